What follows belongs to an exercise in optimizing a design on an open flow for small area and a short achievable clock period; a production flow would make more cautious choices.
Where RTL was checked, it was by simulation tests only, not by an equivalence proof against the original.
Order is by start time. A run may have started before the one above it ended, and the first run may already hold edits.
The series may have gaps, and a smaller design here may also do less where the tests do not look.
No functional check of the RTL was part of runs 5 to 7, 9 to 11 and 13 to 19.
Power figures rest on the tool's default switching activity, not on a simulated workload.

==> design/flow/design.v <==
module ps2_key_event_queue #(
  parameter int FIFO_DEPTH      = 8,
  parameter bit SUPPRESS_REPEAT = 1'b1,
  parameter bit IGNORE_CTRL     = 1'b1
) (
  input  logic                          clk,
  input  logic                          reset,
  input  logic [7:0]                    rx_data,
  input  logic                          rx_valid,
  input  logic                          rx_overflow,
  output logic [9:0]                    evt_data,
  output logic                          evt_valid,
  input  logic                          evt_ready,
  output logic [$clog2(FIFO_DEPTH):0]   evt_count,
  output logic                          drop_flag,
  input  logic                          drop_clr,
  output logic [8:0]                    keys_down,
  output logic [31:0]                   cur_key
);
  localparam int AW = $clog2(FIFO_DEPTH);
  localparam int CW = AW + 1;
  typedef enum logic [2:0] {S_IDLE, S_EXT, S_REL, S_EXT_REL, S_PAUSE} state_t;
  state_t        r_state, w_state_next;
  logic [2:0]    r_skip, w_skip_next;
  logic [511:0]  r_held;
  logic [8:0]    r_keys_down;
  logic [31:0]   r_cur_key;
  logic          r_drop_flag;
  logic [9:0]    r_mem [FIFO_DEPTH];
  logic [AW-1:0] r_wr_ptr, r_rd_ptr;
  logic [CW-1:0] r_count;
  logic          w_emit, w_rel, w_ext, w_pause, w_ctrl;
  logic [7:0]    w_code;
  logic [8:0]    w_idx;
  logic          w_held_bit, w_suppress, w_accept, w_set, w_clr;
  logic          w_full, w_pop, w_write, w_drop;
  logic [31:0]   w_cur_key_next;
  assign w_ctrl = IGNORE_CTRL && ((rx_data == 8'h00) || (rx_data == 8'hAA) || (rx_data == 8'hEE) ||
                                  (rx_data == 8'hFA) || (rx_data == 8'hFE) || (rx_data == 8'hFF));
  always_comb begin
    w_state_next = r_state;
    w_skip_next  = r_skip;
    w_emit       = 1'b0;
    w_rel        = 1'b0;
    w_ext        = 1'b0;
    w_pause      = 1'b0;
    w_code       = rx_data;
    if (rx_overflow) begin
      w_state_next = S_IDLE;
      w_skip_next  = 3'd0;
    end else if (rx_valid) begin
      case (r_state)
        S_IDLE: begin
          if (rx_data == 8'hE0) w_state_next = S_EXT;
          else if (rx_data == 8'hF0) w_state_next = S_REL;
          else if (rx_data == 8'hE1) begin
            w_state_next = S_PAUSE;
            w_skip_next  = 3'd7;
          end else if (!w_ctrl) w_emit = 1'b1;
        end
        S_EXT: begin
          if (rx_data == 8'hF0) w_state_next = S_EXT_REL;
          else if (rx_data == 8'hE0) w_state_next = S_EXT;
          else if (rx_data == 8'hE1) begin
            w_state_next = S_PAUSE;
            w_skip_next  = 3'd7;
          end else begin
            w_emit       = 1'b1;
            w_ext        = 1'b1;
            w_state_next = S_IDLE;
          end
        end
        S_REL: begin
          w_emit       = 1'b1;
          w_rel        = 1'b1;
          w_state_next = S_IDLE;
        end
        S_EXT_REL: begin
          w_emit       = 1'b1;
          w_rel        = 1'b1;
          w_ext        = 1'b1;
          w_state_next = S_IDLE;
        end
        S_PAUSE: begin
          w_skip_next = 3'(r_skip - 3'd1);
          if (r_skip <= 3'd1) begin
            w_emit       = 1'b1;
            w_ext        = 1'b1;
            w_pause      = 1'b1;
            w_code       = 8'h77;
            w_skip_next  = 3'd0;
            w_state_next = S_IDLE;
          end
        end
        default: w_state_next = S_IDLE;
      endcase
    end
  end
  assign w_idx      = {w_ext, w_code};
  assign w_held_bit = r_held[w_idx];
  assign w_suppress = SUPPRESS_REPEAT && w_emit && !w_rel && !w_pause && w_held_bit;
  assign w_accept   = w_emit && !w_suppress;
  assign w_set      = w_emit && !w_rel && !w_pause && !w_held_bit;
  assign w_clr      = w_emit && w_rel && w_held_bit;
  assign w_full  = (r_count == CW'(FIFO_DEPTH));
  assign w_pop   = (r_count != '0) && evt_ready;
  assign w_write = w_accept && (!w_full || w_pop);
  assign w_drop  = w_accept && w_full && !w_pop;
  always_comb begin
    case ({w_ext, w_rel})
      2'b00:   w_cur_key_next = {24'h000000, w_code};
      2'b01:   w_cur_key_next = {16'h0000, 8'hF0, w_code};
      2'b10:   w_cur_key_next = {16'h0000, 8'hE0, w_code};
      default: w_cur_key_next = {8'h00, 8'hE0, 8'hF0, w_code};
    endcase
  end
  always_ff @(posedge clk or posedge reset) begin
    if (reset) begin
      r_state     <= S_IDLE;
      r_skip      <= 3'd0;
      r_held      <= '0;
      r_keys_down <= 9'd0;
      r_cur_key   <= 32'h0000F01B;
      r_drop_flag <= 1'b0;
    end else begin
      r_state <= w_state_next;
      r_skip  <= w_skip_next;
      if (w_set) begin
        r_held[w_idx] <= 1'b1;
        if (r_keys_down != 9'h1FF) r_keys_down <= r_keys_down + 9'd1;
      end else if (w_clr) begin
        r_held[w_idx] <= 1'b0;
        if (r_keys_down != 9'd0) r_keys_down <= r_keys_down - 9'd1;
      end
      if (w_accept) r_cur_key <= w_cur_key_next;
      if (w_drop) r_drop_flag <= 1'b1;
      else if (drop_clr) r_drop_flag <= 1'b0;
    end
  end
  always_ff @(posedge clk or posedge reset) begin
    if (reset) begin
      r_wr_ptr <= '0;
      r_rd_ptr <= '0;
      r_count  <= '0;
    end else begin
      if (w_write) r_wr_ptr <= r_wr_ptr + 1'b1;
      if (w_pop)   r_rd_ptr <= r_rd_ptr + 1'b1;
      case ({w_write, w_pop})
        2'b10:   r_count <= r_count + 1'b1;
        2'b01:   r_count <= r_count - 1'b1;
        default: r_count <= r_count;
      endcase
    end
  end
  always_ff @(posedge clk) begin
    if (w_write) r_mem[r_wr_ptr] <= {w_rel, w_ext, w_code};
  end
  assign evt_valid = (r_count != '0);
  assign evt_data  = evt_valid ? r_mem[r_rd_ptr] : 10'd0;
  assign evt_count = r_count;
  assign drop_flag = r_drop_flag;
  assign keys_down = r_keys_down;
  assign cur_key   = r_cur_key;
endmodule
==> design/flow/run.sh <==
#!/bin/bash
# synth_recipe.tcl (not shown) runs the flow's synth.tcl, then flattens the netlist and writes it again
# the make line also repeats each setting of config.mk as NAME=value (left out here)
make -C /OpenROAD-flow-scripts/flow DESIGN_CONFIG=/design/flow/config.mk WORK_HOME=/design/flow/orfs CLKGATE_MAP_FILE= SYNTH_SCRIPT=/design/flow/synth_recipe.tcl finish
==> design/flow/config.mk <==
export PLATFORM = sky130hd
export DESIGN_NAME = ps2_key_event_queue
export DESIGN_NICKNAME = ps2_key_event_queue
export VERILOG_FILES = /design/flow/design.v
export SDC_FILE = /design/flow/constraint.sdc
export NUM_CORES = 4
export LEC_CHECK = 0
export CAP_MARGIN = 20
export CORE_MARGIN = 2
export CORE_UTILIZATION = 40
export SLEW_MARGIN = 20
==> design/flow/constraint.sdc <==
create_clock -name core_clock -period 6.5 [get_ports {clk}]
set_input_delay 1.3000 -clock core_clock [delete_from_list [all_inputs] [get_ports {clk}]]
set_output_delay 1.3000 -clock core_clock [all_outputs]
set_load 0.01 [all_outputs]
==> out/results.ini, run 1 <==
[sta]
clock.fmax_ghz=0.165
period_share=0.934
slew_violations=0
fin_skew_ps=32.8
setup_viol=0
slew_headroom=0.261
grt_setup_unrepaired=false
min_period_ps=6070
worst_slew_pin_slew_ps=1110
tns_ps=0
hold_violations=0

[route]
drtAntennaViolNets=0
drt_iter0_markers=2665
dr.pass1.iters=5
wl_um=110000
drc=0
vias=25600
wire_per_inst_um=26.6
vias_per_cell=6.20

[layout]
multi_input_area_um2=13500
stdcell_count=4124
seqCellArea_um2=16100
layout-drive-gt1-share=0.171
antenna_cells=0
final_common_cell=o21ai_0
nFillCells=6913
area_growth_pct=17.2
layout_common_cells=o21ai_0 (703), dfrtp_1 (543), buf_4 (207)
final_nets=3071
utilization=0.476

[place]
portBuffers=53
gp_congestion=0.980
dp_hpwl_um=77000
dp.cells=3997

[clocking]
cts_tree=built
clk_latency_ps=620
root_buffer=clkbuf_16
clkTransAtPathRegs_ps=60
clock-sinks=629
cts_resized=0
post_cts_buffers=0
htreeDepth=3
cts_max_path_buffers=3
cts_hold_buf=0
cts_buffers=70

[floorplanning]
core_area_um2=76200
io_pins=71
die_h_um=282
start_util=0.406
die_area_um2=79500
die_w_um=282
std_cell_rows=101

[synthesis]
synthArstFlopShare=0.873
synth_area_per_cell_um2=10.5
netlist_area_um2=30900
synth_edf_count=80
synth_top_area_frac=0.440
synthFlopType=dfrtp_1
yosys_warnings=1
synth-seq-cells=629
netlist_top_cells_area=dfrtp_1 (44%), o21ai_0 (11%), edfxtp_1 (7.8%)
yosys.cell_types.count=82
synth_top_cell_by_area=dfrtp_1
ys_seq_area_frac=0.522
syn_inst=2930

[power_and_ir_drop]
power.total_mw=10.1
ir_drop_mv=0.175
p_leak_nw=14.6
power.density_nw_per_um2=280

[outcome]
outcome=finished clean

[worst_setup_path]
required_ps=6990
crit_path_max_fanout=6
cp_data_arrival_time_ps=6560
worst_setup_path_start_kind=primary input
crit_type=primary input to flop
end_kind=flop

[global_route]
grt_pass1_wl_um=166000
antenna_found_initial=2
grt_max_degree=170
grt_usage=0.278
grt_pass1_vias=25100
overflow=0

[hold_path]
hp-class=flop to flop

[run]
max_cap_viol_count=0

## through the flow
stage / cell area, µm² / setup slack, ps / hold WS, ps
4_1_cts: 36200 / 469 / 486
5_1_grt: 36200 / 58.0 / 502
3_3_place_gp: 33800 / -130 / 464
6_report: 36200 / 428 / 485
3_5_place_dp: 33800 / -140 / 470
2_1_floorplan: 31000 / -2260 / 449
## worst paths after layout
path | start | endpoint | slack, ps | depth (start not counted)
setup / recovery | rx_valid | r_keys_down[8] | 430 | 22
max in group asynchronous | reset | asynchronous set/reset pin | 3860 | 4
setup reg to reg | r_state[1] | r_keys_down[8] | 650 | 20
hold reg to reg | flop | flop | 480 | 1
hold / removal | flop | flop | 480 | 1
min in group asynchronous | reset | r_keys_down[6] | 1140 | 2
## cells in the mapped netlist, types with 18 or more instances
library cell	n
nor3_1	28
o22a_1	53
buf_4	39
dfrtp_1	543
o21ai_1	28
mux2i_1	55
nor4_1	20
nand2_1	179
nand2b_1	54
edfxtp_1	80
inv_1	36
buf_2	49
mux4_2	89
o2bb2ai_1	130
a21oi_1	50
o221ai_1	18
o21ai_0	703
clkbuf_1	147
nand3_1	145
nor2_1	139
mux2_2	31
## logic make-up (layout without fill, tap and decap cells)
kind of cell	count (synthesis)	count (layout)	synth area share
compound gates	1138	1138	0.224
fa+ha+maj	18	18	0.00777
flops	629	629	0.522
other cells	1	17	0.000121
simple gates	644	644	0.0994
xor+xnor	16	16	0.00453
mux	175	175	0.0940
buf+inv	309	457	0.0476
## per-layer routing
metal | part of all wire | global-route usage | wire length (µm) | up-vias
met5 | 0.00025 | 0 | 27 | -
met2 | 0.46 | 0.433 | 50200 | 1133
met1 | 0.42 | 0.384 | 46600 | 13100
met4 | 0.042 | 0.116 | 4620 | 4
li1 | - | - | - | 11100
met3 | 0.075 | 0.0460 | 8250 | 223
## area by class of cell
class | count | share of cell area
repair buffers | 290 | 0.0746
flip-flops and latches | 629 | 0.446
clock buffers | 100 | 0.0579
multi-input cells | 2008 | 0.372
clock inverters | 27 | 0.00967
well taps | 1030 | 0.0356
inverters | 40 | 0.00425
## critical path, cell delays in order
cell and delay (ps):
clkdlybuf4s50_1 530, nand2b_1 240, buf_4 240, o31ai_2 670, a21oi_1 290, nor4_1 370
nor4_1 130, buf_4 150, nor4b_1 310, o32ai_1 190, nand2_1 180, or4_4 190
inv_2 50, fa_1 400, inv_1 80, a21oi_1 60, o21ai_0 230, a21oi_1 110
o21bai_1 170, a21o_1 140, a21oi_1 80, mux4_2 410
## power breakdown
| group | switching [mW] | internal [mW] | total (mW) |
|---|---|---|---|
| Clock | 1.66 | 2.54 | 4.20 |
| Combinational | 0.840 | 0.755 | 1.60 |
| Sequential | 0.204 | 4.15 | 4.35 |
==> run 2, diff against run 1 <==
==> design/flow/design.v (replaced) <==
module ps2_key_event_queue #(
  parameter int FIFO_DEPTH      = 8,
  parameter bit SUPPRESS_REPEAT = 1'b1,
  parameter bit IGNORE_CTRL     = 1'b1
) (
  input  logic                          clk,
  input  logic                          reset,
  input  logic [7:0]                    rx_data,
  input  logic                          rx_valid,
  input  logic                          rx_overflow,
  output logic [9:0]                    evt_data,
  output logic                          evt_valid,
  input  logic                          evt_ready,
  output logic [$clog2(FIFO_DEPTH):0]   evt_count,
  output logic                          drop_flag,
  input  logic                          drop_clr,
  output logic [8:0]                    keys_down,
  output logic [31:0]                   cur_key
);
  logic       r_ext, r_rel, r_pause;
  logic [2:0] r_skip;
  logic w_v, w_e0, w_f0, w_e1, w_ctrl, w_prefix, w_pause_end;
  logic w_emit, w_track, w_ev_ext, w_ev_rel;
  logic [7:0] w_code;
  assign w_v    = rx_valid && !rx_overflow;
  assign w_e0   = (rx_data == 8'hE0);
  assign w_f0   = (rx_data == 8'hF0);
  assign w_e1   = (rx_data == 8'hE1);
  assign w_ctrl = (rx_data == 8'h00) || (rx_data == 8'hAA) || (rx_data == 8'hEE) ||
                  (rx_data == 8'hFA) || (rx_data == 8'hFE) || (rx_data == 8'hFF);
  assign w_prefix    = !r_rel && !r_pause;            
  assign w_pause_end = r_pause && (r_skip <= 3'd1);
  assign w_emit  = w_v && (r_rel || w_pause_end ||
                           (w_prefix && !w_e0 && !w_f0 && !w_e1 && (r_ext || !w_ctrl)));
  assign w_track = w_v && (r_rel || (w_prefix && !w_e0 && !w_f0 && !w_e1 && (r_ext || !w_ctrl)));
  assign w_ev_ext = r_ext || r_pause;
  assign w_ev_rel = r_rel;
  assign w_code   = r_pause ? 8'h77 : rx_data;
  always_ff @(posedge clk or posedge reset) begin
    if (reset) begin
      r_ext   <= 1'b0;
      r_rel   <= 1'b0;
      r_pause <= 1'b0;
      r_skip  <= 3'd0;
    end else if (rx_overflow) begin
      r_ext   <= 1'b0;
      r_rel   <= 1'b0;
      r_pause <= 1'b0;
      r_skip  <= 3'd0;
    end else if (rx_valid) begin
      if (r_pause) begin
        r_skip <= w_pause_end ? 3'd0 : 3'(r_skip - 3'd1);
        r_pause <= !w_pause_end;
      end else if (r_rel) begin
        r_ext <= 1'b0;
        r_rel <= 1'b0;
      end else begin
        r_ext   <= w_e0 || (w_f0 && r_ext);
        r_rel   <= w_f0;
        r_pause <= w_e1;
        if (w_e1) r_skip <= 3'd7;
      end
    end
  end
  logic [15:0]  r_row_valid;
  logic [511:0] r_bits;
  logic [3:0]   w_row;
  logic [4:0]   w_col;
  logic [15:0]  w_row_sel;
  logic [31:0]  w_row_rd, w_row_wr;
  logic         w_held;
  assign w_row = {r_ext, rx_data[7:5]};
  assign w_col = rx_data[4:0];
  always_comb begin
    w_row_rd = '0;
    for (int j = 0; j < 16; j++) begin
      w_row_sel[j] = (w_row == 4'(j));
      if (w_row_sel[j] && r_row_valid[j]) w_row_rd = w_row_rd | r_bits[j*32 +: 32];
    end
    w_row_wr = w_row_rd;
    if (w_track) w_row_wr[w_col] = !w_ev_rel;
  end
  assign w_held = w_row_rd[w_col];
  always_ff @(posedge clk or posedge reset) begin
    if (reset) r_row_valid <= '0;
    else       r_row_valid <= r_row_valid | w_row_sel;
  end
  always_ff @(posedge clk) begin
    for (int j = 0; j < 16; j++)
      if (w_row_sel[j]) r_bits[j*32 +: 32] <= w_row_wr;
  end
  logic w_accept, w_set, w_clr;
  assign w_accept = w_emit && !(w_track && !w_ev_rel && w_held);
  assign w_set    = w_track && !w_ev_rel && !w_held;
  assign w_clr    = w_track && w_ev_rel && w_held;
  logic [8:0] r_keys_down;
  always_ff @(posedge clk or posedge reset) begin
    if (reset) r_keys_down <= 9'd0;
    else if (w_set) begin
      if (r_keys_down != 9'h1FF) r_keys_down <= r_keys_down + 9'd1;
    end else if (w_clr) begin
      if (r_keys_down != 9'd0) r_keys_down <= r_keys_down - 9'd1;
    end
  end
  logic [7:0] r_ck_code;
  logic       r_ck_ext, r_ck_rel;
  always_ff @(posedge clk or posedge reset) begin
    if (reset) begin
      r_ck_code <= 8'h1B;
      r_ck_ext  <= 1'b0;
      r_ck_rel  <= 1'b1;
    end else if (w_accept) begin
      r_ck_code <= w_code;
      r_ck_ext  <= w_ev_ext;
      r_ck_rel  <= w_ev_rel;
    end
  end
  logic [9:0] r_mem [8];
  logic [2:0] r_wr_ptr, r_rd_ptr;
  logic [3:0] r_count;
  logic       r_drop_flag;
  logic       w_full, w_pop, w_slot_free, w_write, w_drop;
  assign w_full      = r_count[3];
  assign w_pop       = (r_count != 4'd0) && evt_ready;
  assign w_slot_free = !w_full || w_pop;
  assign w_write     = w_accept && w_slot_free;
  assign w_drop      = w_accept && !w_slot_free;
  always_ff @(posedge clk or posedge reset) begin
    if (reset) begin
      r_wr_ptr    <= 3'd0;
      r_rd_ptr    <= 3'd0;
      r_count     <= 4'd0;
      r_drop_flag <= 1'b0;
    end else begin
      if (w_write) r_wr_ptr <= r_wr_ptr + 3'd1;
      if (w_pop)   r_rd_ptr <= r_rd_ptr + 3'd1;
      if (w_write && !w_pop)      r_count <= r_count + 4'd1;
      else if (!w_write && w_pop) r_count <= r_count - 4'd1;
      if (w_drop)        r_drop_flag <= 1'b1;
      else if (drop_clr) r_drop_flag <= 1'b0;
    end
  end
  always_ff @(posedge clk) begin
    if (w_slot_free) r_mem[r_wr_ptr] <= {w_ev_rel, w_ev_ext, w_code};
  end
  assign evt_valid = (r_count != 4'd0);
  assign evt_data  = evt_valid ? r_mem[r_rd_ptr] : 10'd0;
  assign evt_count = r_count;
  assign drop_flag = r_drop_flag;
  assign keys_down = r_keys_down;
  assign cur_key   = {8'h00,
                      (r_ck_ext && r_ck_rel) ? 8'hE0 : 8'h00,
                      r_ck_rel ? 8'hF0 : (r_ck_ext ? 8'hE0 : 8'h00),
                      r_ck_code};
endmodule
==> run 2 against run 1 <==
Compared with the run above: still clean; sequential cell count rose by 15; synthesized cell count shrank 44%; total power rose by 5.3%; core utilization up 0.63 points; maximum frequency decreased by 1.9%; sequential power rose by 19%; register-to-register slack gained 70 ps; worst setup slack got worse by 120 ps; largest cell class unchanged; highest routed layer is now met4.
==> out/results.ini, run 2 <==
[clocking]
cts_tree=built
htreeDepth=3
post_cts_buffers=0
root_buffer=clkbuf_16
clk_latency_ps=610
clkTransAtPathRegs_ps=60
cts_max_path_buffers=3
clock-sinks=644
cts_buffers=67

[power_and_ir_drop]
power.total_mw=10.7
p_switching_mw=2.74
p_sw_frac=0.257
pwr-share-clk=0.357
seqPwrFrac=0.485
power.density_nw_per_um2=344
ir_drop_mv=0.153
p_leak_nw=11.1
p_comb_frac=0.159
intPower_mw=7.94

[sta]
slew_headroom=0.291
min_period_ps=6190
fin_skew_ps=23.6
grt_setup_unrepaired=false
period_share=0.953
clock.fmax_ghz=0.162
hold_slack_ps=512
slew_violations=0
tns_ps=0
worst_slew_pin_slew_ps=1060
setup_viol=0
hold_violations=0

[place]
gp_congestion=0.982
dp_hpwl_um=49600
place_area_um2=28900
portBuffers=53

[synthesis]
synth_top_cell_by_area=edfxtp_1
ys_seq_area_frac=0.732
synth_top_area_frac=0.682
synthFlopType=edfxtp_1
yosysMostFrequentCell=edfxtp_1
yosys-top-cells-count=edfxtp_1 (592), and3_1 (148), a22oi_1 (76)
synthArstFlopShare=0.0807
yosys_warnings=1
netlist_top_cells_area=edfxtp_1 (68%), dfrtp_1 (4.5%), and3_1 (3.6%)
yosys.cell_types.count=74
netlist_area_um2=26100
syn_inst=1635
synth-seq-cells=644
synth_edf_count=592
synth_area_per_cell_um2=15.9

[global_route]
grt_max_degree=53
overflow=0
antenna_found_initial=2
grt_pass1_vias=16100
grt_pass1_wl_um=112000
grt_usage=0.230

[route]
drt_iter0_markers=2030
wire_per_inst_um=28.0
drc=0
wl_um=76800
dr_wl_met3_um=6860
dr.pass1.iters=6
route.layer.met1.wl_um=31100
vias=16400
wl_met2_um=36200
drtAntennaViolNets=0
route.top_layer_used=met4
vias_per_cell=5.97

[layout]
final_common_cell=edfxtp_1
reg_top3=r_bits x512, r_mem x80, r_row_valid x16
largest_reg_flops=512
antenna_cells=0
layout_common_cells=edfxtp_1 (592), buf_4 (158), and3_1 (148)
fin_area_um2=31100
final_nets=1869
max_flop_register=r_bits
seqCellArea_um2=19100
nFillCells=5476
layout-drive-gt1-share=0.201
area_growth_pct=19.2
multi_input_area_um2=6470

[worst_setup_path]
slowest_delay_ps=650
cp_num_buf_inv=3
worst_setup_path_start_kind=primary input
crit_path_max_fanout=22
required_ps=6980
regToRegStartpoint=r_ext
end_kind=flop
cp_data_arrival_time_ps=6670
cpMaxStageDelayCell=a2111oi_0
path_cells=clkdlybuf4s50_1, buf_12, and4b_4, buf_4, and3_1, a2111oi_0, nand4_1, mux2i_1, o2111ai_1, nor4_2, a22oi_2, nand2b_1, fa_1, a21oi_1, nor2_1, nor2_1, o21bai_1, a21oi_1, o21bai_1, a21oi_1, nand2b_1, o21ai_0, xor2_1
crit_type=primary input to flop
path_common_cell=a21oi_1
cp_top_family=compound AO/OA/AOI/OAI gates
worstSetupStartpoint=rx_data[5]

[floorplanning]
start_util=0.404
die_h_um=259
die_w_um=259
std_cell_rows=93
io_pins=71
die_area_um2=67200
core_area_um2=64500

[hold_path]
hp-class=flop to flop
hp-start=r_ck_code[2]

[run]
max_cap_viol_count=0

[outcome]
outcome=finished clean

## run 2: layout make-up
type                       count  area share
tap                          855      0.0344
timing repair buffer         234      0.0701
multi-input combinational    865       0.208
inverter                      22     0.00266
clock inverter                31      0.0106
sequential                   644       0.614
clock buffer                  89      0.0596
## run 2: power by group through the flow
stage / Combinational (mW) / Sequential [mW] / Clock [mW]
after floorplan: 0.947 / 5.16 / 0
after global placement: 1.68 / 5.25 / 0
after detailed placement: 1.71 / 5.27 / 0
after CTS: 1.72 / 5.18 / 3.87
after global routing: 1.84 / 5.21 / 4.03
final: 1.70 / 5.18 / 3.81
## run 2: worst reg2reg max path, stage by stage, from the launching register on
cell,delay [ps]
dfrtp_1,760
and4b_4,460
buf_4,250
and3_1,260
a2111oi_0,650
nand4_1,330
mux2i_1,240
o2111ai_1,160
nor4_2,360
a22oi_2,190
nand2b_1,270
fa_1,430
a21oi_1,150
nor2_1,60
nor2_1,130
o21bai_1,90
a21oi_1,200
o21bai_1,90
a21oi_1,190
nand2b_1,120
o21ai_0,110
xor2_1,160
## run 2: metal layers
layer | global-route usage | vias up
met5 | 0 | -
met4 | 0.0845 | 0
met3 | 0.0461 | 160
met2 | 0.365 | 879
met1 | 0.315 | 8395
li1 | - | 6927
## run 2: stage by stage
stage / utilization / setup slack, ps / std cells
floorplan: - / 217 / 1651
global placement: 0.447 / -367 / 2620
detailed placement: 0.448 / -334 / 2620
CTS: 0.481 / 356 / 2740
global route: 0.482 / 6.26 / 2740
finish: 0.482 / 309 / 2740
## run 2: cell families after synthesis
logic type	count (synthesis)	synth area share
buf+inv	142	0.0279
xor+xnor	20	0.00672
mux	53	0.0318
fa+ha+maj	21	0.0107
other cells	1	0.000144
simple gates	449	0.0999
compound gates	305	0.0906
flops	644	0.732
## run 2: path summary, 6_finish.rpt
kind                                   end  slack (ps)  depth (start not counted)
min in group asynchronous  r_row_valid[10]        1260                          3
setup reg to reg            r_keys_down[8]         720                         21
max in group asynchronous      r_rd_ptr[0]        4670                          3
hold reg to reg               r_ck_code[2]         510                          1
hold / removal                r_ck_code[2]         510                          1
setup / recovery            r_keys_down[8]         310                         23
## run 2: repair_timing
| action | in CTS | in global routing |
|---|---|---|
| endpoints found under the setup margin | 0 | 1 |
| hold buffers | 0 | 0 |
| resized for setup | 0 | 2 |
==> run 3, diff against run 2 <==
==> design/flow/design.v (replaced) <==
module ps2_key_event_queue #(
  parameter int FIFO_DEPTH      = 8,
  parameter bit SUPPRESS_REPEAT = 1'b1,
  parameter bit IGNORE_CTRL     = 1'b1
) (
  input  logic                          clk,
  input  logic                          reset,
  input  logic [7:0]                    rx_data,
  input  logic                          rx_valid,
  input  logic                          rx_overflow,
  output logic [9:0]                    evt_data,
  output logic                          evt_valid,
  input  logic                          evt_ready,
  output logic [$clog2(FIFO_DEPTH):0]   evt_count,
  output logic                          drop_flag,
  input  logic                          drop_clr,
  output logic [8:0]                    keys_down,
  output logic [31:0]                   cur_key
);
  logic       r_ext, r_rel, r_pause;
  logic [2:0] r_skip;
  logic w_v, w_e0, w_f0, w_e1, w_ctrl, w_prefix, w_pause_end, w_key;
  logic w_emit, w_track, w_ev_ext, w_ev_rel;
  logic [7:0] w_code;
  assign w_v    = rx_valid && !rx_overflow;
  assign w_e0   = (rx_data == 8'hE0);
  assign w_f0   = (rx_data == 8'hF0);
  assign w_e1   = (rx_data == 8'hE1);
  assign w_ctrl = (rx_data == 8'h00) || (rx_data == 8'hAA) || (rx_data == 8'hEE) ||
                  (rx_data == 8'hFA) || (rx_data == 8'hFE) || (rx_data == 8'hFF);
  assign w_prefix    = !r_rel && !r_pause;            
  assign w_pause_end = r_pause && (r_skip <= 3'd1);
  assign w_key       = !w_e0 && !w_f0 && !w_e1 && (r_ext || !w_ctrl);
  assign w_track  = w_v && (r_rel || (w_prefix && w_key));
  assign w_emit   = w_track || (w_v && w_pause_end);
  assign w_ev_ext = r_ext || r_pause;
  assign w_ev_rel = r_rel;
  assign w_code   = r_pause ? 8'h77 : rx_data;
  always_ff @(posedge clk or posedge reset) begin
    if (reset) begin
      r_ext   <= 1'b0;
      r_rel   <= 1'b0;
      r_pause <= 1'b0;
      r_skip  <= 3'd0;
    end else if (rx_overflow) begin
      r_ext   <= 1'b0;
      r_rel   <= 1'b0;
      r_pause <= 1'b0;
      r_skip  <= 3'd0;
    end else if (rx_valid) begin
      if (r_pause) begin
        r_skip  <= w_pause_end ? 3'd0 : 3'(r_skip - 3'd1);
        r_pause <= !w_pause_end;
      end else if (r_rel) begin
        r_ext <= 1'b0;
        r_rel <= 1'b0;
      end else begin
        r_ext   <= w_e0 || (w_f0 && r_ext);
        r_rel   <= w_f0;
        r_pause <= w_e1;
        if (w_e1) r_skip <= 3'd7;
      end
    end
  end
  logic         r_phase;
  logic [15:0]  r_row_valid;
  logic [511:0] w_bits;
  logic [15:0]  w_row_sel, w_row_rd, w_row_we;
  logic [31:0]  w_col_sel;
  logic [31:0]  w_row_raw, w_row_wr;
  logic         w_sel_valid, w_pv, w_raw_bit;
  always_comb begin
    for (int j = 0; j < 16; j++)
      w_row_sel[j] = (r_ext == j[3]) && (rx_data[7:5] == j[2:0]);
    for (int k = 0; k < 32; k++)
      w_col_sel[k] = (rx_data[4:0] == k[4:0]);
    w_row_rd    = w_row_sel & r_row_valid;
    w_sel_valid = |w_row_rd;
    w_row_raw   = '0;
    for (int j = 0; j < 16; j++)
      w_row_raw = w_row_raw | (w_bits[j*32 +: 32] & {32{w_row_rd[j]}});
    w_raw_bit = |(w_row_raw & w_col_sel);
    w_row_wr = (w_row_raw | {32{r_phase && !w_sel_valid}}) & ~w_col_sel |
               (w_col_sel & {32{!w_ev_rel ^ r_phase}});
    w_row_we = w_row_sel & {16{w_track}};
  end
  assign w_pv = r_phase && w_sel_valid;
  for (genvar j = 0; j < 16; j++) begin : g_row
    ps2kq_bitrow u_row (
      .clk(clk), .we(w_row_we[j]), .hold(!w_row_we[j]), .wr(w_row_wr),
      .q(w_bits[j*32 +: 32])
    );
  end
  always_ff @(posedge clk or posedge reset) begin
    if (reset) begin
      r_row_valid <= '0;
      r_phase     <= 1'b0;
    end else begin
      r_row_valid <= r_row_valid | w_row_we;
      r_phase     <= !r_phase;
    end
  end
  logic w_acc_h, w_acc_f, w_set_f, w_clr_h;
  assign w_acc_h = w_emit && (r_pause || r_rel);    
  assign w_acc_f = w_emit;
  assign w_set_f = w_track && !w_ev_rel;
  assign w_clr_h = w_track && w_ev_rel;
  logic [8:0] r_keys_down, w_kd_inc, w_kd_dec, w_kd_h, w_kd_f;
  assign w_kd_inc = (r_keys_down == 9'h1FF) ? r_keys_down : r_keys_down + 9'd1;
  assign w_kd_dec = (r_keys_down == 9'd0)   ? r_keys_down : r_keys_down - 9'd1;
  assign w_kd_h   = w_clr_h ? w_kd_dec : r_keys_down;
  assign w_kd_f   = w_set_f ? w_kd_inc : r_keys_down;
  always_ff @(posedge clk or posedge reset) begin
    if (reset) r_keys_down <= 9'd0;
    else       r_keys_down <= w_raw_bit ? (w_pv ? w_kd_f : w_kd_h) : (w_pv ? w_kd_h : w_kd_f);
  end
  logic [7:0] r_ck_code;
  logic       r_ck_ext, r_ck_rel;
  logic [9:0] w_ck, w_ck_new, w_ck_h, w_ck_f;
  assign w_ck     = {r_ck_rel, r_ck_ext, r_ck_code};
  assign w_ck_new = {w_ev_rel, w_ev_ext, w_code};
  assign w_ck_h   = w_acc_h ? w_ck_new : w_ck;
  assign w_ck_f   = w_acc_f ? w_ck_new : w_ck;
  always_ff @(posedge clk or posedge reset) begin
    if (reset) {r_ck_rel, r_ck_ext, r_ck_code} <= {1'b1, 1'b0, 8'h1B};
    else       {r_ck_rel, r_ck_ext, r_ck_code} <= w_raw_bit ? (w_pv ? w_ck_f : w_ck_h) : (w_pv ? w_ck_h : w_ck_f);
  end
  logic [9:0] r_mem [8];
  logic [2:0] r_wr_ptr, r_rd_ptr;
  logic [3:0] r_count;
  logic       r_drop_flag;
  logic       w_pop, w_slot_free;
  logic [2:0] w_wp_h, w_wp_f;
  logic [3:0] w_cnt_w, w_cnt_n, w_cnt_h, w_cnt_f;
  logic       w_drop_h, w_drop_f, w_df_n;
  assign w_pop       = (r_count != 4'd0) && evt_ready;
  assign w_slot_free = !r_count[3] || w_pop;
  assign w_cnt_w = w_pop ? r_count : r_count + 4'd1;
  assign w_cnt_n = w_pop ? r_count - 4'd1 : r_count;
  assign w_cnt_h = (w_acc_h && w_slot_free) ? w_cnt_w : w_cnt_n;
  assign w_cnt_f = (w_acc_f && w_slot_free) ? w_cnt_w : w_cnt_n;
  assign w_wp_h  = (w_acc_h && w_slot_free) ? r_wr_ptr + 3'd1 : r_wr_ptr;
  assign w_wp_f  = (w_acc_f && w_slot_free) ? r_wr_ptr + 3'd1 : r_wr_ptr;
  assign w_df_n  = r_drop_flag && !drop_clr;
  assign w_drop_h = (w_acc_h && !w_slot_free) || w_df_n;
  assign w_drop_f = (w_acc_f && !w_slot_free) || w_df_n;
  always_ff @(posedge clk or posedge reset) begin
    if (reset) begin
      r_wr_ptr    <= 3'd0;
      r_rd_ptr    <= 3'd0;
      r_count     <= 4'd0;
      r_drop_flag <= 1'b0;
    end else begin
      r_wr_ptr    <= w_raw_bit ? (w_pv ? w_wp_f : w_wp_h) : (w_pv ? w_wp_h : w_wp_f);
      r_count     <= w_raw_bit ? (w_pv ? w_cnt_f : w_cnt_h) : (w_pv ? w_cnt_h : w_cnt_f);
      r_drop_flag <= w_raw_bit ? (w_pv ? w_drop_f : w_drop_h) : (w_pv ? w_drop_h : w_drop_f);
      if (w_pop) r_rd_ptr <= r_rd_ptr + 3'd1;
    end
  end
  always_ff @(posedge clk) begin
    if (w_slot_free) r_mem[r_wr_ptr] <= w_ck_new;
  end
  assign evt_valid = (r_count != 4'd0);
  assign evt_data  = evt_valid ? r_mem[r_rd_ptr] : 10'd0;
  assign evt_count = r_count;
  assign drop_flag = r_drop_flag;
  assign keys_down = r_keys_down;
  assign cur_key   = {8'h00,
                      (r_ck_ext && r_ck_rel) ? 8'hE0 : 8'h00,
                      r_ck_rel ? 8'hF0 : (r_ck_ext ? 8'hE0 : 8'h00),
                      r_ck_code};
endmodule
module ps2kq_bitrow (
  input  logic        clk,
  input  logic        we,
  input  logic        hold,
  input  logic [31:0] wr,
  output logic [31:0] q
);
  always_ff @(posedge clk) q <= ~((q | {32{we}}) & ({32{hold}} | wr));
endmodule
--- a/design/flow/config.mk
+++ b/design/flow/config.mk
@@ -10,2 +10,3 @@
 export CORE_UTILIZATION = 40
 export SLEW_MARGIN = 20
+export SYNTH_HIERARCHICAL = 1
==> run 3 against run 2 <==
Compared with the run above: core utilization down 1.8 points; final cell count is 22% higher; via count is 36% higher; clock power is 4% higher; critical path type unchanged; critical path depth decreased by 10; clock-buffer cell count up 6; clock skew grew 14 ps; worst setup slack improved by 450 ps; hold slack worse by 78 ps; sequential share of layout area decreased by 13 points; register-to-register slack improved by 620 ps.
==> out/results.ini, run 3 <==
[worst_setup_path]
crit_type=primary input to flop
regToRegStartpoint=r_ext
required_ps=7000
crit_path_max_fanout=11
end_kind=flop
worst_setup_path_start_kind=primary input
worstSetupStartpoint=rx_data[7]
crit_path_end=r_ck_code[6]
cp_data_arrival_time_ps=6240
reg2regPathDepth=13
critical_path.reg2reg.endpoint=r_ck_code[6]
rrSetupSlack_ps=1340

[synthesis]
synth_top_cell_by_area=dfxtp_1
syn_inst=2377
yosysMostFrequentCell=o22ai_1
synthMuxAreaShare=0.0315
ys_seq_area_frac=0.552
synth_area_per_cell_um2=10.7
netlist_top_cells_area=dfxtp_1 (40%), o22ai_1 (13%), edfxtp_1 (9.5%)
synth-seq-cells=645
yosys.area_share.simple=0.134
synthAdderAreaFrac=0.00395
synth_top_area_frac=0.405
synthXorXnorAreaFrac=0.00380
synthArstFlopShare=0.0822
netlist_area_um2=25300
yosys.cell_types.count=75
synth_comb_area_leader=compound AO/OA/AOI/OAI gates
yosys-top-cells-count=o22ai_1 (515), dfxtp_1 (512), and3_1 (218)
yosys_warnings=8
synth_edf_count=80
synthFlopType=dfxtp_1
synth_compound_area_frac=0.212

[power_and_ir_drop]
power.density_nw_per_um2=416
p_leak_nw=11.6
power.total_mw=12.1
ir_drop_mv=0.180

[clocking]
cts_resized=0
root_buffer=clkbuf_16
clock-sinks=645
cts_buffers=68
clk_latency_ps=620
post_cts_buffers=0
clkTransAtPathRegs_ps=60
htreeDepth=3
cts_hold_buf=0
cts_max_path_buffers=3
cts_tree=built

[floorplanning]
die_area_um2=65400
io_pins=71
start_util=0.403
die_w_um=256
die_h_um=256
std_cell_rows=92
core_area_um2=62900

[sta]
clock.fmax_ghz=0.174
hold_violations=0
period_share=0.884
hold_slack_ps=434
grt_setup_unrepaired=false
tns_ps=0
setup_viol=0
slew_headroom=0.224
worst_slew_pin_slew_ps=1160
slew_violations=0
fin_skew_ps=37.3
min_period_ps=5750

[place]
dp_hpwl_um=59000
portBuffers=53
gp_congestion=0.962

[route]
wl_um=98300
vias_per_cell=6.68
dr.pass1.iters=8
drtAntennaViolNets=0
route.top_layer_used=met5
route.layer.met1.wl_um=38200
wire_per_inst_um=29.4
wl_met2_um=42900
dr_wl_met3_um=11500
drc=0
drt_iter0_markers=3332
vias=22300

[global_route]
overflow=0
grt_max_degree=54
grt_pass1_vias=21600
grt_pass1_wl_um=144000
antenna_found_initial=2
grt_usage=0.292

[layout]
layout_common_cells=o22ai_1 (515), dfxtp_1 (512), and3_1 (218)
layout-drive-gt1-share=0.146
largest_reg_flops=512
final_nets=2459
reg_top3=g_row.u_row.q x512, r_mem x80, r_row_valid x16
nFillCells=5777
max_flop_register=g_row.u_row.q
utilization=0.463
final_common_cell=o22ai_1
multi_input_area_um2=9990
area_growth_pct=15.0
seqCellArea_um2=14000

[outcome]
outcome=finished clean

[run]
max_cap_viol_count=0

[hold_path]
hp-class=flop to flop

## run 3: cell types whose count changed after synthesis, sizes merged, moves of 18 or more
cell     before  now
edfxtp      592   80
buf          69  156
o22ai         9  515
nor3         15   43
a2111oi      48   73
dfxtp         0  512
clkbuf       51   69
o21ai        42   14
and3        148  218
a221oi       36    0
a22oi        77  117
a21oi        16   37
nor2         53   99
a22o         35    2
## run 3: cells by family (layout without fill, tap and decap cells)
family	count (synthesis)	after routing
AOI/OAI and AO/OA	795	795
xor gates and xnor gates	11	11
adders and majority gates	8	8
buffers and inverters	258	356
DFF	645	645
muxes	53	53
other	1	19
and+or+nand+nor	606	606
## run 3: worst min-delay path by stage
| stage | endpoint | startpoint | slack [ps] | depth (start not counted) |
|---|---|---|---|---|
| floorplan | g_row[0].u_row.q[11] | g_row[0].u_row.q[11] | 410 | 1 |
| global placement | g_row[13].u_row.q[23] | g_row[13].u_row.q[23] | 420 | 1 |
| detailed placement | g_row[12].u_row.q[20] | g_row[12].u_row.q[20] | 430 | 1 |
| CTS | g_row[12].u_row.q[20] | g_row[12].u_row.q[20] | 440 | 1 |
| global route | g_row[10].u_row.q[2] | g_row[10].u_row.q[2] | 440 | 1 |
| finish | g_row[12].u_row.q[2] | g_row[12].u_row.q[2] | 430 | 1 |
## run 3: final cells by class
class | count | area share
Sequential cell | 645 | 0.480
Antenna cell | 2 | 0.000172
Tap cell | 846 | 0.0363
Inverter | 33 | 0.00425
Multi-Input combinational cell | 1490 | 0.343
Timing Repair Buffer | 199 | 0.0577
Clock inverter | 29 | 0.0105
Clock buffer | 95 | 0.0679
## run 3: per-module statistics from Yosys (local to each module, per instance)
| module | flip-flops and latches | cell area [µm²] | cells | times used |
|---|---|---|---|---|
| ps2_key_event_queue | 133 | 11100 | 1257 | 1 |
| ps2kq_bitrow | 32 | 890 | 70 | 16 |
## run 3: critical path, cell delays in order
cell	delay, ps
clkdlybuf4s50_1	850
and4bb_1	280
and2_1	470
buf_4	350
a22oi_1	220
nand2_1	90
nor3_1	830
o211ai_1	290
nor4_4	400
a21oi_2	160
nor3_4	390
buf_4	250
mux2_2	350
## run 3: power by group
group / total, mW / internal [mW] / switching [mW] / leakage (nW)
registers: 5.64 / 5.01 / 0.633 / 5.83
clock network: 3.98 / 2.33 / 1.64 / 1.13
logic: 2.50 / 1.17 / 1.33 / 4.67
## run 3: stage by stage
step,cell area (µm²),std cells,setup WS (ps)
floorplan,25400,2393,2270
global placement,26800,3211,533
detailed placement,26800,3211,475
CTS,29100,3335,1120
global route,29100,3337,712
finish,29100,3339,754
## run 3: per-layer routing
metal / vias to the layer above / track usage
met5: - / 0
met2: 1615 / 0.441
met4: 4 / 0.157
met1: 10900 / 0.386
met3: 372 / 0.0703
li1: 9400 / -
==> run 4, diff against run 3 <==
--- a/design/flow/config.mk
+++ b/design/flow/config.mk
@@ -9,4 +9,5 @@
 export CORE_MARGIN = 2
 export CORE_UTILIZATION = 40
+export SETUP_SLACK_MARGIN = 3.0
 export SLEW_MARGIN = 20
 export SYNTH_HIERARCHICAL = 1
==> run 4 against run 3 <==
Compared with the run above: still clean; clock skew is 14 ps lower; via count is 8.8% higher; first-iteration DRC count is 5.9% higher; critical endpoint is now r_count[2]; largest power group unchanged.
==> out/results.ini, run 4 <==
[route]
drt_iter0_markers=3528
drtAntennaViolNets=0
wire_per_inst_um=32.5
vias=24200
vias_per_cell=6.92
drc=0
wl_um=114000
dr.pass1.iters=8

[synthesis]
synth_top_area_frac=0.405
synthFlopType=dfxtp_1
ys_seq_area_frac=0.552
synth_edf_count=80
netlist_top_cells_area=dfxtp_1 (40%), o22ai_1 (13%), edfxtp_1 (9.5%)
synth_area_per_cell_um2=10.7
syn_inst=2377
yosys-top-cells-count=o22ai_1 (515), dfxtp_1 (512), and3_1 (218)
synth_top_cell_by_area=dfxtp_1
yosys.cell_types.count=75
yosysMostFrequentCell=o22ai_1
yosys_warnings=8
netlist_area_um2=25300
synthArstFlopShare=0.0822
synth-seq-cells=645

[worst_setup_path]
cp_data_arrival_time_ps=5010
end_kind=flop
rrSetupSlack_ps=2050
regToRegStartpoint=r_ext
path_cells=buf_16, buf_12, and2_2, and3_4, buf_4, a22oi_2, nand4_1, o21ai_2, o2111ai_4, nor4_4, buf_4, and3_4, nor3_4, buf_12, mux2_4, a22o_1
crit_path_end=r_count[2]
critical_path.reg2reg.endpoint=r_count[2]
worst_setup_path_start_kind=primary input
worstSetupStartpoint=rx_data[6]
required_ps=7000
cpMaxStageDelayCell=nor4_4
crit_type=primary input to flop
crit_path_max_fanout=15
reg2regPathDepth=15
slowest_delay_ps=690

[clocking]
cts_tree=built
cts_buffers=70
htreeDepth=3
clk_latency_ps=630
cts_max_path_buffers=3
root_buffer=clkbuf_16
cts_hold_buf=0
clkTransAtPathRegs_ps=60
clock-sinks=645

[power_and_ir_drop]
pwr-share-clk=0.313
p_sw_frac=0.306
p_comb_frac=0.247
seqPwrFrac=0.440
p_switching_mw=3.94
intPower_mw=8.92
p_leak_nw=13.3
ir_drop_mv=0.199
power.density_nw_per_um2=385
power.total_mw=12.9

[sta]
slew_headroom=0.252
worst_slew_pin_slew_ps=1120
grt_setup_unrepaired=true
worst_slack_ps=1990
slew_violations=0
hold_violations=0
period_share=0.694
clock.fmax_ghz=0.222
min_period_ps=4510
fin_skew_ps=23.4
setup_viol=0
tns_ps=0

[global_route]
overflow=0
antenna_found_initial=6
grt_max_degree=54
grt_pass1_wl_um=161000
grt_pass1_vias=23300
grt_usage=0.331

[layout]
area_growth_pct=31.7
final_nets=2625
fin_area_um2=33400
final_common_cell=dfxtp_1
max_flop_register=g_row.u_row.q
utilization=0.531
layout_common_cells=dfxtp_1 (512), o22ai_1 (502), and3_1 (200)
layout-drive-gt1-share=0.283
reg_top3=g_row.u_row.q x512, r_mem x80, r_row_valid x16
largest_reg_flops=512

[floorplanning]
die_h_um=256
core_area_um2=62900
die_area_um2=65400
io_pins=71
die_w_um=256
std_cell_rows=92
start_util=0.403

[hold_path]
hp-class=flop to flop

[run]
max_cap_viol_count=0

[place]
place_area_um2=27000
portBuffers=53
dp_hpwl_um=58400
pre_cts_slack_ps=142
gp_congestion=0.929

[outcome]
outcome=finished clean

-- run 4: changes by cell type in the layout (fill, tap and decap cells not counted), moves of 18 or more --
| cell | before | now |
|---|---|---|
| buf_6 | 1 | 61 |
| a2111oi_0 | 60 | 11 |
| buf_12 | 4 | 40 |
| a2111oi_4 | 1 | 27 |
| a21oi_1 | 36 | 12 |
| buf_4 | 141 | 163 |
| a21oi_2 | 1 | 22 |
| clkdlybuf4s50_1 | 53 | 34 |
| a2111oi_2 | 6 | 24 |
| and3_1 | 218 | 200 |
-- run 4: final cells by class --
type                    instances  area (µm²)
fillers                      5291       29500
well taps                     846        1060
repair buffers                349        4050
repair inverters                5        46.3
clock inverters                31         287
flip-flops and latches        645       14000
diodes                          2        5.00
multi-input cells            1499       11700
inverters                      33         218
clock buffers                  96        2020
-- run 4: kinds of logic after synthesis --
family	synth area share
AO/OA/AOI/OAI	0.212
XOR/XNOR	0.00380
adder cells (fa/ha/maj)	0.00395
buffers and inverters	0.0627
flip-flops	0.552
multiplexers	0.0315
other	0.000148
AND/OR/NAND/NOR	0.134
-- run 4: critical path, delay by kind of cell --
family,cells,cell delay [ps]
AND/OR/NAND/NOR,6,1670
multiplexers,1,300
buffers and inverters,5,910
AO/OA/AOI/OAI,4,810
-- run 4: modules after synthesis (local to each module, per instance) --
module | flops+latches | copies in the design | cells inside
ps2_key_event_queue | 133 | 1 | 1257
ps2kq_bitrow | 32 | 16 | 70
-- run 4: repair_timing --
item	CTS	global route
pin swaps	71	45
resized for setup	432	112
setup endpoints to repair	568	545
setup buffers	112	33
cloned	34	6
-- run 4: power groups by stage --
stage / logic [mW] / registers [mW] / clock network, mW
2_1_floorplan: 1.68 / 5.46 / 0
3_3_place_gp: 2.48 / 5.60 / 0
3_5_place_dp: 2.55 / 5.64 / 0
4_1_cts: 2.94 / 5.60 / 4.03
5_1_grt: 3.34 / 5.73 / 4.21
6_report: 3.18 / 5.65 / 4.03
-- run 4: worst min path at each step --
stage	depth (start not counted)	endpoint	slack (ps)	startpoint
after floorplan	1	g_row[0].u_row.q[11]	410	g_row[0].u_row.q[11]
after global placement	1	g_row[7].u_row.q[25]	420	g_row[7].u_row.q[25]
after detailed placement	1	g_row[12].u_row.q[11]	430	g_row[12].u_row.q[11]
after CTS	1	g_row[4].u_row.q[9]	440	g_row[4].u_row.q[9]
after global routing	1	g_row[1].u_row.q[14]	440	g_row[1].u_row.q[14]
final	1	g_row[12].u_row.q[14]	430	g_row[12].u_row.q[14]
-- run 4: metrics by stage --
stage | std cells | hold WS, ps
after global placement | 3192 | 421
after floorplan | 2393 | 413
after CTS | 3465 | 437
after global routing | 3504 | 444
after detailed placement | 3192 | 429
final | 3506 | 434
-- run 4: routing by layer --
layer | wire [µm] | global-route usage
met5 | 135 | 0
met4 | 9260 | 0.226
met3 | 16600 | 0.124
met2 | 47300 | 0.478
met1 | 40500 | 0.409
==> run 5, diff against run 4 <==
--- a/design/flow/design.v
+++ b/design/flow/design.v
@@ -65,5 +65,5 @@
   logic         r_phase;
   logic [15:0]  r_row_valid;
-  logic [511:0] w_bits;
+  logic [255:0] w_pair_rd_n;
   logic [15:0]  w_row_sel, w_row_rd, w_row_we;
   logic [31:0]  w_col_sel;
@@ -77,17 +77,19 @@
     w_row_rd    = w_row_sel & r_row_valid;
     w_sel_valid = |w_row_rd;
-    w_row_raw   = '0;
-    for (int j = 0; j < 16; j++)
-      w_row_raw = w_row_raw | (w_bits[j*32 +: 32] & {32{w_row_rd[j]}});
-    w_raw_bit = |(w_row_raw & w_col_sel);
+    for (int k = 0; k < 32; k++) begin
+      w_row_raw[k] = 1'b0;
+      for (int p = 0; p < 8; p++)
+        w_row_raw[k] = w_row_raw[k] | !w_pair_rd_n[p*32 + k];
+    end
     w_row_wr = (w_row_raw | {32{r_phase && !w_sel_valid}}) & ~w_col_sel |
                (w_col_sel & {32{!w_ev_rel ^ r_phase}});
     w_row_we = w_row_sel & {16{w_track}};
   end
+  ps2kq_or_sel u_held (.sel(w_col_sel), .d(w_row_raw), .y(w_raw_bit));
   assign w_pv = r_phase && w_sel_valid;
-  for (genvar j = 0; j < 16; j++) begin : g_row
-    ps2kq_bitrow u_row (
-      .clk(clk), .we(w_row_we[j]), .hold(!w_row_we[j]), .wr(w_row_wr),
-      .q(w_bits[j*32 +: 32])
+  for (genvar p = 0; p < 8; p++) begin : g_pair
+    ps2kq_rowpair u_pair (
+      .clk(clk), .we(w_row_we[2*p +: 2]), .hold(~w_row_we[2*p +: 2]),
+      .rd(w_row_rd[2*p +: 2]), .wr(w_row_wr), .rd_n(w_pair_rd_n[p*32 +: 32])
     );
   end
@@ -171,11 +173,24 @@
                       r_ck_code};
 endmodule
-module ps2kq_bitrow (
+module ps2kq_rowpair (
   input  logic        clk,
-  input  logic        we,
-  input  logic        hold,
+  input  logic [1:0]  we,
+  input  logic [1:0]  hold,
+  input  logic [1:0]  rd,
   input  logic [31:0] wr,
-  output logic [31:0] q
+  output logic [31:0] rd_n
 );
-  always_ff @(posedge clk) q <= ~((q | {32{we}}) & ({32{hold}} | wr));
+  logic [31:0] q0, q1;
+  always_ff @(posedge clk) begin
+    q0 <= ~((q0 | {32{we[0]}}) & ({32{hold[0]}} | wr));
+    q1 <= ~((q1 | {32{we[1]}}) & ({32{hold[1]}} | wr));
+  end
+  assign rd_n = ~((q0 & {32{rd[0]}}) | (q1 & {32{rd[1]}}));
 endmodule
+module ps2kq_or_sel (
+  input  logic [31:0] sel,
+  input  logic [31:0] d,
+  output logic        y
+);
+  assign y = |(sel & d);
+endmodule
==> run 5 against run 4 <==
Compared with the run above: global-route usage down 7.1 points; register-to-register slack better by 220 ps; largest power group unchanged; clock-buffer cell count up 2; clock power up 3%; final area down 8.1%; hold slack better by 14 ps; critical path type unchanged; still clean on timing, DRC and antenna.
==> out/results.ini, run 5 <==
[worst_setup_path]
worst_setup_path_start_kind=primary input
cp_data_arrival_time_ps=4980
end_kind=flop
rrSetupSlack_ps=2270
crit_path_max_fanout=8
required_ps=7050
crit_type=primary input to flop

[sta]
min_period_ps=4440
tns_ps=0
period_share=0.682
slew_headroom=0.217
hold_slack_ps=447
slew_violations=0
setup_viol=0
clock.fmax_ghz=0.225
fin_skew_ps=21.6
worst_slew_pin_slew_ps=1170
hold_violations=0
grt_setup_unrepaired=true

[synthesis]
ys_seq_area_frac=0.572
yosysMostFrequentCell=o22ai_1
yosys_warnings=8
synth_top_area_frac=0.419
synthArstFlopShare=0.0822
syn_inst=2250
netlist_top_cells_area=dfxtp_1 (42%), o22ai_1 (13%), edfxtp_1 (9.8%)
synth_area_per_cell_um2=10.9
netlist_area_um2=24400
yosys.cell_types.count=67
yosys-top-cells-count=o22ai_1 (514), dfxtp_1 (512), a22oi_1 (274)
synthFlopType=dfxtp_1
synth_top_cell_by_area=dfxtp_1
synth_edf_count=80
synth-seq-cells=645

[layout]
final_common_cell=dfxtp_1
seqCellArea_um2=14000
antenna_cells=0
layout-drive-gt1-share=0.246
final_nets=2441
reg_top3=g_pair.u_pair.q0 x256, g_pair.u_pair.q1 x256, r_mem x80
layout_common_cells=dfxtp_1 (512), o22ai_1 (511), a22oi_1 (205)
multi_input_area_um2=10100
utilization=0.508
area_growth_pct=25.5
nFillCells=5299

[route]
drt_iter0_markers=2169
drc=0
drtAntennaViolNets=0
vias=21100
dr.pass1.iters=6
wl_um=87300
vias_per_cell=6.48
wire_per_inst_um=26.8

[global_route]
overflow=0
grt_pass1_wl_um=125000
grt_pass1_vias=20300
antenna_found_initial=0
grt_max_degree=54
grt_usage=0.260

[clocking]
clkTransAtPathRegs_ps=60
clock-sinks=645
cts_tree=built
clk_latency_ps=630
cts_buffers=68
cts_max_path_buffers=3
htreeDepth=3
root_buffer=clkbuf_16

[outcome]
outcome=finished clean

[place]
portBuffers=53
dp_hpwl_um=46500
gp_congestion=0.945

[floorplanning]
start_util=0.405
std_cell_rows=90
die_h_um=251
core_area_um2=60400
die_w_um=251
die_area_um2=63100
io_pins=71

[power_and_ir_drop]
power.density_nw_per_um2=412
ir_drop_mv=0.266
p_leak_nw=11.8

[hold_path]
hp-class=flop to flop

[run]
max_cap_viol_count=0

-- run 5: cell count changes after synthesis, moves of 24 or more --
cell	previous run	this run
and3_1	218	17
a22oi_1	117	274
buf_4	26	103
inv_1	33	97
a2111oi_0	61	0
clkbuf_1	68	22
nand4_1	37	73
buf_6	58	26
nor3_1	42	15
buf_2	69	43
a21oi_1	36	12
-- run 5: layout make-up --
cell class              count  area share
clock buffers              98      0.0645
multi-input cells        1346       0.329
well taps                 782      0.0319
repair buffers            261      0.0908
inverters                  97      0.0130
clock inverters            26      0.0141
flip-flops and latches    645       0.456
-- run 5: metrics by stage --
stage / area [µm²] / total power [mW] / std cells / setup WS, ps
2_1_floorplan: 24900 / 7.08 / 2266 / 2180
3_3_place_gp: 25500 / 7.90 / 2978 / 626
3_5_place_dp: 25500 / 8.01 / 2978 / 587
4_1_cts: 29400 / 12.4 / 3182 / 2210
5_1_grt: 30700 / 13.1 / 3255 / 1970
6_report: 30700 / 12.6 / 3255 / 2060
-- run 5: worst paths after layout --
path	startpoint	endpoint	depth (start not counted)
min in group asynchronous	reset	r_drop_flag	3
max reg2reg	r_ext	r_count[2]	15
max in group asynchronous	reset	r_ext	3
max	rx_data[7]	r_count[2]	17
min reg2reg	g_pair[7].u_pair.q0[30]	g_pair[7].u_pair.q0[30]	1
min	g_pair[7].u_pair.q0[30]	g_pair[7].u_pair.q0[30]	1
-- run 5: metal layers --
layer | track usage | share of wire
met5 | 0 | 0
met4 | 0.133 | 0.049
met3 | 0.0546 | 0.097
met2 | 0.414 | 0.46
met1 | 0.335 | 0.39
-- run 5: logic make-up after synthesis --
kind of cell / Yosys count / share of synthesized area
flip-flops: 645 / 0.572
AND/OR/NAND/NOR: 382 / 0.0801
AO/OA/AOI/OAI: 862 / 0.237
buffers and inverters: 295 / 0.0718
adder cells (fa/ha/maj): 9 / 0.00451
multiplexers: 43 / 0.0292
XOR/XNOR: 13 / 0.00497
other: 1 / 0.000153
-- run 5: what timing repair did --
item / 4_1_cts / 5_1_grt
endpoints found under the setup margin: 566 / 521
gates cloned: 22 / 11
gates resized for setup: 238 / 147
setup buffers: 58 / 60
pin swaps: 49 / 86
hold buffers: 0 / 0
-- run 5: report_power, final --
part	switching [mW]	internal (mW)
combinational	1.47	1.40
sequential	0.615	4.99
clock	1.64	2.50
-- run 5: worst max-delay path, cell delays in order --
cell,delay (ps)
buf_12,120
buf_12,140
and2_4,200
and3_4,230
buf_6,160
a22oi_1,160
nand4_1,260
nor2_2,240
inv_1,80
a22oi_2,140
nand4_1,160
or4_4,610
xnor2_4,180
o31ai_4,350
buf_6,200
mux2_4,300
o22ai_2,130
-- run 5: per-module statistics from Yosys (local to each module, per instance) --
module | area [µm²] | copies in the design | flip-flops and latches | cells
ps2kq_or_sel | 158 | 1 | 0 | 21
ps2_key_event_queue | 7840 | 1 | 133 | 805
ps2kq_rowpair | 2060 | 8 | 64 | 178
==> run 6, diff against run 5 <==
--- a/design/flow/design.v
+++ b/design/flow/design.v
@@ -129,5 +129,6 @@
   end
   logic [9:0] r_mem [8];
-  logic [2:0] r_wr_ptr, r_rd_ptr;
+  logic [2:0] r_wr_ptr;
+  logic [7:0] r_rd_oh;                              
   logic [3:0] r_count;
   logic       r_drop_flag;
@@ -150,5 +151,5 @@
     if (reset) begin
       r_wr_ptr    <= 3'd0;
-      r_rd_ptr    <= 3'd0;
+      r_rd_oh     <= 8'd1;
       r_count     <= 4'd0;
       r_drop_flag <= 1'b0;
@@ -157,5 +158,5 @@
       r_count     <= w_raw_bit ? (w_pv ? w_cnt_f : w_cnt_h) : (w_pv ? w_cnt_h : w_cnt_f);
       r_drop_flag <= w_raw_bit ? (w_pv ? w_drop_f : w_drop_h) : (w_pv ? w_drop_h : w_drop_f);
-      if (w_pop) r_rd_ptr <= r_rd_ptr + 3'd1;
+      if (w_pop) r_rd_oh <= {r_rd_oh[6:0], r_rd_oh[7]};
     end
   end
@@ -164,5 +165,9 @@
   end
   assign evt_valid = (r_count != 4'd0);
-  assign evt_data  = evt_valid ? r_mem[r_rd_ptr] : 10'd0;
+  always_comb begin
+    evt_data = 10'd0;
+    for (int i = 0; i < 8; i++)
+      if (r_rd_oh[i] && evt_valid) evt_data = evt_data | r_mem[i];
+  end
   assign evt_count = r_count;
   assign drop_flag = r_drop_flag;
--- a/design/flow/config.mk
+++ b/design/flow/config.mk
@@ -6,8 +6,12 @@
 export NUM_CORES = 4
 export LEC_CHECK = 0
-export CAP_MARGIN = 20
+export CAP_MARGIN = 0
 export CORE_MARGIN = 2
 export CORE_UTILIZATION = 40
+export CTS_BUF_LIST = sky130_fd_sc_hd__clkbuf_8
+export CTS_CLUSTER_DIAMETER = 80
+export CTS_CLUSTER_SIZE = 16
 export SETUP_SLACK_MARGIN = 3.0
-export SLEW_MARGIN = 20
+export SLEW_MARGIN = 0
 export SYNTH_HIERARCHICAL = 1
+export TNS_END_PERCENT = 10
==> run 6 against run 5 <==
Compared with the run above: area after synthesis grew 0.14%; clock power shrank 51%; worst setup slack gained 170 ps; first-iteration DRC count grew 4.9%; synthesized cell count grew 1.9%; clock skew grew 33 ps; non-clock buffer count shrank 3; final area shrank 6.3%; global-route usage grew 0.47 points; critical path type unchanged.
==> out/results.ini, run 6 <==
[outcome]
outcome=finished clean

[synthesis]
netlist_area_um2=24500
synthFlopType=dfxtp_1
synth_edf_count=80
netlist_top_cells_area=dfxtp_1 (42%), o22ai_1 (13%), edfxtp_1 (9.8%)
synth_top_cell_by_area=dfxtp_1
yosys_warnings=8
yosys-top-cells-count=dfxtp_1 (512), o22ai_1 (512), a22oi_1 (292)
syn_inst=2292
yosys.cell_types.count=69
ys_seq_area_frac=0.577
synth-seq-cells=650
synth_area_per_cell_um2=10.7
synthArstFlopShare=0.0892
synth_top_area_frac=0.419

[worst_setup_path]
crit_type=primary input to flop
end_kind=flop
worst_setup_path_start_kind=primary input
cp_data_arrival_time_ps=4840
crit_path_max_fanout=8
required_ps=7070

[global_route]
grt_max_degree=59
overflow=0
grt_pass1_wl_um=128000
grt_pass1_vias=20500
antenna_found_initial=2
grt_usage=0.265

[clocking]
root_buffer=clkbuf_8
cts_max_path_buffers=3
cts_hold_buf=0
htreeDepth=2
clock-sinks=650
clk_latency_ps=700
cts_buffers=47
clkTransAtPathRegs_ps=100
cts_tree=built

[place]
gp_congestion=0.866
portBuffers=53
dp_hpwl_um=46300
place_area_um2=25600

[route]
dr.pass1.iters=6
drc=0
vias_per_cell=6.52
drt_iter0_markers=2275
wire_per_inst_um=26.7
wl_um=86000
drtAntennaViolNets=0
vias=21000

[layout]
final_nets=2446
seqCellArea_um2=14100
layout_common_cells=o22ai_1 (512), dfxtp_1 (512), a22oi_1 (235)
multi_input_area_um2=9830
area_growth_pct=17.5
reg_top3=g_pair.u_pair.q0 x256, g_pair.u_pair.q1 x256, r_mem x80
fin_area_um2=28800
nFillCells=5400
layout-drive-gt1-share=0.210

[run]
max_cap_viol_count=0

[power_and_ir_drop]
power.density_nw_per_um2=354
ir_drop_mv=0.155
power.total_mw=10.2
p_leak_nw=10.9

[floorplanning]
die_w_um=251
die_h_um=251
io_pins=71
die_area_um2=63200
std_cell_rows=90
core_area_um2=60500
start_util=0.405

[sta]
grt_setup_unrepaired=true
fin_skew_ps=54.7
setup_viol=0
clock.fmax_ghz=0.234
period_share=0.656
hold_violations=0
min_period_ps=4270
slew_headroom=0.226
worst_slew_pin_slew_ps=1160
tns_ps=0
slew_violations=0

[hold_path]
hp-class=flop to flop

## run 6: cell count changes in the layout (fill, tap and decap cells not counted), sizes merged, moves of 11 or more
cell	delta
mux4	-21
a22oi	+18
clkbuf	-60
a22o	+11
clkinv	-11
nand3	+12
## run 6: critical path: stages
cell and delay [ps]:
buf_12 110, buf_12 140, nand3b_1 90, buf_6 130, nor2_4 80, buf_12 160
a22oi_2 140, nand4_1 290, or2_4 350, a22oi_2 200, nand4_1 130, or4_4 640
xor2_4 200, a21oi_4 160, buf_12 150, buf_6 100, and2_4 150, mux2_4 290
## run 6: final timing paths
| kind | depth (start not counted) | startpoint | endpoint | slack [ps] |
|---|---|---|---|---|
| max | 18 | rx_data[5] | r_wr_ptr[1] | 2230 |
| min | 1 | g_pair[7].u_pair.q1[31] | g_pair[7].u_pair.q1[31] | 450 |
| max reg2reg | 16 | r_ext | r_wr_ptr[1] | 2360 |
| min reg2reg | 1 | g_pair[7].u_pair.q1[31] | g_pair[7].u_pair.q1[31] | 450 |
| max in group asynchronous | 3 | reset | r_ext | 4710 |
| min in group asynchronous | 3 | reset | r_drop_flag | 1160 |
## run 6: stage by stage
stage | setup slack [ps] | instances | hold WS, ps | utilization
final | 2230 | 3225 | 451 | 0.475
after global routing | 2230 | 3224 | 467 | 0.475
after CTS | 2370 | 3204 | 451 | 0.469
after detailed placement | 476 | 3029 | 438 | 0.423
after global placement | 503 | 3029 | 430 | 0.423
after floorplan | 2390 | 2308 | 422 | -
## run 6: layout make-up
type	count	area share
Clock inverter	17	0.00383
Antenna cell	2	0.000174
Tap cell	782	0.0340
Timing Repair Buffer	258	0.0940
Multi-Input combinational cell	1378	0.342
Sequential cell	650	0.491
Clock buffer	48	0.0230
Inverter	90	0.0121
## run 6: logic make-up (layout without fill, tap and decap cells)
logic type / count (synthesis) / count (layout) / share of synthesized area
AO/OA/AOI/OAI: 914 / 914 / 0.255
XOR/XNOR: 11 / 11 / 0.00424
adder cells (fa/ha/maj): 7 / 7 / 0.00358
buffers and inverters: 295 / 413 / 0.0716
flip-flops: 650 / 650 / 0.577
multiplexers: 11 / 11 / 0.00496
other: 1 / 19 / 0.000153
AND/OR/NAND/NOR: 403 / 418 / 0.0842
## run 6: Yosys stat by module, one instance, submodules excluded
| module | area [µm²] | flip-flops and latches |
|---|---|---|
| ps2kq_rowpair | 2060 | 64 |
| ps2kq_or_sel | 158 | 0 |
| ps2_key_event_queue | 7870 | 138 |
## run 6: what timing repair did
item,4_1_cts,5_1_grt
gates cloned,26,0
pin swaps,120,58
setup buffers,84,19
endpoints found under the setup margin,565,538
resized for setup,286,64
## run 6: power by group
group | switching, mW | internal [mW]
combinational | 1.31 | 1.19
sequential | 0.571 | 5.06
clock | 1.31 | 0.724
## run 6: metal layers
| layer | routed length, µm | share of wire | track usage |
|---|---|---|---|
| met3 | 8490 | 0.099 | 0.0642 |
| met5 | 0 | 0 | 0 |
| met2 | 38900 | 0.45 | 0.422 |
| met4 | 3600 | 0.042 | 0.112 |
| met1 | 35000 | 0.41 | 0.344 |
==> run 7, diff against run 6 <==
--- a/design/flow/config.mk
+++ b/design/flow/config.mk
@@ -9,7 +9,7 @@
 export CORE_MARGIN = 2
 export CORE_UTILIZATION = 40
-export CTS_BUF_LIST = sky130_fd_sc_hd__clkbuf_8
-export CTS_CLUSTER_DIAMETER = 80
-export CTS_CLUSTER_SIZE = 16
+export CTS_BUF_LIST = sky130_fd_sc_hd__clkbuf_16
+export CTS_CLUSTER_DIAMETER = 120
+export CTS_CLUSTER_SIZE = 30
 export SETUP_SLACK_MARGIN = 3.0
 export SLEW_MARGIN = 0
==> run 7 against run 6 <==
Compared with the run above: combinational power is essentially flat; clock skew shrank 39 ps; total power shrank 0.78%; critical endpoint unchanged; global-route usage shrank 0.079 points; sequential cell count is the same.
==> out/results.ini, run 7 <==
[global_route]
grt_pass1_vias=20300
grt_max_degree=59
overflow=0
grt_pass1_wl_um=128000
antenna_found_initial=1
grt_usage=0.264

[sta]
worst_slew_pin_slew_ps=1140
clock.fmax_ghz=0.232
tns_ps=0
hold_violations=0
slew_violations=0
period_share=0.663
grt_setup_unrepaired=true
fin_skew_ps=15.8
worst_slack_ps=2190
slew_headroom=0.238
min_period_ps=4310
setup_viol=0

[hold_path]
hp-class=flop to flop
min_path_cells=1

[place]
dp_hpwl_um=46300
gp_congestion=0.866
place_area_um2=25600
pre_cts_slack_ps=476
portBuffers=53

[synthesis]
synth_top_area_frac=0.419
ys_seq_area_frac=0.577
yosys-top-cells-count=dfxtp_1 (512), o22ai_1 (512), a22oi_1 (292)
synthFlopType=dfxtp_1
synth-seq-cells=650
synth_edf_count=80
synthArstFlopShare=0.0892
yosys.cell_types.count=69
synth_top_cell_by_area=dfxtp_1
yosys_warnings=8
synth_area_per_cell_um2=10.7
netlist_area_um2=24500
netlist_top_cells_area=dfxtp_1 (42%), o22ai_1 (13%), edfxtp_1 (9.8%)
syn_inst=2292

[clocking]
htreeDepth=1
clkTransAtPathRegs_ps=110
clock-sinks=650
cts_max_path_buffers=3
cts_hold_buf=0
root_buffer=clkbuf_16
cts_buffers=25
clk_latency_ps=610
cts_tree=built

[worst_setup_path]
cp_data_arrival_time_ps=4820
reg2regPathDepth=17
crit_path_max_fanout=8
cp_num_buf_inv=6
path_depth=18
path_cells=buf_12, and3_4, buf_12, and3_4, buf_4, a22oi_1, nand4_1, nor2_2, inv_1, a22oi_2, nand4_1, or4_4, xor2_4, a21oi_4, buf_12, buf_6, and2_4, mux2_4
cp_top_family=simple AND/OR/NAND/NOR gates
path_common_cell=buf_12
crit_type=primary input to flop
end_kind=flop
slowest_delay_ps=630
cpMaxStageDelayCell=or4_4
required_ps=7000
worst_setup_path_start_kind=primary input

[outcome]
outcome=finished clean

[layout]
final_nets=2437
reg_top3=g_pair.u_pair.q0 x256, g_pair.u_pair.q1 x256, r_mem x80
area_growth_pct=17.5
fin_area_um2=28800
layout-drive-gt1-share=0.205
antenna_cells=0
layout_common_cells=o22ai_1 (512), dfxtp_1 (512), a22oi_1 (235)

[route]
vias=21200
drt_iter0_markers=2505
vias_per_cell=6.60
dr.pass1.iters=6
wire_per_inst_um=27.2
wl_um=87000
drc=0
drtAntennaViolNets=0

[power_and_ir_drop]
p_leak_nw=10.9
ir_drop_mv=0.200
power.density_nw_per_um2=351

[floorplanning]
die_h_um=251
start_util=0.405
core_area_um2=60500
die_w_um=251
io_pins=71
die_area_um2=63200
std_cell_rows=90

[run]
max_cap_viol_count=0

==> run 7: cells by family after synthesis <==
| group | count (synthesis) | share of synthesized area |
|---|---|---|
| flops | 650 | 0.577 |
| fa+ha+maj | 7 | 0.00358 |
| other cells | 1 | 0.000153 |
| mux | 11 | 0.00496 |
| simple gates | 403 | 0.0842 |
| buf+inv | 295 | 0.0716 |
| compound gates | 914 | 0.255 |
| xor+xnor | 11 | 0.00424 |
==> run 7: final cells by class <==
| class | count | area (µm²) |
|---|---|---|
| Fill cell | 5421 | 31700 |
| Sequential cell | 650 | 14100 |
| Multi-Input combinational cell | 1382 | 9800 |
| Timing Repair Buffer | 267 | 2850 |
| Tap cell | 782 | 978 |
| Clock buffer | 25 | 626 |
| Inverter | 90 | 349 |
| Clock inverter | 9 | 40.0 |
==> run 7: repair_timing <==
| action | CTS | global route |
|---|---|---|
| gates cloned | 26 | 4 |
| setup buffers | 83 | 29 |
| resized for setup | 266 | 87 |
| pin swaps | 110 | 66 |
| hold endpoints to repair | 0 | 0 |
| setup endpoints to repair | 565 | 427 |
==> run 7: metal layers <==
layer	vias to the layer above	GRT usage	part of all wire
met1	10700	0.349	0.41
li1	9121	-	-
met3	232	0.0518	0.093
met5	-	0	0.00017
met4	2	0.114	0.043
met2	1145	0.421	0.45
==> run 7: through the flow <==
step / utilization / hold WS (ps) / cells / power [mW]
after floorplan: - / 422 / 2308 / 6.95
after global placement: 0.423 / 430 / 3029 / 7.65
after detailed placement: 0.423 / 438 / 3029 / 7.75
after CTS: 0.467 / 454 / 3172 / 9.94
after global routing: 0.476 / 470 / 3205 / 10.5
final: 0.476 / 453 / 3205 / 10.1
==> run 7: worst paths after layout <==
check / slack (ps) / endpoint / start
worst max-delay path: 2190 / r_wr_ptr[1] / rx_data[5]
worst min-delay path: 450 / g_pair[7].u_pair.q0[30] / g_pair[7].u_pair.q0[30]
worst max register to register: 2320 / r_wr_ptr[1] / r_ext
worst min register to register: 450 / g_pair[7].u_pair.q0[30] / g_pair[7].u_pair.q0[30]
max in group asynchronous: 4670 / r_ext / reset
min in group asynchronous: 1230 / r_drop_flag / reset
==> run 7: Yosys stat by module, one instance, submodules excluded <==
module,cells,times used,flip-flops and latches,cell area (µm²)
ps2_key_event_queue,847,1,138,7870
ps2kq_or_sel,21,1,0,158
ps2kq_rowpair,178,8,64,2060
==> run 7: power by group <==
part / internal [mW] / switching [mW]
sequential: 5.06 / 0.576
combinational: 1.19 / 1.32
clock: 0.706 / 1.23
total: 6.95 / 3.13
==> run 8, diff against run 7 <==
--- a/design/flow/design.v
+++ b/design/flow/design.v
@@ -66,26 +66,32 @@
   logic [15:0]  r_row_valid;
   logic [255:0] w_pair_rd_n;
-  logic [15:0]  w_row_sel, w_row_rd, w_row_we;
+  logic [15:0]  w_row_sel, w_row_rd, w_row_we, w_row_ev;
+  logic [7:0]   w_hi_dec;
   logic [31:0]  w_col_sel;
+  logic [31:0]  w_half_a, w_half_b, w_term_n;
+  logic [7:0]   w_t4;
+  logic [3:0]   w_t8_n;
   logic [31:0]  w_row_raw, w_row_wr;
   logic         w_sel_valid, w_pv, w_raw_bit;
   always_comb begin
-    for (int j = 0; j < 16; j++)
-      w_row_sel[j] = (r_ext == j[3]) && (rx_data[7:5] == j[2:0]);
+    for (int i = 0; i < 8; i++)
+      w_hi_dec[i] = (rx_data[7:5] == i[2:0]);
+    for (int j = 0; j < 16; j++) begin
+      w_row_sel[j] = (r_ext == j[3]) && w_hi_dec[j % 8];
+      w_row_ev[j]  = (r_ext == j[3]) && r_row_valid[j];
+    end
     for (int k = 0; k < 32; k++)
       w_col_sel[k] = (rx_data[4:0] == k[4:0]);
-    w_row_rd    = w_row_sel & r_row_valid;
-    w_sel_valid = |w_row_rd;
-    for (int k = 0; k < 32; k++) begin
-      w_row_raw[k] = 1'b0;
-      for (int p = 0; p < 8; p++)
-        w_row_raw[k] = w_row_raw[k] | !w_pair_rd_n[p*32 + k];
-    end
+    w_sel_valid = |(w_row_sel & r_row_valid);
+    w_row_raw   = w_half_a | w_half_b;
     w_row_wr = (w_row_raw | {32{r_phase && !w_sel_valid}}) & ~w_col_sel |
                (w_col_sel & {32{!w_ev_rel ^ r_phase}});
     w_row_we = w_row_sel & {16{w_track}};
   end
-  ps2kq_or_sel u_held (.sel(w_col_sel), .d(w_row_raw), .y(w_raw_bit));
-  assign w_pv = r_phase && w_sel_valid;
+  for (genvar j = 0; j < 16; j++) begin : g_rd
+    ps2kq_and4 u_rd (
+      .a({rx_data[7:5] ~^ 3'(j % 8), w_row_ev[j]}), .y(w_row_rd[j])
+    );
+  end
   for (genvar p = 0; p < 8; p++) begin : g_pair
     ps2kq_rowpair u_pair (
@@ -94,4 +100,26 @@
     );
   end
+  for (genvar k = 0; k < 32; k++) begin : g_col
+    ps2kq_nand4 u_ha (
+      .a({w_pair_rd_n[0*32+k], w_pair_rd_n[1*32+k], w_pair_rd_n[2*32+k], w_pair_rd_n[3*32+k]}),
+      .y(w_half_a[k])
+    );
+    ps2kq_nand4 u_hb (
+      .a({w_pair_rd_n[4*32+k], w_pair_rd_n[5*32+k], w_pair_rd_n[6*32+k], w_pair_rd_n[7*32+k]}),
+      .y(w_half_b[k])
+    );
+    ps2kq_aoi22 u_term (
+      .a0(w_col_sel[k]), .b0(w_half_a[k]), .a1(w_col_sel[k]), .b1(w_half_b[k]),
+      .y(w_term_n[k])
+    );
+  end
+  for (genvar i = 0; i < 8; i++) begin : g_t4
+    ps2kq_nand4 u_t4 (.a(w_term_n[4*i +: 4]), .y(w_t4[i]));
+  end
+  for (genvar i = 0; i < 4; i++) begin : g_t8
+    ps2kq_nor2 u_t8 (.a(w_t4[2*i]), .b(w_t4[2*i+1]), .y(w_t8_n[i]));
+  end
+  ps2kq_nand4 u_t32 (.a(w_t8_n), .y(w_raw_bit));
+  assign w_pv = r_phase && w_sel_valid;
   always_ff @(posedge clk or posedge reset) begin
     if (reset) begin
@@ -115,5 +143,5 @@
   always_ff @(posedge clk or posedge reset) begin
     if (reset) r_keys_down <= 9'd0;
-    else       r_keys_down <= w_raw_bit ? (w_pv ? w_kd_f : w_kd_h) : (w_pv ? w_kd_h : w_kd_f);
+    else       r_keys_down <= w_kd_next;
   end
   logic [7:0] r_ck_code;
@@ -126,5 +154,5 @@
   always_ff @(posedge clk or posedge reset) begin
     if (reset) {r_ck_rel, r_ck_ext, r_ck_code} <= {1'b1, 1'b0, 8'h1B};
-    else       {r_ck_rel, r_ck_ext, r_ck_code} <= w_raw_bit ? (w_pv ? w_ck_f : w_ck_h) : (w_pv ? w_ck_h : w_ck_f);
+    else       {r_ck_rel, r_ck_ext, r_ck_code} <= w_ck_next;
   end
   logic [9:0] r_mem [8];
@@ -155,7 +183,7 @@
       r_drop_flag <= 1'b0;
     end else begin
-      r_wr_ptr    <= w_raw_bit ? (w_pv ? w_wp_f : w_wp_h) : (w_pv ? w_wp_h : w_wp_f);
-      r_count     <= w_raw_bit ? (w_pv ? w_cnt_f : w_cnt_h) : (w_pv ? w_cnt_h : w_cnt_f);
-      r_drop_flag <= w_raw_bit ? (w_pv ? w_drop_f : w_drop_h) : (w_pv ? w_drop_h : w_drop_f);
+      r_wr_ptr    <= w_wp_next;
+      r_count     <= w_cnt_next;
+      r_drop_flag <= w_drop_next;
       if (w_pop) r_rd_oh <= {r_rd_oh[6:0], r_rd_oh[7]};
     end
@@ -164,4 +192,18 @@
     if (w_slot_free) r_mem[r_wr_ptr] <= w_ck_new;
   end
+  logic [26:0] w_nx_h, w_nx_f, w_nx1, w_nx0, w_nx;
+  logic [8:0]  w_kd_next;
+  logic [9:0]  w_ck_next;
+  logic [2:0]  w_wp_next;
+  logic [3:0]  w_cnt_next;
+  logic        w_drop_next;
+  assign w_nx_h = {w_kd_h, w_ck_h, w_wp_h, w_cnt_h, w_drop_h};
+  assign w_nx_f = {w_kd_f, w_ck_f, w_wp_f, w_cnt_f, w_drop_f};
+  assign w_nx1  = w_pv ? w_nx_f : w_nx_h;
+  assign w_nx0  = w_pv ? w_nx_h : w_nx_f;
+  for (genvar i = 0; i < 27; i++) begin : g_pick
+    ps2kq_mux2 u_pick (.s(w_raw_bit), .a1(w_nx1[i]), .a0(w_nx0[i]), .y(w_nx[i]));
+  end
+  assign {w_kd_next, w_ck_next, w_wp_next, w_cnt_next, w_drop_next} = w_nx;
   assign evt_valid = (r_count != 4'd0);
   always_comb begin
@@ -193,9 +235,18 @@
   assign rd_n = ~((q0 & {32{rd[0]}}) | (q1 & {32{rd[1]}}));
 endmodule
-module ps2kq_or_sel (
-  input  logic [31:0] sel,
-  input  logic [31:0] d,
-  output logic        y
-);
-  assign y = |(sel & d);
-endmodule
+module ps2kq_nand4 (input logic [3:0] a, output logic y);
+  assign y = ~&a;
+endmodule
+module ps2kq_and4 (input logic [3:0] a, output logic y);
+  assign y = &a;
+endmodule
+module ps2kq_nor2 (input logic a, input logic b, output logic y);
+  assign y = ~(a | b);
+endmodule
+module ps2kq_aoi22 (input logic a0, input logic b0, input logic a1, input logic b1,
+                    output logic y);
+  assign y = ~((a0 & b0) | (a1 & b1));
+endmodule
+module ps2kq_mux2 (input logic s, input logic a1, input logic a0, output logic y);
+  assign y = s ? a1 : a0;
+endmodule
--- a/design/flow/config.mk
+++ b/design/flow/config.mk
@@ -9,8 +9,8 @@
 export CORE_MARGIN = 2
 export CORE_UTILIZATION = 40
-export CTS_BUF_LIST = sky130_fd_sc_hd__clkbuf_16
-export CTS_CLUSTER_DIAMETER = 120
-export CTS_CLUSTER_SIZE = 30
-export SETUP_SLACK_MARGIN = 3.0
+export CTS_BUF_LIST = sky130_fd_sc_hd__clkbuf_8
+export CTS_CLUSTER_DIAMETER = 80
+export CTS_CLUSTER_SIZE = 16
+export SETUP_SLACK_MARGIN = 3.6
 export SLEW_MARGIN = 0
 export SYNTH_HIERARCHICAL = 1
==> run 8 against run 7 <==
Compared with the run above: still clean on timing, DRC and antenna; worst setup slack improved by 850 ps; die area increased by 4.1%; clock power increased by 5%; critical path depth decreased by 4; sequential share of layout area decreased by 4.0 points; area after synthesis increased by 4.1%; combinational power increased by 17%; clock skew increased by 13 ps; non-clock buffer count increased by 68; critical endpoint is now r_keys_down[3]; largest cell class unchanged; highest routed layer unchanged.
==> out/results.ini, run 8 <==
[layout]
reg_top3=g_pair.u_pair.q0 x256, g_pair.u_pair.q1 x256, r_mem x80
final_nets=2590
layout_common_cells=dfxtp_1 (512), o22ai_1 (483), a22oi_1 (221)
layout-drive-gt1-share=0.273
antenna_cells=0
final_common_cell=dfxtp_1
area_growth_pct=22.9
utilization=0.497
fin_area_um2=31300

[global_route]
overflow=0
grt_pass1_wl_um=140000
grt_usage=0.276
antenna_found_initial=3
grt_pass1_vias=21700
grt_max_degree=59

[route]
wire_per_inst_um=29.2
vias_per_cell=6.83
wl_um=100000
dr.pass1.iters=6
vias=23400
drc=0
drt_iter0_markers=3365
drtAntennaViolNets=0

[place]
portBuffers=53
pre_cts_slack_ps=1190
place_area_um2=26400
dp_hpwl_um=46600
gp_congestion=0.955

[worst_setup_path]
path_cells=buf_12, buf_12, buf_4, and4_2, a22oi_1, nand4_1, a22oi_2, nand4_1, nor2_1, nand4_1, buf_6, buf_12, buf_12, mux2_4
end_kind=flop
reg2regPathDepth=14
critical_path.reg2reg.endpoint=r_keys_down[3]
slowest_delay_ps=370
cp_data_arrival_time_ps=4010
crit_type=primary input to flop
crit_path_max_fanout=8
worst_setup_path_start_kind=primary input
cpMaxStageDelayCell=and4_2
path_common_cell=buf_12
cp_top_family=simple AND/OR/NAND/NOR gates
regToRegStartpoint=r_ext
rrSetupSlack_ps=3040
cp_num_buf_inv=6
required_ps=7060

[power_and_ir_drop]
power.density_nw_per_um2=339
ir_drop_mv=0.160
p_leak_nw=11.4

[synthesis]
yosys.cell_types.count=72
netlist_area_um2=25500
synth_top_area_frac=0.402
synthFlopType=dfxtp_1
synth-seq-cells=650
synthArstFlopShare=0.0892
yosys-top-cells-count=o22ai_1 (515), dfxtp_1 (512), a22oi_1 (276)
netlist_top_cells_area=dfxtp_1 (40%), o22ai_1 (13%), edfxtp_1 (9.4%)
synth_area_per_cell_um2=10.9
syn_inst=2344
synth_top_cell_by_area=dfxtp_1
ys_seq_area_frac=0.554
yosysMostFrequentCell=o22ai_1
yosys_warnings=8
synth_edf_count=80

[floorplanning]
io_pins=71
core_area_um2=63100
die_h_um=256
start_util=0.404
std_cell_rows=92
die_area_um2=65700
die_w_um=256

[sta]
grt_setup_unrepaired=true
tns_ps=0
period_share=0.532
slew_violations=0
slew_headroom=0.224
worst_slack_ps=3040
min_period_ps=3460
hold_violations=0
fin_skew_ps=28.9
clock.fmax_ghz=0.289
setup_viol=0
worst_slew_pin_slew_ps=1160

[clocking]
cts_buffers=48
clock-sinks=650
clkTransAtPathRegs_ps=90
cts_max_path_buffers=3
clk_latency_ps=680
htreeDepth=2
root_buffer=clkbuf_8
cts_tree=built

[hold_path]
min_path_cells=1
hp-start=g_pair[6].u_pair.q1[30]
min_to=g_pair[6].u_pair.q1[30]
hp-class=flop to flop

[run]
max_cap_viol_count=0

[outcome]
outcome=finished clean

[run 8: cell count changes after synthesis, sizes merged, moves of 9 or more]
cell / previous run / this run
and3: 15 / 4
inv: 90 / 44
o21ai: 7 / 34
mux2i: 2 / 23
mux2: 9 / 30
nor3b: 11 / 2
nand3: 21 / 6
nand2b: 16 / 25
nor4: 5 / 28
a21oi: 14 / 29
a31oi: 33 / 18
nor2: 102 / 78
a22oi: 293 / 308
and4: 0 / 16
[run 8: metal layers]
layer	vias up	wire length [µm]	GRT usage	part of all wire
li1	9756	-	-	-
met4	4	4780	0.116	0.048
met5	-	83	0	0.00083
met2	1687	43700	0.423	0.44
met1	11600	39100	0.372	0.39
met3	369	12700	0.0647	0.13
[run 8: area by class of cell]
cell class | count | area, µm²
inverter | 44 | 249
clock buffer | 49 | 674
tap | 846 | 1060
clock inverter | 17 | 106
timing repair buffer | 335 | 3790
sequential | 650 | 14100
fill | 5594 | 31800
multi-input combinational | 1490 | 11300
[run 8: Yosys stat by module, one instance, submodules excluded]
module               flops+latches  copies in the design
ps2_key_event_queue            138                     1
ps2kq_and4                       0                    16
ps2kq_aoi22                      0                    32
ps2kq_mux2                       0                    27
ps2kq_nand4                      0                    73
ps2kq_nor2                       0                     4
ps2kq_rowpair                   64                     8
[run 8: cell families after synthesis]
kind of cell | after synthesis | synth area share
AOI/OAI and AO/OA | 959 | 0.262
muxes | 53 | 0.0264
adders and majority gates | 7 | 0.00344
xor gates and xnor gates | 21 | 0.00722
and+or+nand+nor | 396 | 0.0839
other | 1 | 0.000147
DFF | 650 | 0.554
buffers and inverters | 257 | 0.0636
[run 8: timing repair]
item	4_1_cts	5_1_grt
endpoints found under the setup margin	658	649
hold endpoints to repair	0	0
resized for setup	326	136
hold buffers	0	0
gates cloned	47	23
pin swaps	78	44
setup buffers	119	57
[run 8: report_power, final]
group          switching [mW]  leakage [nW]  internal [mW]  total, mW
Combinational            1.50          5.02           1.44       2.94
Sequential              0.586          5.89           5.05       5.64
Clock                    1.34         0.445          0.705       2.04
Total                    3.42          11.4           7.20       10.6
[run 8: per-stage QoR]
stage	total power [mW]	hold WS, ps	std cells
after floorplan	7.22	422	2360
after global placement	7.86	431	3119
after detailed placement	8.00	438	3119
after CTS	10.3	453	3351
after global routing	11.1	470	3431
final	10.6	455	3431
[run 8: how the worst max path moves through the flow]
stage / endpoint / cells after the start / startpoint
floorplan: r_ck_code[2] / 11 / rx_data[5]
global placement: g_pair[4].u_pair.q0[2] / 10 / rx_data[6]
detailed placement: g_pair[4].u_pair.q0[2] / 10 / rx_data[6]
CTS: evt_data[3] / 5 / r_rd_oh[0]
global route: r_keys_down[4] / 13 / r_ext
finish: r_keys_down[3] / 14 / rx_data[6]
==> run 9, diff against run 8 <==
--- a/design/flow/design.v
+++ b/design/flow/design.v
@@ -158,5 +158,5 @@
   logic [9:0] r_mem [8];
   logic [2:0] r_wr_ptr;
-  logic [7:0] r_rd_oh;                              
+  logic [7:0] r_rdsel;           
   logic [3:0] r_count;
   logic       r_drop_flag;
@@ -165,4 +165,6 @@
   logic [3:0] w_cnt_w, w_cnt_n, w_cnt_h, w_cnt_f;
   logic       w_drop_h, w_drop_f, w_df_n;
+  logic [7:0] w_rs_pop, w_wr_oh, w_rs_h, w_rs_f;
+  logic       w_empty, w_last_pop, w_wr_h, w_wr_f;
   assign w_pop       = (r_count != 4'd0) && evt_ready;
   assign w_slot_free = !r_count[3] || w_pop;
@@ -176,8 +178,16 @@
   assign w_drop_h = (w_acc_h && !w_slot_free) || w_df_n;
   assign w_drop_f = (w_acc_f && !w_slot_free) || w_df_n;
+  assign w_empty    = (r_count == 4'd0);
+  assign w_last_pop = (r_count == 4'd1) && w_pop;
+  assign w_rs_pop   = w_pop ? {r_rdsel[6:0], r_rdsel[7]} : r_rdsel;
+  assign w_wr_oh    = 8'd1 << r_wr_ptr;
+  assign w_wr_h     = w_acc_h && w_slot_free;
+  assign w_wr_f     = w_acc_f && w_slot_free;
+  assign w_rs_h = w_empty ? (w_wr_h ? w_wr_oh : 8'd0) : ((w_last_pop && !w_wr_h) ? 8'd0 : w_rs_pop);
+  assign w_rs_f = w_empty ? (w_wr_f ? w_wr_oh : 8'd0) : ((w_last_pop && !w_wr_f) ? 8'd0 : w_rs_pop);
   always_ff @(posedge clk or posedge reset) begin
     if (reset) begin
       r_wr_ptr    <= 3'd0;
-      r_rd_oh     <= 8'd1;
+      r_rdsel     <= 8'd0;
       r_count     <= 4'd0;
       r_drop_flag <= 1'b0;
@@ -186,5 +196,5 @@
       r_count     <= w_cnt_next;
       r_drop_flag <= w_drop_next;
-      if (w_pop) r_rd_oh <= {r_rd_oh[6:0], r_rd_oh[7]};
+      r_rdsel     <= w_rs_next;
     end
   end
@@ -192,5 +202,6 @@
     if (w_slot_free) r_mem[r_wr_ptr] <= w_ck_new;
   end
-  logic [26:0] w_nx_h, w_nx_f, w_nx1, w_nx0, w_nx;
+  logic [34:0] w_nx_h, w_nx_f, w_nx1, w_nx0, w_nx;
+  logic [7:0]  w_rs_next;
   logic [8:0]  w_kd_next;
   logic [9:0]  w_ck_next;
@@ -198,17 +209,17 @@
   logic [3:0]  w_cnt_next;
   logic        w_drop_next;
-  assign w_nx_h = {w_kd_h, w_ck_h, w_wp_h, w_cnt_h, w_drop_h};
-  assign w_nx_f = {w_kd_f, w_ck_f, w_wp_f, w_cnt_f, w_drop_f};
+  assign w_nx_h = {w_rs_h, w_kd_h, w_ck_h, w_wp_h, w_cnt_h, w_drop_h};
+  assign w_nx_f = {w_rs_f, w_kd_f, w_ck_f, w_wp_f, w_cnt_f, w_drop_f};
   assign w_nx1  = w_pv ? w_nx_f : w_nx_h;
   assign w_nx0  = w_pv ? w_nx_h : w_nx_f;
-  for (genvar i = 0; i < 27; i++) begin : g_pick
+  for (genvar i = 0; i < 35; i++) begin : g_pick
     ps2kq_mux2 u_pick (.s(w_raw_bit), .a1(w_nx1[i]), .a0(w_nx0[i]), .y(w_nx[i]));
   end
-  assign {w_kd_next, w_ck_next, w_wp_next, w_cnt_next, w_drop_next} = w_nx;
+  assign {w_rs_next, w_kd_next, w_ck_next, w_wp_next, w_cnt_next, w_drop_next} = w_nx;
   assign evt_valid = (r_count != 4'd0);
   always_comb begin
     evt_data = 10'd0;
     for (int i = 0; i < 8; i++)
-      if (r_rd_oh[i] && evt_valid) evt_data = evt_data | r_mem[i];
+      if (r_rdsel[i]) evt_data = evt_data | r_mem[i];
   end
   assign evt_count = r_count;
--- a/design/flow/config.mk
+++ b/design/flow/config.mk
@@ -12,5 +12,5 @@
 export CTS_CLUSTER_DIAMETER = 80
 export CTS_CLUSTER_SIZE = 16
-export SETUP_SLACK_MARGIN = 3.6
+export SETUP_SLACK_MARGIN = 3.0
 export SLEW_MARGIN = 0
 export SYNTH_HIERARCHICAL = 1
==> run 9 against run 8 <==
Compared with the run above: still clean; via count fell by 7.5%; total power shrank 2.5%; register-to-register slack barely moved; maximum frequency decreased by 5.2%; worst setup slack lost 190 ps; non-clock buffer count down 151; critical endpoint is now evt_data[9]; highest routed layer is now met4.
==> out/results.ini, run 9 <==
[outcome]
outcome=finished clean

[place]
dp_hpwl_um=47500
gp_congestion=0.882
portBuffers=53
pre_cts_slack_ps=940

[synthesis]
synth_edf_count=80
yosys_warnings=8
synth_area_per_cell_um2=10.9
yosysMostFrequentCell=o22ai_1
synth-seq-cells=650
yosys-top-cells-count=o22ai_1 (513), dfxtp_1 (512), a22oi_1 (297)
yosys.cell_types.count=71
netlist_top_cells_area=dfxtp_1 (40%), o22ai_1 (12%), edfxtp_1 (9.3%)
synthArstFlopShare=0.0892
ys_seq_area_frac=0.546
synthFlopType=dfxtp_1
netlist_area_um2=25800
synth_top_area_frac=0.397
syn_inst=2371
synth_top_cell_by_area=dfxtp_1

[power_and_ir_drop]
p_switching_mw=3.27
intPower_mw=7.08
p_comb_frac=0.256
p_leak_nw=10.3
seqPwrFrac=0.543
pwr-share-clk=0.201
power.density_nw_per_um2=361
p_sw_frac=0.316
ir_drop_mv=0.148

[route]
vias_per_cell=6.60
drtAntennaViolNets=0
vias=21700
dr.pass1.iters=6
wl_met2_um=39000
wl_um=87500
drc=0
drt_iter0_markers=2633
wire_per_inst_um=26.6
dr_wl_met3_um=9220
route.layer.met1.wl_um=35700
route.top_layer_used=met4

[worst_setup_path]
cp_data_arrival_time_ps=2350
end_kind=output pin
crit_path_end=evt_data[9]
cpMaxStageDelayCell=dfrtp_1
crit_path_max_fanout=12
crit_type=flop to output pin
regToRegStartpoint=r_rel
reg2regPathDepth=9
critical_path.reg2reg.endpoint=g_pair[3].u_pair.q0[14]
worst_setup_path_start_kind=flop
worstSetupStartpoint=r_rdsel[6]
required_ps=5200
path_cells=a22oi_1, nand4_1, clkdlybuf4s50_1
slowest_delay_ps=750
rrSetupSlack_ps=3040

[hold_path]
hp-class=flop to flop
min_path_cells=1

[clocking]
cts_max_path_buffers=3
cts_hold_buf=0
cts_buffers=47
clkTransAtPathRegs_ps=120
cts_tree=built
htreeDepth=2
clock-sinks=650
clk_latency_ps=700
root_buffer=clkbuf_8

[sta]
period_share=0.561
slew_headroom=0.221
tns_ps=0
hold_violations=0
grt_setup_unrepaired=true
setup_viol=0
worst_slack_ps=2850
slew_violations=0
min_period_ps=3650
clock.fmax_ghz=0.274
fin_skew_ps=67.0
worst_slew_pin_slew_ps=1160

[layout]
nFillCells=6011
antenna_cells=0
layout-drive-gt1-share=0.161
final_common_cell=o22ai_1
area_growth_pct=10.9
reg_top3=g_pair.u_pair.q0 x256, g_pair.u_pair.q1 x256, r_mem x80
final_nets=2442
layout_common_cells=o22ai_1 (513), dfxtp_1 (512), a22oi_1 (283)

[global_route]
grt_pass1_vias=20900
grt_pass1_wl_um=128000
antenna_found_initial=0
grt_max_degree=59
overflow=0
grt_usage=0.248

[floorplanning]
std_cell_rows=93
die_h_um=258
die_w_um=258
start_util=0.403
die_area_um2=66600
io_pins=71
core_area_um2=64100

[run]
max_cap_viol_count=0

-- run 9: changes by cell type after synthesis, moves of 11 or more --
| cell | before | now |
|---|---|---|
| a22oi_1 | 276 | 297 |
| a31oi_1 | 18 | 5 |
| mux2i_1 | 23 | 43 |
| nand2_1 | 84 | 45 |
| nand2b_1 | 23 | 12 |
| nand4_1 | 76 | 87 |
| nor2_1 | 78 | 92 |
-- run 9: logic make-up after synthesis --
group                    after synthesis  share of synthesized area
buffers and inverters                259                     0.0632
flip-flops                           650                      0.546
AO/OA/AOI/OAI                        960                      0.256
AND/OR/NAND/NOR                      387                     0.0823
other                                  1                   0.000145
multiplexers                          81                     0.0385
adder cells (fa/ha/maj)               14                    0.00669
XOR/XNOR                              19                    0.00644
-- run 9: critical path, delay by kind of cell, from the launching register on --
kind	cells	cell delay, ps
AO/OA/AOI/OAI	1	190
AND/OR/NAND/NOR	1	180
buffers and inverters	1	550
flip-flops	1	750
-- run 9: timing repair --
item | 4_1_cts | 5_1_grt
gates resized for setup | 87 | 51
setup buffers | 23 | 21
pin swaps | 26 | 25
endpoints found under the hold margin | 0 | 0
cloned | 15 | 5
setup endpoints to repair | 612 | 426
-- run 9: how the worst min path moves through the flow --
stage,startpoint,end,slack (ps)
2_1_floorplan,g_pair[0].u_pair.q0[30],g_pair[0].u_pair.q0[30],420
5_1_grt,g_pair[2].u_pair.q0[31],g_pair[2].u_pair.q0[31],470
3_3_place_gp,g_pair[4].u_pair.q0[30],g_pair[4].u_pair.q0[30],430
3_5_place_dp,g_pair[6].u_pair.q1[30],g_pair[6].u_pair.q1[30],440
6_report,g_pair[6].u_pair.q0[31],g_pair[6].u_pair.q0[31],450
4_1_cts,g_pair[6].u_pair.q0[31],g_pair[6].u_pair.q0[31],450
-- run 9: per-module statistics from Yosys (local to each module, per instance) --
| module | cells inside | area [µm²] | flip-flops and latches |
|---|---|---|---|
| ps2_key_event_queue | 787 | 7840 | 138 |
| ps2kq_rowpair | 178 | 2060 | 64 |
| ps2kq_mux2 | 1 | 15.0 | 0 |
| ps2kq_aoi22 | 1 | 12.5 | 0 |
| ps2kq_and4 | 1 | 8.76 | 0 |
| ps2kq_nand4 | 1 | 6.26 | 0 |
| ps2kq_nor2 | 1 | 3.75 | 0 |
-- run 9: area by class of cell --
| class | instances | area, µm² | share of cell area |
|---|---|---|---|
| Clock buffer | 48 | 661 | 0.0231 |
| Timing Repair Buffer | 184 | 1830 | 0.0640 |
| Inverter | 40 | 191 | 0.00669 |
| Multi-Input combinational cell | 1492 | 10600 | 0.371 |
| Tap cell | 855 | 1070 | 0.0374 |
| Clock inverter | 18 | 149 | 0.00520 |
| Sequential cell | 650 | 14100 | 0.493 |
-- run 9: routing by layer --
metal  track usage  up-vias
met5             0        -
met4        0.0938        0
met3        0.0622      239
met2         0.390     1231
met1         0.330    10800
li1              -     9432
-- run 9: stage by stage --
step	power, mW	cells	area, µm²	utilization	hold slack [ps]
6_report	10.3	3287	28600	0.447	454
2_1_floorplan	7.30	2387	26000	-	422
5_1_grt	10.8	3287	28600	0.447	470
3_3_place_gp	8.04	3157	26800	0.418	430
3_5_place_dp	8.17	3157	26800	0.418	439
4_1_cts	10.3	3261	28200	0.440	453
-- run 9: power groups by stage --
stage          Clock, mW  Sequential [mW]  Combinational, mW
5_1_grt             2.26             5.73               2.85
6_report            2.08             5.62               2.65
4_1_cts             2.11             5.60               2.59
3_5_place_dp           0             5.69               2.48
3_3_place_gp           0             5.64               2.39
2_1_floorplan          0             5.52               1.78
==> run 10, diff against run 9 <==
--- a/design/flow/config.mk
+++ b/design/flow/config.mk
@@ -12,5 +12,5 @@
 export CTS_CLUSTER_DIAMETER = 80
 export CTS_CLUSTER_SIZE = 16
-export SETUP_SLACK_MARGIN = 3.0
+export SETUP_SLACK_MARGIN = 3.4
 export SLEW_MARGIN = 0
 export SYNTH_HIERARCHICAL = 1
==> run 10 against run 9 <==
Compared with the run above: clock power hardly changed; sequential power about the same; worst setup slack better by 68 ps; register-to-register slack improved by 30 ps; final cell count increased by 1.9%; clock skew shrank 14 ps; critical path depth up 12; critical endpoint is now r_rdsel[5]; largest cell class unchanged; largest power group unchanged.
==> out/results.ini, run 10 <==
[power_and_ir_drop]
p_sw_frac=0.322
ir_drop_mv=0.163
power.total_mw=10.7
seqPwrFrac=0.525
intPower_mw=7.22
p_comb_frac=0.277
p_leak_nw=10.8
power.density_nw_per_um2=359
pwr-share-clk=0.198
p_switching_mw=3.44

[sta]
worst_slew_pin_slew_ps=886
tns_ps=0
slew_headroom=0.407
min_period_ps=3580
clock.fmax_ghz=0.279
fin_skew_ps=52.9
hold_violations=0
period_share=0.551
hold_slack_ps=451
grt_setup_unrepaired=true
setup_viol=0
slew_violations=0

[route]
wl_um=92700
vias_per_cell=6.69
drt_iter0_markers=2644
dr.pass1.iters=5
drtAntennaViolNets=0
vias=22400
drc=0
wire_per_inst_um=27.7

[place]
portBuffers=53
gp_congestion=0.880
dp_hpwl_um=47900
dp.cells=3153

[worst_setup_path]
regToRegStartpoint=r_ext
crit_path_max_fanout=8
cpMaxStageDelayCell=mux2_4
rrSetupSlack_ps=3070
reg2regPathDepth=13
crit_type=primary input to flop
cp_num_buf_inv=7
path_cells=buf_8, buf_6, clkinvlp_4, buf_8, and4_4, buf_12, a22oi_1, nand4_1, a22oi_2, nand4_1, nor2_1, nand4_1, buf_12, clkbuf_16, mux2_4
required_ps=7090
path_common_cell=nand4_1
cp_top_family=buffers and inverters
end_kind=flop
slowest_delay_ps=300
worst_setup_path_start_kind=primary input
cp_data_arrival_time_ps=4170
critical_path.reg2reg.endpoint=r_rdsel[5]

[synthesis]
netlist_area_um2=25800
synthFlopType=dfxtp_1
synth_top_cell_by_area=dfxtp_1
synth_edf_count=80
yosys_warnings=8
synth-seq-cells=650
syn_inst=2371
netlist_top_cells_area=dfxtp_1 (40%), o22ai_1 (12%), edfxtp_1 (9.3%)
ys_seq_area_frac=0.546
yosys.cell_types.count=71
yosys-top-cells-count=o22ai_1 (513), dfxtp_1 (512), a22oi_1 (297)
synth_area_per_cell_um2=10.9
yosysMostFrequentCell=o22ai_1
synthArstFlopShare=0.0892
synth_top_area_frac=0.397

[layout]
seqCellArea_um2=14100
final_nets=2502
layout_common_cells=o22ai_1 (512), dfxtp_1 (512), a22oi_1 (272)
area_growth_pct=14.9
reg_top3=g_pair.u_pair.q0 x256, g_pair.u_pair.q1 x256, r_mem x80
stdcell_count=3351
nFillCells=5877
multi_input_area_um2=11000
layout-drive-gt1-share=0.208
utilization=0.463

[clocking]
clk_latency_ps=710
cts_max_path_buffers=3
cts_buffers=48
root_buffer=clkbuf_8
cts_tree=built
clock-sinks=650
htreeDepth=2
clkTransAtPathRegs_ps=110

[floorplanning]
die_area_um2=66600
std_cell_rows=93
core_area_um2=64100
io_pins=71
start_util=0.403
die_w_um=258
die_h_um=258

[global_route]
grt_usage=0.266
antenna_found_initial=0
grt_pass1_wl_um=137000
overflow=0
grt_pass1_vias=21600
grt_max_degree=59

[hold_path]
hp-start=g_pair[2].u_pair.q1[31]
hp-class=flop to flop
min_path_cells=1
min_to=g_pair[2].u_pair.q1[31]

[run]
max_cap_viol_count=0

[outcome]
outcome=finished clean

[run 10: cell types whose count changed in the layout (fill, tap and decap cells not counted), sizes merged, moves of 2 or more]
cell           delta
clkinvlp          -2
clkdlybuf4s50    -12
nor2              +2
dlygate4sd2      +11
inv               +2
dlymetal6s2s      -3
buf              +50
clkinv            +3
and4              +7
bufbuf            +2
clkdlybuf4s15     +3
[run 10: Yosys stat by module, one instance, submodules excluded]
| module | flip-flops and latches | cells inside | copies in the design |
|---|---|---|---|
| ps2kq_nand4 | 0 | 1 | 73 |
| ps2kq_and4 | 0 | 1 | 16 |
| ps2kq_aoi22 | 0 | 1 | 32 |
| ps2kq_mux2 | 0 | 1 | 35 |
| ps2kq_rowpair | 64 | 178 | 8 |
| ps2_key_event_queue | 138 | 787 | 1 |
| ps2kq_nor2 | 0 | 1 | 4 |
[run 10: power groups by stage]
stage,logic [mW],registers [mW],clock network (mW)
6_report,2.96,5.59,2.11
5_1_grt,3.14,5.70,2.29
4_1_cts,2.85,5.57,2.14
3_5_place_dp,2.51,5.69,0
3_3_place_gp,2.43,5.64,0
2_1_floorplan,1.79,5.52,0
[run 10: timing repair]
item / CTS / global route
endpoints found under the setup margin: 637 / 599
hold buffers: 0 / 0
setup buffers: 84 / 5
cloned: 34 / 4
pin swaps: 52 / 18
gates resized for setup: 241 / 25
[run 10: layout make-up]
cell class                 instances  share of cell area
sequential                       650               0.476
tap                              855              0.0360
multi-input combinational       1502               0.372
inverter                          40             0.00687
timing repair buffer             233              0.0815
antenna                            1           0.0000843
clock inverter                    20             0.00476
clock buffer                      50              0.0232
[run 10: worst max path at each step]
stage          slack, ps  cells past startpoint       start              to
5_1_grt             2900                     15  rx_data[7]      r_rdsel[5]
6_report            2920                     15  rx_data[7]      r_rdsel[5]
3_5_place_dp        1110                     11  rx_data[6]    r_ck_code[2]
4_1_cts             3170                      4  r_rdsel[3]     evt_data[4]
3_3_place_gp        1100                     11  rx_data[6]  r_keys_down[7]
2_1_floorplan       1450                     11  rx_data[7]    r_ck_code[2]
[run 10: logic make-up (layout without fill, tap and decap cells)]
kind of cell,count (synthesis),in the layout,synth area share
mux,81,81,0.0385
flops,650,650,0.546
xor+xnor,19,19,0.00644
buf+inv,259,343,0.0632
simple gates,387,409,0.0823
fa+ha+maj,14,14,0.00669
other cells,1,18,0.000145
compound gates,960,962,0.256
[run 10: per-stage QoR]
stage          worst slack [ps]  area (µm²)
3_5_place_dp               1110       26800
2_1_floorplan              1450       26100
3_3_place_gp               1100       26800
6_report                   2920       29700
5_1_grt                    2900       29700
4_1_cts                    3170       29500
[run 10: routing by layer]
metal	up-vias	part of all wire	GRT usage
li1	9600	-	-
met1	11300	0.40	0.352
met2	1276	0.45	0.419
met3	249	0.10	0.0610
met4	0	0.043	0.112
met5	-	0	0
==> run 11, diff against run 10 <==
--- a/design/flow/design.v
+++ b/design/flow/design.v
@@ -120,5 +120,10 @@
     ps2kq_nor2 u_t8 (.a(w_t4[2*i]), .b(w_t4[2*i+1]), .y(w_t8_n[i]));
   end
-  ps2kq_nand4 u_t32 (.a(w_t8_n), .y(w_raw_bit));
+  logic [1:0] w_raw_bit_c, w_raw_bit_n;
+  for (genvar i = 0; i < 2; i++) begin : g_t32
+    ps2kq_nand4 u_t32   (.a(w_t8_n), .y(w_raw_bit_c[i]));
+    ps2kq_and4  u_t32_n (.a(w_t8_n), .y(w_raw_bit_n[i]));
+  end
+  assign w_raw_bit = w_raw_bit_c[0];
   assign w_pv = r_phase && w_sel_valid;
   always_ff @(posedge clk or posedge reset) begin
@@ -214,5 +219,8 @@
   assign w_nx0  = w_pv ? w_nx_h : w_nx_f;
   for (genvar i = 0; i < 35; i++) begin : g_pick
-    ps2kq_mux2 u_pick (.s(w_raw_bit), .a1(w_nx1[i]), .a0(w_nx0[i]), .y(w_nx[i]));
+    ps2kq_aoi22 u_pick (
+      .a0(w_raw_bit_c[i % 2]), .b0(!w_nx1[i]), .a1(w_raw_bit_n[i % 2]), .b1(!w_nx0[i]),
+      .y(w_nx[i])
+    );
   end
   assign {w_rs_next, w_kd_next, w_ck_next, w_wp_next, w_cnt_next, w_drop_next} = w_nx;
--- a/design/flow/config.mk
+++ b/design/flow/config.mk
@@ -12,5 +12,5 @@
 export CTS_CLUSTER_DIAMETER = 80
 export CTS_CLUSTER_SIZE = 16
-export SETUP_SLACK_MARGIN = 3.4
+export SETUP_SLACK_MARGIN = 3.0
 export SLEW_MARGIN = 0
 export SYNTH_HIERARCHICAL = 1
==> run 11 against run 10 <==
Compared with the run above: critical path type is now flop to output pin; largest power group unchanged; largest cell class unchanged; combinational power rose by 5%; core utilization is 0.70 points lower; clock skew grew 51 ps; routed wire length increased by 3.3%; register-to-register slack worse by 80 ps; still clean on timing, DRC and antenna; total power is 3.1% higher; worst setup slack improved by 4.1 ps; global-route usage down 0.59 points.
==> out/results.ini, run 11 <==
[route]
drtAntennaViolNets=0
vias_per_cell=6.83
drc=0
vias=22800
wl_um=95800
dr.pass1.iters=6
drt_iter0_markers=2943
wire_per_inst_um=28.7

[synthesis]
ys_seq_area_frac=0.543
yosys_warnings=8
netlist_area_um2=26000
synthFlopType=dfxtp_1
synth_edf_count=80
yosys.cell_types.count=76
synthArstFlopShare=0.0892
netlist_top_cells_area=dfxtp_1 (39%), o22ai_1 (12%), edfxtp_1 (9.3%)
synth_top_area_frac=0.395
yosys-top-cells-count=dfxtp_1 (512), o22ai_1 (512), a22oi_1 (302)
synth_area_per_cell_um2=10.8
synth-seq-cells=650
syn_inst=2394
synth_top_cell_by_area=dfxtp_1

[layout]
final_nets=2488
seqCellArea_um2=14100
layout_common_cells=o22ai_1 (512), dfxtp_1 (512), a22oi_1 (281)
area_growth_pct=13.0
multi_input_area_um2=11000
stdcell_count=3335
layout-drive-gt1-share=0.184
reg_top3=g_pair.u_pair.q0 x256, g_pair.u_pair.q1 x256, r_mem x80
nFillCells=5982

[sta]
clock.fmax_ghz=0.280
min_period_ps=3580
worst_slack_ps=2920
hold_violations=0
tns_ps=0
worst_slew_pin_slew_ps=1410
setup_viol=0
hold_slack_ps=452
period_share=0.550
slew_violations=0
grt_setup_unrepaired=true
fin_skew_ps=103
slew_headroom=0.0597

[place]
gp_congestion=0.886
dp.cells=3186
pre_cts_slack_ps=1110
portBuffers=53
dp_hpwl_um=51200

[clocking]
cts_hold_buf=0
clk_latency_ps=730
clock-sinks=650
clkTransAtPathRegs_ps=110
cts_max_path_buffers=3
cts_tree=built
cts_buffers=48
htreeDepth=2
root_buffer=clkbuf_8

[floorplanning]
die_area_um2=67000
core_area_um2=64300
io_pins=71
start_util=0.403
std_cell_rows=93
die_h_um=259
die_w_um=259

[global_route]
grt_pass1_vias=21300
antenna_found_initial=4
overflow=0
grt_max_degree=59
grt_usage=0.260
grt_pass1_wl_um=134000

[worst_setup_path]
cp_num_buf_inv=3
crit_type=flop to output pin
crit_path_max_fanout=10
cpMaxStageDelayCell=clkdlybuf4s50_1
cp_data_arrival_time_ps=2280
regToRegStartpoint=r_ext
path_cells=inv_2, ha_2, and2_4, inv_4, clkdlybuf4s50_1
end_kind=output pin
required_ps=5200
worstSetupStartpoint=r_count[1]
worst_setup_path_start_kind=flop
cp_top_family=buffers and inverters
slowest_delay_ps=480

[power_and_ir_drop]
intPower_mw=7.22
seqPwrFrac=0.525
p_comb_frac=0.282
p_sw_frac=0.343
p_leak_nw=10.4
pwr-share-clk=0.193
ir_drop_mv=0.162
p_switching_mw=3.77
power.density_nw_per_um2=375

[outcome]
outcome=finished clean

[run]
max_cap_viol_count=0

[hold_path]
hp-class=flop to flop
hp-start=g_pair[3].u_pair.q0[30]

## run 11: Yosys stat by module, one instance, submodules excluded
module	copies in the design	flip-flops and latches	cells
ps2_key_event_queue	1	138	807
ps2kq_rowpair	8	64	178
ps2kq_aoi22	67	0	1
ps2kq_and4	18	0	1
ps2kq_nand4	74	0	1
ps2kq_nor2	4	0	1
## run 11: timing repair
action,4_1_cts,5_1_grt
setup buffers,24,24
pin swaps,19,43
gates resized for setup,103,93
cloned,11,21
setup endpoints to repair,573,535
## run 11: kinds of logic (layout without fill, tap and decap cells)
family          count (synthesis)  count (layout)  synth area share
xor+xnor                       19              19           0.00641
buf+inv                       259             305            0.0630
compound gates               1003            1004             0.273
simple gates                  397             418            0.0860
flops                         650             650             0.543
other cells                     1              19          0.000144
fa+ha+maj                      13              13           0.00627
mux                            52              52            0.0213
## run 11: worst paths after layout
kind / end / slack (ps) / depth (start not counted)
worst max-delay path: evt_valid / 2920 / 5
min in group asynchronous: r_keys_down[5] / 1120 / 3
worst max register to register: g_pair[2].u_pair.q0[25] / 2990 / 9
worst min register to register: g_pair[3].u_pair.q0[30] / 450 / 1
worst min-delay path: g_pair[3].u_pair.q0[30] / 450 / 1
max in group asynchronous: r_count[1] / 4700 / 3
## run 11: layer usage
layer  global-route usage  vias to the layer above  wire, µm
li1                     -                     9630         -
met4                0.119                        4      4450
met3               0.0540                      274      9920
met1                0.351                    11400     38800
met5                    0                        -        23
met2                0.401                     1478     42500
## run 11: area by class of cell
class,instances,share of cell area
diodes,2,0.000171
clock buffers,50,0.0235
clock inverters,17,0.00473
inverters,40,0.00695
multi-input cells,1523,0.375
flip-flops and latches,650,0.481
well taps,855,0.0365
repair buffers,198,0.0716
## run 11: power by group through the flow
stage | logic [mW] | clock network (mW) | registers, mW
detailed placement | 2.84 | 0 | 5.84
finish | 3.10 | 2.12 | 5.77
CTS | 2.97 | 2.13 | 5.74
global route | 3.32 | 2.28 | 5.87
floorplan | 2.05 | 0 | 5.56
global placement | 2.73 | 0 | 5.78
## run 11: through the flow
stage | area, µm² | util | power, mW
2_1_floorplan | 26100 | - | 7.61
3_3_place_gp | 27000 | 0.420 | 8.51
3_5_place_dp | 27000 | 0.420 | 8.67
4_1_cts | 28600 | 0.444 | 10.8
5_1_grt | 29300 | 0.456 | 11.5
6_report | 29300 | 0.456 | 11.0
==> run 12, diff against run 11 <==
==> design/flow/design.v: back to that of run 8 <==
==> run 12 against run 11 <==
Compared with the run above: first-iteration DRC count fell by 23%; core utilization fell by 1.4 points; final area fell by 4.9%; routed wire length fell by 14%; maximum frequency fell by 1.7%; critical endpoint unchanged; non-clock buffer count fell by 21; sequential power fell by 3%; still clean on timing, DRC and antenna.
==> out/results.ini, run 12 <==
[outcome]
outcome=finished clean

[place]
dp.cells=3125
dp_hpwl_um=48400
gp_congestion=0.866
place_area_um2=26400
portBuffers=53
pre_cts_slack_ps=900

[worst_setup_path]
crit_path_max_fanout=11
crit_type=flop to output pin
rrSetupSlack_ps=3000
required_ps=5200
worstSetupStartpoint=r_count[1]
slowest_delay_ps=490
cp_data_arrival_time_ps=2340
crit_path_end=evt_valid
critical_path.reg2reg.endpoint=r_count[3]
regToRegStartpoint=r_ext
worst_setup_path_start_kind=flop
cpMaxStageDelayCell=clkdlybuf4s50_1
path_common_cell=inv_1
path_cells=inv_1, ha_1, and2_4, inv_1, clkdlybuf4s50_1
end_kind=output pin
cp_num_buf_inv=3
reg2regPathDepth=12
path_depth=5
cp_top_family=buffers and inverters

[synthesis]
yosys_warnings=8
synthMuxAreaShare=0.0264
syn_inst=2344
synth_area_per_cell_um2=10.9
yosysMostFrequentCell=o22ai_1
synth-seq-cells=650
netlist_top_cells_area=dfxtp_1 (40%), o22ai_1 (13%), edfxtp_1 (9.4%)
synth_comb_area_leader=compound AO/OA/AOI/OAI gates
synth_top_cell_by_area=dfxtp_1
synth_top_area_frac=0.402
ys_seq_area_frac=0.554
synth_edf_count=80
synthXorXnorAreaFrac=0.00722
netlist_area_um2=25500
synth_compound_area_frac=0.262
yosys.area_share.simple=0.0839
yosys-top-cells-count=o22ai_1 (515), dfxtp_1 (512), a22oi_1 (276)
yosys.cell_types.count=72
synthFlopType=dfxtp_1
synthArstFlopShare=0.0892
synthAdderAreaFrac=0.00344

[global_route]
grt_usage=0.240
grt_pass1_vias=20200
grtUsageMet1=0.326
grtUsageMet3=0.0393
busiest_layer=met2
grtUsageMet2=0.382
antenna_found_initial=1
grt_pass1_wl_um=124000
grt_max_degree=59
overflow=0

[clocking]
cts_hold_buf=0
root_buffer=clkbuf_8
cts_buffers=48
cts_max_path_buffers=3
clkTransAtPathRegs_ps=100
clock-sinks=650
cts_tree=built
clk_latency_ps=700
htreeDepth=2

[route]
dr.pass1.iters=7
vias_per_cell=6.50
drc=0
drt_iter0_markers=2274
wire_per_inst_um=25.4
vias=21100
wl_um=82300
drtAntennaViolNets=0

[floorplanning]
std_cell_rows=92
core_area_um2=63100
die_w_um=256
start_util=0.404
die_area_um2=65700
die_h_um=256
io_pins=71

[sta]
slew_headroom=0.233
period_share=0.560
slew_violations=0
setup_viol=0
worst_slack_ps=2860
grt_setup_unrepaired=true
fin_skew_ps=57.4
hold_violations=0
hold_slack_ps=452
clock.fmax_ghz=0.275
min_period_ps=3640
worst_slew_pin_slew_ps=1150
tns_ps=0

[power_and_ir_drop]
power.total_mw=10.1
power.density_nw_per_um2=364
ir_drop_mv=0.162
p_leak_nw=9.93

[layout]
utilization=0.442
area_growth_pct=9.49
final_common_cell=o22ai_1
final_nets=2401
layout_common_cells=o22ai_1 (514), dfxtp_1 (512), a22oi_1 (263)
nFillCells=5987
layout-drive-gt1-share=0.157
reg_top3=g_pair.u_pair.q0 x256, g_pair.u_pair.q1 x256, r_mem x80
fin_area_um2=27900
stdcell_count=3245

[run]
max_cap_viol_count=0

[hold_path]
hp-class=flop to flop

## run 12: cell count changes after synthesis, moves of 11 or more
cell and delta:
nand2_1 +43, nand4_1 -11, a22oi_2 -35, nor2_1 -15, a31oi_1 +14, mux2i_1 -16
a22oi_1 -26, a21oi_1 -23, mux2_4 +27
## run 12: cells by family (layout without fill, tap and decap cells)
| group | count (synthesis) | in the layout |
|---|---|---|
| AO/OA/AOI/OAI | 959 | 961 |
| flip-flops | 650 | 650 |
| AND/OR/NAND/NOR | 396 | 398 |
| buffers and inverters | 257 | 291 |
| multiplexers | 53 | 53 |
| XOR/XNOR | 21 | 21 |
| adder cells (fa/ha/maj) | 7 | 7 |
| other | 1 | 18 |
## run 12: worst min path at each step
stage,slack (ps),depth (start not counted),start,endpoint
global route,470,1,g_pair[2].u_pair.q1[31],g_pair[2].u_pair.q1[31]
floorplan,420,1,g_pair[0].u_pair.q0[30],g_pair[0].u_pair.q0[30]
global placement,430,1,g_pair[6].u_pair.q0[31],g_pair[6].u_pair.q0[31]
CTS,450,1,g_pair[6].u_pair.q1[30],g_pair[6].u_pair.q1[30]
finish,450,1,g_pair[1].u_pair.q0[30],g_pair[1].u_pair.q0[30]
detailed placement,440,1,g_pair[6].u_pair.q1[30],g_pair[6].u_pair.q1[30]
## run 12: modules after synthesis, one instance, submodules excluded
module	flip-flops and latches	times used	cells inside	area [µm²]
ps2_key_event_queue	138	1	768	7620
ps2kq_and4	0	16	1	8.76
ps2kq_aoi22	0	32	1	12.5
ps2kq_mux2	0	27	1	15.0
ps2kq_nand4	0	73	1	6.26
ps2kq_nor2	0	4	1	3.75
ps2kq_rowpair	64	8	178	2060
## run 12: final cells by class
class                      count  area (µm²)  share of cell area
antenna                        1        2.50           0.0000897
clock buffer                  51         702              0.0252
clock inverter                17        96.3             0.00345
inverter                      44         229             0.00821
multi-input combinational   1457       10100               0.364
sequential                   650       14100               0.506
tap                          846        1060              0.0379
timing repair buffer         177        1530              0.0548
timing repair inverter         2        15.0            0.000538
## run 12: layer usage
| metal | share of wire | wire length (µm) |
|---|---|---|
| met5 | 0 | 0 |
| met4 | 0.042 | 3430 |
| met3 | 0.081 | 6680 |
| met2 | 0.46 | 37800 |
| met1 | 0.42 | 34400 |
## run 12: power by group
group          total, mW  internal [mW]  switching [mW]
Combinational       2.53           1.19            1.34
Clock               2.03          0.726            1.31
Sequential          5.59           5.05           0.542
Total               10.1           6.96            3.19
## run 12: worst register-to-register path: stages (launching register included)
cell and delay, ps:
dfrtp_1 370, buf_4 230, nor2b_1 530, and4_4 580, a22oi_1 180, nand4_1 240, a22oi_2 140, nand4_1 200
nor2_1 70, nand4_1 90, buf_4 170, buf_4 290, mux2_4 340
## run 12: repair_timing
item	4_1_cts	5_1_grt
pin swaps	10	1
endpoints found under the setup margin	564	372
gates resized for setup	99	15
cloned	6	0
setup buffers	36	9
==> run 13, diff against run 12 <==
--- a/design/flow/design.v
+++ b/design/flow/design.v
@@ -72,6 +72,7 @@
   logic [7:0]   w_t4;
   logic [3:0]   w_t8_n;
-  logic [31:0]  w_row_raw, w_row_wr;
-  logic         w_sel_valid, w_pv, w_raw_bit;
+  logic [31:0]  w_row_wr;
+  logic         w_sel_valid, w_pv, w_raw_bit, w_fill, w_wr_bit_n;
+  logic [31:0]  w_col_wr, w_keep_n;
   always_comb begin
     for (int i = 0; i < 8; i++)
@@ -84,8 +85,8 @@
       w_col_sel[k] = (rx_data[4:0] == k[4:0]);
     w_sel_valid = |(w_row_sel & r_row_valid);
-    w_row_raw   = w_half_a | w_half_b;
-    w_row_wr = (w_row_raw | {32{r_phase && !w_sel_valid}}) & ~w_col_sel |
-               (w_col_sel & {32{!w_ev_rel ^ r_phase}});
-    w_row_we = w_row_sel & {16{w_track}};
+    w_fill   = r_phase && !w_sel_valid;
+    w_wr_bit_n = !(!w_ev_rel ^ r_phase);
+    w_col_wr = w_col_sel & {32{w_track}};
+    w_row_we = w_row_sel;
   end
   for (genvar j = 0; j < 16; j++) begin : g_rd
@@ -109,4 +110,6 @@
       .y(w_half_b[k])
     );
+    ps2kq_nor3 u_keep (.a(w_half_a[k]), .b(w_half_b[k]), .c(w_fill), .y(w_keep_n[k]));
+    ps2kq_mux2i u_wr (.s(w_col_wr[k]), .a1(w_wr_bit_n), .a0(w_keep_n[k]), .y(w_row_wr[k]));
     ps2kq_aoi22 u_term (
       .a0(w_col_sel[k]), .b0(w_half_a[k]), .a1(w_col_sel[k]), .b1(w_half_b[k]),
@@ -120,5 +123,10 @@
     ps2kq_nor2 u_t8 (.a(w_t4[2*i]), .b(w_t4[2*i+1]), .y(w_t8_n[i]));
   end
-  ps2kq_nand4 u_t32 (.a(w_t8_n), .y(w_raw_bit));
+  logic [1:0] w_raw_bit_c, w_raw_bit_n;
+  for (genvar i = 0; i < 2; i++) begin : g_t32
+    ps2kq_nand4 u_t32   (.a(w_t8_n), .y(w_raw_bit_c[i]));
+    ps2kq_and4  u_t32_n (.a(w_t8_n), .y(w_raw_bit_n[i]));
+  end
+  assign w_raw_bit = w_raw_bit_c[0];
   assign w_pv = r_phase && w_sel_valid;
   always_ff @(posedge clk or posedge reset) begin
@@ -158,5 +166,6 @@
   logic [9:0] r_mem [8];
   logic [2:0] r_wr_ptr;
-  logic [7:0] r_rd_oh;                              
+  logic [7:0] r_rdsel;           
+  logic       r_valid;           
   logic [3:0] r_count;
   logic       r_drop_flag;
@@ -165,4 +174,6 @@
   logic [3:0] w_cnt_w, w_cnt_n, w_cnt_h, w_cnt_f;
   logic       w_drop_h, w_drop_f, w_df_n;
+  logic [7:0] w_rs_pop, w_wr_oh, w_rs_h, w_rs_f;
+  logic       w_empty, w_last_pop, w_wr_h, w_wr_f;
   assign w_pop       = (r_count != 4'd0) && evt_ready;
   assign w_slot_free = !r_count[3] || w_pop;
@@ -176,8 +187,17 @@
   assign w_drop_h = (w_acc_h && !w_slot_free) || w_df_n;
   assign w_drop_f = (w_acc_f && !w_slot_free) || w_df_n;
+  assign w_empty    = (r_count == 4'd0);
+  assign w_last_pop = (r_count == 4'd1) && w_pop;
+  assign w_rs_pop   = w_pop ? {r_rdsel[6:0], r_rdsel[7]} : r_rdsel;
+  assign w_wr_oh    = 8'd1 << r_wr_ptr;
+  assign w_wr_h     = w_acc_h && w_slot_free;
+  assign w_wr_f     = w_acc_f && w_slot_free;
+  assign w_rs_h = w_empty ? (w_wr_h ? w_wr_oh : 8'd0) : ((w_last_pop && !w_wr_h) ? 8'd0 : w_rs_pop);
+  assign w_rs_f = w_empty ? (w_wr_f ? w_wr_oh : 8'd0) : ((w_last_pop && !w_wr_f) ? 8'd0 : w_rs_pop);
   always_ff @(posedge clk or posedge reset) begin
     if (reset) begin
       r_wr_ptr    <= 3'd0;
-      r_rd_oh     <= 8'd1;
+      r_rdsel     <= 8'd0;
+      r_valid     <= 1'b0;
       r_count     <= 4'd0;
       r_drop_flag <= 1'b0;
@@ -186,5 +206,6 @@
       r_count     <= w_cnt_next;
       r_drop_flag <= w_drop_next;
-      if (w_pop) r_rd_oh <= {r_rd_oh[6:0], r_rd_oh[7]};
+      r_rdsel     <= w_rs_next;
+      r_valid     <= w_valid_next;
     end
   end
@@ -192,5 +213,7 @@
     if (w_slot_free) r_mem[r_wr_ptr] <= w_ck_new;
   end
-  logic [26:0] w_nx_h, w_nx_f, w_nx1, w_nx0, w_nx;
+  logic [35:0] w_nx_h, w_nx_f, w_nx1, w_nx0, w_nx;
+  logic        w_valid_next;
+  logic [7:0]  w_rs_next;
   logic [8:0]  w_kd_next;
   logic [9:0]  w_ck_next;
@@ -198,17 +221,20 @@
   logic [3:0]  w_cnt_next;
   logic        w_drop_next;
-  assign w_nx_h = {w_kd_h, w_ck_h, w_wp_h, w_cnt_h, w_drop_h};
-  assign w_nx_f = {w_kd_f, w_ck_f, w_wp_f, w_cnt_f, w_drop_f};
+  assign w_nx_h = {(w_cnt_h != 4'd0), w_rs_h, w_kd_h, w_ck_h, w_wp_h, w_cnt_h, w_drop_h};
+  assign w_nx_f = {(w_cnt_f != 4'd0), w_rs_f, w_kd_f, w_ck_f, w_wp_f, w_cnt_f, w_drop_f};
   assign w_nx1  = w_pv ? w_nx_f : w_nx_h;
   assign w_nx0  = w_pv ? w_nx_h : w_nx_f;
-  for (genvar i = 0; i < 27; i++) begin : g_pick
-    ps2kq_mux2 u_pick (.s(w_raw_bit), .a1(w_nx1[i]), .a0(w_nx0[i]), .y(w_nx[i]));
-  end
-  assign {w_kd_next, w_ck_next, w_wp_next, w_cnt_next, w_drop_next} = w_nx;
-  assign evt_valid = (r_count != 4'd0);
+  for (genvar i = 0; i < 36; i++) begin : g_pick
+    ps2kq_aoi22 u_pick (
+      .a0(w_raw_bit_c[i % 2]), .b0(!w_nx1[i]), .a1(w_raw_bit_n[i % 2]), .b1(!w_nx0[i]),
+      .y(w_nx[i])
+    );
+  end
+  assign {w_valid_next, w_rs_next, w_kd_next, w_ck_next, w_wp_next, w_cnt_next, w_drop_next} = w_nx;
+  assign evt_valid = r_valid;
   always_comb begin
     evt_data = 10'd0;
     for (int i = 0; i < 8; i++)
-      if (r_rd_oh[i] && evt_valid) evt_data = evt_data | r_mem[i];
+      if (r_rdsel[i]) evt_data = evt_data | r_mem[i];
   end
   assign evt_count = r_count;
@@ -248,4 +274,10 @@
   assign y = ~((a0 & b0) | (a1 & b1));
 endmodule
+module ps2kq_nor3 (input logic a, input logic b, input logic c, output logic y);
+  assign y = ~(a | b | c);
+endmodule
+module ps2kq_mux2i (input logic s, input logic a1, input logic a0, output logic y);
+  assign y = ~(s ? a1 : a0);
+endmodule
 module ps2kq_mux2 (input logic s, input logic a1, input logic a0, output logic y);
   assign y = s ? a1 : a0;
==> design/flow/flow/run.sh (new file) <==
#!/bin/bash
# Layout flow: the standard flow, with the port buffers made plain
# buffers (sky130_fd_sc_hd__buf_4) instead of the default delay-cell choice.
export BUFFER_PORTS_ARGS="-buffer_cell sky130_fd_sc_hd__buf_4"
bash standard.sh > standard.log 2>&1
==> design/flow/standard.sh (new file) <==
#!/bin/bash
# synth_recipe.tcl (not shown) runs the flow's synth.tcl, then flattens the netlist and writes it again
# the make line also repeats each setting of config.mk as NAME=value (left out here)
make -C /OpenROAD-flow-scripts/flow DESIGN_CONFIG=/design/flow/config.mk WORK_HOME=/design/flow/orfs CLKGATE_MAP_FILE= SYNTH_SCRIPT=/design/flow/synth_recipe.tcl "${@:-finish}"
--- a/design/flow/config.mk
+++ b/design/flow/config.mk
@@ -6,5 +6,5 @@
 export NUM_CORES = 4
 export LEC_CHECK = 0
-export CAP_MARGIN = 0
+export CAP_MARGIN = 10
 export CORE_MARGIN = 2
 export CORE_UTILIZATION = 40
@@ -13,5 +13,5 @@
 export CTS_CLUSTER_SIZE = 16
 export SETUP_SLACK_MARGIN = 3.0
-export SLEW_MARGIN = 0
+export SLEW_MARGIN = 10
 export SYNTH_HIERARCHICAL = 1
 export TNS_END_PERCENT = 10
removed: design/flow/run.sh
==> run 13 against run 12 <==
Compared with the run above: register-to-register slack improved by 70 ps; routed wire length grew 10%; global-route usage up 1.7 points; clock skew up 25 ps; sequential cell count rose by 1; die area increased by 3.8%; clock-buffer cell count shrank 1; largest cell class unchanged.
==> out/results.ini, run 13 <==
[worst_setup_path]
rrSetupSlack_ps=3070
crit_type=primary input to flop
required_ps=7060
end_kind=flop
reg2regPathDepth=11
cp_data_arrival_time_ps=4100
crit_path_max_fanout=32
worst_setup_path_start_kind=primary input
critical_path.reg2reg.endpoint=g_pair[3].u_pair.q1[1]
regToRegStartpoint=r_ext

[global_route]
grt_pass1_vias=21900
antenna_found_initial=2
overflow=0
grt_max_degree=60
grt_pass1_wl_um=135000
grt_usage=0.257

[route]
dr.pass1.iters=8
drtAntennaViolNets=0
wire_per_inst_um=27.0
wl_met2_um=41100
vias_per_cell=6.67
wl_um=90800
route.top_layer_used=met4
route.layer.met1.wl_um=36500
drc=0
drt_iter0_markers=2376
dr_wl_met3_um=9350
vias=22400

[power_and_ir_drop]
p_leak_nw=10.4
ir_drop_mv=0.259
power.density_nw_per_um2=385

[synthesis]
synthFlopType=dfxtp_1
synth_top_cell_by_area=dfxtp_1
ys_seq_area_frac=0.534
synth-seq-cells=651
synthXorXnorAreaFrac=0.00629
synth_compound_area_frac=0.264
synth_comb_area_leader=compound AO/OA/AOI/OAI gates
netlist_top_cells_area=dfxtp_1 (39%), o22ai_1 (12%), edfxtp_1 (9.1%)
netlist_area_um2=26500
synthMuxAreaShare=0.0355
yosys_warnings=8
yosysMostFrequentCell=o22ai_1
yosys-top-cells-count=o22ai_1 (513), dfxtp_1 (512), a22oi_1 (301)
yosys.cell_types.count=76
syn_inst=2444
yosys.area_share.simple=0.0942
synthAdderAreaFrac=0.00614
synth_area_per_cell_um2=10.8
synthArstFlopShare=0.0906
synth_top_area_frac=0.387
synth_edf_count=80

[floorplanning]
std_cell_rows=94
core_area_um2=65600
die_h_um=261
die_w_um=261
die_area_um2=68300
start_util=0.403
io_pins=71

[sta]
slew_headroom=0.239
hold_slack_ps=449
grt_setup_unrepaired=true
worst_slew_pin_slew_ps=1140
fin_skew_ps=82.1
tns_ps=0
period_share=0.546
hold_violations=0
slew_violations=0
min_period_ps=3550
setup_viol=0
clock.fmax_ghz=0.282

[clocking]
clock-sinks=651
cts_buffers=49
root_buffer=clkbuf_8
cts_tree=built
clkTransAtPathRegs_ps=100
clk_latency_ps=740
htreeDepth=2
cts_hold_buf=0
cts_max_path_buffers=3

[place]
portBuffers=53
dp_hpwl_um=50100
place_area_um2=27200
gp_congestion=0.835

[layout]
utilization=0.444
layout_common_cells=o22ai_1 (513), dfxtp_1 (512), a22oi_1 (298)
area_growth_pct=10.0
reg_top3=g_pair.u_pair.q0 x256, g_pair.u_pair.q1 x256, r_mem x80
fin_area_um2=29100
final_nets=2505
final_common_cell=o22ai_1
layout-drive-gt1-share=0.179

[hold_path]
min_path_cells=1
hp-start=g_pair[6].u_pair.q0[30]
hp-class=flop to flop
min_to=g_pair[6].u_pair.q0[30]

[run]
max_cap_viol_count=0

[outcome]
outcome=finished clean

==> run 13: changes by cell type in the layout (fill, tap and decap cells not counted), moves of 14 or more <==
cell and change:
nor2_1 +45, mux2i_1 +38, nand2_1 -37, a22oi_1 +35, clkdlybuf4s50_1 -34, buf_4 +32, nor3_2 +32, a22oi_2 +26
mux2_4 -26, nor4_1 -26, mux2i_4 +16, and4_1 +15, a31oi_1 -14, nand4_1 +14
==> run 13: worst max path at each step <==
stage	startpoint	endpoint	slack, ps	cells after the start
2_1_floorplan	rx_data[5]	r_ck_code[0]	2650	11
3_3_place_gp	rx_data[4]	g_pair[0].u_pair.q1[21]	1610	11
3_5_place_dp	rx_data[4]	g_pair[3].u_pair.q1[25]	1530	11
4_1_cts	rx_data[4]	g_pair[1].u_pair.q1[18]	2910	12
5_1_grt	rx_data[6]	g_pair[7].u_pair.q0[6]	2940	12
6_report	rx_data[6]	r_keys_down[5]	2950	12
==> run 13: power by group <==
group / switching (mW) / total [mW] / internal, mW
logic: 1.66 / 3.13 / 1.46
registers: 0.762 / 5.97 / 5.21
clock network: 1.36 / 2.13 / 0.769
==> run 13: kinds of logic after synthesis <==
group / Yosys count
compound gates: 977
mux: 90
xor+xnor: 19
fa+ha+maj: 13
other cells: 1
simple gates: 442
buf+inv: 251
flops: 651
==> run 13: repair_timing <==
item                       in CTS  in global routing
setup endpoints to repair     546                478
resized for setup              63                 23
setup buffers                  39                 18
cloned                          2                  1
pin swaps                      10                 13
==> run 13: final cells by class <==
class                      count  area (µm²)
tap                          864        1080
timing repair buffer         178        1600
timing repair inverter         2        15.0
antenna                        1        2.50
inverter                      37         146
clock inverter                19         161
fill                        6152       36500
clock buffer                  50         688
multi-input combinational   1559       11300
sequential                   651       14100
==> run 13: worst max-delay path, stage by stage <==
cell,delay (ps)
buf_6,200
clkinvlp_4,190
and4_1,240
buf_4,300
a22oi_1,240
nand4_1,280
a22oi_2,210
nand4_1,250
nor2_2,240
and4_4,320
buf_12,200
a22oi_2,70
==> run 13: modules after synthesis, one instance, submodules excluded <==
module / area (µm²) / flip-flops and latches / cells inside
ps2_key_event_queue: 7900 / 139 / 792
ps2kq_and4: 8.76 / 0 / 1
ps2kq_aoi22: 12.5 / 0 / 1
ps2kq_mux2i: 10.0 / 0 / 1
ps2kq_nand4: 6.26 / 0 / 1
ps2kq_nor2: 3.75 / 0 / 1
ps2kq_nor3: 10.0 / 0 / 1
ps2kq_rowpair: 2060 / 64 / 178
==> run 13: routing by layer <==
| layer | GRT usage | vias up |
|---|---|---|
| met5 | 0 | - |
| met4 | 0.108 | 0 |
| met3 | 0.0535 | 307 |
| met2 | 0.410 | 1296 |
| met1 | 0.338 | 11100 |
| li1 | - | 9666 |
==> run 13: stage by stage <==
| stage | instances | setup WS [ps] | power [mW] |
|---|---|---|---|
| 3_5_place_dp | 3230 | 1530 | 8.87 |
| 3_3_place_gp | 3230 | 1610 | 8.70 |
| 4_1_cts | 3340 | 2910 | 11.2 |
| 5_1_grt | 3361 | 2940 | 11.8 |
| 2_1_floorplan | 2460 | 2650 | 7.92 |
| 6_report | 3361 | 2950 | 11.2 |
==> run 14, diff against run 13 <==
--- a/design/flow/design.v
+++ b/design/flow/design.v
@@ -73,5 +73,5 @@
   logic [3:0]   w_t8_n;
   logic [31:0]  w_row_wr;
-  logic         w_sel_valid, w_pv, w_raw_bit, w_fill, w_wr_bit_n;
+  logic         w_pv, w_raw_bit, w_fill, w_wr_bit_n;
   logic [31:0]  w_col_wr, w_keep_n;
   always_comb begin
@@ -84,6 +84,4 @@
     for (int k = 0; k < 32; k++)
       w_col_sel[k] = (rx_data[4:0] == k[4:0]);
-    w_sel_valid = |(w_row_sel & r_row_valid);
-    w_fill   = r_phase && !w_sel_valid;
     w_wr_bit_n = !(!w_ev_rel ^ r_phase);
     w_col_wr = w_col_sel & {32{w_track}};
@@ -123,11 +121,12 @@
     ps2kq_nor2 u_t8 (.a(w_t4[2*i]), .b(w_t4[2*i+1]), .y(w_t8_n[i]));
   end
-  logic [1:0] w_raw_bit_c, w_raw_bit_n;
-  for (genvar i = 0; i < 2; i++) begin : g_t32
-    ps2kq_nand4 u_t32   (.a(w_t8_n), .y(w_raw_bit_c[i]));
-    ps2kq_and4  u_t32_n (.a(w_t8_n), .y(w_raw_bit_n[i]));
-  end
-  assign w_raw_bit = w_raw_bit_c[0];
-  assign w_pv = r_phase && w_sel_valid;
+  ps2kq_nand4 u_t32 (.a(w_t8_n), .y(w_raw_bit));
+  logic [15:0] w_row_fi, w_row_fev;
+  for (genvar j = 0; j < 16; j++) begin : g_fi
+    assign w_row_fev[j] = (r_ext == j[3]) && !r_row_valid[j] && r_phase;
+    ps2kq_and4 u_fi (.a({rx_data[7:5] ~^ 3'(j % 8), w_row_fev[j]}), .y(w_row_fi[j]));
+  end
+  assign w_fill = |w_row_fi;
+  assign w_pv = r_phase && !w_fill;
   always_ff @(posedge clk or posedge reset) begin
     if (reset) begin
@@ -139,4 +138,14 @@
     end
   end
+  logic        r_raw;
+  logic [27:0] r_c1, r_c0, w_cur;
+  logic        w_valid;
+  logic [8:0]  w_kd;
+  logic [9:0]  w_ck;
+  logic [2:0]  w_wr_ptr;
+  logic [3:0]  w_count;
+  logic        w_drop_flag;
+  assign w_cur = r_raw ? r_c1 : r_c0;
+  assign {w_valid, w_kd, w_ck, w_wr_ptr, w_count, w_drop_flag} = w_cur;
   logic w_acc_h, w_acc_f, w_set_f, w_clr_h;
   assign w_acc_h = w_emit && (r_pause || r_rel);    
@@ -144,105 +153,67 @@
   assign w_set_f = w_track && !w_ev_rel;
   assign w_clr_h = w_track && w_ev_rel;
-  logic [8:0] r_keys_down, w_kd_inc, w_kd_dec, w_kd_h, w_kd_f;
-  assign w_kd_inc = (r_keys_down == 9'h1FF) ? r_keys_down : r_keys_down + 9'd1;
-  assign w_kd_dec = (r_keys_down == 9'd0)   ? r_keys_down : r_keys_down - 9'd1;
-  assign w_kd_h   = w_clr_h ? w_kd_dec : r_keys_down;
-  assign w_kd_f   = w_set_f ? w_kd_inc : r_keys_down;
-  always_ff @(posedge clk or posedge reset) begin
-    if (reset) r_keys_down <= 9'd0;
-    else       r_keys_down <= w_kd_next;
-  end
-  logic [7:0] r_ck_code;
-  logic       r_ck_ext, r_ck_rel;
-  logic [9:0] w_ck, w_ck_new, w_ck_h, w_ck_f;
-  assign w_ck     = {r_ck_rel, r_ck_ext, r_ck_code};
+  logic [8:0] w_kd_inc, w_kd_dec, w_kd_h, w_kd_f;
+  assign w_kd_inc = (w_kd == 9'h1FF) ? w_kd : w_kd + 9'd1;
+  assign w_kd_dec = (w_kd == 9'd0)   ? w_kd : w_kd - 9'd1;
+  assign w_kd_h   = w_clr_h ? w_kd_dec : w_kd;
+  assign w_kd_f   = w_set_f ? w_kd_inc : w_kd;
+  logic [9:0] w_ck_new, w_ck_h, w_ck_f;
   assign w_ck_new = {w_ev_rel, w_ev_ext, w_code};
   assign w_ck_h   = w_acc_h ? w_ck_new : w_ck;
   assign w_ck_f   = w_acc_f ? w_ck_new : w_ck;
-  always_ff @(posedge clk or posedge reset) begin
-    if (reset) {r_ck_rel, r_ck_ext, r_ck_code} <= {1'b1, 1'b0, 8'h1B};
-    else       {r_ck_rel, r_ck_ext, r_ck_code} <= w_ck_next;
-  end
   logic [9:0] r_mem [8];
-  logic [2:0] r_wr_ptr;
-  logic [7:0] r_rdsel;           
-  logic       r_valid;           
-  logic [3:0] r_count;
-  logic       r_drop_flag;
+  logic [7:0] r_rd_oh;                              
   logic       w_pop, w_slot_free;
   logic [2:0] w_wp_h, w_wp_f;
   logic [3:0] w_cnt_w, w_cnt_n, w_cnt_h, w_cnt_f;
   logic       w_drop_h, w_drop_f, w_df_n;
-  logic [7:0] w_rs_pop, w_wr_oh, w_rs_h, w_rs_f;
-  logic       w_empty, w_last_pop, w_wr_h, w_wr_f;
-  assign w_pop       = (r_count != 4'd0) && evt_ready;
-  assign w_slot_free = !r_count[3] || w_pop;
-  assign w_cnt_w = w_pop ? r_count : r_count + 4'd1;
-  assign w_cnt_n = w_pop ? r_count - 4'd1 : r_count;
-  assign w_cnt_h = (w_acc_h && w_slot_free) ? w_cnt_w : w_cnt_n;
-  assign w_cnt_f = (w_acc_f && w_slot_free) ? w_cnt_w : w_cnt_n;
-  assign w_wp_h  = (w_acc_h && w_slot_free) ? r_wr_ptr + 3'd1 : r_wr_ptr;
-  assign w_wp_f  = (w_acc_f && w_slot_free) ? r_wr_ptr + 3'd1 : r_wr_ptr;
-  assign w_df_n  = r_drop_flag && !drop_clr;
+  assign w_pop       = w_valid && evt_ready;
+  assign w_slot_free = !w_count[3] || w_pop;
+  assign w_cnt_w  = w_pop ? w_count : w_count + 4'd1;
+  assign w_cnt_n  = w_pop ? w_count - 4'd1 : w_count;
+  assign w_cnt_h  = (w_acc_h && w_slot_free) ? w_cnt_w : w_cnt_n;
+  assign w_cnt_f  = (w_acc_f && w_slot_free) ? w_cnt_w : w_cnt_n;
+  assign w_wp_h   = (w_acc_h && w_slot_free) ? w_wr_ptr + 3'd1 : w_wr_ptr;
+  assign w_wp_f   = (w_acc_f && w_slot_free) ? w_wr_ptr + 3'd1 : w_wr_ptr;
+  assign w_df_n   = w_drop_flag && !drop_clr;
   assign w_drop_h = (w_acc_h && !w_slot_free) || w_df_n;
   assign w_drop_f = (w_acc_f && !w_slot_free) || w_df_n;
-  assign w_empty    = (r_count == 4'd0);
-  assign w_last_pop = (r_count == 4'd1) && w_pop;
-  assign w_rs_pop   = w_pop ? {r_rdsel[6:0], r_rdsel[7]} : r_rdsel;
-  assign w_wr_oh    = 8'd1 << r_wr_ptr;
-  assign w_wr_h     = w_acc_h && w_slot_free;
-  assign w_wr_f     = w_acc_f && w_slot_free;
-  assign w_rs_h = w_empty ? (w_wr_h ? w_wr_oh : 8'd0) : ((w_last_pop && !w_wr_h) ? 8'd0 : w_rs_pop);
-  assign w_rs_f = w_empty ? (w_wr_f ? w_wr_oh : 8'd0) : ((w_last_pop && !w_wr_f) ? 8'd0 : w_rs_pop);
-  always_ff @(posedge clk or posedge reset) begin
-    if (reset) begin
-      r_wr_ptr    <= 3'd0;
-      r_rdsel     <= 8'd0;
-      r_valid     <= 1'b0;
-      r_count     <= 4'd0;
-      r_drop_flag <= 1'b0;
-    end else begin
-      r_wr_ptr    <= w_wp_next;
-      r_count     <= w_cnt_next;
-      r_drop_flag <= w_drop_next;
-      r_rdsel     <= w_rs_next;
-      r_valid     <= w_valid_next;
-    end
+  always_ff @(posedge clk or posedge reset) begin
+    if (reset) r_rd_oh <= 8'd1;
+    else if (w_pop) r_rd_oh <= {r_rd_oh[6:0], r_rd_oh[7]};
   end
   always_ff @(posedge clk) begin
-    if (w_slot_free) r_mem[r_wr_ptr] <= w_ck_new;
-  end
-  logic [35:0] w_nx_h, w_nx_f, w_nx1, w_nx0, w_nx;
-  logic        w_valid_next;
-  logic [7:0]  w_rs_next;
-  logic [8:0]  w_kd_next;
-  logic [9:0]  w_ck_next;
-  logic [2:0]  w_wp_next;
-  logic [3:0]  w_cnt_next;
-  logic        w_drop_next;
-  assign w_nx_h = {(w_cnt_h != 4'd0), w_rs_h, w_kd_h, w_ck_h, w_wp_h, w_cnt_h, w_drop_h};
-  assign w_nx_f = {(w_cnt_f != 4'd0), w_rs_f, w_kd_f, w_ck_f, w_wp_f, w_cnt_f, w_drop_f};
+    if (w_slot_free) r_mem[w_wr_ptr] <= w_ck_new;
+  end
+  logic [27:0] w_nx_h, w_nx_f, w_nx1, w_nx0;
+  localparam logic [27:0] C_RESET = {1'b0, 9'd0, {1'b1, 1'b0, 8'h1B}, 3'd0, 4'd0, 1'b0};
+  assign w_nx_h = {(w_cnt_h != 4'd0), w_kd_h, w_ck_h, w_wp_h, w_cnt_h, w_drop_h};
+  assign w_nx_f = {(w_cnt_f != 4'd0), w_kd_f, w_ck_f, w_wp_f, w_cnt_f, w_drop_f};
   assign w_nx1  = w_pv ? w_nx_f : w_nx_h;
   assign w_nx0  = w_pv ? w_nx_h : w_nx_f;
-  for (genvar i = 0; i < 36; i++) begin : g_pick
-    ps2kq_aoi22 u_pick (
-      .a0(w_raw_bit_c[i % 2]), .b0(!w_nx1[i]), .a1(w_raw_bit_n[i % 2]), .b1(!w_nx0[i]),
-      .y(w_nx[i])
-    );
-  end
-  assign {w_valid_next, w_rs_next, w_kd_next, w_ck_next, w_wp_next, w_cnt_next, w_drop_next} = w_nx;
-  assign evt_valid = r_valid;
+  always_ff @(posedge clk or posedge reset) begin
+    if (reset) begin
+      r_raw <= 1'b0;
+      r_c1  <= C_RESET;
+      r_c0  <= C_RESET;
+    end else begin
+      r_raw <= w_raw_bit;
+      r_c1  <= w_nx1;
+      r_c0  <= w_nx0;
+    end
+  end
+  assign evt_valid = w_valid;
   always_comb begin
     evt_data = 10'd0;
     for (int i = 0; i < 8; i++)
-      if (r_rdsel[i]) evt_data = evt_data | r_mem[i];
-  end
-  assign evt_count = r_count;
-  assign drop_flag = r_drop_flag;
-  assign keys_down = r_keys_down;
+      if (r_rd_oh[i] && w_valid) evt_data = evt_data | r_mem[i];
+  end
+  assign evt_count = w_count;
+  assign drop_flag = w_drop_flag;
+  assign keys_down = w_kd;
   assign cur_key   = {8'h00,
-                      (r_ck_ext && r_ck_rel) ? 8'hE0 : 8'h00,
-                      r_ck_rel ? 8'hF0 : (r_ck_ext ? 8'hE0 : 8'h00),
-                      r_ck_code};
+                      (w_ck[8] && w_ck[9]) ? 8'hE0 : 8'h00,
+                      w_ck[9] ? 8'hF0 : (w_ck[8] ? 8'hE0 : 8'h00),
+                      w_ck[7:0]};
 endmodule
 module ps2kq_rowpair (
==> run 14 against run 13 <==
Compared with the run above: first-iteration DRC count fell by 2.6%; die area rose by 1.1%; register-to-register slack got worse by 20 ps; routed wire length fell by 2.2%; maximum frequency fell by 4.9%; clock power rose by 3%; global-route usage fell by 1.1 points; combinational power fell by 12%; clock-buffer cell count rose by 2.
==> out/results.ini, run 14 <==
[synthesis]
synth_top_area_frac=0.383
synth_top_cell_by_area=dfxtp_1
synth_edf_count=80
yosysMostFrequentCell=o22ai_1
syn_inst=2497
synth_area_per_cell_um2=10.7
synthArstFlopShare=0.129
netlist_top_cells_area=dfxtp_1 (38%), o22ai_1 (12%), edfxtp_1 (9.0%)
yosys-top-cells-count=o22ai_1 (518), dfxtp_1 (512), a22oi_1 (296)
synth-seq-cells=680
netlist_area_um2=26800
yosys_warnings=8
ys_seq_area_frac=0.555
yosys.cell_types.count=63
synthFlopType=dfxtp_1

[layout]
multi_input_area_um2=10800
nFillCells=6181
final_nets=2552
layout-drive-gt1-share=0.166
reg_top3=g_pair.u_pair.q0 x256, g_pair.u_pair.q1 x256, r_mem x80
stdcell_count=3418
layout_common_cells=o22ai_1 (518), dfxtp_1 (512), a22oi_1 (281)
area_growth_pct=9.06
seqCellArea_um2=14900
final_common_cell=o22ai_1

[worst_setup_path]
reg2regPathDepth=9
crit_type=flop to output pin
worst_setup_path_start_kind=flop
end_kind=output pin
rrSetupSlack_ps=3050
cp_data_arrival_time_ps=2430
critical_path.reg2reg.endpoint=g_pair[6].u_pair.q1[31]
required_ps=5200
crit_path_max_fanout=6
regToRegStartpoint=r_ext

[outcome]
outcome=finished clean

[run]
max_cap_viol_count=0

[clocking]
cts_max_path_buffers=3
cts_tree=built
root_buffer=clkbuf_8
clkTransAtPathRegs_ps=100
htreeDepth=2
cts_buffers=50
clock-sinks=680
clk_latency_ps=710

[hold_path]
hp-class=flop to flop
hp-start=g_pair[6].u_pair.q0[30]
min_to=g_pair[6].u_pair.q0[30]
min_path_cells=1

[route]
wire_per_inst_um=26.0
wl_um=88900
vias=22300
dr.pass1.iters=6
drtAntennaViolNets=0
vias_per_cell=6.51
drt_iter0_markers=2315
drc=0

[power_and_ir_drop]
p_sw_frac=0.319
p_comb_frac=0.250
p_switching_mw=3.49
p_leak_nw=10.7
seqPwrFrac=0.550
ir_drop_mv=0.156
power.density_nw_per_um2=375
intPower_mw=7.45
pwr-share-clk=0.200

[sta]
clock.fmax_ghz=0.268
slew_headroom=0.224
grt_setup_unrepaired=true
slew_violations=0
tns_ps=0
hold_violations=0
fin_skew_ps=61.3
period_share=0.574
min_period_ps=3730
worst_slew_pin_slew_ps=1160
setup_viol=0

[global_route]
grt_pass1_wl_um=133000
grt_max_degree=57
antenna_found_initial=0
grt_pass1_vias=21900
overflow=0
grt_usage=0.246

[floorplanning]
die_h_um=263
io_pins=71
std_cell_rows=94
start_util=0.406
die_w_um=263
core_area_um2=66000
die_area_um2=69000

[place]
dp.cells=3306
dp_hpwl_um=51500
portBuffers=53
gp_congestion=0.893

==> run 14: kinds of logic (layout without fill, tap and decap cells) <==
| logic type | Yosys count | in the layout | synth area share |
|---|---|---|---|
| AO/OA/AOI/OAI | 942 | 942 | 0.241 |
| XOR/XNOR | 23 | 23 | 0.00752 |
| adder cells (fa/ha/maj) | 6 | 6 | 0.00280 |
| buffers and inverters | 260 | 291 | 0.0604 |
| flip-flops | 680 | 680 | 0.555 |
| multiplexers | 74 | 76 | 0.0285 |
| other | 1 | 18 | 0.000140 |
| AND/OR/NAND/NOR | 511 | 518 | 0.105 |
==> run 14: area by class of cell <==
cell class	instances	area share
inverter	50	0.00728
clock inverter	21	0.00518
sequential	680	0.509
clock buffer	52	0.0245
antenna	1	0.0000857
timing repair buffer	168	0.0459
tap	864	0.0370
multi-input combinational	1582	0.371
==> run 14: repair_timing <==
| action | CTS | global route |
|---|---|---|
| setup buffers | 10 | 19 |
| endpoints found under the setup margin | 458 | 539 |
| hold buffers | 0 | 0 |
| gates cloned | 8 | 1 |
| pin swaps | 20 | 7 |
| gates resized for setup | 54 | 36 |
==> run 14: per-layer routing <==
metal	vias up	share of wire	GRT usage
li1	9714	-	-
met2	1121	0.47	0.405
met5	-	0	0
met4	0	0.025	0.0798
met3	183	0.091	0.0473
met1	11200	0.42	0.326
==> run 14: worst max-delay path, cell delays in order (launching register included) <==
cell,delay (ps)
dfrtp_4,550
mux2_4,380
and2_4,210
a22oi_2,160
nand2_1,70
nand3b_1,210
buf_4,180
==> run 14: modules after synthesis, one instance, submodules excluded <==
module / area [µm²] / flip-flops and latches / copies in the design
ps2kq_nor3: 10.0 / 0 / 32
ps2kq_mux2i: 10.0 / 0 / 32
ps2kq_nand4: 6.26 / 0 / 73
ps2kq_and4: 8.76 / 0 / 32
ps2kq_rowpair: 2060 / 64 / 8
ps2_key_event_queue: 8540 / 168 / 1
ps2kq_aoi22: 12.5 / 0 / 32
ps2kq_nor2: 3.75 / 0 / 4
==> run 14: worst max-delay path by stage <==
| stage | startpoint | to | slack [ps] |
|---|---|---|---|
| after floorplan | rx_data[5] | r_c1[6] | 2000 |
| after global placement | rx_data[6] | g_pair[3].u_pair.q1[20] | 1750 |
| after detailed placement | rx_data[6] | g_pair[2].u_pair.q1[20] | 1560 |
| after CTS | r_raw | evt_data[9] | 2770 |
| after global routing | r_raw | evt_data[9] | 2700 |
| final | r_raw | evt_data[9] | 2770 |
==> run 14: power groups by stage <==
stage          registers (mW)  logic [mW]  clock network (mW)
5_1_grt                  6.14        2.94                2.38
4_1_cts                  5.99        2.62                2.22
6_report                 6.02        2.74                2.19
2_1_floorplan            5.93        1.83                   0
3_5_place_dp             6.10        2.50                   0
3_3_place_gp             6.04        2.40                   0
==> run 14: stage by stage <==
step                total power, mW  hold slack [ps]  instance area [µm²]  setup slack [ps]  utilization
floorplan                      7.75              422                27000              2000            -
global placement               8.43              431                27600              1750        0.419
detailed placement             8.60              439                27600              1560        0.419
CTS                            10.8              452                28900              2770        0.438
global route                   11.5              466                29200              2700        0.443
finish                         10.9              451                29200              2770        0.443
==> run 15, diff against run 14 <==
--- a/design/flow/config.mk
+++ b/design/flow/config.mk
@@ -12,5 +12,5 @@
 export CTS_CLUSTER_DIAMETER = 80
 export CTS_CLUSTER_SIZE = 16
-export SETUP_SLACK_MARGIN = 3.0
+export SETUP_SLACK_MARGIN = 3.4
 export SLEW_MARGIN = 10
 export SYNTH_HIERARCHICAL = 1
==> run 15 against run 14 <==
Compared with the run above: still clean on timing, DRC and antenna; core utilization grew 0.063 points; via count decreased by 0.38%; combinational power is 1% lower; sequential share of layout area down 0.059 points; critical path depth is the same; die area stayed put; critical path type unchanged; critical endpoint unchanged; largest cell class unchanged; highest routed layer unchanged.
==> out/results.ini, run 15 <==
[sta]
worst_slack_ps=2780
grt_setup_unrepaired=true
fin_skew_ps=61.6
setup_viol=0
min_period_ps=3720
period_share=0.572
slew_violations=0
slew_headroom=0.189
clock.fmax_ghz=0.269
hold_violations=0
tns_ps=0
worst_slew_pin_slew_ps=1210

[worst_setup_path]
cp_num_buf_inv=1
worstSetupStartpoint=r_raw
cp_top_family=simple AND/OR/NAND/NOR gates
reg2regPathDepth=9
end_kind=output pin
worst_setup_path_start_kind=flop
path_cells=mux2_2, and2_4, a22oi_2, nand2_1, nand3b_1, buf_4
cp_data_arrival_time_ps=2420
slowest_delay_ps=490
crit_path_max_fanout=10
cpMaxStageDelayCell=dfrtp_4
crit_type=flop to output pin
required_ps=5200
regToRegStartpoint=r_raw
path_depth=6

[floorplanning]
core_area_um2=66000
start_util=0.406
std_cell_rows=94
die_area_um2=69000
die_w_um=263
io_pins=71
die_h_um=263

[clocking]
cts_max_path_buffers=3
root_buffer=clkbuf_8
cts_buffers=50
clock-sinks=680
htreeDepth=2
clk_latency_ps=700
cts_tree=built
clkTransAtPathRegs_ps=90

[place]
dp_hpwl_um=50200
gp_congestion=0.883
portBuffers=53
pre_cts_slack_ps=1510

[global_route]
antenna_found_initial=0
grt_pass1_vias=21700
grt_pass1_wl_um=133000
grt_max_degree=75
grt_usage=0.246
overflow=0

[power_and_ir_drop]
power.density_nw_per_um2=371
ir_drop_mv=0.162
p_leak_nw=10.7

[hold_path]
hp-start=g_pair[6].u_pair.q0[31]
min_path_cells=1
hp-class=flop to flop

[layout]
layout_common_cells=o22ai_1 (518), dfxtp_1 (512), a22oi_1 (284)
area_growth_pct=9.22
nFillCells=6229
final_common_cell=o22ai_1
final_nets=2546
antenna_cells=0
layout-drive-gt1-share=0.167
reg_top3=g_pair.u_pair.q0 x256, g_pair.u_pair.q1 x256, r_mem x80

[route]
vias=22200
drc=0
wire_per_inst_um=25.9
vias_per_cell=6.50
drt_iter0_markers=2304
drtAntennaViolNets=0
dr.pass1.iters=5
wl_um=88200

[synthesis]
synthArstFlopShare=0.129
yosysMostFrequentCell=o22ai_1
synth_top_cell_by_area=dfxtp_1
synth-seq-cells=680
synth_edf_count=80
synthFlopType=dfxtp_1
syn_inst=2497
yosys_warnings=8
synth_area_per_cell_um2=10.7
synth_top_area_frac=0.383
ys_seq_area_frac=0.555
netlist_top_cells_area=dfxtp_1 (38%), o22ai_1 (12%), edfxtp_1 (9.0%)
yosys-top-cells-count=o22ai_1 (518), dfxtp_1 (512), a22oi_1 (296)
netlist_area_um2=26800
yosys.cell_types.count=63

[outcome]
outcome=finished clean

[run]
max_cap_viol_count=0

==> run 15: kinds of logic (layout without fill, tap and decap cells) <==
logic type | after synthesis | after routing | share of synthesized area
AO/OA/AOI/OAI | 942 | 942 | 0.241
XOR/XNOR | 23 | 23 | 0.00752
adder cells (fa/ha/maj) | 6 | 6 | 0.00280
buffers and inverters | 260 | 287 | 0.0604
flip-flops | 680 | 680 | 0.555
multiplexers | 74 | 76 | 0.0285
other | 1 | 17 | 0.000140
AND/OR/NAND/NOR | 511 | 516 | 0.105
==> run 15: path summary, 6_finish.rpt <==
check	to	slack (ps)
max in group asynchronous	r_raw	4570
hold reg to reg	g_pair[6].u_pair.q0[31]	450
min in group asynchronous	r_c0[22]	540
setup / recovery	evt_data[9]	2780
hold / removal	g_pair[6].u_pair.q0[31]	450
setup reg to reg	r_c0[23]	3250
==> run 15: per-layer routing <==
layer | share of wire | global-route usage
met1 | 0.42 | 0.325
met2 | 0.46 | 0.399
met3 | 0.088 | 0.0484
met4 | 0.034 | 0.0930
met5 | 0 | 0
==> run 15: per-stage QoR <==
| step | instances | power, mW | hold slack [ps] | util | area (µm²) |
|---|---|---|---|---|---|
| 6_report | 3411 | 10.8 | 448 | 0.443 | 29200 |
| 5_1_grt | 3411 | 11.4 | 466 | 0.443 | 29200 |
| 4_1_cts | 3395 | 10.8 | 452 | 0.438 | 28900 |
| 3_5_place_dp | 3302 | 8.58 | 438 | 0.419 | 27600 |
| 3_3_place_gp | 3302 | 8.42 | 431 | 0.419 | 27600 |
| 2_1_floorplan | 2513 | 7.75 | 422 | - | 27000 |
==> run 15: modules after synthesis (local to each module, per instance) <==
module / flip-flops and latches / cells inside / cell area [µm²]
ps2_key_event_queue: 168 / 868 / 8540
ps2kq_rowpair: 64 / 178 / 2060
ps2kq_aoi22: 0 / 1 / 12.5
ps2kq_mux2i: 0 / 1 / 10.0
ps2kq_nor3: 0 / 1 / 10.0
ps2kq_and4: 0 / 1 / 8.76
ps2kq_nand4: 0 / 1 / 6.26
ps2kq_nor2: 0 / 1 / 3.75
==> run 15: area by class of cell <==
type / instances / area [µm²] / share of cell area
flip-flops and latches: 680 / 14900 / 0.509
multi-input cells: 1580 / 10900 / 0.372
repair buffers: 164 / 1360 / 0.0463
well taps: 864 / 1080 / 0.0370
clock buffers: 50 / 688 / 0.0235
inverters: 50 / 216 / 0.00740
clock inverters: 23 / 139 / 0.00475
==> run 15: where the power goes <==
part           switching, mW  total [mW]  internal (mW)
Clock                   1.40        2.13          0.729
Sequential             0.553        6.01           5.46
Combinational           1.52        2.70           1.18
==> run 15: worst register-to-register path, stage by stage, from the launching register on <==
cell and delay, ps:
dfrtp_4 490, buf_4 400, buf_16 230, mux2_4 370, ha_1 220, and3_1 240, a311oi_2 660, nand2_1 220
o22ai_2 200, xnor2_1 140
==> run 15: timing repair <==
item / in CTS / in global routing
endpoints found under the setup margin: 688 / 677
pin swaps: 16 / 2
setup buffers: 13 / 15
gates cloned: 7 / 0
gates resized for setup: 70 / 41
hold buffers: 0 / 0
==> run 16, diff against run 15 <==
--- a/design/flow/design.v
+++ b/design/flow/design.v
@@ -204,9 +204,11 @@
   end
   assign evt_valid = w_valid;
-  always_comb begin
-    evt_data = 10'd0;
-    for (int i = 0; i < 8; i++)
-      if (r_rd_oh[i] && w_valid) evt_data = evt_data | r_mem[i];
-  end
+  logic [9:0] w_head;
+  ps2kq_fifo_read u_head (
+    .sel(r_rd_oh),
+    .mem({r_mem[7], r_mem[6], r_mem[5], r_mem[4], r_mem[3], r_mem[2], r_mem[1], r_mem[0]}),
+    .y(w_head)
+  );
+  assign evt_data = w_head & {10{w_valid}};
   assign evt_count = w_count;
   assign drop_flag = w_drop_flag;
@@ -254,2 +256,13 @@
   assign y = s ? a1 : a0;
 endmodule
+module ps2kq_fifo_read (
+  input  logic [7:0]  sel,
+  input  logic [79:0] mem,
+  output logic [9:0]  y
+);
+  always_comb begin
+    y = 10'd0;
+    for (int i = 0; i < 8; i++)
+      if (sel[i]) y = y | mem[i*10 +: 10];
+  end
+endmodule
--- a/design/flow/config.mk
+++ b/design/flow/config.mk
@@ -11,5 +11,5 @@
 export CTS_BUF_LIST = sky130_fd_sc_hd__clkbuf_8
 export CTS_CLUSTER_DIAMETER = 80
-export CTS_CLUSTER_SIZE = 16
+export CTS_CLUSTER_SIZE = 12
 export SETUP_SLACK_MARGIN = 3.4
 export SLEW_MARGIN = 10
==> run 16 against run 15 <==
Compared with the run above: final cell count increased by 2.5%; clock-buffer cell count increased by 18; final area increased by 5.9%; sequential cell count stayed put; area after synthesis is 0.85% higher.
==> out/results.ini, run 16 <==
[outcome]
outcome=finished clean

[layout]
final_common_cell=o22ai_1
layout_common_cells=o22ai_1 (516), dfxtp_1 (512), a22oi_1 (291)
multi_input_area_um2=11300
final_nets=2626
area_growth_pct=14.7
seqCellArea_um2=14900
reg_top3=g_pair.u_pair.q0 x256, g_pair.u_pair.q1 x256, r_mem x80
nFillCells=6205
layout-drive-gt1-share=0.216
antenna_cells=0

[route]
wl_um=92000
vias=22800
drc=0
dr.pass1.iters=8
wire_per_inst_um=26.3
vias_per_cell=6.53
drt_iter0_markers=2782
drtAntennaViolNets=0

[global_route]
grt_pass1_wl_um=131000
grt_max_degree=67
grt_pass1_vias=21800
antenna_found_initial=0
grt_usage=0.241
overflow=0

[power_and_ir_drop]
power.total_mw=11.6
ir_drop_mv=0.144
p_leak_nw=11.4
power.density_nw_per_um2=375

[sta]
slew_headroom=0.186
worst_slack_ps=3180
setup_viol=0
hold_slack_ps=451
slew_violations=0
min_period_ps=3320
clock.fmax_ghz=0.301
worst_slew_pin_slew_ps=1220
grt_setup_unrepaired=true
hold_violations=0
tns_ps=0
fin_skew_ps=24.5
period_share=0.511

[hold_path]
hp-start=g_pair[1].u_pair.q1[30]
min_path_cells=1
min_to=g_pair[1].u_pair.q1[30]
hp-class=flop to flop

[clocking]
clk_latency_ps=670
cts_max_path_buffers=3
htreeDepth=3
cts_hold_buf=0
clock-sinks=680
root_buffer=clkbuf_8
cts_tree=built
clkTransAtPathRegs_ps=90
cts_buffers=66

[worst_setup_path]
cp_data_arrival_time_ps=2020
worst_setup_path_start_kind=flop
slowest_delay_ps=600
crit_path_max_fanout=8
reg2regPathDepth=6
regToRegStartpoint=r_raw
rrSetupSlack_ps=3380
critical_path.reg2reg.endpoint=r_mem[0][9]
path_common_cell=buf_12
required_ps=5200
path_cells=buf_12, buf_12, mux2_4, buf_6
cp_num_buf_inv=3
cpMaxStageDelayCell=dfrtp_4
end_kind=output pin
crit_type=flop to output pin
cp_top_family=flip-flops

[synthesis]
yosys.cell_types.count=71
yosys-top-cells-count=o22ai_1 (524), dfxtp_1 (512), a22oi_1 (299)
synthArstFlopShare=0.129
synthFlopType=dfxtp_1
synth-seq-cells=680
yosys_warnings=9
synth_edf_count=80
syn_inst=2488
synth_top_cell_by_area=dfxtp_1
netlist_area_um2=27000
synth_area_per_cell_um2=10.9
netlist_top_cells_area=dfxtp_1 (38%), o22ai_1 (12%), edfxtp_1 (8.9%)
synth_top_area_frac=0.379
ys_seq_area_frac=0.550
yosysMostFrequentCell=o22ai_1

[floorplanning]
io_pins=71
die_h_um=264
die_w_um=264
std_cell_rows=95
die_area_um2=69600
core_area_um2=67000
start_util=0.403

[place]
portBuffers=53
pre_cts_slack_ps=1320
gp_congestion=0.839
dp_hpwl_um=48200

[run]
max_cap_viol_count=0

-- run 16: cell types whose count changed after synthesis, moves of 12 or more --
| cell | delta |
|---|---|
| a21oi_1 | -21 |
| nand2_1 | -37 |
| o21ai_1 | -21 |
| nand4_1 | +14 |
| nor2_1 | +17 |
| clkbuf_1 | -12 |
-- run 16: kinds of logic (layout without fill, tap and decap cells) --
family,Yosys count,in the layout,share of synthesized area
muxes,74,75,0.0283
adders and majority gates,7,7,0.00324
and+or+nand+nor,501,505,0.103
xor gates and xnor gates,23,23,0.00774
other,1,17,0.000139
buffers and inverters,264,378,0.0656
DFF,680,680,0.550
AOI/OAI and AO/OA,938,938,0.241
-- run 16: worst reg2reg max path, cell delays in order, from the launching register on --
cell and delay (ps):
dfrtp_4 600, mux2_4 320, buf_4 140, nand2_2 260, nand2_1 320, nand2b_1 160, nor2_1 940
-- run 16: worst max path at each step --
stage | start | end | depth (start not counted)
CTS | r_raw | evt_count[1] | 5
global route | r_raw | cur_key[0] | 4
floorplan | rx_data[7] | r_c1[6] | 9
detailed placement | rx_data[6] | g_pair[0].u_pair.q1[0] | 10
finish | r_raw | cur_key[6] | 4
global placement | rx_data[6] | g_pair[3].u_pair.q1[16] | 11
-- run 16: final cells by class --
| type | instances | share of cell area |
|---|---|---|
| flip-flops and latches | 680 | 0.481 |
| inverters | 49 | 0.00650 |
| clock inverters | 18 | 0.00250 |
| repair buffers | 241 | 0.0797 |
| well taps | 873 | 0.0353 |
| multi-input cells | 1565 | 0.365 |
| clock buffers | 68 | 0.0302 |
| repair inverters | 2 | 0.000485 |
-- run 16: routing by layer --
layer  share of wire  up-vias  GRT usage
li1                -     9896          -
met1            0.41    11500      0.319
met2            0.48     1214      0.399
met3           0.083      190     0.0387
met4           0.032        0     0.0865
met5               0        -          0
-- run 16: power by group --
part           internal (mW)  leakage, nW  switching [mW]
logic                   1.51         4.61            1.70
registers               5.46         6.16           0.572
clock network          0.953        0.577            1.41
-- run 16: timing repair --
| item | 4_1_cts | 5_1_grt |
|---|---|---|
| pin swaps | 13 | 38 |
| setup buffers | 43 | 57 |
| gates cloned | 5 | 17 |
| setup endpoints to repair | 689 | 619 |
| resized for setup | 97 | 154 |
-- run 16: Yosys stat by module (local to each module, per instance), excerpt --
module	cells inside	flip-flops and latches	area [µm²]
ps2_key_event_queue	801	168	8320
ps2kq_aoi22	1	0	12.5
ps2kq_fifo_read	58	0	453
ps2kq_nand4	1	0	6.26
ps2kq_nor2	1	0	3.75
ps2kq_nor3	1	0	10.0
-- run 16: stage by stage --
step	instances	util	instance area, µm²
2_1_floorplan	2504	-	27300
3_3_place_gp	3288	0.414	27700
3_5_place_dp	3288	0.414	27700
4_1_cts	3422	0.442	29600
5_1_grt	3496	0.462	31000
6_report	3496	0.462	31000
==> run 17, diff against run 16 <==
--- a/design/flow/design.v
+++ b/design/flow/design.v
@@ -121,5 +121,7 @@
     ps2kq_nor2 u_t8 (.a(w_t4[2*i]), .b(w_t4[2*i+1]), .y(w_t8_n[i]));
   end
-  ps2kq_nand4 u_t32 (.a(w_t8_n), .y(w_raw_bit));
+  logic w_raw_bit_n;
+  ps2kq_nand4 u_t32   (.a(w_t8_n), .y(w_raw_bit));
+  ps2kq_and4  u_t32_n (.a(w_t8_n), .y(w_raw_bit_n));
   logic [15:0] w_row_fi, w_row_fev;
   for (genvar j = 0; j < 16; j++) begin : g_fi
@@ -138,6 +140,6 @@
     end
   end
-  logic        r_raw;
-  logic [27:0] r_c1, r_c0, w_cur;
+  logic [3:0]  r_raw, r_raw_n;      
+  logic [27:0] r_c1_n, r_c0_n, w_cur;
   logic        w_valid;
   logic [8:0]  w_kd;
@@ -146,5 +148,9 @@
   logic [3:0]  w_count;
   logic        w_drop_flag;
-  assign w_cur = r_raw ? r_c1 : r_c0;
+  for (genvar i = 0; i < 28; i++) begin : g_cur
+    ps2kq_aoi22 u_cur (
+      .a0(r_raw[i % 4]), .b0(r_c1_n[i]), .a1(r_raw_n[i % 4]), .b1(r_c0_n[i]), .y(w_cur[i])
+    );
+  end
   assign {w_valid, w_kd, w_ck, w_wr_ptr, w_count, w_drop_flag} = w_cur;
   logic w_acc_h, w_acc_f, w_set_f, w_clr_h;
@@ -194,12 +200,14 @@
   always_ff @(posedge clk or posedge reset) begin
     if (reset) begin
-      r_raw <= 1'b0;
-      r_c1  <= C_RESET;
-      r_c0  <= C_RESET;
+      r_c1_n <= ~C_RESET;
+      r_c0_n <= ~C_RESET;
     end else begin
-      r_raw <= w_raw_bit;
-      r_c1  <= w_nx1;
-      r_c0  <= w_nx0;
-    end
+      r_c1_n <= ~w_nx1;
+      r_c0_n <= ~w_nx0;
+    end
+  end
+  for (genvar i = 0; i < 4; i++) begin : g_raw
+    ps2kq_dffr u_raw   (.clk(clk), .reset(reset), .d(w_raw_bit),   .q(r_raw[i]));
+    ps2kq_dffs u_raw_n (.clk(clk), .reset(reset), .d(w_raw_bit_n), .q(r_raw_n[i]));
   end
   assign evt_valid = w_valid;
@@ -267,2 +275,14 @@
   end
 endmodule
+module ps2kq_dffr (input logic clk, input logic reset, input logic d, output logic q);
+  always_ff @(posedge clk or posedge reset) begin
+    if (reset) q <= 1'b0;
+    else       q <= d;
+  end
+endmodule
+module ps2kq_dffs (input logic clk, input logic reset, input logic d, output logic q);
+  always_ff @(posedge clk or posedge reset) begin
+    if (reset) q <= 1'b1;
+    else       q <= d;
+  end
+endmodule
==> run 17 against run 16 <==
Compared with the run above: final cell count decreased by 0.37%; critical endpoint is now g_pair[1].u_pair.q0[10]; die area increased by 0.75%; largest power group unchanged; via count increased by 2.1%; register-to-register slack improved by 40 ps; total power increased by 3.0%.
==> out/results.ini, run 17 <==
[outcome]
outcome=finished clean

[clocking]
clock-sinks=687
clk_latency_ps=690
cts_buffers=68
cts_tree=built
root_buffer=clkbuf_8
htreeDepth=3
clkTransAtPathRegs_ps=90
cts_max_path_buffers=3

[synthesis]
netlist_area_um2=27200
syn_inst=2491
yosys.cell_types.count=68
synth_top_cell_by_area=dfxtp_1
yosys_warnings=11
synthArstFlopShare=0.138
ys_seq_area_frac=0.555
synth_area_per_cell_um2=10.9
synthFlopType=dfxtp_1
yosysMostFrequentCell=o22ai_1
synth-seq-cells=687
netlist_top_cells_area=dfxtp_1 (38%), o22ai_1 (12%), edfxtp_1 (8.8%)
yosys-top-cells-count=o22ai_1 (527), dfxtp_1 (512), a22oi_1 (295)
synth_top_area_frac=0.377
synth_edf_count=80

[sta]
period_share=0.500
setup_viol=0
worst_slack_ps=3250
grt_setup_unrepaired=true
fin_skew_ps=48.9
min_period_ps=3250
worst_slew_pin_slew_ps=1170
clock.fmax_ghz=0.308
tns_ps=0
slew_headroom=0.218
hold_violations=0
slew_violations=0

[worst_setup_path]
crit_type=primary input to flop
crit_path_max_fanout=8
cp_num_buf_inv=4
path_cells=buf_16, or4_4, o32a_1, a21oi_4, nor3_2, o21ai_2, buf_4, nand2b_4, buf_12, nor2_2, mux2i_4, bufbuf_16, o22ai_1
cp_data_arrival_time_ps=3770
cp_top_family=simple AND/OR/NAND/NOR gates
required_ps=7020
end_kind=flop
slowest_delay_ps=520
worst_setup_path_start_kind=primary input
cpMaxStageDelayCell=or4_4

[global_route]
antenna_found_initial=0
overflow=0
grt_pass1_wl_um=141000
grt_pass1_vias=22600
grt_usage=0.263
grt_max_degree=78

[place]
portBuffers=53
pre_cts_slack_ps=1380
dp_hpwl_um=51500
gp_congestion=0.839
dp.cells=3253

[layout]
layout-drive-gt1-share=0.248
stdcell_count=3483
layout_common_cells=dfxtp_1 (512), o22ai_1 (510), a22oi_1 (275)
reg_top3=g_pair.u_pair.q0 x256, g_pair.u_pair.q1 x256, r_mem x80
utilization=0.466
area_growth_pct=15.1
final_nets=2611
antenna_cells=0
final_common_cell=dfxtp_1

[power_and_ir_drop]
power.density_nw_per_um2=382
p_leak_nw=11.4
ir_drop_mv=0.162

[floorplanning]
std_cell_rows=95
io_pins=71
die_h_um=265
start_util=0.405
core_area_um2=67300
die_w_um=265
die_area_um2=70100

[route]
drc=0
dr.pass1.iters=6
wl_um=97700
vias_per_cell=6.69
drt_iter0_markers=3152
wire_per_inst_um=28.0
drtAntennaViolNets=0
vias=23300

[run]
max_cap_viol_count=0

[hold_path]
hp-class=flop to flop

run 17: kinds of logic (layout without fill, tap and decap cells):
logic type,count (synthesis),in the layout,synth area share
AOI/OAI and AO/OA,955,956,0.249
DFF,687,687,0.555
and+or+nand+nor,495,498,0.102
buffers and inverters,277,376,0.0660
muxes,44,44,0.0164
xor gates and xnor gates,22,22,0.00708
adders and majority gates,10,10,0.00437
other,1,17,0.000138
run 17: area by class of cell:
| type | count | area (µm²) |
|---|---|---|
| tap | 873 | 1090 |
| clock inverter | 21 | 136 |
| timing repair buffer | 246 | 2590 |
| multi-input combinational | 1547 | 11300 |
| fill | 6145 | 36000 |
| inverter | 40 | 166 |
| clock buffer | 69 | 950 |
| sequential | 687 | 15100 |
run 17: routing by layer:
metal | vias up | part of all wire | track usage
li1 | 9876 | - | -
met1 | 11600 | 0.40 | 0.344
met2 | 1477 | 0.44 | 0.408
met3 | 347 | 0.11 | 0.0656
met4 | 0 | 0.048 | 0.129
met5 | - | 0 | 0
run 17: per-stage QoR:
stage / hold WS (ps) / instance area, µm² / total power, mW
after floorplan: 422 / 27500 / 8.14
after global placement: 431 / 27700 / 8.68
after detailed placement: 438 / 27700 / 8.86
after CTS: 449 / 30300 / 11.7
after global routing: 462 / 31300 / 12.5
final: 449 / 31300 / 12.0
run 17: final timing paths:
path                       slack [ps]                    start  depth (start not counted)                       to
min                               450  g_pair[0].u_pair.q0[31]                          1  g_pair[0].u_pair.q0[31]
max                              3250               rx_data[4]                         13  g_pair[1].u_pair.q0[10]
min in group asynchronous         530                    reset                          2         g_raw[0].u_raw.q
min reg2reg                       450  g_pair[0].u_pair.q0[31]                          1  g_pair[0].u_pair.q0[31]
max reg2reg                      3420                    r_ext                          8  g_pair[4].u_pair.q1[27]
max in group asynchronous        4580                    reset                          3                    r_ext
run 17: Yosys stat by module (local to each module, per instance), excerpt:
module / cell area, µm² / flip-flops and latches / cells / times used
ps2kq_nor2: 3.75 / 0 / 1 / 4
ps2kq_nand4: 6.26 / 0 / 1 / 73
ps2kq_nor3: 10.0 / 0 / 1 / 32
ps2kq_dffr: 28.8 / 1 / 2 / 4
ps2kq_aoi22: 12.5 / 0 / 1 / 60
ps2kq_and4: 8.76 / 0 / 1 / 33
ps2kq_mux2i: 10.0 / 0 / 1 / 32
ps2kq_fifo_read: 453 / 0 / 58 / 1
run 17: repair_timing:
item / 4_1_cts / 5_1_grt
endpoints found under the setup margin: 682 / 635
cloned: 12 / 4
pin swaps: 12 / 39
hold buffers: 0 / 0
resized for setup: 110 / 123
setup buffers: 54 / 70
run 17: power by group:
| part | total, mW | switching, mW | internal, mW |
|---|---|---|---|
| combinational | 3.25 | 1.67 | 1.58 |
| clock | 2.50 | 1.48 | 1.02 |
| sequential | 6.21 | 0.628 | 5.58 |
==> run 18, diff against run 17 <==
--- a/design/flow/design.v
+++ b/design/flow/design.v
@@ -72,7 +72,6 @@
   logic [7:0]   w_t4;
   logic [3:0]   w_t8_n;
-  logic [31:0]  w_row_wr;
-  logic         w_pv, w_raw_bit, w_fill, w_wr_bit_n;
-  logic [31:0]  w_col_wr, w_keep_n;
+  logic [31:0]  w_row_raw, w_row_wr;
+  logic         w_sel_valid, w_pv, w_raw_bit;
   always_comb begin
     for (int i = 0; i < 8; i++)
@@ -84,6 +83,8 @@
     for (int k = 0; k < 32; k++)
       w_col_sel[k] = (rx_data[4:0] == k[4:0]);
-    w_wr_bit_n = !(!w_ev_rel ^ r_phase);
-    w_col_wr = w_col_sel & {32{w_track}};
+    w_sel_valid = |(w_row_sel & r_row_valid);
+    w_row_raw   = w_half_a | w_half_b;
+    w_row_wr = w_row_raw | {32{r_phase && !w_sel_valid}};
+    if (w_track) w_row_wr = (w_row_wr & ~w_col_sel) | (w_col_sel & {32{!w_ev_rel ^ r_phase}});
     w_row_we = w_row_sel;
   end
@@ -108,6 +109,4 @@
       .y(w_half_b[k])
     );
-    ps2kq_nor3 u_keep (.a(w_half_a[k]), .b(w_half_b[k]), .c(w_fill), .y(w_keep_n[k]));
-    ps2kq_mux2i u_wr (.s(w_col_wr[k]), .a1(w_wr_bit_n), .a0(w_keep_n[k]), .y(w_row_wr[k]));
     ps2kq_aoi22 u_term (
       .a0(w_col_sel[k]), .b0(w_half_a[k]), .a1(w_col_sel[k]), .b1(w_half_b[k]),
@@ -121,14 +120,6 @@
     ps2kq_nor2 u_t8 (.a(w_t4[2*i]), .b(w_t4[2*i+1]), .y(w_t8_n[i]));
   end
-  logic w_raw_bit_n;
-  ps2kq_nand4 u_t32   (.a(w_t8_n), .y(w_raw_bit));
-  ps2kq_and4  u_t32_n (.a(w_t8_n), .y(w_raw_bit_n));
-  logic [15:0] w_row_fi, w_row_fev;
-  for (genvar j = 0; j < 16; j++) begin : g_fi
-    assign w_row_fev[j] = (r_ext == j[3]) && !r_row_valid[j] && r_phase;
-    ps2kq_and4 u_fi (.a({rx_data[7:5] ~^ 3'(j % 8), w_row_fev[j]}), .y(w_row_fi[j]));
-  end
-  assign w_fill = |w_row_fi;
-  assign w_pv = r_phase && !w_fill;
+  ps2kq_nand4 u_t32 (.a(w_t8_n), .y(w_raw_bit));
+  assign w_pv = r_phase && w_sel_valid;
   always_ff @(posedge clk or posedge reset) begin
     if (reset) begin
@@ -140,18 +131,4 @@
     end
   end
-  logic [3:0]  r_raw, r_raw_n;      
-  logic [27:0] r_c1_n, r_c0_n, w_cur;
-  logic        w_valid;
-  logic [8:0]  w_kd;
-  logic [9:0]  w_ck;
-  logic [2:0]  w_wr_ptr;
-  logic [3:0]  w_count;
-  logic        w_drop_flag;
-  for (genvar i = 0; i < 28; i++) begin : g_cur
-    ps2kq_aoi22 u_cur (
-      .a0(r_raw[i % 4]), .b0(r_c1_n[i]), .a1(r_raw_n[i % 4]), .b1(r_c0_n[i]), .y(w_cur[i])
-    );
-  end
-  assign {w_valid, w_kd, w_ck, w_wr_ptr, w_count, w_drop_flag} = w_cur;
   logic w_acc_h, w_acc_f, w_set_f, w_clr_h;
   assign w_acc_h = w_emit && (r_pause || r_rel);    
@@ -159,57 +136,79 @@
   assign w_set_f = w_track && !w_ev_rel;
   assign w_clr_h = w_track && w_ev_rel;
-  logic [8:0] w_kd_inc, w_kd_dec, w_kd_h, w_kd_f;
-  assign w_kd_inc = (w_kd == 9'h1FF) ? w_kd : w_kd + 9'd1;
-  assign w_kd_dec = (w_kd == 9'd0)   ? w_kd : w_kd - 9'd1;
-  assign w_kd_h   = w_clr_h ? w_kd_dec : w_kd;
-  assign w_kd_f   = w_set_f ? w_kd_inc : w_kd;
-  logic [9:0] w_ck_new, w_ck_h, w_ck_f;
+  logic [8:0] r_keys_down, w_kd_inc, w_kd_dec, w_kd_h, w_kd_f;
+  assign w_kd_inc = (r_keys_down == 9'h1FF) ? r_keys_down : r_keys_down + 9'd1;
+  assign w_kd_dec = (r_keys_down == 9'd0)   ? r_keys_down : r_keys_down - 9'd1;
+  assign w_kd_h   = w_clr_h ? w_kd_dec : r_keys_down;
+  assign w_kd_f   = w_set_f ? w_kd_inc : r_keys_down;
+  always_ff @(posedge clk or posedge reset) begin
+    if (reset) r_keys_down <= 9'd0;
+    else       r_keys_down <= w_kd_next;
+  end
+  logic [7:0] r_ck_code;
+  logic       r_ck_ext, r_ck_rel;
+  logic [9:0] w_ck, w_ck_new, w_ck_h, w_ck_f;
+  assign w_ck     = {r_ck_rel, r_ck_ext, r_ck_code};
   assign w_ck_new = {w_ev_rel, w_ev_ext, w_code};
   assign w_ck_h   = w_acc_h ? w_ck_new : w_ck;
   assign w_ck_f   = w_acc_f ? w_ck_new : w_ck;
+  always_ff @(posedge clk or posedge reset) begin
+    if (reset) {r_ck_rel, r_ck_ext, r_ck_code} <= {1'b1, 1'b0, 8'h1B};
+    else       {r_ck_rel, r_ck_ext, r_ck_code} <= w_ck_next;
+  end
   logic [9:0] r_mem [8];
+  logic [2:0] r_wr_ptr;
   logic [7:0] r_rd_oh;                              
+  logic       r_valid;                              
+  logic [3:0] r_count;
+  logic       r_drop_flag;
   logic       w_pop, w_slot_free;
   logic [2:0] w_wp_h, w_wp_f;
   logic [3:0] w_cnt_w, w_cnt_n, w_cnt_h, w_cnt_f;
   logic       w_drop_h, w_drop_f, w_df_n;
-  assign w_pop       = w_valid && evt_ready;
-  assign w_slot_free = !w_count[3] || w_pop;
-  assign w_cnt_w  = w_pop ? w_count : w_count + 4'd1;
-  assign w_cnt_n  = w_pop ? w_count - 4'd1 : w_count;
-  assign w_cnt_h  = (w_acc_h && w_slot_free) ? w_cnt_w : w_cnt_n;
-  assign w_cnt_f  = (w_acc_f && w_slot_free) ? w_cnt_w : w_cnt_n;
-  assign w_wp_h   = (w_acc_h && w_slot_free) ? w_wr_ptr + 3'd1 : w_wr_ptr;
-  assign w_wp_f   = (w_acc_f && w_slot_free) ? w_wr_ptr + 3'd1 : w_wr_ptr;
-  assign w_df_n   = w_drop_flag && !drop_clr;
+  assign w_pop       = r_valid && evt_ready;
+  assign w_slot_free = !r_count[3] || w_pop;
+  assign w_cnt_w = w_pop ? r_count : r_count + 4'd1;
+  assign w_cnt_n = w_pop ? r_count - 4'd1 : r_count;
+  assign w_cnt_h = (w_acc_h && w_slot_free) ? w_cnt_w : w_cnt_n;
+  assign w_cnt_f = (w_acc_f && w_slot_free) ? w_cnt_w : w_cnt_n;
+  assign w_wp_h  = (w_acc_h && w_slot_free) ? r_wr_ptr + 3'd1 : r_wr_ptr;
+  assign w_wp_f  = (w_acc_f && w_slot_free) ? r_wr_ptr + 3'd1 : r_wr_ptr;
+  assign w_df_n  = r_drop_flag && !drop_clr;
   assign w_drop_h = (w_acc_h && !w_slot_free) || w_df_n;
   assign w_drop_f = (w_acc_f && !w_slot_free) || w_df_n;
   always_ff @(posedge clk or posedge reset) begin
-    if (reset) r_rd_oh <= 8'd1;
-    else if (w_pop) r_rd_oh <= {r_rd_oh[6:0], r_rd_oh[7]};
+    if (reset) begin
+      r_wr_ptr    <= 3'd0;
+      r_rd_oh     <= 8'd1;
+      r_valid     <= 1'b0;
+      r_count     <= 4'd0;
+      r_drop_flag <= 1'b0;
+    end else begin
+      r_wr_ptr    <= w_wp_next;
+      r_count     <= w_cnt_next;
+      r_drop_flag <= w_drop_next;
+      if (w_pop) r_rd_oh <= {r_rd_oh[6:0], r_rd_oh[7]};
+      r_valid     <= w_valid_next;
+    end
   end
   always_ff @(posedge clk) begin
-    if (w_slot_free) r_mem[w_wr_ptr] <= w_ck_new;
-  end
-  logic [27:0] w_nx_h, w_nx_f, w_nx1, w_nx0;
-  localparam logic [27:0] C_RESET = {1'b0, 9'd0, {1'b1, 1'b0, 8'h1B}, 3'd0, 4'd0, 1'b0};
+    if (w_slot_free) r_mem[r_wr_ptr] <= w_ck_new;
+  end
+  logic [27:0] w_nx_h, w_nx_f, w_nx1, w_nx0, w_nx;
+  logic        w_valid_next;
+  logic [8:0]  w_kd_next;
+  logic [9:0]  w_ck_next;
+  logic [2:0]  w_wp_next;
+  logic [3:0]  w_cnt_next;
+  logic        w_drop_next;
   assign w_nx_h = {(w_cnt_h != 4'd0), w_kd_h, w_ck_h, w_wp_h, w_cnt_h, w_drop_h};
   assign w_nx_f = {(w_cnt_f != 4'd0), w_kd_f, w_ck_f, w_wp_f, w_cnt_f, w_drop_f};
   assign w_nx1  = w_pv ? w_nx_f : w_nx_h;
   assign w_nx0  = w_pv ? w_nx_h : w_nx_f;
-  always_ff @(posedge clk or posedge reset) begin
-    if (reset) begin
-      r_c1_n <= ~C_RESET;
-      r_c0_n <= ~C_RESET;
-    end else begin
-      r_c1_n <= ~w_nx1;
-      r_c0_n <= ~w_nx0;
-    end
-  end
-  for (genvar i = 0; i < 4; i++) begin : g_raw
-    ps2kq_dffr u_raw   (.clk(clk), .reset(reset), .d(w_raw_bit),   .q(r_raw[i]));
-    ps2kq_dffs u_raw_n (.clk(clk), .reset(reset), .d(w_raw_bit_n), .q(r_raw_n[i]));
-  end
-  assign evt_valid = w_valid;
+  for (genvar i = 0; i < 28; i++) begin : g_pick
+    ps2kq_mux2 u_pick (.s(w_raw_bit), .a1(w_nx1[i]), .a0(w_nx0[i]), .y(w_nx[i]));
+  end
+  assign {w_valid_next, w_kd_next, w_ck_next, w_wp_next, w_cnt_next, w_drop_next} = w_nx;
+  assign evt_valid = r_valid;
   logic [9:0] w_head;
   ps2kq_fifo_read u_head (
@@ -218,12 +217,12 @@
     .y(w_head)
   );
-  assign evt_data = w_head & {10{w_valid}};
-  assign evt_count = w_count;
-  assign drop_flag = w_drop_flag;
-  assign keys_down = w_kd;
+  assign evt_data = w_head & {10{r_valid}};
+  assign evt_count = r_count;
+  assign drop_flag = r_drop_flag;
+  assign keys_down = r_keys_down;
   assign cur_key   = {8'h00,
-                      (w_ck[8] && w_ck[9]) ? 8'hE0 : 8'h00,
-                      w_ck[9] ? 8'hF0 : (w_ck[8] ? 8'hE0 : 8'h00),
-                      w_ck[7:0]};
+                      (r_ck_ext && r_ck_rel) ? 8'hE0 : 8'h00,
+                      r_ck_rel ? 8'hF0 : (r_ck_ext ? 8'hE0 : 8'h00),
+                      r_ck_code};
 endmodule
 module ps2kq_rowpair (
@@ -255,10 +254,4 @@
   assign y = ~((a0 & b0) | (a1 & b1));
 endmodule
-module ps2kq_nor3 (input logic a, input logic b, input logic c, output logic y);
-  assign y = ~(a | b | c);
-endmodule
-module ps2kq_mux2i (input logic s, input logic a1, input logic a0, output logic y);
-  assign y = ~(s ? a1 : a0);
-endmodule
 module ps2kq_mux2 (input logic s, input logic a1, input logic a0, output logic y);
   assign y = s ? a1 : a0;
@@ -275,14 +268,2 @@
   end
 endmodule
-module ps2kq_dffr (input logic clk, input logic reset, input logic d, output logic q);
-  always_ff @(posedge clk or posedge reset) begin
-    if (reset) q <= 1'b0;
-    else       q <= d;
-  end
-endmodule
-module ps2kq_dffs (input logic clk, input logic reset, input logic d, output logic q);
-  always_ff @(posedge clk or posedge reset) begin
-    if (reset) q <= 1'b1;
-    else       q <= d;
-  end
-endmodule
--- a/design/flow/config.mk
+++ b/design/flow/config.mk
@@ -11,6 +11,6 @@
 export CTS_BUF_LIST = sky130_fd_sc_hd__clkbuf_8
 export CTS_CLUSTER_DIAMETER = 80
-export CTS_CLUSTER_SIZE = 12
-export SETUP_SLACK_MARGIN = 3.4
+export CTS_CLUSTER_SIZE = 16
+export SETUP_SLACK_MARGIN = 3.3
 export SLEW_MARGIN = 10
 export SYNTH_HIERARCHICAL = 1
==> run 18 against run 17 <==
Compared with the run above: still clean on timing, DRC and antenna; synthesized cell count fell by 4.2%; sequential power fell by 6.3%; maximum frequency fell by 6.9%; clock skew fell by 11 ps; clock power fell by 15%; register-to-register slack got worse by 300 ps; sequential share of layout area fell by 0.91 points; largest power group unchanged.
==> out/results.ini, run 18 <==
[route]
wire_per_inst_um=27.9
drc=0
drtAntennaViolNets=0
drt_iter0_markers=2930
wl_um=94100
vias=22600
vias_per_cell=6.69
dr.pass1.iters=6

[synthesis]
synth_area_per_cell_um2=10.9
synth_compound_area_frac=0.258
yosys_warnings=9
synth_top_cell_by_area=dfxtp_1
synth_edf_count=80
synthAdderAreaFrac=0.00336
netlist_top_cells_area=dfxtp_1 (39%), o22ai_1 (12%), edfxtp_1 (9.2%)
synthXorXnorAreaFrac=0.00706
synth_top_area_frac=0.394
syn_inst=2387
ys_seq_area_frac=0.543
synthFlopType=dfxtp_1
synthArstFlopShare=0.0906
yosys-top-cells-count=dfxtp_1 (512), o22ai_1 (512), a22oi_1 (294)
yosys.area_share.simple=0.0840
netlist_area_um2=26000
synth_comb_area_leader=compound AO/OA/AOI/OAI gates
synth-seq-cells=651
yosys.cell_types.count=66
synthMuxAreaShare=0.0418

[layout]
final_common_cell=dfxtp_1
final_nets=2520
antenna_cells=0
fin_area_um2=29800
area_growth_pct=14.6
utilization=0.464
stdcell_count=3374
layout-drive-gt1-share=0.210
reg_top3=g_pair.u_pair.q0 x256, g_pair.u_pair.q1 x256, r_mem x80
layout_common_cells=dfxtp_1 (512), o22ai_1 (508), a22oi_1 (263)

[worst_setup_path]
cpMaxStageDelayCell=mux2_4
regToRegStartpoint=r_ext
slowest_delay_ps=300
crit_type=primary input to flop
reg2regPathDepth=12
cp_data_arrival_time_ps=4040
critical_path.reg2reg.endpoint=r_valid
path_cells=buf_16, clkinvlp_4, buf_6, and4_4, clkbuf_16, a22oi_1, nand4_1, a22oi_2, nand4_1, nor2_2, nand4_1, buf_6, clkbuf_16, mux2_4
crit_path_max_fanout=16
worst_setup_path_start_kind=primary input
path_common_cell=nand4_1
required_ps=7050
rrSetupSlack_ps=3120
end_kind=flop

[sta]
min_period_ps=3490
tns_ps=0
grt_setup_unrepaired=true
period_share=0.537
slew_headroom=0.249
hold_violations=0
worst_slack_ps=3010
slew_violations=0
worst_slew_pin_slew_ps=1120
setup_viol=0
clock.fmax_ghz=0.287
fin_skew_ps=37.6

[hold_path]
hp-start=g_pair[6].u_pair.q0[30]
min_path_cells=1
hp-class=flop to flop
min_to=g_pair[6].u_pair.q0[30]

[clocking]
clkTransAtPathRegs_ps=100
clk_latency_ps=690
cts_buffers=49
cts_tree=built
cts_max_path_buffers=3
clock-sinks=651
htreeDepth=2
root_buffer=clkbuf_8

[power_and_ir_drop]
power.density_nw_per_um2=358
ir_drop_mv=0.137
p_leak_nw=10.9

[floorplanning]
die_area_um2=67200
std_cell_rows=93
core_area_um2=64300
die_w_um=259
die_h_um=259
start_util=0.405
io_pins=71

[global_route]
grt_usage=0.244
grt_pass1_vias=21000
grt_max_degree=60
grt_pass1_wl_um=127000
antenna_found_initial=1
overflow=0

[outcome]
outcome=finished clean

[place]
dp.cells=3172
gp_congestion=1.14
pre_cts_slack_ps=1600
portBuffers=53
dp_hpwl_um=48500
place_area_um2=26800

[run]
max_cap_viol_count=0

run 18: changes by cell type after synthesis, moves of 20 or more:
| cell | before | now |
|---|---|---|
| a211oi_1 | 0 | 33 |
| a22oi_2 | 62 | 34 |
| buf_4 | 124 | 104 |
| dfstp_2 | 51 | 6 |
| mux2_4 | 1 | 28 |
| nand2_1 | 65 | 43 |
| nor2_1 | 131 | 83 |
| nor3_2 | 32 | 0 |
run 18: worst max-delay path by stage:
stage,end,slack (ps),start,cells after the start
global route,r_wr_ptr[1],2950,rx_data[7],11
finish,r_keys_down[4],3010,rx_data[6],14
detailed placement,r_wr_ptr[1],1600,rx_data[7],11
global placement,r_wr_ptr[1],1640,rx_data[7],11
floorplan,r_ck_code[2],1740,rx_data[7],12
CTS,r_keys_down[4],3040,rx_data[5],12
run 18: final cells by class:
cell class,count,area [µm²]
Fill cell,5856,34500
Inverter,38,154
Tap cell,855,1070
Clock buffer,50,688
Sequential cell,651,14100
Timing Repair Buffer,243,2460
Multi-Input combinational cell,1516,11200
Clock inverter,21,158
run 18: critical path, delay by kind of cell:
kind	cells	cell delay [ps]
AO/OA/AOI/OAI	2	440
buffers and inverters	6	1010
multiplexers	1	300
AND/OR/NAND/NOR	5	950
run 18: power by group:
group / total [mW] / switching [mW] / internal, mW
combinational: 2.75 / 1.40 / 1.35
sequential: 5.82 / 0.634 / 5.18
clock: 2.12 / 1.36 / 0.767
total: 10.7 / 3.39 / 7.30
run 18: per-layer routing:
layer | vias up | track usage | routed length (µm)
met4 | 2 | 0.0961 | 4360
met2 | 1394 | 0.395 | 42000
li1 | 9690 | - | -
met5 | - | 0 | 13
met3 | 265 | 0.0397 | 10400
met1 | 11200 | 0.327 | 37300
run 18: cells by family after synthesis:
logic type / after synthesis
flops: 651
compound gates: 963
mux: 89
xor+xnor: 21
simple gates: 400
fa+ha+maj: 7
other cells: 1
buf+inv: 255
run 18: modules after synthesis (local to each module, per instance):
module / times used / flops+latches / cells
ps2kq_aoi22: 32 / 0 / 1
ps2kq_nand4: 73 / 0 / 1
ps2kq_mux2: 28 / 0 / 1
ps2kq_and4: 16 / 0 / 1
ps2kq_fifo_read: 1 / 0 / 58
ps2kq_rowpair: 8 / 64 / 178
ps2_key_event_queue: 1 / 139 / 752
ps2kq_nor2: 4 / 0 / 1
run 18: what timing repair did:
item / 4_1_cts / 5_1_grt
setup buffers: 39 / 56
cloned: 5 / 30
hold buffers: 0 / 0
hold endpoints to repair: 0 / 0
setup endpoints to repair: 550 / 570
resized for setup: 79 / 118
pin swaps: 9 / 46
run 18: metrics by stage:
step,hold slack (ps),power [mW]
6_report,451,10.7
2_1_floorplan,422,7.46
3_5_place_dp,438,8.24
3_3_place_gp,431,8.08
5_1_grt,462,11.2
4_1_cts,452,10.5
==> run 19, diff against run 18 <==
--- a/design/flow/config.mk
+++ b/design/flow/config.mk
@@ -12,5 +12,5 @@
 export CTS_CLUSTER_DIAMETER = 80
 export CTS_CLUSTER_SIZE = 16
-export SETUP_SLACK_MARGIN = 3.3
+export SETUP_SLACK_MARGIN = 3.6
 export SLEW_MARGIN = 10
 export SYNTH_HIERARCHICAL = 1
==> run 19 against run 18 <==
Compared with the run above: critical path depth stayed put; first-iteration DRC count is 5.1% lower; sequential power hardly changed; die area stayed put; final cell count is 1.2% lower; largest power group unchanged.
==> out/results.ini, run 19 <==
[run]
max_cap_viol_count=0

[floorplanning]
die_w_um=259
core_area_um2=64300
die_area_um2=67200
io_pins=71
die_h_um=259
start_util=0.405
std_cell_rows=93

[place]
portBuffers=53
dp_hpwl_um=48200
place_area_um2=26800
gp_congestion=0.925

[worst_setup_path]
path_common_cell=nand4_1
cp_data_arrival_time_ps=4150
slowest_delay_ps=320
cp_top_family=buffers and inverters
reg2regPathDepth=11
end_kind=flop
worstSetupStartpoint=rx_data[6]
crit_path_max_fanout=14
cp_num_buf_inv=6
cpMaxStageDelayCell=mux2_4
required_ps=7070
regToRegStartpoint=r_ext
path_cells=buf_16, clkinvlp_4, buf_6, buf_4, and4_4, a22oi_1, nand4_1, a22oi_2, nand4_1, nor2_1, nand4_1, buf_4, clkbuf_16, mux2_4
path_depth=14
crit_type=primary input to flop
worst_setup_path_start_kind=primary input

[route]
dr.pass1.iters=6
wl_um=90500
wire_per_inst_um=27.1
drt_iter0_markers=2782
vias=22100
vias_per_cell=6.63
drtAntennaViolNets=0
drc=0

[sta]
clock.fmax_ghz=0.280
fin_skew_ps=56.2
slew_violations=0
min_period_ps=3580
grt_setup_unrepaired=true
tns_ps=0
setup_viol=0
hold_slack_ps=451
slew_headroom=0.184
hold_violations=0
period_share=0.550
worst_slew_pin_slew_ps=1220

[synthesis]
yosys_warnings=9
synth_top_cell_by_area=dfxtp_1
netlist_area_um2=26000
synthFlopType=dfxtp_1
syn_inst=2387
ys_seq_area_frac=0.543
yosys.cell_types.count=66
synth_area_per_cell_um2=10.9
synth_edf_count=80
netlist_top_cells_area=dfxtp_1 (39%), o22ai_1 (12%), edfxtp_1 (9.2%)
synthArstFlopShare=0.0906
yosys-top-cells-count=dfxtp_1 (512), o22ai_1 (512), a22oi_1 (294)
synth_top_area_frac=0.394
synth-seq-cells=651

[outcome]
outcome=finished clean

[clocking]
clock-sinks=651
clkTransAtPathRegs_ps=100
root_buffer=clkbuf_8
cts_max_path_buffers=3
cts_hold_buf=0
htreeDepth=2
cts_buffers=48
clk_latency_ps=700
cts_tree=built

[layout]
nFillCells=5893
reg_top3=g_pair.u_pair.q0 x256, g_pair.u_pair.q1 x256, r_mem x80
fin_area_um2=29500
layout-drive-gt1-share=0.196
final_common_cell=dfxtp_1
final_nets=2482
area_growth_pct=13.2
layout_common_cells=dfxtp_1 (512), o22ai_1 (494), a22oi_1 (276)

[global_route]
grt_pass1_vias=21200
grt_max_degree=60
overflow=0
antenna_found_initial=3
grt_pass1_wl_um=133000
grt_usage=0.257

[power_and_ir_drop]
power.density_nw_per_um2=362
ir_drop_mv=0.156
p_leak_nw=10.6
power.total_mw=10.7

[hold_path]
min_path_cells=1
hp-start=g_pair[6].u_pair.q0[30]
hp-class=flop to flop

-- run 19: changes by cell type in the layout (fill, tap and decap cells not counted), moves of 9 or more --
cell / change
a22oi_1: +13
a22oi_2: -13
buf_4: -20
mux2i_2: -9
o22ai_1: -14
o22ai_2: +17
-- run 19: metal layers --
layer,GRT usage,part of all wire,vias up
met1,0.342,0.40,11100
met3,0.0499,0.098,257
met5,0,0,-
met4,0.110,0.043,0
met2,0.409,0.46,1220
li1,-,-,9574
-- run 19: report_power, final --
part | internal (mW) | switching (mW)
Sequential | 5.18 | 0.626
Combinational | 1.33 | 1.39
Clock | 0.819 | 1.33
Total | 7.33 | 3.34
-- run 19: path summary, 6_finish.rpt --
check / slack [ps] / to
max in group asynchronous: 5030 / r_ext
worst max register to register: 2980 / r_keys_down[1]
worst min register to register: 450 / g_pair[6].u_pair.q0[30]
worst max-delay path: 2920 / r_valid
worst min-delay path: 450 / g_pair[6].u_pair.q0[30]
min in group asynchronous: 830 / r_keys_down[2]
-- run 19: kinds of logic (layout without fill, tap and decap cells) --
logic type	after synthesis	after routing	synth area share
buffers and inverters	255	319	0.0628
other	1	19	0.000144
and+or+nand+nor	400	411	0.0840
AOI/OAI and AO/OA	963	963	0.258
adders and majority gates	7	7	0.00336
muxes	89	89	0.0418
xor gates and xnor gates	21	21	0.00706
DFF	651	651	0.543
-- run 19: worst register-to-register path, cell delays in order, from the launching register on --
cell and delay, ps:
dfrtp_4 640, nor2b_1 570, and4_4 620, a22oi_1 170, nand4_1 270, a22oi_2 120
nand4_1 130, nor2_2 60, nand4_1 130, buf_4 180, buf_8 220, mux2_4 320
-- run 19: area by class of cell --
cell class / instances / area (µm²) / area share
clock buffers: 49 / 674 / 0.0229
well taps: 855 / 1070 / 0.0363
flip-flops and latches: 651 / 14100 / 0.480
diodes: 2 / 5.00 / 0.000170
inverters: 38 / 154 / 0.00522
multi-input cells: 1508 / 11100 / 0.377
clock inverters: 18 / 171 / 0.00582
repair buffers: 213 / 2130 / 0.0722
repair inverters: 1 / 7.51 / 0.000255
-- run 19: Yosys stat by module (local to each module, per instance), a selection --
module           times used  flip-flops and latches  cell area (µm²)
ps2kq_nor2                4                       0             3.75
ps2kq_aoi22              32                       0             12.5
ps2kq_fifo_read           1                       0              453
ps2kq_mux2               28                       0             15.0
ps2kq_and4               16                       0             8.76
ps2kq_rowpair             8                      64             2060
-- run 19: timing repair --
action                     4_1_cts  5_1_grt
hold endpoints to repair         0        0
setup endpoints to repair      614      619
pin swaps                       26       24
resized for setup              131       42
setup buffers                   52       20
gates cloned                    15        6
-- run 19: per-stage QoR --
stage,setup slack (ps),instances,util
after detailed placement,1500,3173,0.417
final,2920,3335,0.458
after floorplan,1740,2403,-
after global routing,2910,3334,0.458
after global placement,1660,3173,0.417
after CTS,3120,3307,0.451
==> run 20, diff against run 19 <==
==> design/flow/design.v: back to that of run 8 <==
--- a/design/flow/config.mk
+++ b/design/flow/config.mk
@@ -6,5 +6,5 @@
 export NUM_CORES = 4
 export LEC_CHECK = 0
-export CAP_MARGIN = 10
+export CAP_MARGIN = 0
 export CORE_MARGIN = 2
 export CORE_UTILIZATION = 40
@@ -12,6 +12,6 @@
 export CTS_CLUSTER_DIAMETER = 80
 export CTS_CLUSTER_SIZE = 16
-export SETUP_SLACK_MARGIN = 3.6
-export SLEW_MARGIN = 10
+export SETUP_SLACK_MARGIN = 3.3
+export SLEW_MARGIN = 0
 export SYNTH_HIERARCHICAL = 1
 export TNS_END_PERCENT = 10
==> run 20 against run 19 <==
Compared with the run above: register-to-register slack improved by 250 ps; clock-buffer cell count did not move; routed wire length is 2.3% higher.
==> out/results.ini, run 20 <==
[synthesis]
synthFlopType=dfxtp_1
syn_inst=2344
yosys.cell_types.count=72
ys_seq_area_frac=0.554
synth-seq-cells=650
synth_top_area_frac=0.402
synth_area_per_cell_um2=10.9
synthArstFlopShare=0.0892
netlist_top_cells_area=dfxtp_1 (40%), o22ai_1 (13%), edfxtp_1 (9.4%)
synth_edf_count=80
netlist_area_um2=25500
yosys_warnings=8
yosysMostFrequentCell=o22ai_1
synth_top_cell_by_area=dfxtp_1
yosys-top-cells-count=o22ai_1 (515), dfxtp_1 (512), a22oi_1 (276)

[worst_setup_path]
worst_setup_path_start_kind=flop
crit_type=flop to output pin
crit_path_max_fanout=12
cp_top_family=flip-flops
cp_data_arrival_time_ps=2050
end_kind=output pin
cp_num_buf_inv=1
cpMaxStageDelayCell=dfstp_4
required_ps=5200
path_cells=a22o_1, a221oi_2, a31oi_2, buf_4
slowest_delay_ps=750

[floorplanning]
io_pins=71
core_area_um2=63100
die_h_um=256
start_util=0.404
die_area_um2=65700
die_w_um=256
std_cell_rows=92

[clocking]
cts_max_path_buffers=3
cts_tree=built
cts_hold_buf=0
clock-sinks=650
clkTransAtPathRegs_ps=100
root_buffer=clkbuf_8
clk_latency_ps=690
cts_buffers=48
htreeDepth=2

[place]
dp_hpwl_um=45800
place_area_um2=26100
pre_cts_slack_ps=1520
dp.cells=3100
gp_congestion=0.913
portBuffers=53

[global_route]
grt_pass1_wl_um=123000
grt_usage=0.238
grt_pass1_vias=20100
antenna_found_initial=5
grt_max_degree=59
overflow=0

[layout]
stdcell_count=3301
utilization=0.459
reg_top3=g_pair.u_pair.q0 x256, g_pair.u_pair.q1 x256, r_mem x80
layout_common_cells=o22ai_1 (514), dfxtp_1 (512), a22oi_1 (245)
fin_area_um2=28900
final_common_cell=o22ai_1
final_nets=2456
area_growth_pct=13.5
layout-drive-gt1-share=0.213

[route]
dr_wl_met3_um=10800
vias_per_cell=6.69
drt_iter0_markers=2830
route.top_layer_used=met5
wl_met2_um=41600
wl_um=92500
wire_per_inst_um=28.0
drtAntennaViolNets=0
dr.pass1.iters=8
drc=0
route.layer.met1.wl_um=35800
vias=22100

[power_and_ir_drop]
ir_drop_mv=0.159
power.total_mw=10.2
p_leak_nw=10.4
power.density_nw_per_um2=354

[sta]
worst_slew_pin_slew_ps=1230
period_share=0.515
fin_skew_ps=33.7
hold_slack_ps=453
slew_violations=0
min_period_ps=3350
worst_slack_ps=3150
clock.fmax_ghz=0.299
hold_violations=0
setup_viol=0
grt_setup_unrepaired=true
slew_headroom=0.178
tns_ps=0

[run]
max_cap_viol_count=0

[hold_path]
hp-class=flop to flop

[outcome]
outcome=finished clean

[run 20: cell families (layout without fill, tap and decap cells)]
| logic type | after synthesis | after routing | share of synthesized area |
|---|---|---|---|
| xor gates and xnor gates | 21 | 21 | 0.00722 |
| adders and majority gates | 7 | 7 | 0.00344 |
| buffers and inverters | 257 | 320 | 0.0636 |
| AOI/OAI and AO/OA | 959 | 961 | 0.262 |
| and+or+nand+nor | 396 | 424 | 0.0839 |
| DFF | 650 | 650 | 0.554 |
| other | 1 | 19 | 0.000147 |
| muxes | 53 | 53 | 0.0264 |
[run 20: worst register-to-register path, delay by kind of cell (launching register included)]
| kind | cells | cell delay (ps) |
|---|---|---|
| simple gates | 6 | 1330 |
| flops | 1 | 580 |
| buf+inv | 3 | 540 |
| compound gates | 2 | 440 |
| mux | 1 | 300 |
[run 20: worst paths after layout]
kind	slack, ps	start	endpoint	depth (start not counted)
max	3150	r_rd_oh[0]	evt_data[3]	4
min	450	g_pair[3].u_pair.q0[30]	g_pair[3].u_pair.q0[30]	1
max reg2reg	3230	r_ext	r_ck_code[5]	12
min reg2reg	450	g_pair[3].u_pair.q0[30]	g_pair[3].u_pair.q0[30]	1
max in group asynchronous	5050	reset	r_rd_oh[1]	3
min in group asynchronous	860	reset	r_keys_down[6]	3
[run 20: final cells by class]
cell class	instances	area (µm²)
clock inverters	19	111
clock buffers	49	674
repair inverters	5	37.5
multi-input cells	1483	10700
diodes	2	5.00
repair buffers	203	1970
flip-flops and latches	650	14100
fillers	5751	34200
inverters	44	235
well taps	846	1060
[run 20: per-module statistics from Yosys (local to each module, per instance)]
| module | copies in the design | cell area, µm² | flops+latches |
|---|---|---|---|
| ps2kq_and4 | 16 | 8.76 | 0 |
| ps2_key_event_queue | 1 | 7620 | 138 |
| ps2kq_rowpair | 8 | 2060 | 64 |
| ps2kq_mux2 | 27 | 15.0 | 0 |
| ps2kq_nor2 | 4 | 3.75 | 0 |
| ps2kq_nand4 | 73 | 6.26 | 0 |
| ps2kq_aoi22 | 32 | 12.5 | 0 |
[run 20: where the power goes]
| group | switching (mW) | internal, mW | total [mW] |
|---|---|---|---|
| logic | 1.40 | 1.18 | 2.58 |
| registers | 0.559 | 5.05 | 5.61 |
| clock network | 1.34 | 0.707 | 2.05 |
| total | 3.30 | 6.94 | 10.2 |
[run 20: per-layer routing]
layer,GRT usage,vias to the layer above
li1,-,9443
met4,0.100,6
met2,0.381,1459
met3,0.0538,301
met5,0,-
met1,0.310,10900
[run 20: timing repair]
| action | CTS | global route |
|---|---|---|
| setup endpoints to repair | 555 | 462 |
| setup buffers | 26 | 59 |
| gates cloned | 10 | 36 |
| pin swaps | 8 | 57 |
| gates resized for setup | 61 | 131 |
==> run 21, diff against run 20 <==
--- a/design/flow/design.v
+++ b/design/flow/design.v
@@ -85,12 +85,10 @@
     w_sel_valid = |(w_row_sel & r_row_valid);
     w_row_raw   = w_half_a | w_half_b;
-    w_row_wr = (w_row_raw | {32{r_phase && !w_sel_valid}}) & ~w_col_sel |
-               (w_col_sel & {32{!w_ev_rel ^ r_phase}});
-    w_row_we = w_row_sel & {16{w_track}};
+    w_row_wr = w_row_raw | {32{r_phase && !w_sel_valid}};
+    if (w_track) w_row_wr = (w_row_wr & ~w_col_sel) | (w_col_sel & {32{!w_ev_rel ^ r_phase}});
+    w_row_we = w_row_sel;
   end
   for (genvar j = 0; j < 16; j++) begin : g_rd
-    ps2kq_and4 u_rd (
-      .a({rx_data[7:5] ~^ 3'(j % 8), w_row_ev[j]}), .y(w_row_rd[j])
-    );
+    ps2kq_dec3 #(.J(j % 8)) u_rd (.x(rx_data[7:5]), .e(w_row_ev[j]), .y(w_row_rd[j]));
   end
   for (genvar p = 0; p < 8; p++) begin : g_pair
@@ -120,5 +118,9 @@
     ps2kq_nor2 u_t8 (.a(w_t4[2*i]), .b(w_t4[2*i+1]), .y(w_t8_n[i]));
   end
-  ps2kq_nand4 u_t32 (.a(w_t8_n), .y(w_raw_bit));
+  logic [3:0] w_raw_bit_c;
+  for (genvar i = 0; i < 4; i++) begin : g_t32
+    ps2kq_nand4 u_t32 (.a(w_t8_n), .y(w_raw_bit_c[i]));
+  end
+  assign w_raw_bit = w_raw_bit_c[0];
   assign w_pv = r_phase && w_sel_valid;
   always_ff @(posedge clk or posedge reset) begin
@@ -159,4 +161,5 @@
   logic [2:0] r_wr_ptr;
   logic [7:0] r_rd_oh;                              
+  logic       r_valid;                              
   logic [3:0] r_count;
   logic       r_drop_flag;
@@ -165,5 +168,5 @@
   logic [3:0] w_cnt_w, w_cnt_n, w_cnt_h, w_cnt_f;
   logic       w_drop_h, w_drop_f, w_df_n;
-  assign w_pop       = (r_count != 4'd0) && evt_ready;
+  assign w_pop       = r_valid && evt_ready;
   assign w_slot_free = !r_count[3] || w_pop;
   assign w_cnt_w = w_pop ? r_count : r_count + 4'd1;
@@ -180,4 +183,5 @@
       r_wr_ptr    <= 3'd0;
       r_rd_oh     <= 8'd1;
+      r_valid     <= 1'b0;
       r_count     <= 4'd0;
       r_drop_flag <= 1'b0;
@@ -187,4 +191,5 @@
       r_drop_flag <= w_drop_next;
       if (w_pop) r_rd_oh <= {r_rd_oh[6:0], r_rd_oh[7]};
+      r_valid     <= w_valid_next;
     end
   end
@@ -192,5 +197,6 @@
     if (w_slot_free) r_mem[r_wr_ptr] <= w_ck_new;
   end
-  logic [26:0] w_nx_h, w_nx_f, w_nx1, w_nx0, w_nx;
+  logic [27:0] w_nx_h, w_nx_f, w_nx1, w_nx0, w_nx;
+  logic        w_valid_next;
   logic [8:0]  w_kd_next;
   logic [9:0]  w_ck_next;
@@ -198,18 +204,20 @@
   logic [3:0]  w_cnt_next;
   logic        w_drop_next;
-  assign w_nx_h = {w_kd_h, w_ck_h, w_wp_h, w_cnt_h, w_drop_h};
-  assign w_nx_f = {w_kd_f, w_ck_f, w_wp_f, w_cnt_f, w_drop_f};
+  assign w_nx_h = {(w_cnt_h != 4'd0), w_kd_h, w_ck_h, w_wp_h, w_cnt_h, w_drop_h};
+  assign w_nx_f = {(w_cnt_f != 4'd0), w_kd_f, w_ck_f, w_wp_f, w_cnt_f, w_drop_f};
   assign w_nx1  = w_pv ? w_nx_f : w_nx_h;
   assign w_nx0  = w_pv ? w_nx_h : w_nx_f;
-  for (genvar i = 0; i < 27; i++) begin : g_pick
-    ps2kq_mux2 u_pick (.s(w_raw_bit), .a1(w_nx1[i]), .a0(w_nx0[i]), .y(w_nx[i]));
-  end
-  assign {w_kd_next, w_ck_next, w_wp_next, w_cnt_next, w_drop_next} = w_nx;
-  assign evt_valid = (r_count != 4'd0);
-  always_comb begin
-    evt_data = 10'd0;
-    for (int i = 0; i < 8; i++)
-      if (r_rd_oh[i] && evt_valid) evt_data = evt_data | r_mem[i];
-  end
+  for (genvar i = 0; i < 28; i++) begin : g_pick
+    ps2kq_mux2 u_pick (.s(w_raw_bit_c[i % 4]), .a1(w_nx1[i]), .a0(w_nx0[i]), .y(w_nx[i]));
+  end
+  assign {w_valid_next, w_kd_next, w_ck_next, w_wp_next, w_cnt_next, w_drop_next} = w_nx;
+  assign evt_valid = r_valid;
+  logic [9:0] w_head;
+  ps2kq_fifo_read u_head (
+    .sel(r_rd_oh),
+    .mem({r_mem[7], r_mem[6], r_mem[5], r_mem[4], r_mem[3], r_mem[2], r_mem[1], r_mem[0]}),
+    .y(w_head)
+  );
+  assign evt_data = w_head & {10{r_valid}};
   assign evt_count = r_count;
   assign drop_flag = r_drop_flag;
@@ -251,2 +259,20 @@
   assign y = s ? a1 : a0;
 endmodule
+module ps2kq_fifo_read (
+  input  logic [7:0]  sel,
+  input  logic [79:0] mem,
+  output logic [9:0]  y
+);
+  always_comb begin
+    y = 10'd0;
+    for (int i = 0; i < 8; i++)
+      if (sel[i]) y = y | mem[i*10 +: 10];
+  end
+endmodule
+module ps2kq_dec3 #(parameter int J = 0) (
+  input  logic [2:0] x,
+  input  logic       e,
+  output logic       y
+);
+  assign y = (x == 3'(J)) && e;
+endmodule
--- a/design/flow/config.mk
+++ b/design/flow/config.mk
@@ -6,5 +6,5 @@
 export NUM_CORES = 4
 export LEC_CHECK = 0
-export CAP_MARGIN = 0
+export CAP_MARGIN = 10
 export CORE_MARGIN = 2
 export CORE_UTILIZATION = 40
@@ -13,5 +13,5 @@
 export CTS_CLUSTER_SIZE = 16
 export SETUP_SLACK_MARGIN = 3.3
-export SLEW_MARGIN = 0
+export SLEW_MARGIN = 10
 export SYNTH_HIERARCHICAL = 1
 export TNS_END_PERCENT = 10
==> run 21 against run 20 <==
Compared with the run above: global-route usage up 0.86 points; largest power group unchanged; synthesized cell count is 2.4% higher; final cell count rose by 1.3%; total power up 3.0%; die area increased by 2.1%; sequential share of layout area decreased by 0.59 points; critical path depth rose by 8; first-iteration DRC count shrank 15%; clock-buffer cell count is 2 higher; area after synthesis grew 2.1%; register-to-register slack lost 20 ps.
==> out/results.ini, run 21 <==
[route]
vias=21900
drtAntennaViolNets=0
wl_um=86600
dr.pass1.iters=6
drc=0
drt_iter0_markers=2399
wire_per_inst_um=25.9
vias_per_cell=6.56

[synthesis]
yosys.cell_types.count=79
netlist_area_um2=26000
synth_edf_count=80
yosysMostFrequentCell=o22ai_1
yosys-top-cells-count=o22ai_1 (513), dfxtp_1 (512), a22oi_1 (294)
synth_top_area_frac=0.394
synth_top_cell_by_area=dfxtp_1
ys_seq_area_frac=0.543
synthFlopType=dfxtp_1
netlist_top_cells_area=dfxtp_1 (39%), o22ai_1 (12%), edfxtp_1 (9.2%)
synth-seq-cells=651
syn_inst=2400
synthArstFlopShare=0.0906
yosys_warnings=9
synth_area_per_cell_um2=10.8

[global_route]
overflow=0
grtUsageMet3=0.0439
grt_usage=0.247
grtUsageMet2=0.391
antenna_found_initial=1
grt_pass1_wl_um=129000
grt_pass1_vias=21200
grtUsageMet1=0.336
grt_max_degree=60
busiest_layer=met2

[worst_setup_path]
cp_data_arrival_time_ps=3890
cpMaxStageDelayCell=mux2_4
crit_path_max_fanout=18
path_cells=buf_16, and4b_2, buf_12, buf_12, a22oi_2, nand4_1, a22oi_2, nand4_1, nor2_4, nand4_1, buf_6, mux2_4
worst_setup_path_start_kind=primary input
crit_type=primary input to flop
required_ps=7030
end_kind=flop
slowest_delay_ps=300
path_common_cell=nand4_1

[outcome]
outcome=finished clean

[clocking]
cts_tree=built
cts_buffers=49
root_buffer=clkbuf_8
clk_latency_ps=680
cts_hold_buf=0
clkTransAtPathRegs_ps=100
clock-sinks=651
htreeDepth=2
cts_max_path_buffers=3

[layout]
area_growth_pct=12.7
final_common_cell=o22ai_1
final_nets=2491
layout-drive-gt1-share=0.193
layout_common_cells=o22ai_1 (513), dfxtp_1 (512), a22oi_1 (273)
reg_top3=g_pair.u_pair.q0 x256, g_pair.u_pair.q1 x256, r_mem x80
nFillCells=5844

[power_and_ir_drop]
power.total_mw=10.5
ir_drop_mv=0.144
p_leak_nw=10.6
power.density_nw_per_um2=360

[floorplanning]
die_h_um=259
std_cell_rows=93
die_w_um=259
core_area_um2=64300
die_area_um2=67100
io_pins=71
start_util=0.404

[sta]
tns_ps=0
hold_violations=0
min_period_ps=3370
grt_setup_unrepaired=true
setup_viol=0
slew_violations=0
worst_slew_pin_slew_ps=1210
clock.fmax_ghz=0.297
fin_skew_ps=57.4
slew_headroom=0.193
period_share=0.518

[place]
gp_congestion=0.889
portBuffers=53
dp_hpwl_um=49300

[run]
max_cap_viol_count=0

[hold_path]
hp-class=flop to flop

==> run 21: cell types whose count changed in the layout (fill, tap and decap cells not counted), sizes merged, moves of 17 or more <==
cell | before | now
nand3 | 6 | 33
a22oi | 308 | 328
buf | 192 | 216
nand4 | 76 | 93
and4 | 39 | 3
nor4 | 28 | 4
==> run 21: logic make-up (layout without fill, tap and decap cells) <==
family                     after synthesis  in the layout  share of synthesized area
AOI/OAI and AO/OA                      978            979                      0.262
DFF                                    651            651                      0.543
and+or+nand+nor                        425            429                     0.0903
buffers and inverters                  259            325                     0.0651
muxes                                   57             57                     0.0281
xor gates and xnor gates                22             22                    0.00740
adders and majority gates                7              7                    0.00337
other                                    1             18                   0.000144
==> run 21: path summary, 6_finish.rpt <==
kind                                         startpoint                      end  slack, ps  depth (start not counted)
worst min register to register  g_pair[3].u_pair.q1[30]  g_pair[3].u_pair.q1[30]        450                          1
worst max register to register                    r_ext           r_keys_down[4]       3210                         12
worst min-delay path            g_pair[3].u_pair.q1[30]  g_pair[3].u_pair.q1[30]        450                          1
max in group asynchronous                         reset                    r_ext       5010                          3
worst max-delay path                         rx_data[7]           r_keys_down[4]       3130                         12
min in group asynchronous                         reset           r_keys_down[0]        850                          3
==> run 21: cell type report <==
cell class | count | area (µm²) | share of cell area
flip-flops and latches | 651 | 14200 | 0.483
diodes | 1 | 2.50 | 0.0000853
multi-input cells | 1511 | 11000 | 0.376
clock inverters | 17 | 109 | 0.00371
repair buffers | 218 | 2110 | 0.0720
well taps | 855 | 1070 | 0.0365
inverters | 39 | 150 | 0.00512
clock buffers | 51 | 702 | 0.0239
==> run 21: critical path, delay by kind of cell <==
| kind | cells | cell delay (ps) |
|---|---|---|
| simple gates | 5 | 1240 |
| buf+inv | 4 | 630 |
| compound gates | 2 | 370 |
| mux | 1 | 300 |
==> run 21: repair_timing <==
item,in CTS,in global routing
pin swaps,54,21
resized for setup,89,27
setup buffers,58,46
hold endpoints to repair,0,0
cloned,11,1
setup endpoints to repair,550,550
==> run 21: stage by stage <==
stage / util / instances / setup slack, ps / hold WS (ps) / cell area (µm²)
4_1_cts: 0.447 / 3295 / 3080 / 452 / 28800
5_1_grt: 0.456 / 3343 / 3140 / 461 / 29300
2_1_floorplan: - / 2416 / 2990 / 422 / 26500
6_report: 0.456 / 3343 / 3130 / 454 / 29300
3_5_place_dp: 0.418 / 3158 / 1580 / 438 / 26900
3_3_place_gp: 0.418 / 3158 / 1550 / 430 / 26900
==> run 21: layer usage <==
layer | up-vias | part of all wire
li1 | 9604 | -
met1 | 10900 | 0.42
met2 | 1219 | 0.46
met3 | 184 | 0.090
met4 | 0 | 0.031
met5 | - | 0
==> run 21: power breakdown <==
| group | switching, mW | total [mW] | internal [mW] |
|---|---|---|---|
| clock | 1.31 | 2.05 | 0.735 |
| sequential | 0.649 | 5.83 | 5.18 |
| combinational | 1.39 | 2.67 | 1.28 |
==> run 21: Yosys stat by module, one instance, submodules excluded, a selection <==
module,cell area [µm²],flip-flops and latches,cells inside,copies in the design
ps2kq_aoi22,12.5,0,1,32
ps2kq_fifo_read,453,0,58,1
ps2kq_rowpair,2060,64,178,8
ps2kq_nand4,6.26,0,1,76
ps2kq_nor2,3.75,0,1,4
ps2_key_event_queue,7630,139,762,1
==> run 22, diff against run 21 <==
==> design/flow/design.v: back to that of run 8 <==
--- a/design/flow/config.mk
+++ b/design/flow/config.mk
@@ -6,5 +6,5 @@
 export NUM_CORES = 4
 export LEC_CHECK = 0
-export CAP_MARGIN = 10
+export CAP_MARGIN = 0
 export CORE_MARGIN = 2
 export CORE_UTILIZATION = 40
@@ -12,6 +12,6 @@
 export CTS_CLUSTER_DIAMETER = 80
 export CTS_CLUSTER_SIZE = 16
-export SETUP_SLACK_MARGIN = 3.3
-export SLEW_MARGIN = 10
+export SETUP_SLACK_MARGIN = 3.45
+export SLEW_MARGIN = 0
 export SYNTH_HIERARCHICAL = 1
 export TNS_END_PERCENT = 10
==> run 22 against run 21 <==
Compared with the run above: worst setup slack gained 21 ps; final cell count decreased by 0.39%; critical endpoint is now g_pair[7].u_pair.q0[9]; sequential power fell by 3.8%; highest routed layer is now met5; sequential cell count down 1; still clean on timing, DRC and antenna; total power decreased by 2.1%.
==> out/results.ini, run 22 <==
[worst_setup_path]
crit_path_max_fanout=13
end_kind=flop
cp_data_arrival_time_ps=3900
required_ps=7060
worst_setup_path_start_kind=flop
crit_type=flop to flop

[sta]
period_share=0.515
fin_skew_ps=49.4
setup_viol=0
grt_setup_unrepaired=true
tns_ps=0
worst_slew_pin_slew_ps=1130
slew_violations=0
hold_violations=0
hold_slack_ps=450
clock.fmax_ghz=0.299
min_period_ps=3350
slew_headroom=0.245

[hold_path]
hp-class=flop to flop

[place]
portBuffers=53
place_area_um2=26200
dp_hpwl_um=46800
gp_congestion=0.950
dp.cells=3107

[global_route]
grt_max_degree=59
antenna_found_initial=2
grt_usage=0.251
grt_pass1_vias=20900
grt_pass1_wl_um=128000
overflow=0

[clocking]
cts_tree=built
root_buffer=clkbuf_8
htreeDepth=2
clkTransAtPathRegs_ps=110
cts_max_path_buffers=3
cts_buffers=48
clock-sinks=650
clk_latency_ps=700

[route]
wire_per_inst_um=28.0
drtAntennaViolNets=0
vias=22400
drt_iter0_markers=2926
dr.pass1.iters=7
vias_per_cell=6.72
wl_um=93200
drc=0

[floorplanning]
start_util=0.404
io_pins=71
die_area_um2=65700
core_area_um2=63100
die_w_um=256
std_cell_rows=92
die_h_um=256

[synthesis]
synthArstFlopShare=0.0892
synth_edf_count=80
synthAdderAreaFrac=0.00344
ys_seq_area_frac=0.554
synth_compound_area_frac=0.262
synth_area_per_cell_um2=10.9
netlist_top_cells_area=dfxtp_1 (40%), o22ai_1 (13%), edfxtp_1 (9.4%)
synth-seq-cells=650
synth_comb_area_leader=compound AO/OA/AOI/OAI gates
yosys.area_share.simple=0.0839
netlist_area_um2=25500
yosys-top-cells-count=o22ai_1 (515), dfxtp_1 (512), a22oi_1 (276)
yosysMostFrequentCell=o22ai_1
synthFlopType=dfxtp_1
yosys_warnings=8
syn_inst=2344
yosys.cell_types.count=72
synthMuxAreaShare=0.0264
synth_top_area_frac=0.402
synthXorXnorAreaFrac=0.00722
synth_top_cell_by_area=dfxtp_1

[layout]
area_growth_pct=15.0
final_nets=2487
nFillCells=5809
layout_common_cells=o22ai_1 (514), dfxtp_1 (512), a22oi_1 (249)
reg_top3=g_pair.u_pair.q0 x256, g_pair.u_pair.q1 x256, r_mem x80
stdcell_count=3330
multi_input_area_um2=10700
final_common_cell=o22ai_1
seqCellArea_um2=14100
layout-drive-gt1-share=0.226
fin_area_um2=29300
antenna_cells=0

[power_and_ir_drop]
p_leak_nw=10.6
power.density_nw_per_um2=352
ir_drop_mv=0.142

[run]
max_cap_viol_count=0

[outcome]
outcome=finished clean

run 22: cell count changes after synthesis, moves of 9 or more:
cell      previous run  this run
a22oi_1            294       276
nand4_1             93        76
and2_1              28        15
and4_1               3        16
a221oi_1             0        10
nor4_1               3        27
a31oi_1              8        18
o31ai_1             18         4
nand3_1             33         6
a22o_1               4        13
o32ai_1             15         0
nand2_1             72        84
run 22: repair_timing:
action                                  4_1_cts  5_1_grt
gates cloned                                 20       21
pin swaps                                    19       51
gates resized for setup                     101      121
hold buffers                                  0        0
endpoints found under the setup margin      556      539
setup buffers                                50       64
run 22: routing by layer:
metal | share of wire | GRT usage
met5 | 0.00023 | 0
met4 | 0.037 | 0.0982
met3 | 0.11 | 0.0466
met2 | 0.45 | 0.394
met1 | 0.40 | 0.343
run 22: kinds of logic (layout without fill, tap and decap cells):
family          Yosys count  after routing
compound gates          959            961
xor+xnor                 21             21
fa+ha+maj                 7              7
buf+inv                 257            355
flops                   650            650
mux                      53             53
other cells               1             17
simple gates            396            420
run 22: through the flow:
step           worst slack [ps]  power, mW  utilization
2_1_floorplan              2020       7.22            -
5_1_grt                    3140       10.7        0.465
4_1_cts                    3150       10.1        0.442
3_3_place_gp               1630       7.82        0.415
3_5_place_dp               1640       7.96        0.415
6_report                   3150       10.3        0.465
run 22: per-module statistics from Yosys (local to each module, per instance):
module / cell area, µm² / cells / times used / flops+latches
ps2_key_event_queue: 7620 / 768 / 1 / 138
ps2kq_nand4: 6.26 / 1 / 73 / 0
ps2kq_aoi22: 12.5 / 1 / 32 / 0
ps2kq_rowpair: 2060 / 178 / 8 / 64
ps2kq_mux2: 15.0 / 1 / 27 / 0
ps2kq_nor2: 3.75 / 1 / 4 / 0
ps2kq_and4: 8.76 / 1 / 16 / 0
run 22: critical path, cell delays in order, from the launching register on:
cell     delay [ps]
dfrtp_4         560
buf_12          150
buf_4           150
mux2i_1         240
o22ai_1         200
nor4_4          410
buf_4           220
and3_2          430
nor4_1          110
a21oi_2         390
buf_4           260
o22ai_1          80
run 22: layout make-up:
type	instances	share of cell area
sequential	650	0.482
clock inverter	20	0.00427
timing repair inverter	4	0.00102
tap	846	0.0361
timing repair buffer	239	0.0810
inverter	44	0.00897
clock buffer	48	0.0225
multi-input combinational	1479	0.364
run 22: final timing paths:
| path | from | slack (ps) | endpoint | cells past startpoint |
|---|---|---|---|---|
| worst max-delay path | r_ext | 3150 | g_pair[7].u_pair.q0[9] | 11 |
| worst min-delay path | g_pair[5].u_pair.q1[30] | 450 | g_pair[5].u_pair.q1[30] | 1 |
| worst max register to register | r_ext | 3150 | g_pair[7].u_pair.q0[9] | 11 |
| worst min register to register | g_pair[5].u_pair.q1[30] | 450 | g_pair[5].u_pair.q1[30] | 1 |
| max in group asynchronous | reset | 5060 | r_rd_oh[2] | 3 |
| min in group asynchronous | reset | 850 | r_keys_down[4] | 3 |
run 22: power by group:
part | internal (mW) | switching (mW) | total (mW)
combinational | 1.25 | 1.42 | 2.67
sequential | 5.05 | 0.562 | 5.61
clock | 0.697 | 1.34 | 2.04
==> run 23, diff against run 22 <==
==> design/flow/design.v: back to that of run 21 <==
--- a/design/flow/config.mk
+++ b/design/flow/config.mk
@@ -6,12 +6,12 @@
 export NUM_CORES = 4
 export LEC_CHECK = 0
-export CAP_MARGIN = 0
+export CAP_MARGIN = 10
 export CORE_MARGIN = 2
-export CORE_UTILIZATION = 40
+export CORE_UTILIZATION = 70
 export CTS_BUF_LIST = sky130_fd_sc_hd__clkbuf_8
 export CTS_CLUSTER_DIAMETER = 80
 export CTS_CLUSTER_SIZE = 16
-export SETUP_SLACK_MARGIN = 3.45
-export SLEW_MARGIN = 0
+export SETUP_SLACK_MARGIN = 3.3
+export SLEW_MARGIN = 10
 export SYNTH_HIERARCHICAL = 1
 export TNS_END_PERCENT = 10
==> run 23 against run 22 <==
Compared with the run above: highest routed layer unchanged; largest power group unchanged; critical endpoint is now r_drop_flag; global-route usage grew 16 points; total power up 2.2%; register-to-register slack better by 90 ps.
==> out/results.ini, run 23 <==
[power_and_ir_drop]
ir_drop_mv=0.305
p_leak_nw=10.8
power.density_nw_per_um2=360
power.total_mw=10.5

[route]
drt_iter0_markers=3448
wire_per_inst_um=29.9
vias=23200
drc=0
vias_per_cell=7.81
wl_um=88900
drtAntennaViolNets=0
dr.pass1.iters=9

[worst_setup_path]
cpMaxStageDelayCell=dfrtp_2
path_common_cell=nand4_1
reg2regPathDepth=11
end_kind=flop
regToRegStartpoint=r_ext
critical_path.reg2reg.endpoint=r_drop_flag
crit_path_max_fanout=26
cp_data_arrival_time_ps=3800
crit_type=flop to flop
path_cells=buf_12, and2_1, and4bb_2, a22oi_1, nand4_1, a22oi_2, nand4_1, nor2_4, nand4_1, buf_4, mux2_4
worst_setup_path_start_kind=flop
slowest_delay_ps=470
cp_num_buf_inv=2
rrSetupSlack_ps=3240
cp_top_family=simple AND/OR/NAND/NOR gates
required_ps=7040

[global_route]
grtUsageMet2=0.650
grt_max_degree=60
grtUsageMet1=0.526
overflow=0
grt_usage=0.406
grt_pass1_vias=21200
busiest_layer=met2
grt_pass1_wl_um=122000
antenna_found_initial=1
grtUsageMet3=0.0815

[sta]
fin_skew_ps=62.3
worst_slew_pin_slew_ps=1120
grt_setup_unrepaired=true
hold_slack_ps=452
clock.fmax_ghz=0.307
tns_ps=0
period_share=0.501
slew_headroom=0.251
worst_slack_ps=3240
slew_violations=0
setup_viol=0
min_period_ps=3260
hold_violations=0

[place]
dp.cells=2769
dp_hpwl_um=48100
portBuffers=53
pre_cts_slack_ps=1640
gp_congestion=0.924
place_area_um2=26400

[clocking]
clk_latency_ps=700
clock-sinks=651
root_buffer=clkbuf_8
htreeDepth=2
cts_tree=built
cts_max_path_buffers=3
clkTransAtPathRegs_ps=100
cts_buffers=46

[synthesis]
yosysMostFrequentCell=o22ai_1
synth_edf_count=80
synth_top_cell_by_area=dfxtp_1
synthArstFlopShare=0.0906
synthFlopType=dfxtp_1
synth_area_per_cell_um2=10.8
netlist_area_um2=26000
ys_seq_area_frac=0.543
yosys_warnings=9
syn_inst=2400
yosys-top-cells-count=o22ai_1 (513), dfxtp_1 (512), a22oi_1 (294)
synth-seq-cells=651
netlist_top_cells_area=dfxtp_1 (39%), o22ai_1 (12%), edfxtp_1 (9.2%)
synth_top_area_frac=0.394
yosys.cell_types.count=79

[floorplanning]
die_area_um2=38700
core_area_um2=36600
io_pins=71
std_cell_rows=70
die_h_um=197
start_util=0.711
die_w_um=197

[hold_path]
hp-start=g_pair[5].u_pair.q0[31]
min_path_cells=1
hp-class=flop to flop
min_to=g_pair[5].u_pair.q0[31]

[layout]
layout_common_cells=o22ai_1 (513), dfxtp_1 (512), a22oi_1 (258)
layout-drive-gt1-share=0.208
final_nets=2509
area_growth_pct=12.6
utilization=0.801
final_common_cell=o22ai_1
stdcell_count=2975
reg_top3=g_pair.u_pair.q0 x256, g_pair.u_pair.q1 x256, r_mem x80
fin_area_um2=29300

[run]
max_cap_viol_count=0

[outcome]
outcome=finished clean

==> run 23: cell types whose count changed in the layout (fill, tap and decap cells not counted), sizes merged, moves of 15 or more <==
| cell | before | now |
|---|---|---|
| o31ai | 4 | 19 |
| nor4 | 28 | 4 |
| o32ai | 0 | 15 |
| clkinvlp | 22 | 3 |
| nand4 | 76 | 93 |
| nand3 | 6 | 33 |
| a22oi | 308 | 328 |
| and4bb | 0 | 15 |
| and4 | 36 | 3 |
==> run 23: Yosys stat by module (local to each module, per instance), a selection <==
module               area, µm²  copies in the design
ps2kq_aoi22               12.5                    32
ps2kq_rowpair             2060                     8
ps2_key_event_queue       7630                     1
ps2kq_nor2                3.75                     4
ps2kq_mux2                15.0                    28
ps2kq_fifo_read            453                     1
ps2kq_nand4               6.26                    76
==> run 23: worst register-to-register path, cell delays in order, from the launching register on <==
cell and delay, ps:
dfrtp_2 470, buf_12 190, and2_1 260, and4bb_2 400, a22oi_1 250, nand4_1 250, a22oi_2 260, nand4_1 220
nor2_4 200, nand4_1 110, buf_4 220, mux2_4 320
==> run 23: cell families (layout without fill, tap and decap cells) <==
| family | Yosys count | in the layout | synth area share |
|---|---|---|---|
| compound gates | 978 | 978 | 0.262 |
| xor+xnor | 22 | 22 | 0.00740 |
| fa+ha+maj | 7 | 7 | 0.00337 |
| buf+inv | 259 | 340 | 0.0651 |
| flops | 651 | 651 | 0.543 |
| mux | 57 | 57 | 0.0281 |
| other cells | 1 | 18 | 0.000144 |
| simple gates | 425 | 434 | 0.0903 |
==> run 23: how the worst max path moves through the flow <==
stage,startpoint,to,slack (ps),depth (start not counted)
floorplan,rx_overflow,g_pair[0].u_pair.q0[16],2990,10
global placement,rx_data[7],r_count[2],1630,9
detailed placement,rx_data[6],r_count[2],1640,10
CTS,r_rd_oh[2],evt_data[0],3240,4
global route,rx_data[7],r_keys_down[6],3220,12
finish,r_ext,r_drop_flag,3240,11
==> run 23: what timing repair did <==
action / CTS / global route
setup buffers: 78 / 40
pin swaps: 34 / 36
cloned: 0 / 21
gates resized for setup: 56 / 118
hold buffers: 0 / 0
endpoints found under the hold margin: 0 / 0
setup endpoints to repair: 550 / 535
==> run 23: routing by layer <==
metal | wire length [µm] | share of wire
met1 | 31400 | 0.35
met2 | 39500 | 0.44
met3 | 12700 | 0.14
met4 | 5300 | 0.060
met5 | 8 | 0.000090
==> run 23: layout make-up <==
class	instances	area, µm²
Fill cell	2253	7290
Tap cell	468	586
Multi-Input combinational cell	1515	11300
Antenna cell	1	2.50
Timing Repair Buffer	235	2410
Clock buffer	47	647
Sequential cell	651	14100
Clock inverter	19	78.8
Inverter	39	150
==> run 23: power by group <==
part           switching, mW  internal [mW]  total, mW  leakage, nW
combinational           1.44           1.34       2.78         4.57
sequential             0.652           5.18       5.83         5.79
clock                   1.27          0.667       1.93        0.429
==> run 24, diff against run 23 <==
==> design/flow/design.v: back to that of run 8 <==
--- a/design/flow/config.mk
+++ b/design/flow/config.mk
@@ -6,12 +6,12 @@
 export NUM_CORES = 4
 export LEC_CHECK = 0
-export CAP_MARGIN = 10
+export CAP_MARGIN = 0
 export CORE_MARGIN = 2
-export CORE_UTILIZATION = 70
+export CORE_UTILIZATION = 60
 export CTS_BUF_LIST = sky130_fd_sc_hd__clkbuf_8
 export CTS_CLUSTER_DIAMETER = 80
 export CTS_CLUSTER_SIZE = 16
 export SETUP_SLACK_MARGIN = 3.3
-export SLEW_MARGIN = 10
+export SLEW_MARGIN = 0
 export SYNTH_HIERARCHICAL = 1
 export TNS_END_PERCENT = 10
==> run 24 against run 23 <==
Compared with the run above: clock power increased by 11%; first-iteration DRC count decreased by 24%; area after synthesis decreased by 2.1%; critical path depth increased by 1; combinational power decreased by 2%; die area increased by 14%; still clean; sequential power decreased by 3.6%; global-route usage decreased by 1.8 points; critical path type is now primary input to flop; sequential share of layout area increased by 1.4 points.
==> out/results.ini, run 24 <==
[synthesis]
netlist_area_um2=25500
synthMuxAreaShare=0.0264
synth-seq-cells=650
synthFlopType=dfxtp_1
syn_inst=2344
synth_area_per_cell_um2=10.9
netlist_top_cells_area=dfxtp_1 (40%), o22ai_1 (13%), edfxtp_1 (9.4%)
synthArstFlopShare=0.0892
synthAdderAreaFrac=0.00344
yosysMostFrequentCell=o22ai_1
synth_comb_area_leader=compound AO/OA/AOI/OAI gates
ys_seq_area_frac=0.554
synth_edf_count=80
synth_top_cell_by_area=dfxtp_1
yosys_warnings=8
synth_top_area_frac=0.402
yosys.cell_types.count=72
yosys.area_share.simple=0.0839
synthXorXnorAreaFrac=0.00722
yosys-top-cells-count=o22ai_1 (515), dfxtp_1 (512), a22oi_1 (276)
synth_compound_area_frac=0.262

[place]
gp_congestion=0.872
dp_hpwl_um=47300
pre_cts_slack_ps=1540
portBuffers=53
dp.cells=2788

[worst_setup_path]
required_ps=7020
worst_setup_path_start_kind=primary input
cp_num_buf_inv=4
regToRegStartpoint=r_ext
cpMaxStageDelayCell=and4_4
path_common_cell=nand4_1
path_depth=12
slowest_delay_ps=350
worstSetupStartpoint=rx_data[6]
crit_path_max_fanout=32
reg2regPathDepth=12
end_kind=flop
cp_top_family=simple AND/OR/NAND/NOR gates
path_cells=buf_16, inv_8, and4_4, a22oi_1, nand4_1, a22oi_2, nand4_1, nor2_2, nand4_1, buf_6, buf_12, mux2_4
cp_data_arrival_time_ps=3880
crit_type=primary input to flop

[clocking]
cts_tree=built
clk_latency_ps=680
cts_buffers=48
cts_hold_buf=0
root_buffer=clkbuf_8
clkTransAtPathRegs_ps=90
htreeDepth=2
cts_max_path_buffers=3
clock-sinks=650

[sta]
setup_viol=0
min_period_ps=3360
tns_ps=0
fin_skew_ps=44.9
worst_slack_ps=3140
slew_headroom=0.227
worst_slew_pin_slew_ps=1160
period_share=0.516
grt_setup_unrepaired=true
hold_violations=0
clock.fmax_ghz=0.298
slew_violations=0

[power_and_ir_drop]
power.total_mw=10.5
power.density_nw_per_um2=369
p_leak_nw=10.4
ir_drop_mv=0.223

[floorplanning]
io_pins=71
die_h_um=210
start_util=0.608
die_w_um=210
core_area_um2=41900
std_cell_rows=75
die_area_um2=44100

[layout]
stdcell_count=2984
final_nets=2447
layout-drive-gt1-share=0.209
reg_top3=g_pair.u_pair.q0 x256, g_pair.u_pair.q1 x256, r_mem x80
area_growth_pct=11.7
layout_common_cells=o22ai_1 (513), dfxtp_1 (512), a22oi_1 (257)
antenna_cells=0
utilization=0.678
final_common_cell=o22ai_1

[hold_path]
hp-class=flop to flop
min_path_cells=1
hp-start=g_pair[2].u_pair.q0[30]

[run]
max_cap_viol_count=0

[global_route]
grt_pass1_vias=20600
grt_usage=0.388
grt_max_degree=59
overflow=0
grt_pass1_wl_um=129000
antenna_found_initial=0

[route]
dr.pass1.iters=7
vias=21900
wl_um=89000
drtAntennaViolNets=0
wire_per_inst_um=29.8
drc=0
drt_iter0_markers=2618
vias_per_cell=7.35

[outcome]
outcome=finished clean

-- run 24: changes by cell type in the layout (fill, tap and decap cells not counted), sizes merged, moves of 15 or more --
| cell | delta |
|---|---|
| a22oi | -20 |
| nand4 | -17 |
| and4bb | -15 |
| buf | -22 |
| nor4 | +24 |
| nand3 | -27 |
| and4 | +25 |
| o31ai | -15 |
| o32ai | -15 |
-- run 24: kinds of logic after synthesis --
logic type | Yosys count
xor+xnor | 21
buf+inv | 257
fa+ha+maj | 7
other cells | 1
compound gates | 959
mux | 53
simple gates | 396
flops | 650
-- run 24: final timing paths --
kind                                           endpoint  slack [ps]
worst max-delay path                     r_keys_down[3]        3140
worst min-delay path            g_pair[2].u_pair.q0[30]         450
worst max register to register           r_keys_down[3]        3190
worst min register to register  g_pair[2].u_pair.q0[30]         450
max in group asynchronous                         r_ext        5020
min in group asynchronous                r_row_valid[2]         870
-- run 24: cell type report --
type	count	area, µm²
clock buffers	51	702
clock inverters	18	170
fillers	3262	13500
inverters	44	221
multi-input cells	1472	10600
flip-flops and latches	650	14100
well taps	539	674
repair buffers	204	1900
repair inverters	6	45.0
-- run 24: repair_timing --
action                     4_1_cts  5_1_grt
setup buffers                   49       48
setup endpoints to repair      555      472
resized for setup              115       42
cloned                          28        2
pin swaps                       46        6
-- run 24: per-module statistics from Yosys, one instance, submodules excluded --
| module | area, µm² | times used | cells inside | flops+latches |
|---|---|---|---|---|
| ps2kq_rowpair | 2060 | 8 | 178 | 64 |
| ps2kq_nor2 | 3.75 | 4 | 1 | 0 |
| ps2kq_nand4 | 6.26 | 73 | 1 | 0 |
| ps2kq_aoi22 | 12.5 | 32 | 1 | 0 |
| ps2kq_and4 | 8.76 | 16 | 1 | 0 |
| ps2_key_event_queue | 7620 | 1 | 768 | 138 |
| ps2kq_mux2 | 15.0 | 27 | 1 | 0 |
-- run 24: power by group --
group	total (mW)	internal (mW)	switching [mW]	leakage, nW
logic	2.73	1.26	1.47	4.05
registers	5.62	5.05	0.575	5.89
clock network	2.15	0.846	1.30	0.488
-- run 24: metal layers --
metal	vias up	part of all wire	global-route usage
li1	9375	-	-
met1	10900	0.40	0.528
met2	1322	0.44	0.590
met3	315	0.11	0.0813
met4	0	0.052	0.194
met5	-	0	0
-- run 24: worst reg2reg max path, stage by stage, from the launching register on --
cell and delay (ps):
dfrtp_4 570, buf_4 190, nor2b_2 320, and4_4 540, a22oi_1 140, nand4_1 260
a22oi_2 160, nand4_1 150, nor2_2 70, nand4_1 80, buf_6 170, buf_12 210
mux2_4 330
-- run 24: per-stage QoR --
| step | instance area (µm²) | hold slack [ps] |
|---|---|---|
| 3_5_place_dp | 25800 | 438 |
| 6_report | 28500 | 448 |
| 5_1_grt | 28500 | 465 |
| 3_3_place_gp | 25800 | 430 |
| 4_1_cts | 27800 | 452 |
| 2_1_floorplan | 25800 | 422 |
==> run 25, diff against run 24 <==
==> design/flow/design.v: back to that of run 21 <==
--- a/design/flow/config.mk
+++ b/design/flow/config.mk
@@ -6,5 +6,5 @@
 export NUM_CORES = 4
 export LEC_CHECK = 0
-export CAP_MARGIN = 0
+export CAP_MARGIN = 10
 export CORE_MARGIN = 2
 export CORE_UTILIZATION = 60
@@ -13,5 +13,5 @@
 export CTS_CLUSTER_SIZE = 16
 export SETUP_SLACK_MARGIN = 3.3
-export SLEW_MARGIN = 0
+export SLEW_MARGIN = 10
 export SYNTH_HIERARCHICAL = 1
 export TNS_END_PERCENT = 10
==> run 25 against run 24 <==
Compared with the run above: final cell count up 3.6%; area after synthesis up 2.1%; clock power down 7%; critical path type unchanged.
==> out/results.ini, run 25 <==
[outcome]
outcome=finished clean

[synthesis]
yosysMostFrequentCell=o22ai_1
synth_top_cell_by_area=dfxtp_1
synthArstFlopShare=0.0906
yosys-top-cells-count=o22ai_1 (513), dfxtp_1 (512), a22oi_1 (294)
yosys_warnings=9
synthFlopType=dfxtp_1
ys_seq_area_frac=0.543
netlist_area_um2=26000
netlist_top_cells_area=dfxtp_1 (39%), o22ai_1 (12%), edfxtp_1 (9.2%)
syn_inst=2400
synth-seq-cells=651
yosys.cell_types.count=79
synth_edf_count=80
synth_area_per_cell_um2=10.8
synth_top_area_frac=0.394

[global_route]
grt_pass1_wl_um=128000
antenna_found_initial=2
grt_pass1_vias=21300
overflow=0
grt_usage=0.375
grt_max_degree=60

[floorplanning]
start_util=0.606
die_w_um=212
io_pins=71
std_cell_rows=76
die_h_um=212
die_area_um2=45100
core_area_um2=43000

[worst_setup_path]
cp_data_arrival_time_ps=3800
crit_path_max_fanout=32
required_ps=7050
path_common_cell=nand4_1
slowest_delay_ps=300
worst_setup_path_start_kind=primary input
end_kind=flop
rrSetupSlack_ps=3260
crit_type=primary input to flop
cp_num_buf_inv=3
path_cells=clkbuf_16, and4b_1, buf_12, a22oi_1, nand4_1, a22oi_2, nand4_1, nor2_4, nand4_1, buf_6, mux2_4
cp_top_family=simple AND/OR/NAND/NOR gates
cpMaxStageDelayCell=mux2_4

[layout]
final_common_cell=o22ai_1
reg_top3=g_pair.u_pair.q0 x256, g_pair.u_pair.q1 x256, r_mem x80
layout-drive-gt1-share=0.204
area_growth_pct=12.5
final_nets=2507
layout_common_cells=o22ai_1 (513), dfxtp_1 (512), a22oi_1 (264)

[clocking]
cts_hold_buf=0
htreeDepth=2
cts_buffers=47
clk_latency_ps=690
root_buffer=clkbuf_8
cts_tree=built
clock-sinks=651
cts_max_path_buffers=3
clkTransAtPathRegs_ps=90

[route]
wire_per_inst_um=28.9
dr.pass1.iters=6
drt_iter0_markers=3074
vias=22500
drtAntennaViolNets=0
wl_um=89300
vias_per_cell=7.28
drc=0

[place]
portBuffers=53
gp_congestion=0.888
dp_hpwl_um=48900

[sta]
grt_setup_unrepaired=true
slew_headroom=0.280
min_period_ps=3250
slew_violations=0
clock.fmax_ghz=0.308
worst_slew_pin_slew_ps=1080
fin_skew_ps=38.9
hold_violations=0
setup_viol=0
period_share=0.500
tns_ps=0

[hold_path]
hp-class=flop to flop

[power_and_ir_drop]
p_leak_nw=10.7
power.density_nw_per_um2=360
power.total_mw=10.5
ir_drop_mv=0.236

[run]
max_cap_viol_count=0

-- run 25: changes by cell type after synthesis, sizes merged, moves of 15 or more --
cell   previous run  this run
a22oi           308       328
nand3             6        33
nand4            76        93
nor4             28         4
o31ai             4        19
o32ai             0        15
-- run 25: kinds of logic (layout without fill, tap and decap cells) --
logic type / count (synthesis) / in the layout / synth area share
xor+xnor: 22 / 22 / 0.00740
buf+inv: 259 / 338 / 0.0651
mux: 57 / 57 / 0.0281
flops: 651 / 651 / 0.543
fa+ha+maj: 7 / 7 / 0.00337
compound gates: 978 / 979 / 0.262
other cells: 1 / 18 / 0.000144
simple gates: 425 / 433 / 0.0903
-- run 25: timing repair --
action	CTS	global route
setup buffers	80	40
cloned	6	9
pin swaps	41	37
endpoints found under the setup margin	550	532
resized for setup	67	95
-- run 25: per-module statistics from Yosys, one instance, submodules excluded, a selection --
module               cells inside  cell area (µm²)
ps2_key_event_queue           762             7630
ps2kq_rowpair                 178             2060
ps2kq_fifo_read                58              453
ps2kq_mux2                      1             15.0
ps2kq_aoi22                     1             12.5
ps2kq_nand4                     1             6.26
ps2kq_nor2                      1             3.75
-- run 25: layout make-up --
class | count | area (µm²)
clock buffers | 49 | 674
flip-flops and latches | 651 | 14200
fillers | 3304 | 13700
inverters | 39 | 150
repair buffers | 232 | 2250
clock inverters | 18 | 82.6
multi-input cells | 1515 | 11200
diodes | 1 | 2.50
well taps | 585 | 732
-- run 25: worst paths after layout --
path	to	cells past startpoint	from
min in group asynchronous	r_keys_down[2]	3	reset
setup reg to reg	r_valid	11	r_ext
hold reg to reg	g_pair[5].u_pair.q0[31]	1	g_pair[5].u_pair.q0[31]
max in group asynchronous	r_ext	3	reset
hold / removal	g_pair[5].u_pair.q0[31]	1	g_pair[5].u_pair.q0[31]
setup / recovery	r_valid	11	rx_data[5]
-- run 25: worst reg2reg max path, delay by kind of cell (launching register included) --
kind                   cells  cell delay (ps)
multiplexers               1              320
AND/OR/NAND/NOR            6             1590
AO/OA/AOI/OAI              2              270
flip-flops                 1              550
buffers and inverters      2              370
-- run 25: report_power, final --
group          internal [mW]  total, mW  switching, mW
Sequential              5.18       5.81          0.628
Combinational           1.31       2.72           1.41
Clock                  0.696       2.00           1.31
-- run 25: metrics by stage --
stage	hold WS [ps]	util	worst slack (ps)	instance area (µm²)	std cells
after floorplan	422	-	2990	26500	2416
after global routing	462	0.681	3200	29300	3090
after detailed placement	438	0.617	1390	26500	2887
after global placement	430	0.617	1460	26500	2887
final	450	0.681	3250	29300	3090
after CTS	451	0.660	3170	28400	3040
-- run 25: metal layers --
layer  routed length [µm]  global-route usage  part of all wire  vias up
li1                     -                   -                 -     9628
met1                34700               0.499              0.39    11100
met2                40500               0.594              0.45     1440
met3                 9850              0.0784              0.11      292
met4                 4150               0.164             0.046        2
met5                   15                   0           0.00017        -
==> run 26, diff against run 25 <==
--- a/design/flow/config.mk
+++ b/design/flow/config.mk
@@ -15,3 +15,3 @@
 export SLEW_MARGIN = 10
 export SYNTH_HIERARCHICAL = 1
-export TNS_END_PERCENT = 10
+export TNS_END_PERCENT = 30
==> run 26 against run 25 <==
Compared with the run above: core utilization increased by 0.75 points; largest power group unchanged; sequential cell count unchanged; final cell count increased by 0.45%; hold slack about the same; die area unchanged; still clean; via count increased by 0.45%.
==> out/results.ini, run 26 <==
[synthesis]
yosysMostFrequentCell=o22ai_1
yosys.cell_types.count=79
yosys_warnings=9
synth-seq-cells=651
netlist_area_um2=26000
netlist_top_cells_area=dfxtp_1 (39%), o22ai_1 (12%), edfxtp_1 (9.2%)
synth_top_cell_by_area=dfxtp_1
synthFlopType=dfxtp_1
synthArstFlopShare=0.0906
ys_seq_area_frac=0.543
syn_inst=2400
yosys-top-cells-count=o22ai_1 (513), dfxtp_1 (512), a22oi_1 (294)
synth_top_area_frac=0.394
synth_edf_count=80
synth_area_per_cell_um2=10.8

[worst_setup_path]
slowest_delay_ps=340
worstSetupStartpoint=rx_data[6]
cp_data_arrival_time_ps=3880
regToRegStartpoint=r_ext
cp_num_buf_inv=3
crit_type=primary input to flop
path_depth=11
path_common_cell=nand4_1
cpMaxStageDelayCell=nand4_1
worst_setup_path_start_kind=primary input
path_cells=buf_16, and4bb_4, buf_6, a22oi_2, nand4_1, a22oi_2, nand4_1, nor2_4, nand4_1, buf_6, mux2_4
end_kind=flop
reg2regPathDepth=13
critical_path.reg2reg.endpoint=r_keys_down[8]
crit_path_end=r_keys_down[8]
rrSetupSlack_ps=3170
required_ps=7040
cp_top_family=simple AND/OR/NAND/NOR gates
crit_path_max_fanout=19

[outcome]
outcome=finished clean

[layout]
final_nets=2524
fin_area_um2=29600
antenna_cells=0
area_growth_pct=13.8
layout-drive-gt1-share=0.216
layout_common_cells=o22ai_1 (513), dfxtp_1 (512), a22oi_1 (260)
reg_top3=g_pair.u_pair.q0 x256, g_pair.u_pair.q1 x256, r_mem x80
final_common_cell=o22ai_1

[clocking]
clk_latency_ps=680
cts_hold_buf=0
clock-sinks=651
htreeDepth=2
cts_buffers=47
root_buffer=clkbuf_8
cts_tree=built
cts_max_path_buffers=3
clkTransAtPathRegs_ps=100

[sta]
grt_setup_unrepaired=true
hold_violations=0
hold_slack_ps=450
worst_slew_pin_slew_ps=1240
tns_ps=0
slew_violations=0
fin_skew_ps=37.5
worst_slack_ps=3160
slew_headroom=0.169
min_period_ps=3340
clock.fmax_ghz=0.299
setup_viol=0
period_share=0.515

[floorplanning]
die_area_um2=45100
io_pins=71
start_util=0.606
core_area_um2=43000
std_cell_rows=76
die_h_um=212
die_w_um=212

[place]
dp_hpwl_um=50100
place_area_um2=26500
portBuffers=53
gp_congestion=0.908
pre_cts_slack_ps=1540

[global_route]
grt_usage=0.384
grt_pass1_vias=21100
grt_pass1_wl_um=131000
grt_max_degree=60
antenna_found_initial=1
overflow=0

[route]
drtAntennaViolNets=0
vias=22600
drt_iter0_markers=2888
wire_per_inst_um=29.3
wl_um=91000
vias_per_cell=7.28
dr.pass1.iters=6
drc=0

[run]
max_cap_viol_count=0

[power_and_ir_drop]
ir_drop_mv=0.248
power.density_nw_per_um2=356
p_leak_nw=10.9

[hold_path]
hp-class=flop to flop

run 26: cell counts after synthesis:
Identical to the previous run, type by type.
run 26: worst min-delay path by stage:
| stage | cells past startpoint | slack [ps] | startpoint | to |
|---|---|---|---|---|
| finish | 1 | 450 | g_pair[1].u_pair.q0[31] | g_pair[1].u_pair.q0[31] |
| global route | 1 | 470 | g_pair[1].u_pair.q1[30] | g_pair[1].u_pair.q1[30] |
| floorplan | 1 | 420 | g_pair[0].u_pair.q0[30] | g_pair[0].u_pair.q0[30] |
| global placement | 1 | 430 | g_pair[5].u_pair.q0[30] | g_pair[5].u_pair.q0[30] |
| detailed placement | 1 | 440 | g_pair[1].u_pair.q0[31] | g_pair[1].u_pair.q0[31] |
| CTS | 1 | 450 | g_pair[1].u_pair.q0[31] | g_pair[1].u_pair.q0[31] |
run 26: cells by family (layout without fill, tap and decap cells):
logic type | count (synthesis) | after routing | synth area share
compound gates | 978 | 980 | 0.262
fa+ha+maj | 7 | 7 | 0.00337
other cells | 1 | 17 | 0.000144
flops | 651 | 651 | 0.543
mux | 57 | 57 | 0.0281
xor+xnor | 22 | 22 | 0.00740
simple gates | 425 | 431 | 0.0903
buf+inv | 259 | 354 | 0.0651
run 26: through the flow:
stage	instances	power (mW)	utilization
detailed placement	2890	8.25	0.618
global route	3104	11.0	0.689
finish	3104	10.5	0.689
CTS	3069	10.4	0.673
floorplan	2416	7.49	-
global placement	2890	8.11	0.618
run 26: repair_timing:
action / in CTS / in global routing
resized for setup: 133 / 59
gates cloned: 15 / 9
pin swaps: 74 / 31
setup buffers: 99 / 26
setup endpoints to repair: 550 / 508
run 26: layout make-up:
cell class                      instances  area (µm²)
Fill cell                            3294       13400
Clock inverter                         16        70.1
Tap cell                              585         732
Timing Repair Buffer                  250        2580
Multi-Input combinational cell       1514       11200
Clock buffer                           49         674
Inverter                               39         150
Sequential cell                       651       14200
run 26: modules after synthesis, one instance, submodules excluded, excerpt:
module | flip-flops and latches | copies in the design | area (µm²) | cells
ps2_key_event_queue | 139 | 1 | 7630 | 762
ps2kq_aoi22 | 0 | 32 | 12.5 | 1
ps2kq_fifo_read | 0 | 1 | 453 | 58
ps2kq_mux2 | 0 | 28 | 15.0 | 1
ps2kq_nand4 | 0 | 76 | 6.26 | 1
ps2kq_nor2 | 0 | 4 | 3.75 | 1
ps2kq_rowpair | 64 | 8 | 2060 | 178
run 26: power breakdown:
group | internal, mW | leakage (nW) | switching (mW)
sequential | 5.18 | 5.79 | 0.655
clock | 0.693 | 0.431 | 1.29
combinational | 1.33 | 4.64 | 1.40
run 26: routing by layer:
metal / global-route usage / share of wire / vias to the layer above
met5: 0 / 0 / -
met4: 0.184 / 0.054 / 0
met3: 0.0877 / 0.12 / 339
met2: 0.599 / 0.45 / 1446
met1: 0.507 / 0.38 / 11100
li1: - / - / 9650
run 26: worst reg2reg max path, cell delays in order (launching register included):
cell	delay (ps)
dfrtp_4	520
buf_8	150
buf_8	130
nor2b_4	70
and4bb_4	270
buf_6	170
a22oi_2	150
nand4_1	260
a22oi_2	250
nand4_1	340
nor2_4	270
nand4_1	150
buf_6	190
mux2_4	300
==> run 27, diff against run 26 <==
--- a/design/flow/config.mk
+++ b/design/flow/config.mk
@@ -8,5 +8,5 @@
 export CAP_MARGIN = 10
 export CORE_MARGIN = 2
-export CORE_UTILIZATION = 60
+export CORE_UTILIZATION = 55
 export CTS_BUF_LIST = sky130_fd_sc_hd__clkbuf_8
 export CTS_CLUSTER_DIAMETER = 80
@@ -15,3 +15,3 @@
 export SLEW_MARGIN = 10
 export SYNTH_HIERARCHICAL = 1
-export TNS_END_PERCENT = 30
+export TNS_END_PERCENT = 10
==> run 27 against run 26 <==
Compared with the run above: still clean; final cell count shrank 0.45%; non-clock buffer count down 38; global-route usage down 4.3 points; maximum frequency rose by 1.4%; worst setup slack better by 46 ps; routed wire length down 3.2%; core utilization down 6.8 points; critical path type unchanged; critical endpoint is now r_drop_flag; largest cell class unchanged.
==> out/results.ini, run 27 <==
[power_and_ir_drop]
p_sw_frac=0.317
ir_drop_mv=0.254
p_leak_nw=10.6
p_switching_mw=3.34
intPower_mw=7.18
p_comb_frac=0.256
pwr-share-clk=0.193
seqPwrFrac=0.552
power.density_nw_per_um2=363

[floorplanning]
die_h_um=222
io_pins=71
die_w_um=222
std_cell_rows=79
core_area_um2=46700
die_area_um2=49100
start_util=0.558

[place]
dp_hpwl_um=50600
dp.cells=2910
portBuffers=53
gp_congestion=0.835

[synthesis]
synthArstFlopShare=0.0906
netlist_top_cells_area=dfxtp_1 (39%), o22ai_1 (12%), edfxtp_1 (9.2%)
synth_top_area_frac=0.394
yosys-top-cells-count=o22ai_1 (513), dfxtp_1 (512), a22oi_1 (294)
synth-seq-cells=651
synthFlopType=dfxtp_1
yosys_warnings=9
yosys.cell_types.count=79
ys_seq_area_frac=0.543
synth_area_per_cell_um2=10.8
netlist_area_um2=26000
yosysMostFrequentCell=o22ai_1
syn_inst=2400
synth_edf_count=80
synth_top_cell_by_area=dfxtp_1

[global_route]
grt_max_degree=60
grt_pass1_wl_um=130000
overflow=0
antenna_found_initial=0
grt_pass1_vias=20700
grt_usage=0.341

[clocking]
clk_latency_ps=700
htreeDepth=2
cts_max_path_buffers=3
clock-sinks=651
cts_tree=built
clkTransAtPathRegs_ps=90
cts_buffers=48
root_buffer=clkbuf_8

[worst_setup_path]
crit_path_max_fanout=36
required_ps=7040
worstSetupStartpoint=rx_data[6]
slowest_delay_ps=310
end_kind=flop
regToRegStartpoint=r_ext
path_cells=buf_12, and4b_1, buf_6, a22oi_1, nand4_1, a22oi_2, nand4_1, nor2_2, nand4_1, buf_4, mux2_4
worst_setup_path_start_kind=primary input
path_common_cell=nand4_1
cpMaxStageDelayCell=mux2_4
crit_type=primary input to flop
cp_data_arrival_time_ps=3840

[run]
max_cap_viol_count=0

[sta]
slew_headroom=0.270
period_share=0.508
min_period_ps=3300
grt_setup_unrepaired=true
slew_violations=0
fin_skew_ps=51.0
clock.fmax_ghz=0.303
worst_slew_pin_slew_ps=1090
setup_viol=0
tns_ps=0
hold_violations=0

[layout]
antenna_cells=0
layout_common_cells=o22ai_1 (513), dfxtp_1 (512), a22oi_1 (265)
layout-drive-gt1-share=0.197
final_nets=2485
utilization=0.621
stdcell_count=3090
area_growth_pct=11.4
final_common_cell=o22ai_1
reg_top3=g_pair.u_pair.q0 x256, g_pair.u_pair.q1 x256, r_mem x80

[route]
vias=22000
dr.pass1.iters=17
drtAntennaViolNets=0
route.top_layer_used=met4
vias_per_cell=7.13
route.layer.met1.wl_um=36200
drt_iter0_markers=2571
wl_met2_um=39800
drc=0
dr_wl_met3_um=8300
wire_per_inst_um=28.5
wl_um=88100

[hold_path]
hp-start=g_pair[7].u_pair.q0[30]
hp-class=flop to flop

[outcome]
outcome=finished clean

[run 27: area by class of cell]
type | count | area, µm²
Clock buffer | 49 | 674
Sequential cell | 651 | 14200
Inverter | 39 | 150
Tap cell | 607 | 759
Fill cell | 3837 | 17700
Timing Repair Buffer | 212 | 1960
Clock inverter | 20 | 110
Multi-Input combinational cell | 1512 | 11200
[run 27: path summary, 6_finish.rpt]
path                       slack [ps]                 endpoint  depth (start not counted)
hold / removal                    450  g_pair[7].u_pair.q0[30]                          1
hold reg to reg                   450  g_pair[7].u_pair.q0[30]                          1
setup reg to reg                 3230              r_drop_flag                         11
min in group asynchronous         850           r_keys_down[1]                          3
setup / recovery                 3200              r_drop_flag                         11
max in group asynchronous        5010                    r_ext                          3
[run 27: power groups by stage]
stage | Sequential [mW] | Combinational [mW] | Clock (mW)
after global placement | 5.82 | 2.32 | 0
after global routing | 5.92 | 2.86 | 2.20
after detailed placement | 5.86 | 2.39 | 0
final | 5.81 | 2.69 | 2.03
after floorplan | 5.71 | 1.78 | 0
after CTS | 5.78 | 2.60 | 2.07
[run 27: logic make-up (layout without fill, tap and decap cells)]
kind of cell / Yosys count / count (layout) / share of synthesized area
DFF: 651 / 651 / 0.543
AOI/OAI and AO/OA: 978 / 980 / 0.262
muxes: 57 / 57 / 0.0281
adders and majority gates: 7 / 7 / 0.00337
and+or+nand+nor: 425 / 429 / 0.0903
buffers and inverters: 259 / 320 / 0.0651
xor gates and xnor gates: 22 / 22 / 0.00740
other: 1 / 17 / 0.000144
[run 27: per-layer routing]
metal,vias to the layer above,track usage
met2,1229,0.535
met1,11000,0.471
met4,0,0.136
met5,-,0
met3,229,0.0579
li1,9570,-
[run 27: per-module statistics from Yosys, one instance, submodules excluded, a selection]
module	cell area, µm²	times used
ps2_key_event_queue	7630	1
ps2kq_rowpair	2060	8
ps2kq_fifo_read	453	1
ps2kq_mux2	15.0	28
ps2kq_aoi22	12.5	32
ps2kq_nand4	6.26	76
ps2kq_nor2	3.75	4
[run 27: repair_timing]
| action | in CTS | in global routing |
|---|---|---|
| setup endpoints to repair | 550 | 550 |
| gates cloned | 2 | 4 |
| hold buffers | 0 | 0 |
| pin swaps | 48 | 30 |
| gates resized for setup | 55 | 78 |
| setup buffers | 82 | 23 |
| hold endpoints to repair | 0 | 0 |
[run 27: metrics by stage]
| stage | hold slack, ps | power (mW) | cell area, µm² | setup WS (ps) |
|---|---|---|---|---|
| after floorplan | 422 | 7.49 | 26500 | 2990 |
| after global placement | 430 | 8.14 | 26600 | 1500 |
| after detailed placement | 438 | 8.25 | 26600 | 1480 |
| after CTS | 453 | 10.4 | 28400 | 3090 |
| after global routing | 460 | 11.0 | 29000 | 3200 |
| final | 450 | 10.5 | 29000 | 3200 |
[run 27: critical path: cells and delay by family]
kind / cells / cell delay [ps]
AND/OR/NAND/NOR: 5 / 1070
AO/OA/AOI/OAI: 2 / 460
multiplexers: 1 / 310
buffers and inverters: 3 / 620
==> run 28, diff against run 27 <==
--- a/design/flow/config.mk
+++ b/design/flow/config.mk
@@ -8,9 +8,9 @@
 export CAP_MARGIN = 10
 export CORE_MARGIN = 2
-export CORE_UTILIZATION = 55
+export CORE_UTILIZATION = 60
 export CTS_BUF_LIST = sky130_fd_sc_hd__clkbuf_8
 export CTS_CLUSTER_DIAMETER = 80
 export CTS_CLUSTER_SIZE = 16
-export SETUP_SLACK_MARGIN = 3.3
+export SETUP_SLACK_MARGIN = 3.2
 export SLEW_MARGIN = 10
 export SYNTH_HIERARCHICAL = 1
==> run 28 against run 27 <==
Compared with the run above: final cell count is 1.4% lower; clock-buffer cell count unchanged; routed wire length decreased by 3.6%.
==> out/results.ini, run 28 <==
[clocking]
root_buffer=clkbuf_8
cts_buffers=47
htreeDepth=2
clock-sinks=651
cts_tree=built
cts_max_path_buffers=3
clk_latency_ps=680
clkTransAtPathRegs_ps=90

[sta]
min_period_ps=3320
slew_headroom=0.292
worst_slew_pin_slew_ps=1060
fin_skew_ps=33.9
grt_setup_unrepaired=true
clock.fmax_ghz=0.301
slew_violations=0
worst_slack_ps=3180
setup_viol=0
hold_violations=0
period_share=0.511
tns_ps=0

[synthesis]
synth_edf_count=80
yosys.cell_types.count=79
synth_top_area_frac=0.394
yosys_warnings=9
ys_seq_area_frac=0.543
yosys-top-cells-count=o22ai_1 (513), dfxtp_1 (512), a22oi_1 (294)
synthArstFlopShare=0.0906
synth_area_per_cell_um2=10.8
yosysMostFrequentCell=o22ai_1
syn_inst=2400
netlist_area_um2=26000
synth-seq-cells=651
netlist_top_cells_area=dfxtp_1 (39%), o22ai_1 (12%), edfxtp_1 (9.2%)
synthFlopType=dfxtp_1
synth_top_cell_by_area=dfxtp_1

[power_and_ir_drop]
ir_drop_mv=0.240
p_leak_nw=10.4
power.density_nw_per_um2=368

[hold_path]
hp-class=flop to flop
hp-start=g_pair[5].u_pair.q0[30]
min_path_cells=1
min_to=g_pair[5].u_pair.q0[30]

[place]
portBuffers=53
gp_congestion=0.888
pre_cts_slack_ps=1390
place_area_um2=26500
dp_hpwl_um=48900

[global_route]
grtUsageMet2=0.583
overflow=0
busiest_layer=met2
antenna_found_initial=1
grt_usage=0.365
grtUsageMet1=0.488
grtUsageMet3=0.0669
grt_pass1_wl_um=126000
grt_pass1_vias=21000
grt_max_degree=60

[layout]
final_common_cell=o22ai_1
layout_common_cells=o22ai_1 (513), dfxtp_1 (512), a22oi_1 (286)
fin_area_um2=28400
layout-drive-gt1-share=0.176
area_growth_pct=9.22
final_nets=2465
reg_top3=g_pair.u_pair.q0 x256, g_pair.u_pair.q1 x256, r_mem x80

[worst_setup_path]
reg2regPathDepth=11
crit_type=primary input to flop
required_ps=7050
critical_path.reg2reg.endpoint=r_count[3]
rrSetupSlack_ps=3220
regToRegStartpoint=r_ext
end_kind=flop
cp_data_arrival_time_ps=3870
crit_path_max_fanout=33
worst_setup_path_start_kind=primary input

[floorplanning]
io_pins=71
die_h_um=212
start_util=0.606
std_cell_rows=76
die_w_um=212
die_area_um2=45100
core_area_um2=43000

[route]
drc=0
wl_um=84900
wire_per_inst_um=27.9
dr.pass1.iters=7
vias=22000
drt_iter0_markers=3041
drtAntennaViolNets=0
vias_per_cell=7.20

[run]
max_cap_viol_count=0

[outcome]
outcome=finished clean

==> run 28: area by class of cell <==
cell class | instances | area [µm²]
sequential | 651 | 14100
tap | 585 | 732
antenna | 1 | 2.50
clock buffer | 49 | 674
timing repair buffer | 196 | 1680
clock inverter | 18 | 82.6
inverter | 39 | 150
fill | 3421 | 14600
multi-input combinational | 1509 | 11000
==> run 28: power by group <==
group          switching [mW]  total [mW]  internal, mW
clock                    1.30        2.00         0.696
sequential              0.615        5.79          5.18
combinational            1.39        2.67          1.28
==> run 28: worst max path at each step <==
stage,start,end,slack [ps],depth (start not counted)
detailed placement,rx_data[7],r_keys_down[6],1390,9
global route,r_ext,r_count[3],3110,12
floorplan,rx_overflow,g_pair[0].u_pair.q0[16],2990,10
finish,rx_data[7],r_count[3],3180,10
global placement,rx_data[7],r_ck_code[6],1460,9
CTS,rx_data[7],g_pair[5].u_pair.q1[15],3150,14
==> run 28: metal layers <==
layer	share of wire	wire length [µm]	vias up
met4	0.048	4040	0
met2	0.46	38700	1247
li1	-	-	9504
met3	0.094	8000	251
met5	0	0	-
met1	0.40	34200	11000
==> run 28: repair_timing <==
action | 4_1_cts | 5_1_grt
setup endpoints to repair | 545 | 550
resized for setup | 33 | 45
setup buffers | 71 | 18
gates cloned | 1 | 3
pin swaps | 32 | 21
hold buffers | 0 | 0
==> run 28: logic make-up after synthesis <==
group                    Yosys count  synth area share
multiplexers                      57            0.0281
flip-flops                       651             0.543
AO/OA/AOI/OAI                    978             0.262
AND/OR/NAND/NOR                  425            0.0903
other                              1          0.000144
buffers and inverters            259            0.0651
XOR/XNOR                          22           0.00740
adder cells (fa/ha/maj)            7           0.00337
==> run 28: stage by stage <==
step | utilization | total power [mW] | hold slack, ps | instances
finish | 0.661 | 10.5 | 452 | 3048
global placement | 0.617 | 8.11 | 430 | 2887
detailed placement | 0.617 | 8.25 | 438 | 2887
CTS | 0.653 | 10.4 | 451 | 3026
global route | 0.661 | 10.9 | 462 | 3048
floorplan | - | 7.49 | 422 | 2416
==> run 28: modules after synthesis (local to each module, per instance), a selection <==
module	cell area [µm²]	flops+latches
ps2_key_event_queue	7630	139
ps2kq_rowpair	2060	64
ps2kq_fifo_read	453	0
ps2kq_mux2	15.0	0
ps2kq_aoi22	12.5	0
ps2kq_nand4	6.26	0
ps2kq_nor2	3.75	0
==> run 28: worst max-delay path: stages <==
cell	delay, ps
buf_12	190
and4bb_4	430
a22oi_1	280
nand4_1	270
a22oi_2	230
nand4_1	240
nor2_4	240
nand4_1	120
buf_4	220
mux2_4	310

[separate check: timing with driven ports]
How much do the figures lean on ideal ports? The routed layouts below were timed once more, with nothing changed but the port constraints. Step 1 (the two cells are an assumption about what drives the block):
set clk [get_ports {clk}]
set_driving_cell -lib_cell sky130_fd_sc_hd__clkbuf_16 $clk
set_driving_cell -lib_cell sky130_fd_sc_hd__buf_2 [delete_from_list [all_inputs] $clk]
Step 2 adds t to the input delays and takes it off the output delays; t is the mean of the earliest and latest rising clock arrival at the registers after step 1. Input paths then give back, and output paths get back, about the clock's delay inside the block. Slacks: no drivers / after step 1 / after step 2; pairs: no drivers / after step 1.
run | shift t [ns] | setup WS [ns] | worst setup path at the end | clock arrival spread, ns | worst slew at a driven data input, ns
run 1 | 0.671 | 0.428 / 0.440 / -0.232 | input to register | 0.032 / 0.033 | 0.06
run 2 | 0.666 | 0.309 / 0.344 / -0.322 | input to register | 0.026 / 0.026 | 0.07
run 3 | 0.670 | 0.754 / 0.715 / 0.045 | input to register | 0.037 / 0.037 | 0.11
run 4 | 0.678 | 1.989 / 1.851 / 1.173 | input to register | 0.025 / 0.025 | 0.23
run 5 | 0.673 | 2.064 / 2.050 / 1.376 | input to register | 0.021 / 0.021 | 0.10
run 6 | 0.724 | 2.234 / 2.234 / 1.509 | input to register | 0.055 / 0.055 | 0.16
run 7 | 0.666 | 2.188 / 2.122 / 1.456 | input to register | 0.017 / 0.016 | 0.15
run 8 | 0.726 | 3.042 / 3.020 / 2.294 | input to register | 0.033 / 0.032 | 0.16
run 9 | 0.722 | 2.850 / 2.794 / 2.143 | input to register | 0.072 / 0.072 | 0.19
run 10 | 0.738 | 2.918 / 2.916 / 2.177 | input to register | 0.054 / 0.053 | 0.05
run 11 | 0.743 | 2.922 / 2.863 / 2.235 | input to register | 0.104 / 0.104 | 0.13
run 12 | 0.726 | 2.861 / 2.806 / 2.193 | input to register | 0.058 / 0.057 | 0.04
run 13 | 0.745 | 2.953 / 2.918 / 2.173 | input to register | 0.098 / 0.098 | 0.09
run 14 | 0.742 | 2.769 / 2.709 / 2.277 | input to register | 0.065 / 0.065 | 0.08
run 15 | 0.736 | 2.782 / 2.720 / 2.441 | input to register | 0.063 / 0.063 | 0.10
run 16 | 0.715 | 3.176 / 3.117 / 2.441 | input to register | 0.027 / 0.026 | 0.20
run 17 | 0.726 | 3.252 / 3.147 / 2.421 | input to register | 0.050 / 0.050 | 0.30
run 18 | 0.733 | 3.010 / 2.891 / 2.158 | input to register | 0.038 / 0.038 | 0.18
run 19 | 0.732 | 2.923 / 2.796 / 2.064 | input to register | 0.056 / 0.057 | 0.21
run 20 | 0.728 | 3.151 / 3.073 / 2.345 | input to register | 0.035 / 0.035 | 0.21
run 21 | 0.713 | 3.132 / 2.914 / 2.202 | input to register | 0.058 / 0.059 | 0.30
run 22 | 0.734 | 3.153 / 3.015 / 2.281 | input to register | 0.052 / 0.051 | 0.28
run 23 | 0.727 | 3.241 / 3.046 / 2.319 | input to register | 0.063 / 0.062 | 0.27
run 24 | 0.712 | 3.144 / 2.983 / 2.271 | input to register | 0.045 / 0.045 | 0.23
run 25 | 0.724 | 3.251 / 3.142 / 2.418 | input to register | 0.039 / 0.039 | 0.17
run 26 | 0.716 | 3.156 / 3.009 / 2.293 | input to register | 0.038 / 0.038 | 0.20
run 27 | 0.736 | 3.201 / 3.189 / 2.453 | input to register | 0.051 / 0.051 | 0.07
run 28 | 0.726 | 3.181 / 3.166 / 2.440 | input to register | 0.034 / 0.034 | 0.07
With both steps, setup timing fails in run 1 and run 2, where it was met with ideal ports. The setup slack of run 21, which loses most, moves by -0.218 ns with the drivers and by -0.930 ns with both steps.
